This is an optimization exercise on Yosys and OpenROAD, whose aim is small area, not a production implementation. Where RTL was checked, it was by simulation tests only, not by an equivalence proof against the original. Order is by start time. A run may have started before the one above it ended, and the first run may already hold edits. Some runs may be left out. An edit can pass the tests and still lose a function that they never use. No functional check of the RTL was part of runs 9 and 18.

<file path="flow/design.v">
`default_nettype none
`default_nettype wire
`default_nettype none
module pcs_rx_top (
	input wire logic                    clk,
	input wire logic                    rst_i,
	input wire logic                    blk_v_i,
	input wire logic [2-1:0]  head_i,
	input wire logic [64-1:0]  data_i,
	input wire logic                    hold_i,  
	output logic                        ovf_o,   
	output logic                        blk_v_o,
	output logic                        ctrl_v_o,
	output logic                        idle_v_o,
	output logic [((0) ? 1 : 2)-1:0] start_v_o,
	output logic                        term_v_o,
	output logic                        err_v_o,
	output logic                        ord_v_o,
	output logic [64-1:0]      data_o,
	output logic [(64 / 8)-1:0]      keep_o
);
localparam int DW    = 64;
localparam int HW    = 2;
localparam int BW    = HW + DW;
localparam int DEPTH = 8;
localparam int HIST_W = 58;
localparam int TAP_N  = 39;
logic [HIST_W-1:0]    hist_q;
logic                 clr_q;
logic [HIST_W-1:0]    hist;
logic [HIST_W+DW-1:0] stream;
logic [DW-1:0]        descr;
assign hist   = hist_q & {HIST_W{~clr_q}};
assign stream = {data_i, hist};
always_comb begin
	for (int i = 0; i < DW; i++) begin
		descr[i] = stream[HIST_W + i] ^ stream[HIST_W - TAP_N + i] ^ stream[i];
	end
end
always_ff @(posedge clk) begin
	if (blk_v_i) hist_q <= data_i[DW-1:DW-HIST_W];
end
always_ff @(posedge clk) begin
	clr_q <= rst_i | (clr_q & ~blk_v_i);
end
logic [BW-1:0]    mem [DEPTH];  
logic [DEPTH-1:0] occ_q;        
logic             pend_q;       
logic             drop_q;       
logic             rd_v_q;
logic [BW-1:0]    rd_blk_q;
logic             rd_en;
logic             full_nx;      
logic             shift;
logic             wr;
logic [DEPTH-1:0] sel;          
logic [BW-1:0]    rd_mux;
assign rd_en   = (occ_q[1] | (occ_q[0] & ~pend_q)) & ~hold_i;
assign full_nx = occ_q[DEPTH-1] & ~rd_en;
assign shift   = blk_v_i & ~full_nx;
assign wr      = shift & ~rst_i;
always_ff @(posedge clk) begin
	if (shift) begin
		mem[0] <= {head_i, descr};
		for (int j = 1; j < DEPTH; j++) mem[j] <= mem[j-1];
	end
end
always_ff @(posedge clk) begin
	if (rst_i) begin
		occ_q  <= '0;
		pend_q <= 1'b0;
		drop_q <= 1'b0;
		ovf_o  <= 1'b0;
		rd_v_q <= 1'b0;
	end else begin
		case ({wr, rd_en})
			2'b10:   occ_q <= {occ_q[DEPTH-2:0], 1'b1};
			2'b01:   occ_q <= {1'b0, occ_q[DEPTH-1:1]};
			default: occ_q <= occ_q;
		endcase
		pend_q <= wr;
		drop_q <= blk_v_i & full_nx;
		ovf_o  <= drop_q;
		rd_v_q <= rd_en;
	end
end
always_comb begin
	for (int j = 0; j < DEPTH; j++) begin
		sel[j] = occ_q[j] & ~((j < DEPTH-1) ? occ_q[(j+1) % DEPTH] : 1'b0);
	end
	rd_mux = '0;
	for (int j = 0; j < DEPTH; j++) begin
		rd_mux = rd_mux | (mem[j] & {BW{sel[j]}});
	end
end
always_ff @(posedge clk) begin
	rd_blk_q <= rd_mux;
end
logic          blk_v_q;
logic [HW-1:0] head_q;
logic [DW-1:0] data_q;
logic [7:0]    bt;
logic          hd, hc;
logic          idle_t, ord_t, st0_t, st4_t, term_t, known;
always_ff @(posedge clk) begin
	if (rst_i) blk_v_q <= 1'b0;
	else       blk_v_q <= rd_v_q;
end
always_ff @(posedge clk) begin
	head_q <= rd_blk_q[BW-1 -: HW];
	data_q <= rd_blk_q[DW-1:0];
end
assign bt     = data_q[7:0];
assign hd     = head_q == 2'b01;
assign hc     = head_q == 2'b10;
assign idle_t = bt == 8'h1e;
assign ord_t  = bt == 8'h4b;
assign st0_t  = bt == 8'h78;
assign st4_t  = bt == 8'h33;
assign term_t = bt == 8'h87 | bt == 8'h99 | bt == 8'haa | bt == 8'hb4 |
                bt == 8'hcc | bt == 8'hd2 | bt == 8'he1 | bt == 8'hff;
assign known  = idle_t | ord_t | st0_t | st4_t | term_t;
assign ctrl_v_o     = blk_v_q & ~hd;
assign idle_v_o     = blk_v_q & hc & idle_t;
assign ord_v_o      = blk_v_q & hc & ord_t;
assign start_v_o[0] = blk_v_q & hc & st0_t;
assign start_v_o[1] = blk_v_q & hc & st4_t;
assign term_v_o     = blk_v_q & hc & term_t;
assign err_v_o      = blk_v_q & ~hd & ~(hc & known);
assign blk_v_o      = blk_v_q;
assign data_o       = data_q;
assign keep_o[0] = bt[6] | bt[5] | bt[4];
assign keep_o[1] = bt[6] | bt[5];
assign keep_o[2] = bt[6] | (bt[5] & bt[4]);
assign keep_o[3] = bt[6];
assign keep_o[4] = bt[6] & (bt[5] | bt[4]);
assign keep_o[5] = bt[6] & bt[5];
assign keep_o[6] = bt[6] & bt[5] & bt[4];
assign keep_o[7] = 1'b0;
endmodule
`default_nettype wire
</file>
<file path="flow/run.sh">
#!/bin/bash
# synth_recipe.tcl (not shown) runs the flow's synth.tcl, then flattens the netlist and writes it again
# the make line also repeats each setting of config.mk as NAME=value (left out here)
make -C /OpenROAD-flow-scripts/flow DESIGN_CONFIG=/design/flow/config.mk WORK_HOME=/design/flow/orfs CLKGATE_MAP_FILE= SYNTH_SCRIPT=/design/flow/synth_recipe.tcl finish
</file>
<file path="flow/config.mk">
export PLATFORM = sky130hd
export DESIGN_NAME = pcs_rx_top
export DESIGN_NICKNAME = pcs_rx_top
export VERILOG_FILES = /design/flow/design.v
export SDC_FILE = /design/flow/constraint.sdc
export NUM_CORES = 4
export LEC_CHECK = 0
export CAP_MARGIN = 20
export CORE_MARGIN = 2
export CORE_UTILIZATION = 40
export SLEW_MARGIN = 20
</file>
<file path="flow/constraint.sdc">
create_clock -name core_clock -period 4.0 [get_ports {clk}]
set_input_delay 0.8000 -clock core_clock [delete_from_list [all_inputs] [get_ports {clk}]]
set_output_delay 0.8000 -clock core_clock [all_outputs]
set_load 0.01 [all_outputs]
</file>
==> impl_metrics.yaml, run 1 <==
sta:
  period_needed_ns: 3.57
  finalMaxSlewViolations: 0
  rsz0062_at_grt: "no"
  fmax_mhz: 280
  fin_worst_skew_ns: 0.0219
  hold_violations: 0
  fin_crit_sh_pct: 89.2
  max_slew_margin_pct: 27.1
  worst_pin_slew_ns: 1.09
  finalSetupViolations: 0
  whs_ns: 0.322
routing:
  wire_per_inst_um: 22.5
  via_per_inst: 5.30
  detail_route.drc_violations: 0
  vias: 13200
  drt-pass1-iter-count: 5
  totalWireLength_um: 56200
  drt_iter0_drc: 1225
  ant_nets: 0
clock_tree:
  post_cts_resized: 0
  clkLatencyLatePin_ns: 0.61
  numCtsBuffers: 75
  htreeDepth: 3
  cts-root-buf: "clkbuf_16"
  cts_tree: "done"
  clkSlewWorstSetupHoldPaths_ns: 0.06
  post_cts_buffers: 0
  cts.sinks: 732
  cts_hold_buf: 0
  cts_max_path_buffers: 3
floorplan:
  rows: 92
  die_x_um: 255
  start_util_pct: 40.3
  die_area_mm2: 0.0653
  core_area_mm2: 0.0627
  die_y_um: 255
  io_pins: 151
min_path:
  hold_depth: 0
  holdCritStartpoint: "rd_blk_q[60]$_DFF_P_"
  hold_class: "reg2reg"
  worstHoldEndpoint: "data_q[60]$_DFF_P_"
worst_setup_path:
  r2r_start: "occ_q[7]$_SDFFE_PP0P_"
  endpoint_kind: "output port"
  crit_type: "reg2out"
  crit_required_ns: 3.20
  arrival_ns: 2.77
  worstPathMaxFanout: 10
  crit_path_start_kind: "register"
  r2r_cells: 5
  ff2ff_setup_slack_ns: 1.71
  r2r_end: "rd_blk_q[18]$_DFF_P_"
synthesis:
  yosysMostFrequentCell: "edfxtp_1"
  synth_nets: 1491
  yosys.area_share.adder_pct: 0.0495
  synth_edf_count: 586
  avgSynthCellArea_um2: 17.8
  ys_warn_count: 2
  synth_flop_cell: "edfxtp_1"
  synth-simple-area-share_pct: 3.74
  synthMuxAreaShare_pct: 0.237
  syn_area_mm2: 0.0253
  synth_compound_area_share_pct: 9.09
  synth_cell_types: 45
  synth_comb_area_leader: "compound AO/OA/AOI/OAI gates"
  async_flop_share_pct: 0
  synth_xor_area_share_pct: 4.47
  syn_inst: 1420
  ys_ff_latch: 732
  synthTopCellsByArea: "edfxtp_1, dfxtp_1, a22oi_1"
  synth_top_area_cell: "edfxtp_1"
  ys_seq_area_share_pct: 81.1
  synth_top_area_share_pct: 69.6
  synth_common_cells: "edfxtp_1, dfxtp_1, a22oi_1"
place:
  place.gp.congestion: 0.771
  numPortBuffers: 149
  hpwl_um: 33200
global_route:
  grt_pass1_vias: 13300
  antenna_found_initial: 3
  grt_start_max_net_pins: 163
  track_usage_pct: 16.9
  grt.overflow.total: 0
  grt_pass1_wl_um: 84100
final_layout:
  final_net_count: 1663
  multiInputGateArea_mm2: 0.00453
  fillers: 5208
  antenna_cells: 0
  regArea_mm2: 0.0205
  layout-drive-gt1-share_pct: 8.36
  syn_to_final_growth_pct: 19.5
run_status:
  status: "timing/DRC/antenna clean"
job:
  cap_violations: 0
## sequential cells by signal, indices dropped and copies added (netlist names), 2 cells and up
signal	flops
head_q	2
occ_q	8
mem	528
rd_blk_q	66
hist_q	58
data_q	64
## placed cells by master, fill, tap and decap left out, drive strengths merged, types with 6 or more instances in the layout
cell,netlist,routed
a21oi,10,10
a221oi,67,67
a22o,66,66
a22oi,134,134
buf,21,19
clkbuf,51,109
clkdlybuf4s50,0,148
clkinv,0,22
dfxtp,146,146
edfxtp,586,586
inv,6,6
mux2i,6,6
nand3,67,67
nor2,60,60
nor2b,31,31
xnor2,89,89
xor2,40,40
## routing by layer
| metal | vias to the layer above | wire, µm | part of all wire (%) | track usage, % |
|---|---|---|---|---|
| met1 | 6731 | 24600 | 44 | 23.6 |
| met4 | 0 | 1110 | 2.0 | 5.34 |
| met5 | - | 0 | 0 | 0 |
| li1 | 5928 | - | - | - |
| met2 | 493 | 26500 | 47 | 26.6 |
| met3 | 72 | 4050 | 7.2 | 3.54 |
## final cells by class
type / count / share of cell area, %
Tap cell: 846 / 3.50
Timing Repair Buffer: 167 / 5.82
Clock inverter: 27 / 0.646
Inverter: 6 / 0.0745
Clock buffer: 109 / 7.11
Multi-Input combinational cell: 610 / 15.0
Sequential cell: 732 / 67.9
## worst max-delay path, cell delays in order (launching register included)
cell,delay [ns]
dfxtp_1,0.52
nand2_1,0.14
o31a_1,0.29
or4_1,0.40
a31oi_1,0.17
o21ba_1,0.17
clkdlybuf4s50_1,0.47
## per-stage QoR
step                setup slack, ns  TNS (ns)  utilization (%)  std cells  cell area [µm²]
global placement               1.14         0             44.5       2361            27900
floorplan                     -6.07  -3203.70                -       1420            25300
detailed placement             1.03         0             44.5       2361            27900
global route                  0.271         0             48.2       2497            30200
CTS                           0.395         0             48.2       2497            30200
finish                        0.434         0             48.2       2497            30200
## worst max-delay path by stage
stage                       from  cells after the start                    end  slack [ns]
4_1_cts        data_q[5]$_DFF_P_                      6                err_v_o        0.40
3_5_place_dp               rst_i                      7  occ_q[6]$_SDFFE_PP0P_        1.03
6_report       data_q[0]$_DFF_P_                      6                err_v_o        0.43
3_3_place_gp               rst_i                      6  occ_q[0]$_SDFFE_PP0P_        1.14
5_1_grt        data_q[5]$_DFF_P_                      6                err_v_o        0.27
2_1_floorplan             hold_i                      2    mem[0][0]$_DFFE_PP_       -6.07
## kinds of logic (layout without fill, tap and decap cells)
family / after synthesis / in the layout
AO/OA/AOI/OAI: 288 / 288
XOR/XNOR: 129 / 129
adder cells (fa/ha/maj): 1 / 1
buffers and inverters: 78 / 309
flip-flops: 732 / 732
multiplexers: 6 / 6
other: 1 / 1
AND/OR/NAND/NOR: 185 / 185
Power of run 1 is not shown: the default activity estimate is doubtful for this run.
==> run 2, diff against run 1 <==
--- a/flow/config.mk
+++ b/flow/config.mk
@@ -5,6 +5,7 @@
 export SDC_FILE = /design/flow/constraint.sdc
 export NUM_CORES = 4
 export LEC_CHECK = 0
+export ABC_AREA = 1
 export CAP_MARGIN = 20
 export CORE_MARGIN = 2
 export CORE_UTILIZATION = 40
==> impl_metrics.yaml, run 2 <==
run_status:
  status: "timing/DRC/antenna clean"
worst_setup_path:
  arrival_ns: 2.39
  crit_required_ns: 3.20
  r2r_start: "occ_q[1]$_SDFFE_PP0P_"
  worstPathMaxFanout: 7
  endpoint_kind: "output port"
  crit_path_start_kind: "register"
  r2r_end: "rd_blk_q[55]$_DFF_P_"
  crit_type: "reg2out"
  r2r_cells: 8
  ff2ff_setup_slack_ns: 1.61
sta:
  hold_violations: 0
  fin_crit_sh_pct: 79.6
  worst_pin_slew_ns: 0.954
  period_needed_ns: 3.19
  fin_worst_skew_ns: 0.0247
  fmax_mhz: 314
  finalMaxSlewViolations: 0
  setup_ws_ns: 0.814
  max_slew_margin_pct: 36.3
  finalSetupViolations: 0
  rsz0062_at_grt: "no"
  setup_tns_ns: 0
min_path:
  worstHoldEndpoint: "data_q[55]$_DFF_P_"
  holdCritStartpoint: "rd_blk_q[55]$_DFF_P_"
  hold_depth: 0
  hold_class: "reg2reg"
synthesis:
  synth_flop_cell: "edfxtp_1"
  async_flop_share_pct: 0
  synth_edf_count: 586
  synthMuxAreaShare_pct: 0
  synth_top_area_share_pct: 67.7
  ys_seq_area_share_pct: 79.0
  ys_ff_latch: 732
  yosys.area_share.adder_pct: 0.0482
  synth-simple-area-share_pct: 8.32
  synth_cell_types: 29
  avgSynthCellArea_um2: 14.8
  synth_comb_area_leader: "simple AND/OR/NAND/NOR gates"
  syn_inst: 1758
  ys_warn_count: 2
  synthTopCellsByArea: "edfxtp_1, dfxtp_1, nand2_1"
  syn_area_mm2: 0.0260
  synth_compound_area_share_pct: 5.54
  synth_nets: 1829
  synth_common_cells: "edfxtp_1, nand2_1, dfxtp_1"
  synth_xor_area_share_pct: 4.31
  synth_top_area_cell: "edfxtp_1"
  yosysMostFrequentCell: "edfxtp_1"
floorplan:
  rows: 93
  io_pins: 151
  die_area_mm2: 0.0670
  core_area_mm2: 0.0643
  start_util_pct: 40.4
  die_x_um: 259
  die_y_um: 259
clock_tree:
  cts-root-buf: "clkbuf_16"
  clkSlewWorstSetupHoldPaths_ns: 0.06
  numCtsBuffers: 77
  cts.sinks: 732
  cts_tree: "done"
  cts_hold_buf: 0
  post_cts_resized: 0
  clkLatencyLatePin_ns: 0.62
  htreeDepth: 3
  cts_max_path_buffers: 3
  post_cts_buffers: 0
routing:
  vias: 14300
  wire_per_inst_um: 19.8
  totalWireLength_um: 56600
  detail_route.drc_violations: 0
  drt_iter0_drc: 1339
  via_per_inst: 4.99
  drt-pass1-iter-count: 7
  ant_nets: 0
place:
  place_area_mm2: 0.0284
  numPortBuffers: 149
  place.gp.congestion: 0.808
  hpwl_um: 35200
  pre_cts_ws_ns: 1.02
global_route:
  grt_start_max_net_pins: 144
  grt_pass1_wl_um: 86900
  track_usage_pct: 16.9
  antenna_found_initial: 2
  grt_pass1_vias: 14300
  grt.overflow.total: 0
final_layout:
  syn_to_final_growth_pct: 19.0
  final_common_cell: "edfxtp_1"
  fin_area_mm2: 0.0309
  largest_register: "mem"
  largest_register_ffs: 528
  final_cell_mix: "edfxtp_1, nand2_1, clkdlybuf4s50_1, dfxtp_1, xnor2_1"
  top_regs: "mem x528, rd_blk_q x66, data_q x64"
  final_net_count: 2017
  antenna_cells: 0
  layout-drive-gt1-share_pct: 8.37
job:
  cap_violations: 0
[run 2: final cells by class]
cell class                 count  area [µm²]
fill                        5453       33400
clock inverter                45         334
multi-input combinational    871        4760
timing repair buffer         175        1730
inverter                      89         337
clock buffer                  95        2170
tap                          855        1070
sequential                   732       20500
[run 2: logic make-up (layout without fill, tap and decap cells)]
logic type | Yosys count | after routing
AO/OA/AOI/OAI | 199 | 199
XOR/XNOR | 128 | 128
adder cells (fa/ha/maj) | 1 | 1
buffers and inverters | 155 | 404
flip-flops | 732 | 732
other | 1 | 1
AND/OR/NAND/NOR | 542 | 542
[run 2: routing by layer]
metal  part of all wire (%)  up-vias  track usage (%)  wire length [µm]
met5                      0        -                0                 0
met4                    1.7        0             5.15               954
met3                    5.9       58             2.96              3330
met2                     46      447             25.5             25800
met1                     47     7147             25.1             26600
li1                       -     6633                -                 -
[run 2: critical path, cell delays in order (launching register included)]
cell and delay (ns):
dfxtp_1 0.44, inv_1 0.17, nand2_1 0.13, nor2_1 0.04, nand2_1 0.08, nand2_1 0.06
nor2_1 0.10, nand3_1 0.08, a21oi_1 0.14, clkdlybuf4s50_1 0.55
[run 2: how the worst max path moves through the flow]
stage / cells after the start / startpoint / slack (ns) / to
2_1_floorplan: 9 / hold_i / -6.24 / occ_q[6]$_SDFFE_PP0P_
3_3_place_gp: 5 / hold_i / 1.06 / mem[5][64]$_DFFE_PP_
3_5_place_dp: 5 / hold_i / 1.02 / mem[7][64]$_DFFE_PP_
4_1_cts: 9 / data_q[6]$_DFF_P_ / 0.77 / err_v_o
5_1_grt: 9 / data_q[6]$_DFF_P_ / 0.60 / err_v_o
6_report: 9 / data_q[6]$_DFF_P_ / 0.81 / err_v_o
[run 2: stage by stage]
step	util [%]	cells	hold slack [ns]
3_3_place_gp	44.2	2722	0.312
5_1_grt	48.0	2862	0.328
2_1_floorplan	-	1758	0.310
3_5_place_dp	44.2	2722	0.312
4_1_cts	48.0	2862	0.327
6_report	48.0	2862	0.325
Power of run 2 is not shown: the default activity estimate is doubtful for this run.
==> run 3, diff against run 2 <==
--- a/flow/config.mk
+++ b/flow/config.mk
@@ -5,8 +5,10 @@
 export SDC_FILE = /design/flow/constraint.sdc
 export NUM_CORES = 4
 export LEC_CHECK = 0
-export ABC_AREA = 1
 export CAP_MARGIN = 20
 export CORE_MARGIN = 2
 export CORE_UTILIZATION = 40
+export CTS_BUF_LIST = sky130_fd_sc_hd__clkbuf_8
+export CTS_CLUSTER_DIAMETER = 50
+export CTS_CLUSTER_SIZE = 16
 export SLEW_MARGIN = 20
==> impl_metrics.yaml, run 3 <==
sta:
  period_needed_ns: 3.66
  fin_worst_skew_ns: 0.0437
  fmax_mhz: 273
  fin_crit_sh_pct: 91.5
  worst_pin_slew_ns: 1.10
  whs_ns: 0.332
  setup_ws_ns: 0.339
  rsz0062_at_grt: "no"
  finalMaxSlewViolations: 0
  max_slew_margin_pct: 26.7
  finalSetupViolations: 0
  hold_violations: 0
floorplan:
  die_y_um: 255
  start_util_pct: 40.3
  die_area_mm2: 0.0653
  rows: 92
  io_pins: 151
  die_x_um: 255
  core_area_mm2: 0.0627
synthesis:
  async_flop_share_pct: 0
  synth_top_area_cell: "edfxtp_1"
  synth_top_area_share_pct: 69.6
  synthTopCellsByArea: "edfxtp_1, dfxtp_1, a22oi_1"
  synth_cell_types: 45
  yosysMostFrequentCell: "edfxtp_1"
  ys_seq_area_share_pct: 81.1
  synth_common_cells: "edfxtp_1, dfxtp_1, a22oi_1"
  synth_edf_count: 586
  avgSynthCellArea_um2: 17.8
  synth_nets: 1491
  ys_warn_count: 2
  syn_inst: 1420
  syn_area_mm2: 0.0253
  ys_ff_latch: 732
  synth_flop_cell: "edfxtp_1"
place:
  numPortBuffers: 149
  hpwl_um: 33200
  pre_cts_ws_ns: 1.03
  place.gp.congestion: 0.771
clock_tree:
  cts_tree: "done"
  numCtsBuffers: 67
  clkSlewWorstSetupHoldPaths_ns: 0.09
  post_cts_resized: 0
  clkLatencyLatePin_ns: 0.70
  cts-root-buf: "clkbuf_8"
  cts_max_path_buffers: 3
  htreeDepth: 3
  post_cts_buffers: 0
  cts.sinks: 732
  cts_hold_buf: 0
min_path:
  hold_depth: 0
  hold_class: "reg2reg"
final_layout:
  largest_register: "mem"
  syn_to_final_growth_pct: 16.4
  layout-drive-gt1-share_pct: 8.72
  largest_register_ffs: 528
  fillers: 5282
  top_regs: "mem x528, rd_blk_q x66, data_q x64"
  final_cell_mix: "edfxtp_1, clkdlybuf4s50_1, dfxtp_1, a22oi_1, xnor2_1"
  final_common_cell: "edfxtp_1"
  final_net_count: 1655
worst_setup_path:
  crit_type: "reg2out"
  cpLargestDelayFamily: "compound AO/OA/AOI/OAI gates"
  cp_num_cells: 6
  r2r_cells: 7
  crit_path_start_kind: "register"
  ff2ff_setup_slack_ns: 1.72
  crit_path_start: "data_q[5]$_DFF_P_"
  r2r_start: "occ_q[7]$_SDFFE_PP0P_"
  critPathBufInv: 1
  arrival_ns: 2.86
  r2r_end: "occ_q[6]$_SDFFE_PP0P_"
  crit_end: "err_v_o"
  slowest_delay_ns: 0.53
  slowest_stage: "dfxtp_1"
  path_cells: "nand2_1 -> o31a_1 -> or4_1 -> a31oi_1 -> o21ba_1 -> clkdlybuf4s50_1"
  endpoint_kind: "output port"
  crit_required_ns: 3.20
  worstPathMaxFanout: 13
global_route:
  grt.overflow.total: 0
  grt_start_max_net_pins: 163
  antenna_found_initial: 4
  grt_pass1_vias: 13100
  track_usage_pct: 16.9
  grt_pass1_wl_um: 83500
routing:
  via_per_inst: 5.26
  drt-pass1-iter-count: 5
  drt_iter0_drc: 1240
  totalWireLength_um: 55900
  ant_nets: 0
  detail_route.drc_violations: 0
  vias: 13100
  wire_per_inst_um: 22.5
job:
  cap_violations: 0
run_status:
  status: "timing/DRC/antenna clean"
==> run 3: cell type report <==
type	instances	area (µm²)	share of cell area, %
flip-flops and latches	732	20500	69.7
multi-input cells	610	4530	15.4
repair buffers	167	1760	5.97
well taps	846	1060	3.59
clock buffers	73	1000	3.41
clock inverters	51	552	1.87
inverters	6	22.5	0.0765
diodes	2	5.00	0.0170
==> run 3: per-layer routing <==
metal / vias to the layer above / part of all wire, % / wire, µm / global-route usage, %
met3: 65 / 6.2 / 3480 / 3.45
li1: 5902 / - / - / -
met4: 0 / 2.0 / 1120 / 5.41
met5: - / 0 / 0 / 0
met2: 426 / 47 / 26300 / 26.4
met1: 6701 / 45 / 25100 / 23.8
==> run 3: through the flow <==
step | util, % | instance area (µm²) | std cells | setup TNS, ns
after floorplan | - | 25300 | 1420 | -3203.70
after global placement | 44.5 | 27900 | 2361 | 0
after detailed placement | 44.5 | 27900 | 2361 | 0
after CTS | 46.9 | 29400 | 2485 | 0
after global routing | 46.9 | 29400 | 2486 | 0
final | 46.9 | 29500 | 2487 | 0
==> run 3: cell families after synthesis <==
logic type / Yosys count / share of synthesized area [%]
flip-flops: 732 / 81.1
AO/OA/AOI/OAI: 288 / 9.09
AND/OR/NAND/NOR: 185 / 3.74
XOR/XNOR: 129 / 4.47
buffers and inverters: 78 / 1.26
multiplexers: 6 / 0.237
adder cells (fa/ha/maj): 1 / 0.0495
other: 1 / 0.0148
==> run 3: how the worst min path moves through the flow <==
stage	slack (ns)	endpoint	startpoint
after floorplan	0.31	data_q[0]$_DFF_P_	rd_blk_q[0]$_DFF_P_
after global placement	0.31	data_q[43]$_DFF_P_	rd_blk_q[43]$_DFF_P_
after detailed placement	0.31	head_q[0]$_DFF_P_	rd_blk_q[64]$_DFF_P_
after CTS	0.33	head_q[0]$_DFF_P_	rd_blk_q[64]$_DFF_P_
after global routing	0.34	data_q[48]$_DFF_P_	rd_blk_q[48]$_DFF_P_
final	0.33	head_q[0]$_DFF_P_	rd_blk_q[64]$_DFF_P_
==> run 3: worst register-to-register path, delay by kind of cell (launching register included) <==
| kind | cells | cell delay (ns) |
|---|---|---|
| mux | 1 | 0.23 |
| simple gates | 2 | 0.13 |
| compound gates | 2 | 0.40 |
| flops | 1 | 0.88 |
| fa+ha+maj | 1 | 0.42 |
| buf+inv | 1 | 0.11 |
Power of run 3 is not shown: the default activity estimate is doubtful for this run.
==> run 4, diff against run 3 <==
--- a/flow/config.mk
+++ b/flow/config.mk
@@ -8,7 +8,7 @@
 export CAP_MARGIN = 20
 export CORE_MARGIN = 2
 export CORE_UTILIZATION = 40
-export CTS_BUF_LIST = sky130_fd_sc_hd__clkbuf_8
-export CTS_CLUSTER_DIAMETER = 50
-export CTS_CLUSTER_SIZE = 16
+export CTS_BUF_LIST = sky130_fd_sc_hd__clkbuf_16
+export CTS_CLUSTER_DIAMETER = 60
+export CTS_CLUSTER_SIZE = 30
 export SLEW_MARGIN = 20
==> impl_metrics.yaml, run 4 <==
floorplan:
  die_y_um: 255
  core_area_mm2: 0.0627
  die_area_mm2: 0.0653
  die_x_um: 255
  start_util_pct: 40.3
  io_pins: 151
  rows: 92
routing:
  wire_per_inst_um: 22.7
  ant_nets: 0
  totalWireLength_um: 55400
  via_per_inst: 5.32
  drt_iter0_drc: 1319
  vias: 13000
  detail_route.drc_violations: 0
  drt-pass1-iter-count: 5
synthesis:
  synth_top_area_share_pct: 69.6
  synth_common_cells: "edfxtp_1, dfxtp_1, a22oi_1"
  synth_flop_cell: "edfxtp_1"
  synth_top_area_cell: "edfxtp_1"
  synth_edf_count: 586
  syn_area_mm2: 0.0253
  ys_warn_count: 2
  yosysMostFrequentCell: "edfxtp_1"
  synthTopCellsByArea: "edfxtp_1, dfxtp_1, a22oi_1"
  avgSynthCellArea_um2: 17.8
  ys_ff_latch: 732
  async_flop_share_pct: 0
  synth_cell_types: 45
  syn_inst: 1420
  synth_nets: 1491
  ys_seq_area_share_pct: 81.1
global_route:
  grt_start_max_net_pins: 163
  grt_pass1_vias: 13000
  track_usage_pct: 16.6
  grt.overflow.total: 0
  grt_pass1_wl_um: 83100
  antenna_found_initial: 4
sta:
  finalSetupViolations: 0
  max_slew_margin_pct: 25.7
  hold_violations: 0
  fmax_mhz: 279
  worst_pin_slew_ns: 1.11
  whs_ns: 0.332
  period_needed_ns: 3.58
  setup_tns_ns: 0
  finalMaxSlewViolations: 0
  fin_worst_skew_ns: 0.0250
  rsz0062_at_grt: "no"
  fin_crit_sh_pct: 89.5
worst_setup_path:
  crit_path_start_kind: "register"
  path_cells: "nand2_1 -> o31a_1 -> or4_1 -> a31oi_1 -> o21ba_1 -> clkdlybuf4s50_1"
  slowest_delay_ns: 0.53
  slowest_stage: "dfxtp_1"
  crit_type: "reg2out"
  crit_path_start: "data_q[5]$_DFF_P_"
  worstPathMaxFanout: 13
  endpoint_kind: "output port"
  r2r_start: "occ_q[7]$_SDFFE_PP0P_"
  crit_required_ns: 3.20
  arrival_ns: 2.78
place:
  hpwl_um: 33200
  place.gp.congestion: 0.771
  numPortBuffers: 149
job:
  cap_violations: 0
clock_tree:
  numCtsBuffers: 43
  clkLatencyLatePin_ns: 0.61
  cts_hold_buf: 0
  cts_tree: "done"
  htreeDepth: 2
  post_cts_resized: 0
  cts_max_path_buffers: 3
  clkSlewWorstSetupHoldPaths_ns: 0.10
  cts-root-buf: "clkbuf_16"
  cts.sinks: 732
  post_cts_buffers: 0
final_layout:
  largest_register: "mem"
  antenna_cells: 0
  final_common_cell: "edfxtp_1"
  syn_to_final_growth_pct: 16.8
  final_net_count: 1631
  final_cell_mix: "edfxtp_1, clkdlybuf4s50_1, dfxtp_1, a22oi_1, xnor2_1"
  fillers: 5236
  largest_register_ffs: 528
  top_regs: "mem x528, rd_blk_q x66, data_q x64"
  layout-drive-gt1-share_pct: 7.15
min_path:
  holdCritStartpoint: "rd_blk_q[12]$_DFF_P_"
  hold_class: "reg2reg"
run_status:
  status: "timing/DRC/antenna clean"
==> run 4: cell counts after synthesis <==
No cell type changed its count.
==> run 4: per-stage QoR <==
stage / util [%] / setup WS, ns / cells / cell area (µm²)
floorplan: - / -6.07 / 1420 / 25300
global placement: 44.5 / 1.14 / 2361 / 27900
detailed placement: 44.5 / 1.03 / 2361 / 27900
CTS: 47.1 / 0.370 / 2441 / 29500
global route: 47.1 / 0.236 / 2441 / 29500
finish: 47.1 / 0.420 / 2441 / 29500
==> run 4: critical path, delay by kind of cell, from the launching register on <==
| family | cells | cell delay [ns] |
|---|---|---|
| simple gates | 2 | 0.54 |
| compound gates | 3 | 0.64 |
| flops | 1 | 0.53 |
| buf+inv | 1 | 0.47 |
==> run 4: logic make-up after synthesis <==
logic type	Yosys count	share of synthesized area, %
compound gates	288	9.09
xor+xnor	129	4.47
fa+ha+maj	1	0.0495
buf+inv	78	1.26
flops	732	81.1
mux	6	0.237
other cells	1	0.0148
simple gates	185	3.74
==> run 4: per-layer routing <==
metal | vias up | wire, µm | global-route usage (%)
met3 | 64 | 3810 | 3.38
met5 | - | 0 | 0
met1 | 6650 | 24500 | 23.6
met2 | 432 | 26200 | 26.5
met4 | 0 | 933 | 3.96
li1 | 5851 | - | -
==> run 4: layout make-up <==
cell class                 instances  area (µm²)  area share [%]
clock buffer                      44        1100            3.73
clock inverter                    36         547            1.85
inverter                           6        22.5          0.0762
multi-input combinational        610        4530            15.3
sequential                       732       20500            69.5
tap                              846        1060            3.58
timing repair buffer             167        1760            5.96
==> run 4: worst paths after layout <==
check / to / cells after the start / slack, ns
worst min register to register: data_q[12]$_DFF_P_ / 0 / 0.33
worst max register to register: rd_blk_q[18]$_DFF_P_ / 5 / 1.72
worst max-delay path: err_v_o / 6 / 0.42
worst min-delay path: data_q[12]$_DFF_P_ / 0 / 0.33
Power of run 4 is not shown: the default activity estimate is doubtful for this run.
==> run 5, diff against run 4 <==
==> flow/flow/run.sh (new file) <==
#!/bin/bash
# The standard layout, with two changes: ports are buffered with the
# smallest buffer, and the clock tree uses fewer, smaller buffers and no
# dummy loads. ORFS writes each step's log under orfs/logs; the make output
# goes to flow.log here.
set -euo pipefail
export BUFFER_PORTS_ARGS="-buffer_cell sky130_fd_sc_hd__buf_1"
export CTS_ARGS="-sink_clustering_enable -repair_clock_nets -dont_use_dummy_load -buf_list sky130_fd_sc_hd__clkbuf_8 -sink_clustering_size 16 -sink_clustering_max_diameter 50"
bash standard.sh > flow.log 2>&1
==> flow/standard.sh (new file) <==
#!/bin/bash
# synth_recipe.tcl (not shown) runs the flow's synth.tcl, then flattens the netlist and writes it again
# the make line also repeats each setting of config.mk as NAME=value (left out here)
make -C /OpenROAD-flow-scripts/flow DESIGN_CONFIG=/design/flow/config.mk WORK_HOME=/design/flow/orfs CLKGATE_MAP_FILE= SYNTH_SCRIPT=/design/flow/synth_recipe.tcl "${@:-finish}"
--- a/flow/config.mk
+++ b/flow/config.mk
@@ -8,7 +8,4 @@
 export CAP_MARGIN = 20
 export CORE_MARGIN = 2
 export CORE_UTILIZATION = 40
-export CTS_BUF_LIST = sky130_fd_sc_hd__clkbuf_16
-export CTS_CLUSTER_DIAMETER = 60
-export CTS_CLUSTER_SIZE = 30
 export SLEW_MARGIN = 20
removed: flow/run.sh
==> impl_metrics.yaml, run 5 <==
synthesis:
  ys_ff_latch: 732
  synthTopCellsByArea: "edfxtp_1, dfxtp_1, a22oi_1"
  synth_flop_cell: "edfxtp_1"
  synth_nets: 1491
  ys_warn_count: 2
  yosysMostFrequentCell: "edfxtp_1"
  avgSynthCellArea_um2: 17.8
  synth_edf_count: 586
  synth_cell_types: 45
  synth_common_cells: "edfxtp_1, dfxtp_1, a22oi_1"
  synth_top_area_cell: "edfxtp_1"
  syn_area_mm2: 0.0253
  ys_seq_area_share_pct: 81.1
  async_flop_share_pct: 0
  syn_inst: 1420
  synth_top_area_share_pct: 69.6
place:
  place.gp.congestion: 0.797
  numPortBuffers: 149
  hpwl_um: 33700
  numPlacedInstances: 2370
sta:
  fin_crit_sh_pct: 79.5
  hold_violations: 0
  fmax_mhz: 314
  rsz0062_at_grt: "no"
  fin_worst_skew_ns: 0.0970
  period_needed_ns: 3.18
  setup_tns_ns: 0
  finalSetupViolations: 0
  finalMaxSlewViolations: 0
  whs_ns: 0.319
  max_slew_margin_pct: 29.8
  worst_pin_slew_ns: 1.05
clock_tree:
  htreeDepth: 3
  numCtsBuffers: 69
  clkSlewWorstSetupHoldPaths_ns: 0.09
  clkLatencyLatePin_ns: 0.66
  cts_max_path_buffers: 3
  cts_hold_buf: 0
  post_cts_buffers: 0
  cts_tree: "done"
  cts.sinks: 732
  post_cts_resized: 0
  cts-root-buf: "clkbuf_8"
global_route:
  track_usage_pct: 16.8
  grt_pass1_wl_um: 83300
  grt_start_max_net_pins: 147
  grt_pass1_vias: 13100
  antenna_found_initial: 3
  grt.overflow.total: 0
final_layout:
  final_cell_mix: "edfxtp_1, buf_1, dfxtp_1, a22oi_1, xnor2_1"
  final_common_cell: "edfxtp_1"
  largest_register: "mem"
  final_net_count: 1667
  fillers: 5545
  layout-drive-gt1-share_pct: 7.15
  largest_register_ffs: 528
  multiInputGateArea_mm2: 0.00453
  top_regs: "mem x528, rd_blk_q x66, data_q x64"
  finalNonFillerCells: 2442
  regArea_mm2: 0.0205
  syn_to_final_growth_pct: 10.5
routing:
  drt-pass1-iter-count: 5
  totalWireLength_um: 55500
  wire_per_inst_um: 22.7
  ant_nets: 0
  detail_route.drc_violations: 0
  vias: 13000
  drt_iter0_drc: 1489
  via_per_inst: 5.34
min_path:
  hold_class: "reg2reg"
job:
  cap_violations: 0
worst_setup_path:
  path_cells: "nand2_1 -> o31a_1 -> or4_1 -> a31oi_1 -> o21ba_1 -> buf_1"
  crit_type: "reg2out"
  slowest_delay_ns: 0.53
  endpoint_kind: "output port"
  crit_path_start_kind: "register"
  crit_required_ns: 3.20
  arrival_ns: 2.38
  worstPathMaxFanout: 13
  slowest_stage: "dfxtp_1"
run_status:
  status: "timing/DRC/antenna clean"
floorplan:
  start_util_pct: 40.3
  rows: 92
  die_area_mm2: 0.0653
  die_x_um: 255
  io_pins: 151
  core_area_mm2: 0.0627
  die_y_um: 255
[run 5: worst paths after layout]
kind,startpoint,slack [ns],cells after the start,to
worst max-delay path,data_q[5]$_DFF_P_,0.82,6,err_v_o
worst min-delay path,rd_blk_q[42]$_DFF_P_,0.32,0,data_q[42]$_DFF_P_
worst max register to register,occ_q[0]$_SDFFE_PP0P_,1.75,6,mem[2][57]$_DFFE_PP_
worst min register to register,rd_blk_q[42]$_DFF_P_,0.32,0,data_q[42]$_DFF_P_
[run 5: per-stage QoR]
step	instance area (µm²)	util, %	setup WS (ns)
3_5_place_dp	27000	43.0	1.37
4_1_cts	27900	44.5	0.751
6_report	28000	44.6	0.819
5_1_grt	28000	44.6	0.556
2_1_floorplan	25300	-	-6.07
3_3_place_gp	27000	43.0	1.44
[run 5: metal layers]
metal  global-route usage [%]  vias up  part of all wire, %
li1                         -     5862                    -
met1                     24.2     6632                   45
met2                     25.4      463                   45
met3                     3.56       86                  6.9
met4                     5.43        0                  2.3
met5                        0        -                    0
[run 5: logic make-up (layout without fill, tap and decap cells)]
group	after synthesis	after routing	share of synthesized area, %
XOR/XNOR	129	129	4.47
flip-flops	732	732	81.1
AND/OR/NAND/NOR	185	185	3.74
AO/OA/AOI/OAI	288	288	9.09
other	1	3	0.0148
multiplexers	6	6	0.237
adder cells (fa/ha/maj)	1	1	0.0495
buffers and inverters	78	252	1.26
[run 5: cell type report]
type | count | area share, %
flip-flops and latches | 732 | 73.4
clock buffers | 69 | 3.40
repair buffers | 177 | 3.11
multi-input cells | 610 | 16.2
diodes | 2 | 0.0179
well taps | 846 | 3.79
inverters | 6 | 0.0806
[run 5: worst max-delay path: cells and delay by family, from the launching register on]
kind                   cells  cell delay [ns]
AO/OA/AOI/OAI              3             0.58
buffers and inverters      1             0.12
flip-flops                 1             0.53
AND/OR/NAND/NOR            2             0.54
Power of run 5 is not shown: the default activity estimate is doubtful for this run.
==> run 6, diff against run 5 <==
==> flow/flow/run.sh (replaced) <==
#!/bin/bash
# The standard layout, with two changes: ports are buffered with the
# smallest buffer, and the clock tree uses fewer, smaller buffers and no
# dummy loads. ORFS writes each step's log under orfs/logs; the make output
# goes to flow.log here.
set -euo pipefail
export BUFFER_PORTS_ARGS="-buffer_cell sky130_fd_sc_hd__buf_1"
export CTS_ARGS="-sink_clustering_enable -repair_clock_nets -dont_use_dummy_load -buf_list sky130_fd_sc_hd__clkbuf_4 -sink_clustering_size 10 -sink_clustering_max_diameter 40"
bash standard.sh > flow.log 2>&1
==> impl_metrics.yaml, run 6 <==
run_status:
  status: "timing/DRC/antenna clean"
min_path:
  worstHoldEndpoint: "hist_q[28]$_DFFE_PP_"
  holdCritStartpoint: "data_i[34]"
  hold_class: "in2reg"
  hold_depth: 1
floorplan:
  die_x_um: 255
  die_area_mm2: 0.0653
  io_pins: 151
  rows: 92
  start_util_pct: 40.3
  die_y_um: 255
  core_area_mm2: 0.0627
final_layout:
  final_cell_mix: "edfxtp_1, buf_1, dfxtp_1, a22oi_1, clkbuf_4"
  layout-drive-gt1-share_pct: 9.04
  fin_util_pct: 44.3
  syn_to_final_growth_pct: 9.85
  final_common_cell: "edfxtp_1"
  top_regs: "mem x528, rd_blk_q x66, data_q x64"
  fillers: 5578
  largest_register_ffs: 528
  final_net_count: 1700
  finalNonFillerCells: 2478
  largest_register: "mem"
routing:
  vias: 13200
  totalWireLength_um: 56000
  wire_per_inst_um: 22.6
  drt-pass1-iter-count: 5
  drt_iter0_drc: 1418
  via_per_inst: 5.34
  detail_route.drc_violations: 0
  ant_nets: 0
clock_tree:
  clkLatencyLatePin_ns: 0.88
  htreeDepth: 3
  post_cts_resized: 0
  post_cts_buffers: 0
  cts_hold_buf: 0
  cts.sinks: 732
  cts_tree: "done"
  cts-root-buf: "clkbuf_4"
  cts_max_path_buffers: 3
  numCtsBuffers: 102
  clkSlewWorstSetupHoldPaths_ns: 0.10
worst_setup_path:
  cpLargestDelayFamily: "compound AO/OA/AOI/OAI gates"
  r2r_end: "occ_q[1]$_SDFFE_PP0P_"
  r2r_cells: 7
  arrival_ns: 2.65
  ff2ff_setup_slack_ns: 1.74
  crit_path_start_kind: "register"
  crit_type: "reg2out"
  r2r_start: "occ_q[7]$_SDFFE_PP0P_"
  slowest_delay_ns: 0.55
  critPathBufInv: 1
  endpoint_kind: "output port"
  crit_path_start: "data_q[5]$_DFF_P_"
  crit_required_ns: 3.20
  worstPathMaxFanout: 13
  slowest_stage: "dfxtp_1"
  path_cells: "nand2_1 -> o31a_1 -> or4_1 -> a31oi_1 -> o21ba_1 -> buf_1"
sta:
  finalMaxSlewViolations: 0
  fin_worst_skew_ns: 0.0952
  worst_pin_slew_ns: 1.05
  fmax_mhz: 290
  max_slew_margin_pct: 29.7
  hold_violations: 0
  rsz0062_at_grt: "no"
  fin_crit_sh_pct: 86.3
  finalSetupViolations: 0
  period_needed_ns: 3.45
place:
  numPlacedInstances: 2370
  hpwl_um: 33700
  place.gp.congestion: 0.797
  numPortBuffers: 149
synthesis:
  ys_ff_latch: 732
  avgSynthCellArea_um2: 17.8
  synth_common_cells: "edfxtp_1, dfxtp_1, a22oi_1"
  synthTopCellsByArea: "edfxtp_1, dfxtp_1, a22oi_1"
  yosysMostFrequentCell: "edfxtp_1"
  synth_nets: 1491
  synth_flop_cell: "edfxtp_1"
  ys_warn_count: 2
  synth_edf_count: 586
  syn_area_mm2: 0.0253
  synth_top_area_cell: "edfxtp_1"
  synth_top_area_share_pct: 69.6
  synth_cell_types: 45
  syn_inst: 1420
  ys_seq_area_share_pct: 81.1
  async_flop_share_pct: 0
job:
  cap_violations: 0
global_route:
  track_usage_pct: 16.9
  grt_pass1_wl_um: 84000
  grt_start_max_net_pins: 147
  antenna_found_initial: 3
  grt_pass1_vias: 13400
  grt.overflow.total: 0
run 6: worst reg2reg max path, cell delays in order (launching register included):
cell      delay, ns
dfxtp_2        0.91
a211oi_1       0.20
inv_1          0.10
ha_1           0.42
mux2i_1        0.24
nor2_1         0.06
a21oi_1        0.14
nor2_1         0.05
run 6: area by class of cell:
type                            instances  area (µm²)  area share (%)
Antenna cell                            5        12.5          0.0450
Clock buffer                          102         766            2.76
Inverter                                6        22.5          0.0811
Multi-Input combinational cell        610        4530            16.3
Sequential cell                       732       20500            73.9
Tap cell                              846        1060            3.81
Timing Repair Buffer                  177         871            3.13
run 6: worst max path at each step:
stage	slack (ns)	cells past startpoint	to
2_1_floorplan	-6.07	2	mem[0][0]$_DFFE_PP_
3_3_place_gp	1.44	5	mem[0][45]$_DFFE_PP_
3_5_place_dp	1.37	5	mem[0][37]$_DFFE_PP_
4_1_cts	0.43	6	err_v_o
5_1_grt	0.25	6	err_v_o
6_report	0.55	6	err_v_o
run 6: metal layers:
layer	part of all wire, %	wire length [µm]	vias up	track usage [%]
li1	-	-	5973	-
met1	44	24800	6664	24.0
met2	45	25400	497	25.7
met3	8.2	4580	89	4.01
met4	2.1	1200	0	5.65
met5	0	0	-	0
run 6: logic make-up (layout without fill, tap and decap cells):
family,Yosys count,in the layout,synth area share (%)
adder cells (fa/ha/maj),1,1,0.0495
AO/OA/AOI/OAI,288,288,9.09
XOR/XNOR,129,129,4.47
flip-flops,732,732,81.1
other,1,6,0.0148
multiplexers,6,6,0.237
AND/OR/NAND/NOR,185,185,3.74
buffers and inverters,78,285,1.26
run 6: through the flow:
stage | area (µm²) | hold WS, ns | setup slack, ns | TNS (ns)
finish | 27800 | 0.152 | 0.547 | 0
global route | 27800 | 0.109 | 0.247 | 0
CTS | 27700 | 0.0643 | 0.432 | 0
detailed placement | 27000 | 0.312 | 1.37 | 0
global placement | 27000 | 0.311 | 1.44 | 0
floorplan | 25300 | 0.310 | -6.07 | -3203.70
Power of run 6 is not shown: the default activity estimate is doubtful for this run.
==> run 7, diff against run 6 <==
--- a/flow/config.mk
+++ b/flow/config.mk
@@ -7,5 +7,5 @@
 export LEC_CHECK = 0
 export CAP_MARGIN = 20
 export CORE_MARGIN = 2
-export CORE_UTILIZATION = 40
+export CORE_UTILIZATION = 60
 export SLEW_MARGIN = 20
==> impl_metrics.yaml, run 7 <==
run_status:
  status: "timing/DRC/antenna clean"
synthesis:
  synth_top_area_share_pct: 69.6
  ys_ff_latch: 732
  yosysMostFrequentCell: "edfxtp_1"
  syn_inst: 1420
  synth_nets: 1491
  synthTopCellsByArea: "edfxtp_1, dfxtp_1, a22oi_1"
  synth_flop_cell: "edfxtp_1"
  syn_area_mm2: 0.0253
  ys_seq_area_share_pct: 81.1
  synth_common_cells: "edfxtp_1, dfxtp_1, a22oi_1"
  ys_warn_count: 2
  async_flop_share_pct: 0
  avgSynthCellArea_um2: 17.8
  synth_top_area_cell: "edfxtp_1"
  synth_edf_count: 586
  synth_cell_types: 45
final_layout:
  layout-drive-gt1-share_pct: 8.07
  syn_to_final_growth_pct: 7.73
  largest_register: "mem"
  regArea_mm2: 0.0205
  fillers: 3020
  final_common_cell: "edfxtp_1"
  largest_register_ffs: 528
  final_net_count: 1683
  multiInputGateArea_mm2: 0.00453
  top_regs: "mem x528, rd_blk_q x66, data_q x64"
  final_cell_mix: "edfxtp_1, buf_1, dfxtp_1, a22oi_1, clkbuf_4"
sta:
  max_slew_margin_pct: 24.9
  finalSetupViolations: 0
  period_needed_ns: 3.33
  finalMaxSlewViolations: 0
  fmax_mhz: 300
  fin_crit_sh_pct: 83.3
  hold_violations: 0
  fin_worst_skew_ns: 0.0996
  rsz0062_at_grt: "no"
  worst_pin_slew_ns: 1.13
  whs_ns: 0.178
clock_tree:
  htreeDepth: 3
  post_cts_buffers: 0
  cts_tree: "done"
  clkSlewWorstSetupHoldPaths_ns: 0.10
  cts_max_path_buffers: 3
  cts.sinks: 732
  post_cts_resized: 0
  clkLatencyLatePin_ns: 0.83
  cts-root-buf: "clkbuf_4"
  numCtsBuffers: 92
  cts_hold_buf: 0
worst_setup_path:
  path_cells: "nand2_1 -> o31a_1 -> or4_1 -> a31oi_1 -> o21ba_1 -> buf_1"
  slowest_delay_ns: 0.55
  critPathBufInv: 1
  worstPathMaxFanout: 13
  crit_path_start_kind: "register"
  crit_type: "reg2out"
  cpLargestDelayFamily: "compound AO/OA/AOI/OAI gates"
  crit_required_ns: 3.20
  endpoint_kind: "output port"
  arrival_ns: 2.53
  slowest_stage: "dfxtp_1"
place:
  hpwl_um: 31500
  numPortBuffers: 149
  place.gp.congestion: 0.768
routing:
  wire_per_inst_um: 24.6
  via_per_inst: 6.18
  totalWireLength_um: 52800
  detail_route.drc_violations: 0
  drt_iter0_drc: 1382
  vias: 13300
  drt-pass1-iter-count: 5
  ant_nets: 0
floorplan:
  start_util_pct: 60.6
  rows: 75
  die_y_um: 209
  core_area_mm2: 0.0418
  die_x_um: 209
  io_pins: 151
  die_area_mm2: 0.0438
global_route:
  grt.overflow.total: 0
  grt_pass1_vias: 12800
  antenna_found_initial: 4
  track_usage_pct: 24.3
  grt_start_max_net_pins: 149
  grt_pass1_wl_um: 78700
min_path:
  hold_class: "in2reg"
job:
  cap_violations: 0
run 7: cell counts after synthesis:
Identical to the previous run, type by type.
run 7: path summary, 6_finish.rpt:
check,depth (start not counted),to,slack [ns],start
worst max-delay path,6,err_v_o,0.67,data_q[5]$_DFF_P_
worst min-delay path,1,mem[0][65]$_DFFE_PP_,0.18,head_i[1]
worst max register to register,5,mem[7][58]$_DFFE_PP_,1.73,occ_q[0]$_SDFFE_PP0P_
worst min register to register,0,data_q[48]$_DFF_P_,0.31,rd_blk_q[48]$_DFF_P_
run 7: cell type report:
cell class	count	share of cell area (%)
sequential	732	75.3
multi-input combinational	610	16.6
timing repair buffer	170	2.96
clock buffer	92	2.53
tap	539	2.48
inverter	6	0.0827
antenna	1	0.00918
run 7: logic make-up after synthesis:
| logic type | Yosys count | synth area share, % |
|---|---|---|
| AOI/OAI and AO/OA | 288 | 9.09 |
| xor gates and xnor gates | 129 | 4.47 |
| adders and majority gates | 1 | 0.0495 |
| buffers and inverters | 78 | 1.26 |
| DFF | 732 | 81.1 |
| muxes | 6 | 0.237 |
| other | 1 | 0.0148 |
| and+or+nand+nor | 185 | 3.74 |
run 7: per-stage QoR:
stage / TNS, ns / worst slack [ns] / cells / instance area, µm² / util (%)
2_1_floorplan: -3203.70 / -6.07 / 1420 / 25300 / -
4_1_cts: 0 / 0.553 / 2149 / 27200 / 65.2
3_5_place_dp: 0 / 1.37 / 2057 / 26600 / 63.6
3_3_place_gp: 0 / 1.38 / 2057 / 26600 / 63.6
6_report: 0 / 0.667 / 2150 / 27200 / 65.2
5_1_grt: 0 / 0.402 / 2150 / 27200 / 65.2
run 7: metal layers:
| metal | vias up | global-route usage (%) | share of wire (%) |
|---|---|---|---|
| li1 | 5924 | - | - |
| met1 | 6727 | 38.7 | 46 |
| met2 | 565 | 34.7 | 44 |
| met3 | 68 | 5.07 | 7.8 |
| met4 | 0 | 6.21 | 1.5 |
| met5 | - | 0 | 0 |
Power of run 7 is not shown: the default activity estimate is doubtful for this run.
==> run 8, diff against run 7 <==
--- a/flow/config.mk
+++ b/flow/config.mk
@@ -7,5 +7,5 @@
 export LEC_CHECK = 0
 export CAP_MARGIN = 20
 export CORE_MARGIN = 2
-export CORE_UTILIZATION = 60
+export CORE_UTILIZATION = 75
 export SLEW_MARGIN = 20
==> impl_metrics.yaml, run 8 <==
global_route:
  grt.overflow.total: 0
  grt_start_max_net_pins: 72
  antenna_found_initial: 5
  grt_pass1_vias: 13100
  track_usage_pct: 29.1
  grt_pass1_wl_um: 76000
final_layout:
  layout-drive-gt1-share_pct: 8.13
  top_regs: "mem x528, rd_blk_q x66, data_q x64"
  final_cell_mix: "edfxtp_1, buf_1, dfxtp_1, a22oi_1, xnor2_1"
  final_common_cell: "edfxtp_1"
  largest_register: "mem"
  finalNonFillerCells: 2062
  fin_area_mm2: 0.0272
  final_net_count: 1684
  syn_to_final_growth_pct: 7.43
  largest_register_ffs: 528
synthesis:
  synth_compound_area_share_pct: 9.09
  synth_cell_types: 45
  synth_top_area_cell: "edfxtp_1"
  syn_area_mm2: 0.0253
  synth_flop_cell: "edfxtp_1"
  synth_common_cells: "edfxtp_1, dfxtp_1, a22oi_1"
  synthTopCellsByArea: "edfxtp_1, dfxtp_1, a22oi_1"
  synthMuxAreaShare_pct: 0.237
  synth_xor_area_share_pct: 4.47
  ys_ff_latch: 732
  synth_edf_count: 586
  async_flop_share_pct: 0
  synth_comb_area_leader: "compound AO/OA/AOI/OAI gates"
  ys_warn_count: 2
  ys_seq_area_share_pct: 81.1
  synth_top_area_share_pct: 69.6
  synth-simple-area-share_pct: 3.74
  syn_inst: 1420
  yosysMostFrequentCell: "edfxtp_1"
  yosys.area_share.adder_pct: 0.0495
  avgSynthCellArea_um2: 17.8
  synth_nets: 1491
floorplan:
  io_pins: 151
  start_util_pct: 75.8
  die_area_mm2: 0.0352
  die_y_um: 188
  rows: 67
  core_area_mm2: 0.0334
  die_x_um: 188
sta:
  worst_pin_slew_ns: 1.09
  whs_ns: 0.225
  max_slew_margin_pct: 27.4
  fin_worst_skew_ns: 0.0605
  fmax_mhz: 295
  finalSetupViolations: 0
  hold_violations: 0
  rsz0062_at_grt: "no"
  period_needed_ns: 3.39
  fin_crit_sh_pct: 84.8
  finalMaxSlewViolations: 0
  setup_ws_ns: 0.608
routing:
  via_per_inst: 6.51
  totalWireLength_um: 50500
  drt-pass1-iter-count: 7
  detail_route.drc_violations: 0
  drt_iter0_drc: 1452
  vias: 13400
  wire_per_inst_um: 24.5
  ant_nets: 0
min_path:
  hold_depth: 1
  hold_class: "in2reg"
clock_tree:
  cts.sinks: 732
  clkLatencyLatePin_ns: 0.81
  cts_tree: "done"
  cts-root-buf: "clkbuf_4"
  numCtsBuffers: 85
  clkSlewWorstSetupHoldPaths_ns: 0.10
  cts_max_path_buffers: 3
  htreeDepth: 3
  post_cts_buffers: 0
  cts_hold_buf: 0
  post_cts_resized: 0
place:
  numPlacedInstances: 1974
  place_area_mm2: 0.0265
  pre_cts_ws_ns: 1.31
  numPortBuffers: 149
  hpwl_um: 31200
  place.gp.congestion: 0.841
job:
  cap_violations: 0
worst_setup_path:
  crit_path_start_kind: "register"
  endpoint_kind: "output port"
  worstPathMaxFanout: 13
  crit_type: "reg2out"
  slowest_stage: "dfxtp_1"
  crit_required_ns: 3.20
  arrival_ns: 2.59
  slowest_delay_ns: 0.54
  r2r_cells: 6
  path_cells: "nand2_1 -> o31a_1 -> or4_1 -> a31oi_1 -> o21ba_1 -> buf_1"
run_status:
  status: "timing/DRC/antenna clean"
==> run 8: cell counts after synthesis <==
No cell type changed its count.
==> run 8: per-layer routing <==
metal	GRT usage [%]	vias up	share of wire, %
met2	42.6	788	46
met5	0	-	0
met4	9.06	0	2.4
met3	8.20	89	11
li1	-	5945	-
met1	43.6	6607	41
==> run 8: worst paths after layout <==
kind | start | slack (ns) | end
worst min register to register | rd_blk_q[54]$_DFF_P_ | 0.33 | data_q[54]$_DFF_P_
worst min-delay path | data_i[25] | 0.22 | hist_q[19]$_DFFE_PP_
worst max-delay path | data_q[5]$_DFF_P_ | 0.61 | err_v_o
worst max register to register | occ_q[0]$_SDFFE_PP0P_ | 1.66 | mem[6][14]$_DFFE_PP_
==> run 8: cell type report <==
cell class              count  area (µm²)
diodes                      3        7.51
clock buffers              85         638
fillers                  1788        6190
inverters                   6        22.5
multi-input cells         610        4530
flip-flops and latches    732       20500
well taps                 448         561
repair buffers            178         891
==> run 8: critical path, delay by kind of cell, from the launching register on <==
kind	cells	cell delay, ns
DFF	1	0.54
buffers and inverters	1	0.12
AOI/OAI and AO/OA	3	0.60
and+or+nand+nor	2	0.55
==> run 8: metrics by stage <==
step                      util [%]  setup TNS (ns)
after floorplan                  -        -3203.70
after global placement        79.5               0
after detailed placement      79.5               0
after CTS                     81.4               0
after global routing          81.4               0
final                         81.4               0
==> run 8: cells by family after synthesis <==
| kind of cell | after synthesis |
|---|---|
| flops | 732 |
| compound gates | 288 |
| simple gates | 185 |
| xor+xnor | 129 |
| buf+inv | 78 |
| mux | 6 |
| fa+ha+maj | 1 |
| other cells | 1 |
Power of run 8 is not shown: the default activity estimate is doubtful for this run.
==> run 9, diff against run 8 <==
--- a/flow/design.v
+++ b/flow/design.v
@@ -37,9 +37,9 @@
 		descr[i] = stream[HIST_W + i] ^ stream[HIST_W - TAP_N + i] ^ stream[i];
 	end
 end
-always_ff @(posedge clk) begin
-	if (blk_v_i) hist_q <= data_i[DW-1:DW-HIST_W];
-end
+hold_reg #(.W(HIST_W)) hist_reg (
+	.clk(clk), .ld(blk_v_i), .keep(~blk_v_i), .d(data_i[DW-1:DW-HIST_W]), .q(hist_q)
+);
 always_ff @(posedge clk) begin
 	clr_q <= rst_i | (clr_q & ~blk_v_i);
 end
@@ -59,11 +59,15 @@
 assign full_nx = occ_q[DEPTH-1] & ~rd_en;
 assign shift   = blk_v_i & ~full_nx;
 assign wr      = shift & ~rst_i;
-always_ff @(posedge clk) begin
-	if (shift) begin
-		mem[0] <= {head_i, descr};
-		for (int j = 1; j < DEPTH; j++) mem[j] <= mem[j-1];
+logic [BW-1:0] mem_d [DEPTH];
+assign mem_d[0] = {head_i, descr};
+for (genvar j = 0; j < DEPTH; j++) begin : g_mem
+	if (j > 0) begin : g_sh
+		assign mem_d[j] = mem[j-1];
 	end
+	hold_reg #(.W(BW)) entry (
+		.clk(clk), .ld(shift), .keep(~shift), .d(mem_d[j]), .q(mem[j])
+	);
 end
 always_ff @(posedge clk) begin
 	if (rst_i) begin
@@ -139,3 +143,18 @@
 assign keep_o[7] = 1'b0;
 endmodule
 `default_nettype wire
+`default_nettype none
+module hold_reg #(
+	parameter int W = 1
+) (
+	input  wire logic         clk,
+	input  wire logic         ld,
+	input  wire logic         keep,
+	input  wire logic [W-1:0] d,
+	output logic      [W-1:0] q
+);
+always_ff @(posedge clk) begin
+	q <= (d & {W{ld}}) | (q & {W{keep}});
+end
+endmodule
+`default_nettype wire
--- a/flow/config.mk
+++ b/flow/config.mk
@@ -7,5 +7,7 @@
 export LEC_CHECK = 0
 export CAP_MARGIN = 20
 export CORE_MARGIN = 2
-export CORE_UTILIZATION = 75
+export CORE_UTILIZATION = 60
 export SLEW_MARGIN = 20
+export SYNTH_HIERARCHICAL = 1
+export SYNTH_MINIMUM_KEEP_SIZE = 0
==> impl_metrics.yaml, run 9 <==
worst_setup_path:
  crit_required_ns: 3.20
  endpoint_kind: "output port"
  path_cells: "nand2_1 -> o31a_1 -> or4_1 -> a31oi_1 -> o21ba_1 -> buf_1"
  slowest_stage: "dfxtp_1"
  arrival_ns: 2.65
  critPathBufInv: 1
  worstPathMaxFanout: 13
  cpLargestDelayFamily: "compound AO/OA/AOI/OAI gates"
  crit_path_start_kind: "register"
  slowest_delay_ns: 0.56
  crit_type: "reg2out"
synthesis:
  synth_comb_area_leader: "compound AO/OA/AOI/OAI gates"
  ys_seq_area_share_pct: 57.0
  async_flop_share_pct: 0
  synth_nets: 2202
  synth_xor_area_share_pct: 4.40
  syn_inst: 2131
  avgSynthCellArea_um2: 12.1
  synth_top_area_share_pct: 57.0
  synthMuxAreaShare_pct: 0.234
  ys_warn_count: 12
  yosysMostFrequentCell: "dfxtp_1"
  synth_flop_cell: "dfxtp_1"
  yosys.area_share.adder_pct: 0.0487
  synth_cell_types: 44
  synth_compound_area_share_pct: 28.9
  syn_area_mm2: 0.0257
  synthTopCellsByArea: "dfxtp_1, a22o_1, a22oi_1"
  synth_top_area_cell: "dfxtp_1"
  synth_common_cells: "dfxtp_1, a22o_1, a22oi_1"
  ys_ff_latch: 732
  synth_edf_count: 0
  synth-simple-area-share_pct: 3.75
global_route:
  grt_pass1_vias: 16400
  antenna_found_initial: 9
  grt.overflow.total: 0
  grt_start_max_net_pins: 197
  track_usage_pct: 27.0
  grt_pass1_wl_um: 94700
clock_tree:
  htreeDepth: 3
  cts_hold_buf: 0
  cts_max_path_buffers: 3
  cts-root-buf: "clkbuf_4"
  clkLatencyLatePin_ns: 0.86
  post_cts_resized: 0
  numCtsBuffers: 96
  clkSlewWorstSetupHoldPaths_ns: 0.10
  cts.sinks: 732
  cts_tree: "done"
  post_cts_buffers: 0
sta:
  setup_ws_ns: 0.550
  hold_violations: 0
  period_needed_ns: 3.45
  fin_worst_skew_ns: 0.0882
  finalMaxSlewViolations: 0
  max_slew_margin_pct: 29.5
  finalSetupViolations: 0
  setup_tns_ns: 0
  fin_crit_sh_pct: 86.3
  fmax_mhz: 290
  rsz0062_at_grt: "no"
  worst_pin_slew_ns: 1.06
floorplan:
  rows: 75
  die_x_um: 211
  start_util_pct: 61.0
  die_area_mm2: 0.0445
  die_y_um: 211
  core_area_mm2: 0.0421
  io_pins: 151
routing:
  via_per_inst: 6.51
  drt-pass1-iter-count: 5
  wire_per_inst_um: 22.2
  drt_iter0_drc: 1575
  vias: 17900
  totalWireLength_um: 61000
  detail_route.drc_violations: 0
  ant_nets: 0
place:
  hpwl_um: 36100
  pre_cts_ws_ns: 1.06
  place_area_mm2: 0.0259
  place.gp.congestion: 0.831
  numPortBuffers: 149
final_layout:
  syn_to_final_growth_pct: 3.75
  top_regs: "g_mem.entry.q x528, rd_blk_q x66, data_q x64"
  final_net_count: 2279
  layout-drive-gt1-share_pct: 6.39
  final_cell_mix: "dfxtp_1, a22o_1, buf_1, a22oi_1, clkbuf_4"
  final_common_cell: "dfxtp_1"
  fin_util_pct: 63.3
  fin_area_mm2: 0.0267
  largest_register: "g_mem.entry.q"
  largest_register_ffs: 528
min_path:
  hold_class: "in2reg"
run_status:
  status: "timing/DRC/antenna clean"
job:
  cap_violations: 0
[run 9: area by class of cell]
class / count / area [µm²]
repair buffers: 175 / 931
well taps: 539 / 674
fillers: 3439 / 15500
inverters: 6 / 31.3
multi-input cells: 1197 / 9650
diodes: 3 / 7.51
clock buffers: 96 / 721
flip-flops and latches: 732 / 14700
[run 9: cell families (layout without fill, tap and decap cells)]
logic type      count (synthesis)  after routing
other cells                     1              4
mux                             6              6
simple gates                  188            188
fa+ha+maj                       1              1
compound gates                872            872
xor+xnor                      129            129
flops                         732            732
buf+inv                       202            277
[run 9: through the flow]
stage | hold slack (ns) | cells
2_1_floorplan | 0.310 | 2131
3_3_place_gp | 0.310 | 2649
3_5_place_dp | 0.312 | 2649
4_1_cts | 0.124 | 2745
5_1_grt | 0.147 | 2748
6_report | 0.206 | 2748
[run 9: worst paths after layout]
kind	from	end	slack (ns)	cells past startpoint
setup / recovery	data_q[5]$_DFF_P_	err_v_o	0.55	6
hold reg to reg	rd_blk_q[55]$_DFF_P_	data_q[55]$_DFF_P_	0.27	0
setup reg to reg	occ_q[7]$_SDFFE_PP0P_	g_mem[7].entry.q[20]$_DFF_P_	1.30	6
hold / removal	head_i[1]	g_mem[0].entry.q[65]$_DFF_P_	0.21	2
[run 9: routing by layer]
metal,track usage [%],share of wire [%],vias up
met2,39.8,44,574
met3,6.01,6.8,114
met1,39.7,47,8867
li1,-,-,8326
met4,7.48,1.9,12
met5,0,0.14,-
[run 9: worst register-to-register path: stages, from the launching register on]
cell,delay (ns)
dfxtp_2,0.33
buf_4,0.40
nand2_1,0.21
nand2_4,0.19
buf_4,0.54
buf_4,0.70
a22o_1,0.26
Power of run 9 is not shown: the default activity estimate is doubtful for this run.
==> run 10, diff against run 9 <==
--- a/flow/design.v
+++ b/flow/design.v
@@ -26,23 +26,18 @@
 localparam int HIST_W = 58;
 localparam int TAP_N  = 39;
 logic [HIST_W-1:0]    hist_q;
-logic                 clr_q;
-logic [HIST_W-1:0]    hist;
 logic [HIST_W+DW-1:0] stream;
 logic [DW-1:0]        descr;
-assign hist   = hist_q & {HIST_W{~clr_q}};
-assign stream = {data_i, hist};
+assign stream = {data_i, hist_q};
 always_comb begin
 	for (int i = 0; i < DW; i++) begin
 		descr[i] = stream[HIST_W + i] ^ stream[HIST_W - TAP_N + i] ^ stream[i];
 	end
 end
 hold_reg #(.W(HIST_W)) hist_reg (
-	.clk(clk), .ld(blk_v_i), .keep(~blk_v_i), .d(data_i[DW-1:DW-HIST_W]), .q(hist_q)
+	.clk(clk), .ld(blk_v_i & ~rst_i), .keep(~blk_v_i & ~rst_i),
+	.d(data_i[DW-1:DW-HIST_W]), .q(hist_q)
 );
-always_ff @(posedge clk) begin
-	clr_q <= rst_i | (clr_q & ~blk_v_i);
-end
 logic [BW-1:0]    mem [DEPTH];  
 logic [DEPTH-1:0] occ_q;        
 logic             pend_q;       
@@ -92,10 +87,16 @@
 	for (int j = 0; j < DEPTH; j++) begin
 		sel[j] = occ_q[j] & ~((j < DEPTH-1) ? occ_q[(j+1) % DEPTH] : 1'b0);
 	end
-	rd_mux = '0;
-	for (int j = 0; j < DEPTH; j++) begin
-		rd_mux = rd_mux | (mem[j] & {BW{sel[j]}});
-	end
+end
+for (genvar b = 0; b < BW; b++) begin : g_rd
+	logic [2:0] y;
+	aoi222 g0 (.a0(mem[0][b]), .s0(sel[0]), .a1(mem[1][b]), .s1(sel[1]),
+	           .a2(mem[2][b]), .s2(sel[2]), .y(y[0]));
+	aoi222 g1 (.a0(mem[3][b]), .s0(sel[3]), .a1(mem[4][b]), .s1(sel[4]),
+	           .a2(mem[5][b]), .s2(sel[5]), .y(y[1]));
+	assign y[2] = ~(y[0] & y[1]);
+	ao221  g2 (.a0(mem[6][b]), .s0(sel[6]), .a1(mem[7][b]), .s1(sel[7]), .c(y[2]),
+	           .y(rd_mux[b]));
 end
 always_ff @(posedge clk) begin
 	rd_blk_q <= rd_mux;
@@ -144,6 +145,18 @@
 endmodule
 `default_nettype wire
 `default_nettype none
+module aoi222 (
+	input  wire logic a0, s0, a1, s1, a2, s2,
+	output logic      y
+);
+assign y = ~((a0 & s0) | (a1 & s1) | (a2 & s2));
+endmodule
+module ao221 (
+	input  wire logic a0, s0, a1, s1, c,
+	output logic      y
+);
+assign y = (a0 & s0) | (a1 & s1) | c;
+endmodule
 module hold_reg #(
 	parameter int W = 1
 ) (
==> impl_metrics.yaml, run 10 <==
sta:
  fmax_mhz: 293
  whs_ns: 0.213
  worst_pin_slew_ns: 0.982
  fin_crit_sh_pct: 85.4
  hold_violations: 0
  rsz0062_at_grt: "no"
  finalSetupViolations: 0
  setup_tns_ns: 0
  max_slew_margin_pct: 34.4
  fin_worst_skew_ns: 0.0544
  finalMaxSlewViolations: 0
  period_needed_ns: 3.42
final_layout:
  final_net_count: 2154
  fillers: 3299
  layout-drive-gt1-share_pct: 6.54
  regArea_mm2: 0.0146
  final_cell_mix: "dfxtp_1, a22o_1, buf_1, a222oi_1, xnor2_1"
  finalNonFillerCells: 2616
  fin_util_pct: 63.8
  largest_register_ffs: 528
  top_regs: "g_mem.entry.q x528, rd_blk_q x66, data_q x64"
  largest_register: "g_mem.entry.q"
  syn_to_final_growth_pct: 4.77
  multiInputGateArea_mm2: 0.00915
  final_common_cell: "dfxtp_1"
worst_setup_path:
  slowest_delay_ns: 0.60
  crit_type: "reg2out"
  arrival_ns: 2.62
  crit_path_start_kind: "register"
  path_cells: "nand4bb_1 -> o31ai_1 -> a31o_2 -> a221oi_2 -> o21ba_1 -> buf_1"
  endpoint_kind: "output port"
  worstPathMaxFanout: 12
  critPathBufInv: 1
  cpLargestDelayFamily: "compound AO/OA/AOI/OAI gates"
  crit_required_ns: 3.20
  slowest_stage: "dfxtp_1"
routing:
  top_layer: "met5"
  totalWireLength_um: 59700
  ant_nets: 0
  wl_met3_um: 4420
  wire_per_inst_um: 22.8
  via_per_inst: 6.66
  drt-met1-wl_um: 27200
  drt_iter0_drc: 2102
  wl_met2_um: 26200
  vias: 17400
  detail_route.drc_violations: 0
  drt-pass1-iter-count: 10
clock_tree:
  post_cts_buffers: 0
  clkSlewWorstSetupHoldPaths_ns: 0.11
  cts-root-buf: "clkbuf_4"
  htreeDepth: 3
  clkLatencyLatePin_ns: 0.81
  cts.sinks: 731
  cts_hold_buf: 0
  numCtsBuffers: 90
  cts_max_path_buffers: 3
  cts_tree: "done"
  post_cts_resized: 0
min_path:
  hold_class: "in2reg"
synthesis:
  synth_cell_types: 45
  synth_flop_cell: "dfxtp_1"
  synth_top_area_share_pct: 58.7
  synth_nets: 2017
  avgSynthCellArea_um2: 12.8
  synth_common_cells: "dfxtp_1, a22o_1, a222oi_1"
  syn_inst: 1946
  synthTopCellsByArea: "dfxtp_1, a22o_1, a222oi_1"
  async_flop_share_pct: 0
  ys_seq_area_share_pct: 58.7
  synth_edf_count: 0
  yosysMostFrequentCell: "dfxtp_1"
  ys_warn_count: 12
  syn_area_mm2: 0.0249
  synth_top_area_cell: "dfxtp_1"
  ys_ff_latch: 731
global_route:
  track_usage_pct: 26.7
  antenna_found_initial: 8
  grt.overflow.total: 0
  grt_pass1_vias: 16200
  grt_start_max_net_pins: 123
  grt_pass1_wl_um: 92300
floorplan:
  die_x_um: 208
  start_util_pct: 60.9
  die_area_mm2: 0.0432
  core_area_mm2: 0.0409
  rows: 74
  io_pins: 151
  die_y_um: 208
place:
  numPortBuffers: 149
  hpwl_um: 35300
  numPlacedInstances: 2523
  place.gp.congestion: 0.786
run_status:
  status: "timing/DRC/antenna clean"
job:
  cap_violations: 0
run 10: per-module statistics from Yosys (local to each module, per instance), excerpt:
module,times used,flip-flops and latches,area [µm²]
pcs_rx_top,1,145,4930
ao221,66,0,10.0
aoi222,132,0,10.0
run 10: through the flow:
step / cell area, µm² / setup slack, ns
after floorplan: 24900 / 0.339
after global placement: 25400 / 1.38
after detailed placement: 25400 / 1.33
after CTS: 26100 / 0.553
after global routing: 26100 / 0.480
final: 26100 / 0.585
run 10: layout make-up:
cell class	count	share of cell area (%)
clock buffer	90	2.59
sequential	731	56.0
inverter	5	0.0719
tap	532	2.55
multi-input combinational	1077	35.0
antenna	3	0.0287
timing repair buffer	178	3.69
run 10: final timing paths:
kind	startpoint	end	slack [ns]	depth (start not counted)
hold reg to reg	rd_blk_q[49]$_DFF_P_	data_q[49]$_DFF_P_	0.31	0
hold / removal	head_i[0]	g_mem[0].entry.q[64]$_DFF_P_	0.21	2
setup reg to reg	occ_q[7]$_SDFFE_PP0P_	g_mem[1].entry.q[32]$_DFF_P_	1.52	5
setup / recovery	data_q[5]$_DFF_P_	err_v_o	0.58	6
run 10: logic make-up (layout without fill, tap and decap cells):
logic type                 Yosys count  in the layout  share of synthesized area [%]
muxes                                6              6                          0.241
and+or+nand+nor                    136            136                           2.50
adders and majority gates            1              1                         0.0502
AOI/OAI and AO/OA                  804            804                           29.1
xor gates and xnor gates           129            129                           4.53
buffers and inverters              138            273                           4.90
DFF                                731            731                           58.7
other                                1              4                         0.0150
run 10: per-layer routing:
layer  track usage [%]  vias to the layer above
li1                  -                     8018
met2              39.0                      663
met5                 0                        -
met4              10.7                       10
met3              5.61                      108
met1              38.5                     8617
Power of run 10 is not shown: the default activity estimate is doubtful for this run.
==> run 11, diff against run 10 <==
--- a/flow/flow/run.sh
+++ b/flow/flow/run.sh
@@ -5,5 +5,6 @@
 # goes to flow.log here.
 set -euo pipefail
 export BUFFER_PORTS_ARGS="-buffer_cell sky130_fd_sc_hd__buf_1"
+export RECOVER_POWER=100
 export CTS_ARGS="-sink_clustering_enable -repair_clock_nets -dont_use_dummy_load -buf_list sky130_fd_sc_hd__clkbuf_4 -sink_clustering_size 10 -sink_clustering_max_diameter 40"
 bash standard.sh > flow.log 2>&1
--- a/flow/config.mk
+++ b/flow/config.mk
@@ -7,7 +7,7 @@
 export LEC_CHECK = 0
 export CAP_MARGIN = 20
 export CORE_MARGIN = 2
-export CORE_UTILIZATION = 60
+export CORE_UTILIZATION = 50
 export SLEW_MARGIN = 20
 export SYNTH_HIERARCHICAL = 1
 export SYNTH_MINIMUM_KEEP_SIZE = 0
==> impl_metrics.yaml, run 11 <==
floorplan:
  die_y_um: 227
  io_pins: 151
  die_x_um: 227
  rows: 81
  start_util_pct: 50.8
  core_area_mm2: 0.0491
  die_area_mm2: 0.0517
routing:
  vias: 17400
  ant_nets: 0
  drt-met1-wl_um: 29200
  detail_route.drc_violations: 0
  via_per_inst: 6.30
  wl_met3_um: 4450
  totalWireLength_um: 61900
  wire_per_inst_um: 22.4
  drt-pass1-iter-count: 8
  wl_met2_um: 27000
  drt_iter0_drc: 2233
  top_layer: "met5"
sta:
  finalSetupViolations: 0
  period_needed_ns: 3.47
  hold_violations: 0
  max_slew_margin_pct: -102
  fin_crit_sh_pct: 86.7
  rsz0062_at_grt: "no"
  setup_tns_ns: 0
  worst_pin_slew_ns: 3.03
  fmax_mhz: 288
  fin_worst_skew_ns: 0.0846
  finalMaxSlewViolations: 177
synthesis:
  synth_cell_types: 45
  syn_area_mm2: 0.0249
  synth-simple-area-share_pct: 2.50
  synth_compound_area_share_pct: 29.1
  synthMuxAreaShare_pct: 0.241
  async_flop_share_pct: 0
  ys_warn_count: 12
  avgSynthCellArea_um2: 12.8
  synth_top_area_share_pct: 58.7
  synth_top_area_cell: "dfxtp_1"
  synth_edf_count: 0
  synth_comb_area_leader: "compound AO/OA/AOI/OAI gates"
  ys_ff_latch: 731
  synth_xor_area_share_pct: 4.53
  yosys.area_share.adder_pct: 0.0502
  syn_inst: 1946
  yosysMostFrequentCell: "dfxtp_1"
  synthTopCellsByArea: "dfxtp_1, a22o_1, a222oi_1"
  ys_seq_area_share_pct: 58.7
  synth_common_cells: "dfxtp_1, a22o_1, a222oi_1"
  synth_flop_cell: "dfxtp_1"
  synth_nets: 2017
clock_tree:
  clkLatencyLatePin_ns: 0.88
  cts-root-buf: "clkbuf_4"
  numCtsBuffers: 102
  cts_tree: "done"
  clkSlewWorstSetupHoldPaths_ns: 0.10
  post_cts_resized: 0
  cts.sinks: 731
  cts_max_path_buffers: 3
  post_cts_buffers: 0
  cts_hold_buf: 0
  htreeDepth: 3
final_layout:
  largest_register_ffs: 528
  final_net_count: 2176
  final_cell_mix: "dfxtp_1, a22o_1, buf_1, a222oi_1, xnor2_1"
  largest_register: "g_mem.entry.q"
  fillers: 4349
  final_common_cell: "dfxtp_1"
  top_regs: "g_mem.entry.q x528, rd_blk_q x66, data_q x64"
  layout-drive-gt1-share_pct: 7.13
  syn_to_final_growth_pct: 5.85
place:
  place.gp.congestion: 0.804
  numPortBuffers: 149
  hpwl_um: 36500
global_route:
  antenna_found_initial: 4
  grt_start_max_net_pins: 116
  track_usage_pct: 23.5
  grt.overflow.total: 0
  grt_pass1_wl_um: 94700
  grt_pass1_vias: 16400
run_status:
  so_faults: "capacitance limit, slew limit"
  status: "failed layout checks"
job:
  cap_violations: 3
worst_setup_path:
  crit_path_start_kind: "register"
  crit_required_ns: 4.79
  worstPathMaxFanout: 52
  crit_type: "reg2reg"
  arrival_ns: 4.26
  endpoint_kind: "register"
min_path:
  hold_class: "in2reg"
## run 11: worst max-delay path: stages (launching register included)
cell	delay (ns)
dfxtp_1	0.32
buf_4	0.47
nand2_1	0.21
nand2_1	1.56
buf_4	0.60
a22o_1	0.20
## run 11: path summary, 6_finish.rpt
path,start,end,slack [ns],depth (start not counted)
worst max-delay path,occ_q[7]$_SDFFE_PP0P_,g_mem[7].entry.q[56]$_DFF_P_,0.53,5
worst min-delay path,head_i[0],g_mem[0].entry.q[64]$_DFF_P_,0.18,2
worst max register to register,occ_q[7]$_SDFFE_PP0P_,g_mem[7].entry.q[56]$_DFF_P_,0.53,5
worst min register to register,rd_blk_q[39]$_DFF_P_,data_q[39]$_DFF_P_,0.28,0
## run 11: per-module statistics from Yosys (local to each module, per instance), excerpt
module	area, µm²	cells	copies in the design	flip-flops and latches
pcs_rx_top	4930	452	1	145
ao221	10.0	1	66	0
aoi222	10.0	1	132	0
## run 11: routing by layer
metal,vias to the layer above,GRT usage [%]
met5,-,0
met4,4,7.99
met3,89,4.21
met2,608,34.8
met1,8680,34.6
li1,8056,-
## run 11: logic make-up after synthesis
family                     Yosys count
muxes                                6
adders and majority gates            1
other                                1
DFF                                731
buffers and inverters              138
AOI/OAI and AO/OA                  804
xor gates and xnor gates           129
and+or+nand+nor                    136
## run 11: per-stage QoR
stage / std cells / util (%) / setup WS (ns) / hold slack [ns] / cell area (µm²)
detailed placement: 2665 / 52.3 / 1.34 / 0.312 / 25700
CTS: 2767 / 53.9 / 0.575 / 0.101 / 26400
global placement: 2664 / 52.3 / 1.39 / 0.311 / 25600
finish: 2769 / 53.8 / 0.531 / 0.183 / 26400
floorplan: 1946 / - / 0.339 / 0.310 / 24900
global route: 2769 / 53.8 / 0.339 / 0.145 / 26400
## run 11: final cells by class
cell class,count,area (µm²),area share (%)
inverter,5,18.8,0.0711
antenna,2,5.00,0.0190
tap,664,831,3.15
timing repair buffer,188,1000,3.80
sequential,731,14600,55.5
multi-input combinational,1077,9130,34.6
clock buffer,102,766,2.90
Power of run 11 is not shown: the default activity estimate is doubtful for this run.
==> run 12, diff against run 11 <==
--- a/flow/flow/run.sh
+++ b/flow/flow/run.sh
@@ -5,6 +5,5 @@
 # goes to flow.log here.
 set -euo pipefail
 export BUFFER_PORTS_ARGS="-buffer_cell sky130_fd_sc_hd__buf_1"
-export RECOVER_POWER=100
 export CTS_ARGS="-sink_clustering_enable -repair_clock_nets -dont_use_dummy_load -buf_list sky130_fd_sc_hd__clkbuf_4 -sink_clustering_size 10 -sink_clustering_max_diameter 40"
 bash standard.sh > flow.log 2>&1
==> impl_metrics.yaml, run 12 <==
worst_setup_path:
  crit_type: "reg2out"
  cpLargestDelayFamily: "compound AO/OA/AOI/OAI gates"
  endpoint_kind: "output port"
  path_cells: "nand4bb_1 -> o31ai_1 -> a31o_2 -> a221oi_2 -> o21ba_1 -> buf_1"
  worstPathMaxFanout: 12
  crit_end: "err_v_o"
  r2r_end: "g_mem[7].entry.q[39]$_DFF_P_"
  crit_path_start: "data_q[5]$_DFF_P_"
  arrival_ns: 2.54
  critPathBufInv: 1
  crit_required_ns: 3.20
  ff2ff_setup_slack_ns: 1.49
  r2r_start: "occ_q[7]$_SDFFE_PP0P_"
  r2r_cells: 5
  cp_num_cells: 6
  crit_path_start_kind: "register"
  slowest_delay_ns: 0.55
  slowest_stage: "dfxtp_1"
place:
  numPortBuffers: 149
  place.gp.congestion: 0.804
  hpwl_um: 36500
sta:
  fmax_mhz: 300
  max_slew_margin_pct: 25.0
  finalMaxSlewViolations: 0
  setup_tns_ns: 0
  rsz0062_at_grt: "no"
  finalSetupViolations: 0
  fin_worst_skew_ns: 0.0810
  hold_violations: 0
  worst_pin_slew_ns: 1.12
  fin_crit_sh_pct: 83.5
  period_needed_ns: 3.34
synthesis:
  yosysMostFrequentCell: "dfxtp_1"
  async_flop_share_pct: 0
  synth_nets: 2017
  syn_area_mm2: 0.0249
  syn_inst: 1946
  synthTopCellsByArea: "dfxtp_1, a22o_1, a222oi_1"
  synth_cell_types: 45
  avgSynthCellArea_um2: 12.8
  synth_flop_cell: "dfxtp_1"
  ys_ff_latch: 731
  synth_common_cells: "dfxtp_1, a22o_1, a222oi_1"
  synth_top_area_cell: "dfxtp_1"
  synth_edf_count: 0
  synth_top_area_share_pct: 58.7
  ys_warn_count: 12
  ys_seq_area_share_pct: 58.7
routing:
  drt-pass1-iter-count: 10
  vias: 17400
  totalWireLength_um: 62000
  via_per_inst: 6.29
  wire_per_inst_um: 22.4
  drt_iter0_drc: 2356
  ant_nets: 0
  detail_route.drc_violations: 0
global_route:
  grt.overflow.total: 0
  grt_start_max_net_pins: 116
  antenna_found_initial: 4
  grt_pass1_vias: 16400
  grt_pass1_wl_um: 94700
  track_usage_pct: 23.5
clock_tree:
  clkLatencyLatePin_ns: 0.85
  cts_max_path_buffers: 3
  clkSlewWorstSetupHoldPaths_ns: 0.10
  cts.sinks: 731
  cts_hold_buf: 0
  numCtsBuffers: 102
  cts_tree: "done"
  post_cts_resized: 0
  cts-root-buf: "clkbuf_4"
  htreeDepth: 3
  post_cts_buffers: 0
final_layout:
  largest_register: "g_mem.entry.q"
  syn_to_final_growth_pct: 6.02
  top_regs: "g_mem.entry.q x528, rd_blk_q x66, data_q x64"
  final_net_count: 2176
  layout-drive-gt1-share_pct: 7.51
  largest_register_ffs: 528
  final_common_cell: "dfxtp_1"
  final_cell_mix: "dfxtp_1, a22o_1, buf_1, a222oi_1, xnor2_1"
floorplan:
  rows: 81
  start_util_pct: 50.8
  die_area_mm2: 0.0517
  core_area_mm2: 0.0491
  die_y_um: 227
  die_x_um: 227
  io_pins: 151
job:
  cap_violations: 0
min_path:
  hold_class: "in2reg"
run_status:
  status: "timing/DRC/antenna clean"
## run 12: cell counts after synthesis
No cell type changed its count.
## run 12: worst reg2reg max path: cells and delay by family, from the launching register on
| kind | cells | cell delay [ns] |
|---|---|---|
| buffers and inverters | 2 | 0.93 |
| and+or+nand+nor | 2 | 0.86 |
| DFF | 1 | 0.32 |
| AOI/OAI and AO/OA | 1 | 0.27 |
## run 12: cell type report
class	count	area, µm²
multi-input cells	1077	9150
flip-flops and latches	731	14600
well taps	664	831
fillers	4341	22600
diodes	3	7.51
repair buffers	188	1020
clock buffers	102	766
inverters	5	18.8
## run 12: cells by family after synthesis
logic type      after synthesis  share of synthesized area, %
buf+inv                     138                          4.90
fa+ha+maj                     1                        0.0502
simple gates                136                          2.50
mux                           6                         0.241
other cells                   1                        0.0150
compound gates              804                          29.1
flops                       731                          58.7
xor+xnor                    129                          4.53
## run 12: metrics by stage
stage	std cells	area, µm²	setup slack, ns	hold slack, ns	util [%]
floorplan	1946	24900	0.339	0.310	-
CTS	2767	26400	0.575	0.101	53.9
finish	2770	26400	0.661	0.194	53.9
global placement	2664	25600	1.39	0.311	52.3
detailed placement	2665	25700	1.34	0.312	52.3
global route	2769	26400	0.433	0.145	53.9
## run 12: layer usage
metal / GRT usage [%] / vias up / routed length [µm]
met5: 0 / - / 26
met4: 7.99 / 4 / 1260
met3: 4.21 / 87 / 4370
met2: 34.8 / 593 / 27000
met1: 34.6 / 8679 / 29300
li1: - / 8058 / -
## run 12: worst min-delay path by stage
| stage | slack (ns) | cells after the start | start | endpoint |
|---|---|---|---|---|
| 4_1_cts | 0.10 | 2 | data_i[60] | hist_reg.q[54]$_DFF_P_ |
| 6_report | 0.19 | 2 | head_i[0] | g_mem[0].entry.q[64]$_DFF_P_ |
| 2_1_floorplan | 0.31 | 0 | rd_blk_q[0]$_DFF_P_ | data_q[0]$_DFF_P_ |
| 3_5_place_dp | 0.31 | 0 | rd_blk_q[27]$_DFF_P_ | data_q[27]$_DFF_P_ |
| 5_1_grt | 0.14 | 2 | data_i[60] | hist_reg.q[54]$_DFF_P_ |
| 3_3_place_gp | 0.31 | 0 | rd_blk_q[65]$_DFF_P_ | head_q[1]$_DFF_P_ |
## run 12: per-module statistics from Yosys (local to each module, per instance), excerpt
| module | flops+latches | copies in the design | cell area [µm²] |
|---|---|---|---|
| aoi222 | 0 | 132 | 10.0 |
| pcs_rx_top | 145 | 1 | 4930 |
| ao221 | 0 | 66 | 10.0 |
Power of run 12 is not shown: the default activity estimate is doubtful for this run.
==> run 13, diff against run 12 <==
==> flow/flow/run.sh (replaced) <==
#!/bin/bash
# The standard layout, with two changes: ports are buffered with the
# smallest buffer, and the clock tree uses fewer, smaller buffers and no
# dummy loads. ORFS writes each step's log under orfs/logs; the make output
# goes to flow.log here.
set -euo pipefail
export BUFFER_PORTS_ARGS="-buffer_cell sky130_fd_sc_hd__buf_1"
export CTS_ARGS="-sink_clustering_enable -repair_clock_nets -dont_use_dummy_load -buf_list sky130_fd_sc_hd__clkbuf_4 -sink_clustering_size 12 -sink_clustering_max_diameter 30"
bash standard.sh > flow.log 2>&1
--- a/flow/config.mk
+++ b/flow/config.mk
@@ -7,7 +7,7 @@
 export LEC_CHECK = 0
 export CAP_MARGIN = 20
 export CORE_MARGIN = 2
-export CORE_UTILIZATION = 50
+export CORE_UTILIZATION = 60
 export SLEW_MARGIN = 20
 export SYNTH_HIERARCHICAL = 1
 export SYNTH_MINIMUM_KEEP_SIZE = 0
==> impl_metrics.yaml, run 13 <==
run_status:
  status: "timing/DRC/antenna clean"
global_route:
  grt_pass1_wl_um: 92300
  grt.overflow.total: 0
  antenna_found_initial: 8
  track_usage_pct: 26.7
  grt_start_max_net_pins: 123
  grt_pass1_vias: 16500
sta:
  finalSetupViolations: 0
  rsz0062_at_grt: "no"
  fmax_mhz: 296
  worst_pin_slew_ns: 0.992
  setup_tns_ns: 0
  max_slew_margin_pct: 33.7
  period_needed_ns: 3.38
  fin_worst_skew_ns: 0.0467
  hold_violations: 0
  fin_crit_sh_pct: 84.6
  finalMaxSlewViolations: 0
synthesis:
  avgSynthCellArea_um2: 12.8
  yosysMostFrequentCell: "dfxtp_1"
  yosys.area_share.adder_pct: 0.0502
  synth_xor_area_share_pct: 4.53
  synth_top_area_share_pct: 58.7
  ys_warn_count: 12
  synth_comb_area_leader: "compound AO/OA/AOI/OAI gates"
  syn_inst: 1946
  syn_area_mm2: 0.0249
  synth_edf_count: 0
  synth-simple-area-share_pct: 2.50
  synth_cell_types: 45
  async_flop_share_pct: 0
  ys_seq_area_share_pct: 58.7
  synth_compound_area_share_pct: 29.1
  synthMuxAreaShare_pct: 0.241
  synth_flop_cell: "dfxtp_1"
  ys_ff_latch: 731
  synthTopCellsByArea: "dfxtp_1, a22o_1, a222oi_1"
  synth_top_area_cell: "dfxtp_1"
  synth_nets: 2017
  synth_common_cells: "dfxtp_1, a22o_1, a222oi_1"
worst_setup_path:
  cpLargestDelayFamily: "compound AO/OA/AOI/OAI gates"
  critPathBufInv: 1
  crit_path_start_kind: "register"
  crit_type: "reg2out"
  worstPathMaxFanout: 12
  crit_required_ns: 3.20
  path_cells: "nand4bb_1 -> o31ai_1 -> a31o_2 -> a221oi_2 -> o21ba_1 -> buf_1"
  slowest_delay_ns: 0.58
  arrival_ns: 2.58
  endpoint_kind: "output port"
  slowest_stage: "dfxtp_1"
job:
  cap_violations: 0
floorplan:
  die_y_um: 208
  start_util_pct: 60.9
  core_area_mm2: 0.0409
  die_area_mm2: 0.0432
  io_pins: 151
  die_x_um: 208
  rows: 74
clock_tree:
  cts_max_path_buffers: 3
  htreeDepth: 4
  cts.sinks: 731
  post_cts_buffers: 0
  post_cts_resized: 0
  cts_tree: "done"
  clkLatencyLatePin_ns: 0.82
  numCtsBuffers: 132
  cts-root-buf: "clkbuf_4"
  clkSlewWorstSetupHoldPaths_ns: 0.08
  cts_hold_buf: 0
final_layout:
  largest_register: "g_mem.entry.q"
  final_cell_mix: "dfxtp_1, a22o_1, buf_1, a222oi_1, clkbuf_4"
  layout-drive-gt1-share_pct: 8.38
  final_common_cell: "dfxtp_1"
  syn_to_final_growth_pct: 6.03
  top_regs: "g_mem.entry.q x528, rd_blk_q x66, data_q x64"
  largest_register_ffs: 528
  final_net_count: 2196
  fillers: 3281
routing:
  totalWireLength_um: 59600
  ant_nets: 0
  drt_iter0_drc: 2132
  vias: 17600
  drt-pass1-iter-count: 8
  detail_route.drc_violations: 0
  via_per_inst: 6.62
  wire_per_inst_um: 22.4
place:
  place.gp.congestion: 0.786
  hpwl_um: 35300
  numPortBuffers: 149
min_path:
  hold_class: "in2reg"
-- run 13: cell types whose count changed in the layout (fill, tap and decap cells not counted) --
cell      delta
clkbuf_4    +30
buf_4       -12
buf_12       +3
buf_16       -1
-- run 13: per-stage QoR --
step                instances  hold WS, ns  setup WS (ns)  cell area [µm²]  utilization (%)
detailed placement       2523        0.312           1.33            25400             62.2
finish                   2658        0.209          0.617            26400             64.6
floorplan                1946        0.310          0.339            24900                -
CTS                      2655        0.133          0.570            26400             64.6
global route             2658        0.131          0.477            26400             64.6
global placement         2523        0.310           1.38            25400             62.2
-- run 13: kinds of logic (layout without fill, tap and decap cells) --
family                     count (synthesis)  in the layout
AOI/OAI and AO/OA                        804            804
DFF                                      731            731
buffers and inverters                    138            315
and+or+nand+nor                          136            136
xor gates and xnor gates                 129            129
muxes                                      6              6
adders and majority gates                  1              1
other                                      1              4
-- run 13: modules after synthesis, one instance, submodules excluded, excerpt --
module      copies in the design  cells  flip-flops and latches
pcs_rx_top                     1    452                     145
ao221                         66      1                       0
aoi222                       132      1                       0
-- run 13: area by class of cell --
cell class                 count  area [µm²]  share of cell area [%]
inverter                       5        18.8                  0.0710
antenna                        3        7.51                  0.0284
multi-input combinational   1077        9150                    34.6
sequential                   731       14600                    55.4
timing repair buffer         178         965                    3.65
clock buffer                 132         991                    3.75
tap                          532         666                    2.52
-- run 13: final timing paths --
check / startpoint / end / slack, ns / cells past startpoint
worst max-delay path: data_q[5]$_DFF_P_ / err_v_o / 0.62 / 6
worst min-delay path: head_i[0] / g_mem[0].entry.q[64]$_DFF_P_ / 0.21 / 2
worst max register to register: occ_q[0]$_SDFFE_PP0P_ / g_mem[6].entry.q[59]$_DFF_P_ / 1.59 / 7
worst min register to register: rd_blk_q[10]$_DFF_P_ / data_q[10]$_DFF_P_ / 0.30 / 0
-- run 13: worst register-to-register path, cell delays in order, from the launching register on --
cell and delay, ns:
dfxtp_1 0.31, inv_1 0.13, nor2_1 0.07, o21bai_1 0.25, nand2_1 0.19, nand2_4 0.59, buf_12 0.51, a22o_1 0.30
-- run 13: routing by layer --
metal / vias to the layer above / wire length (µm) / global-route usage (%) / part of all wire [%]
met1: 8698 / 26900 / 37.8 / 45
met4: 10 / 1380 / 10.5 / 2.3
met2: 683 / 26500 / 39.2 / 44
met3: 93 / 4730 / 6.87 / 7.9
li1: 8117 / - / - / -
met5: - / 69 / 0 / 0.12
Power of run 13 is not shown: the default activity estimate is doubtful for this run.
==> run 14, diff against run 13 <==
==> flow/flow/run.sh (replaced) <==
#!/bin/bash
# The standard layout, with two changes: ports are buffered with the
# smallest buffer, and the clock tree uses fewer, smaller buffers and no
# dummy loads. ORFS writes each step's log under orfs/logs; the make output
# goes to flow.log here.
set -euo pipefail
export BUFFER_PORTS_ARGS="-buffer_cell sky130_fd_sc_hd__buf_1"
export CTS_ARGS="-sink_clustering_enable -repair_clock_nets -dont_use_dummy_load -buf_list sky130_fd_sc_hd__clkbuf_4 -sink_clustering_size 10 -sink_clustering_max_diameter 40"
bash standard.sh > flow.log 2>&1
--- a/flow/config.mk
+++ b/flow/config.mk
@@ -7,7 +7,7 @@
 export LEC_CHECK = 0
 export CAP_MARGIN = 20
 export CORE_MARGIN = 2
-export CORE_UTILIZATION = 60
+export CORE_UTILIZATION = 70
 export SLEW_MARGIN = 20
 export SYNTH_HIERARCHICAL = 1
 export SYNTH_MINIMUM_KEEP_SIZE = 0
==> impl_metrics.yaml, run 14 <==
sta:
  hold_violations: 0
  rsz0062_at_grt: "no"
  fin_worst_skew_ns: 0.0482
  worst_pin_slew_ns: 1.05
  fmax_mhz: 300
  finalSetupViolations: 0
  fin_crit_sh_pct: 83.3
  max_slew_margin_pct: 29.9
  setup_tns_ns: 0
  period_needed_ns: 3.33
  finalMaxSlewViolations: 0
synthesis:
  avgSynthCellArea_um2: 12.8
  synth_edf_count: 0
  ys_warn_count: 12
  synth_xor_area_share_pct: 4.53
  async_flop_share_pct: 0
  syn_inst: 1946
  synthMuxAreaShare_pct: 0.241
  synthTopCellsByArea: "dfxtp_1, a22o_1, a222oi_1"
  synth_cell_types: 45
  syn_area_mm2: 0.0249
  ys_ff_latch: 731
  synth_top_area_share_pct: 58.7
  synth_nets: 2017
  synth_compound_area_share_pct: 29.1
  synth_comb_area_leader: "compound AO/OA/AOI/OAI gates"
  synth_flop_cell: "dfxtp_1"
  yosys.area_share.adder_pct: 0.0502
  ys_seq_area_share_pct: 58.7
  synth-simple-area-share_pct: 2.50
  synth_top_area_cell: "dfxtp_1"
  synth_common_cells: "dfxtp_1, a22o_1, a222oi_1"
  yosysMostFrequentCell: "dfxtp_1"
routing:
  ant_nets: 0
  detail_route.drc_violations: 0
  totalWireLength_um: 57900
  drt_iter0_drc: 2172
  wire_per_inst_um: 22.8
  via_per_inst: 6.92
  drt-pass1-iter-count: 9
  vias: 17600
clock_tree:
  cts_hold_buf: 0
  htreeDepth: 3
  numCtsBuffers: 86
  clkLatencyLatePin_ns: 0.79
  cts-root-buf: "clkbuf_4"
  cts_max_path_buffers: 3
  cts.sinks: 731
  cts_tree: "done"
  post_cts_buffers: 0
  clkSlewWorstSetupHoldPaths_ns: 0.09
  post_cts_resized: 0
worst_setup_path:
  crit_required_ns: 3.20
  worstPathMaxFanout: 12
  slowest_stage: "dfxtp_1"
  crit_type: "reg2out"
  critPathBufInv: 1
  crit_path_start_kind: "register"
  path_cells: "nand4bb_1 -> o31ai_1 -> a31o_2 -> a221oi_2 -> o21ba_1 -> buf_1"
  cpLargestDelayFamily: "compound AO/OA/AOI/OAI gates"
  endpoint_kind: "output port"
  arrival_ns: 2.53
  slowest_delay_ns: 0.56
final_layout:
  final_net_count: 2150
  largest_register: "g_mem.entry.q"
  syn_to_final_growth_pct: 4.15
  regArea_mm2: 0.0146
  fin_util_pct: 73.5
  fillers: 2467
  final_cell_mix: "dfxtp_1, a22o_1, buf_1, a222oi_1, xnor2_1"
  largest_register_ffs: 528
  final_common_cell: "dfxtp_1"
  multiInputGateArea_mm2: 0.00915
  layout-drive-gt1-share_pct: 6.36
  top_regs: "g_mem.entry.q x528, rd_blk_q x66, data_q x64"
global_route:
  antenna_found_initial: 7
  track_usage_pct: 30.8
  grt.overflow.total: 0
  grt_start_max_net_pins: 114
  grt_pass1_wl_um: 90000
  grt_pass1_vias: 16300
floorplan:
  core_area_mm2: 0.0353
  start_util_pct: 70.6
  die_y_um: 193
  die_area_mm2: 0.0371
  die_x_um: 193
  rows: 69
  io_pins: 151
place:
  place.gp.congestion: 0.866
  hpwl_um: 34000
  numPortBuffers: 149
run_status:
  status: "timing/DRC/antenna clean"
job:
  cap_violations: 0
min_path:
  hold_class: "in2reg"
==> run 14: cell counts after synthesis <==
Identical to the previous run, type by type.
==> run 14: through the flow <==
| step | hold WS, ns | instances | area, µm² | setup WS [ns] |
|---|---|---|---|---|
| floorplan | 0.310 | 1946 | 24900 | 0.339 |
| global route | 0.200 | 2541 | 26000 | 0.487 |
| finish | 0.228 | 2542 | 26000 | 0.669 |
| detailed placement | 0.312 | 2452 | 25300 | 1.22 |
| CTS | 0.169 | 2538 | 26000 | 0.641 |
| global placement | 0.310 | 2452 | 25300 | 1.32 |
==> run 14: logic make-up (layout without fill, tap and decap cells) <==
family          count (synthesis)  count (layout)
xor+xnor                      129             129
compound gates                804             804
flops                         731             731
other cells                     1               5
mux                             6               6
fa+ha+maj                       1               1
buf+inv                       138             269
simple gates                  136             136
==> run 14: routing by layer <==
| layer | GRT usage, % | wire length, µm | vias up |
|---|---|---|---|
| li1 | - | - | 7994 |
| met1 | 44.7 | 25700 | 8736 |
| met2 | 46.6 | 26200 | 744 |
| met3 | 5.35 | 4450 | 106 |
| met4 | 10.4 | 1390 | 6 |
| met5 | 0 | 38 | - |
==> run 14: final cells by class <==
cell class | instances | area share (%)
diodes | 4 | 0.0385
clock buffers | 86 | 2.49
inverters | 5 | 0.0723
multi-input cells | 1077 | 35.2
flip-flops and latches | 731 | 56.4
well taps | 461 | 2.22
repair buffers | 178 | 3.57
==> run 14: final timing paths <==
| kind | startpoint | endpoint | slack (ns) | cells after the start |
|---|---|---|---|---|
| worst min register to register | rd_blk_q[8]$_DFF_P_ | data_q[8]$_DFF_P_ | 0.28 | 0 |
| worst min-delay path | head_i[0] | g_mem[0].entry.q[64]$_DFF_P_ | 0.23 | 2 |
| worst max-delay path | data_q[5]$_DFF_P_ | err_v_o | 0.67 | 6 |
| worst max register to register | occ_q[7]$_SDFFE_PP0P_ | g_mem[6].entry.q[57]$_DFF_P_ | 1.23 | 4 |
==> run 14: Yosys stat by module, one instance, submodules excluded, excerpt <==
| module | area [µm²] | flip-flops and latches |
|---|---|---|
| pcs_rx_top | 4930 | 145 |
| ao221 | 10.0 | 0 |
| aoi222 | 10.0 | 0 |
Power of run 14 is not shown: the default activity estimate is doubtful for this run.
==> run 15, diff against run 14 <==
==> flow/flow/run.sh (replaced) <==
#!/bin/bash
# The standard layout, with two changes: ports are buffered with the
# smallest buffer, and the clock tree uses fewer, smaller buffers and no
# dummy loads. ORFS writes each step's log under orfs/logs; the make output
# goes to flow.log here.
set -euo pipefail
export BUFFER_PORTS_ARGS="-buffer_cell sky130_fd_sc_hd__buf_1"
export CTS_ARGS="-sink_clustering_enable -repair_clock_nets -dont_use_dummy_load -buf_list sky130_fd_sc_hd__clkbuf_4 -sink_clustering_size 10 -sink_clustering_max_diameter 60"
bash standard.sh > flow.log 2>&1
--- a/flow/config.mk
+++ b/flow/config.mk
@@ -7,7 +7,7 @@
 export LEC_CHECK = 0
 export CAP_MARGIN = 20
 export CORE_MARGIN = 2
-export CORE_UTILIZATION = 70
+export CORE_UTILIZATION = 60
 export SLEW_MARGIN = 20
 export SYNTH_HIERARCHICAL = 1
 export SYNTH_MINIMUM_KEEP_SIZE = 0
==> impl_metrics.yaml, run 15 <==
routing:
  totalWireLength_um: 59400
  wire_per_inst_um: 22.8
  drt_iter0_drc: 2048
  detail_route.drc_violations: 0
  ant_nets: 0
  drt-pass1-iter-count: 8
  via_per_inst: 6.67
  vias: 17400
global_route:
  grt_pass1_vias: 16100
  grt_pass1_wl_um: 91800
  track_usage_pct: 26.5
  antenna_found_initial: 9
  grt.overflow.total: 0
  grt_start_max_net_pins: 123
final_layout:
  top_regs: "g_mem.entry.q x528, rd_blk_q x66, data_q x64"
  multiInputGateArea_mm2: 0.00915
  largest_register: "g_mem.entry.q"
  final_common_cell: "dfxtp_1"
  syn_to_final_growth_pct: 4.58
  fillers: 3314
  finalNonFillerCells: 2611
  final_net_count: 2147
  largest_register_ffs: 528
  final_cell_mix: "dfxtp_1, a22o_1, buf_1, a222oi_1, xnor2_1"
  fin_area_mm2: 0.0261
  layout-drive-gt1-share_pct: 6.22
  regArea_mm2: 0.0146
clock_tree:
  cts-root-buf: "clkbuf_4"
  cts.sinks: 731
  htreeDepth: 3
  post_cts_resized: 0
  cts_hold_buf: 0
  numCtsBuffers: 83
  clkSlewWorstSetupHoldPaths_ns: 0.10
  clkLatencyLatePin_ns: 0.81
  post_cts_buffers: 0
  cts_max_path_buffers: 3
  cts_tree: "done"
synthesis:
  syn_inst: 1946
  ys_warn_count: 12
  synth_nets: 2017
  ys_ff_latch: 731
  ys_seq_area_share_pct: 58.7
  synth_comb_area_leader: "compound AO/OA/AOI/OAI gates"
  yosys.area_share.adder_pct: 0.0502
  synth-simple-area-share_pct: 2.50
  synth_common_cells: "dfxtp_1, a22o_1, a222oi_1"
  async_flop_share_pct: 0
  synthTopCellsByArea: "dfxtp_1, a22o_1, a222oi_1"
  synth_flop_cell: "dfxtp_1"
  synth_compound_area_share_pct: 29.1
  yosysMostFrequentCell: "dfxtp_1"
  avgSynthCellArea_um2: 12.8
  synth_cell_types: 45
  synthMuxAreaShare_pct: 0.241
  synth_xor_area_share_pct: 4.53
  synth_top_area_cell: "dfxtp_1"
  synth_top_area_share_pct: 58.7
  synth_edf_count: 0
  syn_area_mm2: 0.0249
run_status:
  status: "timing/DRC/antenna clean"
worst_setup_path:
  path_cells: "nand4bb_1 -> o31ai_1 -> a31o_2 -> a221oi_2 -> o21ba_1 -> buf_1"
  slowest_stage: "dfxtp_1"
  slowest_delay_ns: 0.60
  arrival_ns: 2.60
  cpLargestDelayFamily: "compound AO/OA/AOI/OAI gates"
  worstPathMaxFanout: 12
  endpoint_kind: "output port"
  crit_required_ns: 3.20
  critPathBufInv: 1
  crit_type: "reg2out"
  crit_path_start_kind: "register"
sta:
  max_slew_margin_pct: 33.3
  finalSetupViolations: 0
  whs_ns: 0.222
  hold_violations: 0
  setup_tns_ns: 0
  worst_pin_slew_ns: 0.997
  fin_crit_sh_pct: 85.1
  rsz0062_at_grt: "no"
  fin_worst_skew_ns: 0.0498
  period_needed_ns: 3.40
  fmax_mhz: 294
  finalMaxSlewViolations: 0
floorplan:
  die_area_mm2: 0.0432
  die_y_um: 208
  rows: 74
  core_area_mm2: 0.0409
  start_util_pct: 60.9
  die_x_um: 208
  io_pins: 151
place:
  place_area_mm2: 0.0254
  numPlacedInstances: 2523
  numPortBuffers: 149
  hpwl_um: 35300
  place.gp.congestion: 0.786
job:
  cap_violations: 0
min_path:
  hold_class: "in2reg"
[run 15: changes by cell type in the layout (fill, tap and decap cells not counted), sizes merged]
cell	before	now
diode	4	5
clkbuf	86	83
[run 15: layout make-up]
type	instances	area share, %
Clock buffer	83	2.39
Timing Repair Buffer	178	3.70
Antenna cell	5	0.0480
Multi-Input combinational cell	1077	35.1
Inverter	5	0.0720
Sequential cell	731	56.1
Tap cell	532	2.55
[run 15: logic make-up after synthesis]
| family | after synthesis |
|---|---|
| other | 1 |
| adders and majority gates | 1 |
| AOI/OAI and AO/OA | 804 |
| muxes | 6 |
| and+or+nand+nor | 136 |
| DFF | 731 |
| buffers and inverters | 138 |
| xor gates and xnor gates | 129 |
[run 15: routing by layer]
metal / track usage, % / part of all wire (%) / vias up
met5: 0 / 0.11 / -
met4: 9.98 / 3.0 / 10
met3: 5.49 / 7.3 / 121
met2: 39.0 / 44 / 641
met1: 38.5 / 45 / 8632
li1: - / - / 8013
[run 15: worst paths after layout]
kind | startpoint | endpoint | slack [ns] | depth (start not counted)
hold reg to reg | rd_blk_q[45]$_DFF_P_ | data_q[45]$_DFF_P_ | 0.32 | 0
setup reg to reg | occ_q[7]$_SDFFE_PP0P_ | g_mem[2].entry.q[62]$_DFF_P_ | 1.55 | 5
hold / removal | head_i[1] | g_mem[0].entry.q[65]$_DFF_P_ | 0.22 | 2
setup / recovery | data_q[5]$_DFF_P_ | err_v_o | 0.60 | 6
[run 15: stage by stage]
stage,worst slack [ns],util [%]
after floorplan,0.339,-
after global placement,1.38,62.2
after detailed placement,1.33,62.2
after CTS,0.585,63.7
after global routing,0.491,63.7
final,0.597,63.7
[run 15: worst reg2reg max path, stage by stage (launching register included)]
cell and delay [ns]:
dfxtp_2 0.34, buf_4 0.39, nand2_1 0.25, nand2_4 0.59
buf_12 0.52, a22o_1 0.27
[run 15: modules after synthesis (local to each module, per instance), excerpt]
module | times used | cell area (µm²) | cells inside | flip-flops and latches
pcs_rx_top | 1 | 4930 | 452 | 145
ao221 | 66 | 10.0 | 1 | 0
aoi222 | 132 | 10.0 | 1 | 0
Power of run 15 is not shown: the default activity estimate is doubtful for this run.
==> run 16, diff against run 15 <==
--- a/flow/design.v
+++ b/flow/design.v
@@ -1,4 +1,31 @@
 `default_nettype none
+`default_nettype wire
+`default_nettype none
+module hold_reg #(
+	parameter int W = 1
+) (
+	input  wire logic         clk,
+	input  wire logic         ld,
+	input  wire logic         keep,
+	input  wire logic [W-1:0] d,
+	output logic      [W-1:0] q
+);
+always_ff @(posedge clk) begin
+	q <= (d & {W{ld}}) | (q & {W{keep}});
+end
+endmodule
+module aoi222 (
+	input  wire logic a0, s0, a1, s1, a2, s2,
+	output logic      y
+);
+assign y = ~((a0 & s0) | (a1 & s1) | (a2 & s2));
+endmodule
+module or_aoi22 (
+	input  wire logic a0, s0, a1, s1, y0, y1,
+	output logic      y
+);
+assign y = ~(y0 & y1 & ~((a0 & s0) | (a1 & s1)));
+endmodule
 `default_nettype wire
 `default_nettype none
 module pcs_rx_top (
@@ -89,14 +116,13 @@
 	end
 end
 for (genvar b = 0; b < BW; b++) begin : g_rd
-	logic [2:0] y;
+	logic [1:0] y;
 	aoi222 g0 (.a0(mem[0][b]), .s0(sel[0]), .a1(mem[1][b]), .s1(sel[1]),
 	           .a2(mem[2][b]), .s2(sel[2]), .y(y[0]));
 	aoi222 g1 (.a0(mem[3][b]), .s0(sel[3]), .a1(mem[4][b]), .s1(sel[4]),
 	           .a2(mem[5][b]), .s2(sel[5]), .y(y[1]));
-	assign y[2] = ~(y[0] & y[1]);
-	ao221  g2 (.a0(mem[6][b]), .s0(sel[6]), .a1(mem[7][b]), .s1(sel[7]), .c(y[2]),
-	           .y(rd_mux[b]));
+	or_aoi22 g2 (.a0(mem[6][b]), .s0(sel[6]), .a1(mem[7][b]), .s1(sel[7]),
+	             .y0(y[0]), .y1(y[1]), .y(rd_mux[b]));
 end
 always_ff @(posedge clk) begin
 	rd_blk_q <= rd_mux;
@@ -144,30 +170,3 @@
 assign keep_o[7] = 1'b0;
 endmodule
 `default_nettype wire
-`default_nettype none
-module aoi222 (
-	input  wire logic a0, s0, a1, s1, a2, s2,
-	output logic      y
-);
-assign y = ~((a0 & s0) | (a1 & s1) | (a2 & s2));
-endmodule
-module ao221 (
-	input  wire logic a0, s0, a1, s1, c,
-	output logic      y
-);
-assign y = (a0 & s0) | (a1 & s1) | c;
-endmodule
-module hold_reg #(
-	parameter int W = 1
-) (
-	input  wire logic         clk,
-	input  wire logic         ld,
-	input  wire logic         keep,
-	input  wire logic [W-1:0] d,
-	output logic      [W-1:0] q
-);
-always_ff @(posedge clk) begin
-	q <= (d & {W{ld}}) | (q & {W{keep}});
-end
-endmodule
-`default_nettype wire
==> flow/flow/run.sh (replaced) <==
#!/bin/bash
# The standard layout (standard.sh, standard synthesis included), with
# two changes: ports are buffered with the smallest buffer, and the clock tree
# uses small buffers in clusters of ten sinks and no dummy loads. ORFS writes
# each step's full log under orfs/logs; the make output goes to flow.log here.
set -euo pipefail
export BUFFER_PORTS_ARGS="-buffer_cell sky130_fd_sc_hd__buf_1"
export CTS_ARGS="-sink_clustering_enable -repair_clock_nets -dont_use_dummy_load -buf_list sky130_fd_sc_hd__clkbuf_4 -sink_clustering_size 10 -sink_clustering_max_diameter 60"
bash standard.sh > flow.log 2>&1
--- a/flow/config.mk
+++ b/flow/config.mk
@@ -7,7 +7,7 @@
 export LEC_CHECK = 0
 export CAP_MARGIN = 20
 export CORE_MARGIN = 2
-export CORE_UTILIZATION = 60
+export CORE_UTILIZATION = 70
 export SLEW_MARGIN = 20
 export SYNTH_HIERARCHICAL = 1
 export SYNTH_MINIMUM_KEEP_SIZE = 0
==> impl_metrics.yaml, run 16 <==
run_status:
  status: "timing/DRC/antenna clean"
routing:
  via_per_inst: 6.89
  drt-pass1-iter-count: 10
  ant_nets: 0
  vias: 17500
  detail_route.drc_violations: 0
  drt_iter0_drc: 1982
  wire_per_inst_um: 23.0
  totalWireLength_um: 58500
sta:
  period_needed_ns: 3.34
  finalMaxSlewViolations: 0
  max_slew_margin_pct: 23.2
  fin_worst_skew_ns: 0.0896
  hold_violations: 0
  whs_ns: 0.264
  finalSetupViolations: 0
  worst_pin_slew_ns: 1.15
  fin_crit_sh_pct: 83.4
  setup_ws_ns: 0.662
  rsz0062_at_grt: "no"
  setup_tns_ns: 0
  fmax_mhz: 300
clock_tree:
  numCtsBuffers: 83
  cts-root-buf: "clkbuf_4"
  cts_max_path_buffers: 3
  htreeDepth: 3
  cts.sinks: 731
  cts_tree: "done"
  post_cts_buffers: 0
  cts_hold_buf: 0
  post_cts_resized: 0
  clkSlewWorstSetupHoldPaths_ns: 0.10
  clkLatencyLatePin_ns: 0.79
synthesis:
  ys_warn_count: 12
  syn_area_mm2: 0.0248
  avgSynthCellArea_um2: 12.8
  synth_nets: 2017
  synth_flop_cell: "dfxtp_1"
  ys_seq_area_share_pct: 58.9
  synthTopCellsByArea: "dfxtp_1, a22o_1, a222oi_1"
  synth_common_cells: "dfxtp_1, a22o_1, a222oi_1"
  synth_cell_types: 45
  ys_ff_latch: 731
  yosysMostFrequentCell: "dfxtp_1"
  syn_inst: 1946
  synth_edf_count: 0
  synth_top_area_share_pct: 58.9
  async_flop_share_pct: 0
  synth_top_area_cell: "dfxtp_1"
final_layout:
  final_net_count: 2149
  syn_to_final_growth_pct: 4.44
  top_regs: "g_mem.entry.q x528, rd_blk_q x66, data_q x64"
  largest_register_ffs: 528
  largest_register: "g_mem.entry.q"
  regArea_mm2: 0.0146
  final_common_cell: "dfxtp_1"
  layout-drive-gt1-share_pct: 6.31
  multiInputGateArea_mm2: 0.00907
  final_cell_mix: "dfxtp_1, a22o_1, buf_1, a222oi_1, xnor2_1"
  fillers: 2509
min_path:
  worstHoldEndpoint: "g_mem[0].entry.q[65]$_DFF_P_"
  hold_depth: 2
  holdCritStartpoint: "head_i[1]"
  hold_class: "in2reg"
place:
  place.gp.congestion: 0.860
  hpwl_um: 34800
  numPortBuffers: 149
  pre_cts_ws_ns: 1.20
worst_setup_path:
  worstPathMaxFanout: 12
  ff2ff_setup_slack_ns: 1.42
  crit_path_start_kind: "register"
  endpoint_kind: "output port"
  slowest_stage: "dfxtp_1"
  crit_type: "reg2out"
  slowest_delay_ns: 0.59
  r2r_cells: 7
  arrival_ns: 2.54
  r2r_end: "g_mem[2].entry.q[12]$_DFF_P_"
  crit_required_ns: 3.20
  r2r_start: "occ_q[0]$_SDFFE_PP0P_"
  path_cells: "or3b_2 -> o22ai_1 -> a221oi_2 -> nor3b_2 -> buf_1"
global_route:
  grt_start_max_net_pins: 70
  antenna_found_initial: 6
  grt_pass1_vias: 16100
  grt.overflow.total: 0
  track_usage_pct: 30.9
  grt_pass1_wl_um: 89500
floorplan:
  die_x_um: 192
  io_pins: 151
  rows: 69
  core_area_mm2: 0.0352
  start_util_pct: 70.5
  die_area_mm2: 0.0370
  die_y_um: 192
job:
  cap_violations: 0
run 16: cell count changes in the layout (fill, tap and decap cells not counted), sizes merged:
cell,delta
a221o,-66
a22oi,+66
buf,+2
diode,-1
nand2,-66
nand3,+66
run 16: cells by family (layout without fill, tap and decap cells):
logic type                 count (synthesis)  count (layout)  share of synthesized area [%]
AOI/OAI and AO/OA                        804             804                           28.5
xor gates and xnor gates                 129             129                           4.55
adders and majority gates                  1               1                         0.0503
buffers and inverters                    138             268                           4.92
DFF                                      731             731                           58.9
muxes                                      6               6                          0.242
other                                      1               5                         0.0151
and+or+nand+nor                          136             136                           2.84
run 16: area by class of cell:
cell class                      count  share of cell area [%]
Sequential cell                   731                    56.4
Multi-Input combinational cell   1077                    35.0
Timing Repair Buffer              180                    3.92
Clock buffer                       83                    2.40
Tap cell                          461                    2.22
Inverter                            5                  0.0723
Antenna cell                        4                  0.0386
run 16: how the worst max path moves through the flow:
| stage | startpoint | slack, ns | depth (start not counted) | to |
|---|---|---|---|---|
| CTS | data_q[5]$_DFF_P_ | 0.62 | 5 | term_v_o |
| finish | data_q[5]$_DFF_P_ | 0.66 | 5 | term_v_o |
| detailed placement | hold_i | 1.20 | 6 | g_mem[2].entry.q[10]$_DFF_P_ |
| global placement | hold_i | 1.27 | 6 | g_mem[7].entry.q[11]$_DFF_P_ |
| floorplan | occ_q[7]$_SDFFE_PP0P_ | 0.36 | 3 | rd_blk_q[0]$_DFF_P_ |
| global route | data_q[5]$_DFF_P_ | 0.55 | 5 | term_v_o |
run 16: routing by layer:
metal	share of wire (%)	wire, µm	global-route usage (%)	vias up
li1	-	-	-	8015
met3	7.8	4580	5.42	115
met1	45	26200	45.0	8612
met4	2.9	1690	12.2	4
met2	45	26000	45.7	749
met5	0.056	33	0	-
run 16: per-module statistics from Yosys, one instance, submodules excluded, a selection:
| module | cell area (µm²) | times used | cells | flops+latches |
|---|---|---|---|---|
| or_aoi22 | 12.5 | 66 | 2 | 0 |
| pcs_rx_top | 4690 | 1 | 386 | 145 |
| aoi222 | 10.0 | 132 | 1 | 0 |
run 16: metrics by stage:
step                instances  area [µm²]  utilization [%]
floorplan                1946       24800                -
global placement         2453       25300             71.8
detailed placement       2454       25300             71.9
CTS                      2537       25900             73.6
global route             2540       25900             73.7
finish                   2541       26000             73.7
run 16: critical path, delay by kind of cell, from the launching register on:
family | cells | cell delay, ns
AO/OA/AOI/OAI | 2 | 0.30
AND/OR/NAND/NOR | 2 | 0.71
flip-flops | 1 | 0.59
buffers and inverters | 1 | 0.17
Power of run 16 is not shown: the default activity estimate is doubtful for this run.
==> run 17, diff against run 16 <==
--- a/flow/config.mk
+++ b/flow/config.mk
@@ -7,7 +7,7 @@
 export LEC_CHECK = 0
 export CAP_MARGIN = 20
 export CORE_MARGIN = 2
-export CORE_UTILIZATION = 70
+export CORE_UTILIZATION = 60
 export SLEW_MARGIN = 20
 export SYNTH_HIERARCHICAL = 1
 export SYNTH_MINIMUM_KEEP_SIZE = 0
==> impl_metrics.yaml, run 17 <==
synthesis:
  synth_cell_types: 45
  async_flop_share_pct: 0
  synth_edf_count: 0
  synthTopCellsByArea: "dfxtp_1, a22o_1, a222oi_1"
  ys_ff_latch: 731
  synth_top_area_share_pct: 58.9
  ys_seq_area_share_pct: 58.9
  synth_top_area_cell: "dfxtp_1"
  syn_area_mm2: 0.0248
  synth_nets: 2017
  syn_inst: 1946
  avgSynthCellArea_um2: 12.8
  yosysMostFrequentCell: "dfxtp_1"
  ys_warn_count: 12
  synth_flop_cell: "dfxtp_1"
  synth_common_cells: "dfxtp_1, a22o_1, a222oi_1"
floorplan:
  io_pins: 151
  die_x_um: 208
  core_area_mm2: 0.0408
  die_area_mm2: 0.0431
  die_y_um: 208
  start_util_pct: 60.9
  rows: 74
global_route:
  grt_start_max_net_pins: 129
  grt_pass1_vias: 15900
  antenna_found_initial: 6
  track_usage_pct: 26.4
  grt.overflow.total: 0
  grt_pass1_wl_um: 91200
min_path:
  hold_class: "in2reg"
final_layout:
  final_net_count: 2142
  top_regs: "g_mem.entry.q x528, rd_blk_q x66, data_q x64"
  largest_register: "g_mem.entry.q"
  layout-drive-gt1-share_pct: 5.99
  largest_register_ffs: 528
  syn_to_final_growth_pct: 4.27
  final_cell_mix: "dfxtp_1, a22o_1, buf_1, a222oi_1, xnor2_1"
  final_common_cell: "dfxtp_1"
sta:
  rsz0062_at_grt: "no"
  finalMaxSlewViolations: 0
  setup_tns_ns: 0
  max_slew_margin_pct: 24.9
  hold_violations: 0
  fmax_mhz: 305
  fin_worst_skew_ns: 0.0874
  worst_pin_slew_ns: 1.13
  finalSetupViolations: 0
  fin_crit_sh_pct: 82.1
  period_needed_ns: 3.28
place:
  place.gp.congestion: 0.793
  numPortBuffers: 149
  hpwl_um: 33900
clock_tree:
  post_cts_buffers: 0
  post_cts_resized: 0
  cts_max_path_buffers: 3
  numCtsBuffers: 83
  cts-root-buf: "clkbuf_4"
  htreeDepth: 3
  cts_tree: "done"
  cts_hold_buf: 0
  cts.sinks: 731
  clkLatencyLatePin_ns: 0.82
  clkSlewWorstSetupHoldPaths_ns: 0.11
worst_setup_path:
  arrival_ns: 2.48
  cpLargestDelayFamily: "compound AO/OA/AOI/OAI gates"
  slowest_stage: "dfxtp_1"
  crit_required_ns: 3.20
  critPathBufInv: 1
  endpoint_kind: "output port"
  crit_type: "reg2out"
  slowest_delay_ns: 0.55
  path_cells: "nand4bb_1 -> o31ai_1 -> a31o_2 -> a221oi_2 -> o21ba_1 -> buf_1"
  worstPathMaxFanout: 12
  crit_path_start_kind: "register"
routing:
  drt_iter0_drc: 2101
  wire_per_inst_um: 22.8
  drt-pass1-iter-count: 10
  detail_route.drc_violations: 0
  ant_nets: 0
  via_per_inst: 6.62
  vias: 17200
  totalWireLength_um: 59400
job:
  cap_violations: 0
run_status:
  status: "timing/DRC/antenna clean"
==> run 17: cells by family (layout without fill, tap and decap cells) <==
group,after synthesis,count (layout),synth area share (%)
AOI/OAI and AO/OA,804,804,28.5
muxes,6,6,0.242
adders and majority gates,1,1,0.0503
other,1,4,0.0151
DFF,731,731,58.9
buffers and inverters,138,261,4.92
and+or+nand+nor,136,136,2.84
xor gates and xnor gates,129,129,4.55
==> run 17: final timing paths <==
| kind | start | to | slack (ns) | cells past startpoint |
|---|---|---|---|---|
| worst min register to register | rd_blk_q[6]$_DFF_P_ | data_q[6]$_DFF_P_ | 0.33 | 0 |
| worst min-delay path | head_i[0] | g_mem[0].entry.q[64]$_DFF_P_ | 0.23 | 2 |
| worst max-delay path | data_q[5]$_DFF_P_ | err_v_o | 0.72 | 6 |
| worst max register to register | occ_q[7]$_SDFFE_PP0P_ | g_mem[1].entry.q[53]$_DFF_P_ | 1.46 | 4 |
==> run 17: Yosys stat by module (local to each module, per instance), excerpt <==
module | copies in the design | cells inside | cell area, µm²
pcs_rx_top | 1 | 386 | 4690
aoi222 | 132 | 1 | 10.0
or_aoi22 | 66 | 2 | 12.5
==> run 17: metal layers <==
| layer | GRT usage [%] | share of wire (%) | vias up | routed length [µm] |
|---|---|---|---|---|
| li1 | - | - | 7987 | - |
| met2 | 38.0 | 43 | 632 | 25500 |
| met1 | 39.8 | 47 | 8490 | 27900 |
| met4 | 8.72 | 2.7 | 6 | 1630 |
| met3 | 5.05 | 7.2 | 123 | 4270 |
| met5 | 0 | 0.077 | - | 46 |
==> run 17: layout make-up <==
cell class | instances | area [µm²]
Tap cell | 532 | 666
Clock buffer | 83 | 623
Timing Repair Buffer | 173 | 890
Multi-Input combinational cell | 1077 | 9070
Inverter | 5 | 18.8
Fill cell | 3268 | 14900
Sequential cell | 731 | 14600
Antenna cell | 3 | 7.51
==> run 17: stage by stage <==
step / worst slack (ns) / hold slack, ns / area [µm²] / cells / util (%)
global placement: 1.49 / 0.310 / 25300 / 2518 / 61.9
detailed placement: 1.42 / 0.312 / 25300 / 2518 / 61.9
global route: 0.540 / 0.206 / 25900 / 2603 / 63.4
CTS: 0.643 / 0.149 / 25900 / 2601 / 63.4
floorplan: 0.362 / 0.310 / 24800 / 1946 / -
finish: 0.718 / 0.225 / 25900 / 2604 / 63.5
==> run 17: worst register-to-register path: cells and delay by family, from the launching register on <==
family | cells | cell delay, ns
AO/OA/AOI/OAI | 1 | 0.36
flip-flops | 1 | 0.88
buffers and inverters | 1 | 0.44
AND/OR/NAND/NOR | 2 | 0.80
Power of run 17 is not shown: the default activity estimate is doubtful for this run.
==> run 18, diff against run 17 <==
--- a/flow/design.v
+++ b/flow/design.v
@@ -13,6 +13,15 @@
 always_ff @(posedge clk) begin
 	q <= (d & {W{ld}}) | (q & {W{keep}});
 end
+endmodule
+module ld_keep (
+	input  wire logic v,
+	input  wire logic stop,
+	output logic      ld,
+	output logic      keep
+);
+assign ld   = v & ~stop;
+assign keep = ~v | stop;
 endmodule
 module aoi222 (
 	input  wire logic a0, s0, a1, s1, a2, s2,
@@ -87,8 +96,10 @@
 	if (j > 0) begin : g_sh
 		assign mem_d[j] = mem[j-1];
 	end
+	logic ld, keep;
+	ld_keep ctl (.v(blk_v_i), .stop(full_nx), .ld(ld), .keep(keep));
 	hold_reg #(.W(BW)) entry (
-		.clk(clk), .ld(shift), .keep(~shift), .d(mem_d[j]), .q(mem[j])
+		.clk(clk), .ld(ld), .keep(keep), .d(mem_d[j]), .q(mem[j])
 	);
 end
 always_ff @(posedge clk) begin
==> impl_metrics.yaml, run 18 <==
clock_tree:
  clkLatencyLatePin_ns: 0.80
  numCtsBuffers: 83
  cts_tree: "done"
  clkSlewWorstSetupHoldPaths_ns: 0.10
  post_cts_resized: 0
  cts.sinks: 731
  cts-root-buf: "clkbuf_4"
  cts_hold_buf: 0
  post_cts_buffers: 0
  htreeDepth: 3
  cts_max_path_buffers: 3
worst_setup_path:
  worstPathMaxFanout: 12
  endpoint_kind: "output port"
  crit_path_start_kind: "register"
  arrival_ns: 2.44
  ff2ff_setup_slack_ns: 1.31
  r2r_end: "g_mem[2].entry.q[36]$_DFF_P_"
  r2r_cells: 8
  r2r_start: "occ_q[0]$_SDFFE_PP0P_"
  crit_required_ns: 3.20
  crit_type: "reg2out"
global_route:
  grt_pass1_wl_um: 109000
  track_usage_pct: 32.3
  grt_start_max_net_pins: 70
  grt_pass1_vias: 17700
  grt.overflow.total: 0
  antenna_found_initial: 4
synthesis:
  yosysMostFrequentCell: "dfxtp_1"
  ys_ff_latch: 731
  syn_area_mm2: 0.0249
  synth_flop_cell: "dfxtp_1"
  syn_inst: 1962
  ys_warn_count: 12
  synth_nets: 2033
  async_flop_share_pct: 0
  synth_cell_types: 45
  synth_top_area_share_pct: 58.7
  synth_common_cells: "dfxtp_1, a22o_1, a222oi_1"
  synth_top_area_cell: "dfxtp_1"
  ys_seq_area_share_pct: 58.7
  avgSynthCellArea_um2: 12.7
  synthTopCellsByArea: "dfxtp_1, a22o_1, a222oi_1"
  synth_edf_count: 0
routing:
  detail_route.drc_violations: 0
  ant_nets: 0
  drt-pass1-iter-count: 11
  vias: 18300
  drt_iter0_drc: 2525
  totalWireLength_um: 71300
  via_per_inst: 6.97
  wire_per_inst_um: 27.1
final_layout:
  layout-drive-gt1-share_pct: 7.11
  largest_register_ffs: 528
  syn_to_final_growth_pct: 5.23
  final_net_count: 2169
  largest_register: "g_mem.entry.q"
  fillers: 3275
  top_regs: "g_mem.entry.q x528, rd_blk_q x66, data_q x64"
  final_cell_mix: "dfxtp_1, a22o_1, buf_1, a222oi_1, xnor2_1"
  fin_util_pct: 64.1
  final_common_cell: "dfxtp_1"
run_status:
  status: "timing/DRC/antenna clean"
sta:
  finalMaxSlewViolations: 0
  whs_ns: 0.219
  max_slew_margin_pct: 21.7
  fin_worst_skew_ns: 0.0572
  rsz0062_at_grt: "no"
  setup_tns_ns: 0
  worst_pin_slew_ns: 1.17
  period_needed_ns: 3.24
  finalSetupViolations: 0
  fin_crit_sh_pct: 81.0
  hold_violations: 0
  fmax_mhz: 309
floorplan:
  die_area_mm2: 0.0432
  die_x_um: 208
  io_pins: 151
  rows: 74
  die_y_um: 208
  core_area_mm2: 0.0409
  start_util_pct: 60.9
min_path:
  hold_depth: 2
  worstHoldEndpoint: "g_mem[0].entry.q[65]$_DFF_P_"
  holdCritStartpoint: "head_i[1]"
  hold_class: "in2reg"
job:
  cap_violations: 0
place:
  place.gp.congestion: 0.851
  hpwl_um: 39800
  numPortBuffers: 149
run 18: cell types whose count changed after synthesis, sizes merged:
cell and change:
nand2b +9, nor2b +7, and2 -2, inv +2, nor2 +2, and3 -1
nand2 -1
run 18: final cells by class:
class / instances / area [µm²] / area share (%)
inverters: 7 / 26.3 / 0.100
clock buffers: 83 / 623 / 2.37
flip-flops and latches: 731 / 14600 / 55.8
well taps: 532 / 666 / 2.54
diodes: 2 / 5.00 / 0.0191
multi-input cells: 1091 / 9220 / 35.1
repair buffers: 184 / 1070 / 4.09
run 18: cell families (layout without fill, tap and decap cells):
kind of cell	after synthesis	after routing	share of synthesized area, %
other	1	3	0.0150
flip-flops	731	731	58.7
multiplexers	6	6	0.241
AO/OA/AOI/OAI	804	804	28.4
XOR/XNOR	129	129	4.53
buffers and inverters	140	274	4.93
AND/OR/NAND/NOR	150	150	3.17
adder cells (fa/ha/maj)	1	1	0.0502
run 18: per-stage QoR:
stage	setup slack (ns)	instance area, µm²	instances
final	0.759	26200	2630
after global routing	0.565	26200	2630
after CTS	0.682	26200	2628
after detailed placement	1.05	25600	2545
after global placement	1.15	25600	2545
after floorplan	0.370	24900	1962
run 18: modules after synthesis (local to each module, per instance), excerpt:
module | cell area [µm²] | cells | flip-flops and latches | times used
aoi222 | 10.0 | 1 | 0 | 132
ld_keep | 12.5 | 2 | 0 | 8
or_aoi22 | 12.5 | 2 | 0 | 66
pcs_rx_top | 4680 | 386 | 145 | 1
run 18: how the worst max path moves through the flow:
stage | start | end | slack (ns) | depth (start not counted)
after floorplan | occ_q[7]$_SDFFE_PP0P_ | rd_blk_q[0]$_DFF_P_ | 0.37 | 3
after global placement | blk_v_i | occ_q[7]$_SDFFE_PP0P_ | 1.15 | 8
after CTS | data_q[5]$_DFF_P_ | err_v_o | 0.68 | 6
after detailed placement | blk_v_i | occ_q[0]$_SDFFE_PP0P_ | 1.05 | 7
after global routing | data_q[5]$_DFF_P_ | err_v_o | 0.56 | 6
final | data_q[5]$_DFF_P_ | err_v_o | 0.76 | 6
run 18: routing by layer:
| metal | wire length (µm) | vias up | GRT usage (%) |
|---|---|---|---|
| li1 | - | 8058 | - |
| met1 | 30500 | 9104 | 45.0 |
| met2 | 31700 | 1001 | 50.4 |
| met3 | 6760 | 169 | 6.08 |
| met4 | 2320 | 4 | 11.2 |
| met5 | 23 | - | 0 |
run 18: critical path, stage by stage (launching register included):
cell	delay, ns
dfxtp_1	0.52
nand4bb_1	0.21
o31ai_1	0.11
a31o_2	0.25
a221oi_2	0.26
o21ba_1	0.18
buf_1	0.15
Power of run 18 is not shown: the default activity estimate is doubtful for this run.
==> run 19, diff against run 18 <==
--- a/flow/design.v
+++ b/flow/design.v
@@ -13,15 +13,6 @@
 always_ff @(posedge clk) begin
 	q <= (d & {W{ld}}) | (q & {W{keep}});
 end
-endmodule
-module ld_keep (
-	input  wire logic v,
-	input  wire logic stop,
-	output logic      ld,
-	output logic      keep
-);
-assign ld   = v & ~stop;
-assign keep = ~v | stop;
 endmodule
 module aoi222 (
 	input  wire logic a0, s0, a1, s1, a2, s2,
@@ -96,10 +87,8 @@
 	if (j > 0) begin : g_sh
 		assign mem_d[j] = mem[j-1];
 	end
-	logic ld, keep;
-	ld_keep ctl (.v(blk_v_i), .stop(full_nx), .ld(ld), .keep(keep));
 	hold_reg #(.W(BW)) entry (
-		.clk(clk), .ld(ld), .keep(keep), .d(mem_d[j]), .q(mem[j])
+		.clk(clk), .ld(shift), .keep(~shift), .d(mem_d[j]), .q(mem[j])
 	);
 end
 always_ff @(posedge clk) begin
--- a/flow/config.mk
+++ b/flow/config.mk
@@ -7,7 +7,7 @@
 export LEC_CHECK = 0
 export CAP_MARGIN = 20
 export CORE_MARGIN = 2
-export CORE_UTILIZATION = 60
+export CORE_UTILIZATION = 55
 export SLEW_MARGIN = 20
 export SYNTH_HIERARCHICAL = 1
 export SYNTH_MINIMUM_KEEP_SIZE = 0
==> impl_metrics.yaml, run 19 <==
final_layout:
  layout-drive-gt1-share_pct: 6.13
  fillers: 3771
  largest_register_ffs: 528
  largest_register: "g_mem.entry.q"
  regArea_mm2: 0.0146
  final_common_cell: "dfxtp_1"
  final_cell_mix: "dfxtp_1, a22o_1, buf_1, a222oi_1, xnor2_1"
  multiInputGateArea_mm2: 0.00907
  final_net_count: 2145
  syn_to_final_growth_pct: 4.75
  top_regs: "g_mem.entry.q x528, rd_blk_q x66, data_q x64"
clock_tree:
  cts.sinks: 731
  htreeDepth: 3
  numCtsBuffers: 83
  cts_max_path_buffers: 3
  post_cts_buffers: 0
  clkSlewWorstSetupHoldPaths_ns: 0.11
  cts_hold_buf: 0
  clkLatencyLatePin_ns: 0.82
  post_cts_resized: 0
  cts-root-buf: "clkbuf_4"
  cts_tree: "done"
job:
  cap_violations: 0
floorplan:
  die_y_um: 217
  die_area_mm2: 0.0469
  io_pins: 151
  core_area_mm2: 0.0444
  rows: 77
  start_util_pct: 55.9
  die_x_um: 217
sta:
  whs_ns: 0.236
  setup_tns_ns: 0
  finalSetupViolations: 0
  fin_crit_sh_pct: 83.4
  max_slew_margin_pct: 25.1
  setup_ws_ns: 0.663
  period_needed_ns: 3.34
  rsz0062_at_grt: "no"
  hold_violations: 0
  worst_pin_slew_ns: 1.12
  fmax_mhz: 300
  finalMaxSlewViolations: 0
  fin_worst_skew_ns: 0.0650
synthesis:
  synth_cell_types: 45
  synth_edf_count: 0
  async_flop_share_pct: 0
  synth_common_cells: "dfxtp_1, a22o_1, a222oi_1"
  synthTopCellsByArea: "dfxtp_1, a22o_1, a222oi_1"
  synth_nets: 2017
  synth_top_area_share_pct: 58.9
  syn_area_mm2: 0.0248
  yosysMostFrequentCell: "dfxtp_1"
  synth_flop_cell: "dfxtp_1"
  avgSynthCellArea_um2: 12.8
  syn_inst: 1946
  synth_top_area_cell: "dfxtp_1"
  ys_ff_latch: 731
  ys_warn_count: 12
  ys_seq_area_share_pct: 58.9
routing:
  top_layer: "met5"
  wl_met3_um: 5010
  vias: 17400
  wl_met2_um: 26600
  wire_per_inst_um: 23.1
  via_per_inst: 6.53
  drt_iter0_drc: 2090
  totalWireLength_um: 61700
  drt-met1-wl_um: 28800
  detail_route.drc_violations: 0
  drt-pass1-iter-count: 10
  ant_nets: 0
global_route:
  track_usage_pct: 25.6
  grt_pass1_wl_um: 94400
  grt_pass1_vias: 15900
  grt_start_max_net_pins: 132
  antenna_found_initial: 8
  grt.overflow.total: 0
run_status:
  status: "timing/DRC/antenna clean"
place:
  place.gp.congestion: 0.812
  pre_cts_ws_ns: 1.42
  numPortBuffers: 149
  hpwl_um: 36000
worst_setup_path:
  crit_path_start_kind: "register"
  arrival_ns: 2.54
  crit_type: "reg2out"
  worstPathMaxFanout: 12
  crit_required_ns: 3.20
  endpoint_kind: "output port"
min_path:
  hold_class: "in2reg"
## run 19: through the flow
step	instance area, µm²	cells	util, %
2_1_floorplan	24800	1946	-
3_3_place_gp	25400	2581	57.2
3_5_place_dp	25400	2581	57.2
4_1_cts	26000	2664	58.6
5_1_grt	26000	2667	58.6
6_report	26000	2671	58.6
## run 19: kinds of logic (layout without fill, tap and decap cells)
logic type | Yosys count | after routing | share of synthesized area (%)
flip-flops | 731 | 731 | 58.9
multiplexers | 6 | 6 | 0.242
AO/OA/AOI/OAI | 804 | 804 | 28.5
other | 1 | 8 | 0.0151
XOR/XNOR | 129 | 129 | 4.55
buffers and inverters | 138 | 264 | 4.92
adder cells (fa/ha/maj) | 1 | 1 | 0.0503
AND/OR/NAND/NOR | 136 | 136 | 2.84
## run 19: final cells by class
cell class	count	share of cell area [%]
Clock buffer	83	2.39
Multi-Input combinational cell	1077	34.8
Inverter	5	0.0721
Timing Repair Buffer	176	3.55
Sequential cell	731	56.2
Antenna cell	7	0.0673
Tap cell	592	2.85
## run 19: path summary, 6_finish.rpt
check                                           start                            to  slack (ns)  depth (start not counted)
worst max-delay path                data_q[5]$_DFF_P_                       err_v_o        0.66                          6
worst min-delay path                       data_i[49]        hist_reg.q[43]$_DFF_P_        0.24                          2
worst max register to register  occ_q[7]$_SDFFE_PP0P_  g_mem[0].entry.q[16]$_DFF_P_        1.63                          4
worst min register to register   rd_blk_q[64]$_DFF_P_             head_q[0]$_DFF_P_        0.32                          0
## run 19: worst max-delay path, cell delays in order, from the launching register on
cell	delay (ns)
dfxtp_1	0.58
nand4bb_1	0.21
o31ai_1	0.11
a31o_2	0.25
a221oi_2	0.25
o21ba_1	0.19
buf_1	0.15
## run 19: layer usage
layer  vias up  GRT usage, %
li1       8000             -
met1      8685          38.1
met2       638          37.2
met3       103          5.60
met4         4          7.17
met5         -             0
## run 19: per-module statistics from Yosys, one instance, submodules excluded, excerpt
| module | times used | flops+latches | cell area (µm²) |
|---|---|---|---|
| or_aoi22 | 66 | 0 | 12.5 |
| aoi222 | 132 | 0 | 10.0 |
| pcs_rx_top | 1 | 145 | 4690 |
Power of run 19 is not shown: the default activity estimate is doubtful for this run.
==> run 20, diff against run 19 <==
--- a/flow/design.v
+++ b/flow/design.v
@@ -99,11 +99,10 @@
 		ovf_o  <= 1'b0;
 		rd_v_q <= 1'b0;
 	end else begin
-		case ({wr, rd_en})
-			2'b10:   occ_q <= {occ_q[DEPTH-2:0], 1'b1};
-			2'b01:   occ_q <= {1'b0, occ_q[DEPTH-1:1]};
-			default: occ_q <= occ_q;
-		endcase
+		for (int j = 0; j < DEPTH; j++) begin
+			occ_q[j] <= (occ_q[j] & ~(rd_en & ~wr & sel[j]))
+			          | (wr & ~rd_en & ((j == 0) ? 1'b1 : sel[(j + DEPTH - 1) % DEPTH]));
+		end
 		pend_q <= wr;
 		drop_q <= blk_v_i & full_nx;
 		ovf_o  <= drop_q;
@@ -148,8 +147,8 @@
 assign ord_t  = bt == 8'h4b;
 assign st0_t  = bt == 8'h78;
 assign st4_t  = bt == 8'h33;
-assign term_t = bt == 8'h87 | bt == 8'h99 | bt == 8'haa | bt == 8'hb4 |
-                bt == 8'hcc | bt == 8'hd2 | bt == 8'he1 | bt == 8'hff;
+assign term_t = bt[7] & (bt[3] == (bt[6] ^ bt[5] ^ bt[4])) & (bt[2] == (bt[5] ~^ bt[4]))
+              & (bt[1] == (bt[6] ~^ bt[4])) & (bt[0] == (bt[6] ~^ bt[5]));
 assign known  = idle_t | ord_t | st0_t | st4_t | term_t;
 assign ctrl_v_o     = blk_v_q & ~hd;
 assign idle_v_o     = blk_v_q & hc & idle_t;
==> flow/flow/run.sh (replaced) <==
#!/bin/bash
# The standard layout (standard.sh, standard synthesis included), with
# two changes: ports are buffered with the smallest buffer, and the clock tree
# uses small buffers in clusters of ten sinks and no dummy loads. ORFS writes
# each step's full log under orfs/logs; the make output goes to flow.log here.
set -euo pipefail
export BUFFER_PORTS_ARGS="-buffer_cell sky130_fd_sc_hd__buf_1"
export CTS_ARGS="-sink_clustering_enable -repair_clock_nets -dont_use_dummy_load -buf_list sky130_fd_sc_hd__clkbuf_4 -sink_clustering_size 10 -sink_clustering_max_diameter 100"
bash standard.sh > flow.log 2>&1
--- a/flow/config.mk
+++ b/flow/config.mk
@@ -7,7 +7,7 @@
 export LEC_CHECK = 0
 export CAP_MARGIN = 20
 export CORE_MARGIN = 2
-export CORE_UTILIZATION = 55
+export CORE_UTILIZATION = 60
 export SLEW_MARGIN = 20
 export SYNTH_HIERARCHICAL = 1
 export SYNTH_MINIMUM_KEEP_SIZE = 0
==> impl_metrics.yaml, run 20 <==
run_status:
  status: "timing/DRC/antenna clean"
floorplan:
  die_x_um: 207
  io_pins: 151
  die_area_mm2: 0.0429
  core_area_mm2: 0.0407
  start_util_pct: 60.8
  rows: 74
  die_y_um: 207
place:
  place.gp.congestion: 0.857
  numPortBuffers: 149
  hpwl_um: 35500
  pre_cts_ws_ns: 1.25
  place_area_mm2: 0.0253
sta:
  period_needed_ns: 3.53
  fin_worst_skew_ns: 0.0649
  rsz0062_at_grt: "no"
  fin_crit_sh_pct: 88.2
  setup_ws_ns: 0.473
  fmax_mhz: 283
  finalMaxSlewViolations: 0
  hold_violations: 0
  setup_tns_ns: 0
  finalSetupViolations: 0
  max_slew_margin_pct: 30.9
  worst_pin_slew_ns: 1.04
clock_tree:
  post_cts_resized: 0
  htreeDepth: 3
  cts-root-buf: "clkbuf_4"
  clkSlewWorstSetupHoldPaths_ns: 0.10
  clkLatencyLatePin_ns: 0.78
  cts_hold_buf: 0
  cts_max_path_buffers: 3
  cts.sinks: 731
  numCtsBuffers: 83
  post_cts_buffers: 0
  cts_tree: "done"
routing:
  wire_per_inst_um: 23.0
  ant_nets: 0
  totalWireLength_um: 59700
  detail_route.drc_violations: 0
  vias: 17300
  via_per_inst: 6.66
  drt-pass1-iter-count: 10
  drt_iter0_drc: 1921
worst_setup_path:
  slowest_delay_ns: 0.45
  crit_required_ns: 3.20
  slowest_stage: "dfxtp_1"
  cpLargestDelayFamily: "simple AND/OR/NAND/NOR gates"
  arrival_ns: 2.73
  crit_type: "reg2out"
  ff2ff_setup_slack_ns: 1.55
  path_cells: "inv_1 -> ha_1 -> xor2_1 -> and3_2 -> o2111ai_1 -> nor4b_2 -> buf_1"
  critPathBufInv: 2
  crit_path_start_kind: "register"
  endpoint_kind: "output port"
  worstPathMaxFanout: 7
synthesis:
  synth_top_area_cell: "dfxtp_1"
  synth_nets: 1998
  async_flop_share_pct: 0
  ys_seq_area_share_pct: 59.1
  ys_warn_count: 12
  ys_ff_latch: 731
  avgSynthCellArea_um2: 12.9
  synth_common_cells: "dfxtp_1, a22o_1, a222oi_1"
  syn_inst: 1923
  synthTopCellsByArea: "dfxtp_1, a22o_1, a222oi_1"
  syn_area_mm2: 0.0248
  synth_top_area_share_pct: 59.1
  synth_flop_cell: "dfxtp_1"
  synth_cell_types: 39
  synth_edf_count: 0
  yosysMostFrequentCell: "dfxtp_1"
final_layout:
  fillers: 3265
  regArea_mm2: 0.0146
  multiInputGateArea_mm2: 0.00899
  top_regs: "g_mem.entry.q x528, rd_blk_q x66, data_q x64"
  final_net_count: 2135
  syn_to_final_growth_pct: 4.66
  layout-drive-gt1-share_pct: 6.41
  final_cell_mix: "dfxtp_1, a22o_1, buf_1, a222oi_1, xnor2_1"
  largest_register_ffs: 528
  largest_register: "g_mem.entry.q"
  fin_area_mm2: 0.0259
  fin_util_pct: 63.6
  final_common_cell: "dfxtp_1"
global_route:
  grt_pass1_wl_um: 93100
  grt.overflow.total: 0
  track_usage_pct: 27.0
  grt_start_max_net_pins: 108
  grt_pass1_vias: 16300
  antenna_found_initial: 9
min_path:
  hold_class: "in2reg"
job:
  cap_violations: 0
run 20: cell type report:
cell class,instances,share of cell area (%)
Timing Repair Buffer,180,3.68
Multi-Input combinational cell,1056,34.7
Sequential cell,731,56.5
Inverter,8,0.116
Tap cell,532,2.57
Antenna cell,7,0.0676
Clock buffer,83,2.40
run 20: final timing paths:
kind,from,to,cells past startpoint
hold reg to reg,rd_blk_q[3]$_DFF_P_,data_q[3]$_DFF_P_,0
setup reg to reg,occ_q[0]$_SDFF_PP0_,g_mem[1].entry.q[35]$_DFF_P_,6
setup / recovery,data_q[6]$_DFF_P_,term_v_o,7
hold / removal,head_i[0],g_mem[0].entry.q[64]$_DFF_P_,2
run 20: worst register-to-register path: stages (launching register included):
cell and delay (ns):
dfxtp_1 0.36, nor2b_1 0.15, o21bai_2 0.43, nand2_1 0.22, nand2_4 0.51, buf_12 0.47
a22o_1 0.27
run 20: per-stage QoR:
stage                     hold WS (ns)  cells
final                            0.232   2597
after global routing             0.205   2597
after CTS                        0.158   2590
after detailed placement         0.312   2507
after global placement           0.311   2507
after floorplan                  0.310   1923
run 20: layer usage:
metal,vias up,share of wire [%],global-route usage (%)
met3,96,7.7,5.37
met5,-,0.044,0
met4,4,2.4,9.43
met1,8565,46,39.9
li1,7963,-,-
met2,665,43,39.3
run 20: per-module statistics from Yosys (local to each module, per instance), a selection:
module / copies in the design / cells inside / area (µm²)
or_aoi22: 66 / 2 / 12.5
pcs_rx_top: 1 / 363 / 4600
aoi222: 132 / 1 / 10.0
run 20: kinds of logic (layout without fill, tap and decap cells):
family / Yosys count / count (layout) / share of synthesized area, %
adder cells (fa/ha/maj): 5 / 5 / 0.253
AND/OR/NAND/NOR: 111 / 111 / 2.37
flip-flops: 731 / 731 / 59.1
XOR/XNOR: 132 / 132 / 4.67
AO/OA/AOI/OAI: 807 / 807 / 28.7
other: 1 / 8 / 0.0151
buffers and inverters: 136 / 271 / 4.88
Power of run 20 is not shown: the default activity estimate is doubtful for this run.
==> run 21, diff against run 20 <==
==> flow/flow/run.sh (replaced) <==
#!/bin/bash
# The standard layout (standard.sh, standard synthesis included), with
# two changes: ports are buffered with the smallest buffer, and the clock tree
# uses small buffers in clusters of ten sinks and no dummy loads. ORFS writes
# each step's full log under orfs/logs; the make output goes to flow.log here.
set -euo pipefail
export BUFFER_PORTS_ARGS="-buffer_cell sky130_fd_sc_hd__buf_1"
export CTS_ARGS="-sink_clustering_enable -repair_clock_nets -dont_use_dummy_load -buf_list sky130_fd_sc_hd__clkbuf_4 -sink_clustering_size 10 -sink_clustering_max_diameter 60"
bash standard.sh > flow.log 2>&1
==> impl_metrics.yaml, run 21 <==
min_path:
  hold_depth: 2
  hold_class: "in2reg"
place:
  place.gp.congestion: 0.857
  numPortBuffers: 149
  numPlacedInstances: 2507
  hpwl_um: 35500
sta:
  fin_crit_sh_pct: 88.6
  setup_tns_ns: 0
  finalMaxSlewViolations: 0
  fin_worst_skew_ns: 0.0329
  worst_pin_slew_ns: 1.03
  period_needed_ns: 3.54
  max_slew_margin_pct: 31.3
  fmax_mhz: 282
  finalSetupViolations: 0
  hold_violations: 0
  rsz0062_at_grt: "no"
synthesis:
  syn_area_mm2: 0.0248
  synth_top_area_cell: "dfxtp_1"
  synth_edf_count: 0
  async_flop_share_pct: 0
  synthTopCellsByArea: "dfxtp_1, a22o_1, a222oi_1"
  synth_common_cells: "dfxtp_1, a22o_1, a222oi_1"
  avgSynthCellArea_um2: 12.9
  synth_cell_types: 39
  synth_nets: 1998
  yosysMostFrequentCell: "dfxtp_1"
  synth_top_area_share_pct: 59.1
  ys_ff_latch: 731
  ys_seq_area_share_pct: 59.1
  synth_flop_cell: "dfxtp_1"
  ys_warn_count: 12
  syn_inst: 1923
final_layout:
  final_cell_mix: "dfxtp_1, a22o_1, buf_1, a222oi_1, xnor2_1"
  largest_register: "g_mem.entry.q"
  fin_util_pct: 63.6
  final_net_count: 2135
  finalNonFillerCells: 2599
  layout-drive-gt1-share_pct: 6.41
  top_regs: "g_mem.entry.q x528, rd_blk_q x66, data_q x64"
  largest_register_ffs: 528
  final_common_cell: "dfxtp_1"
  syn_to_final_growth_pct: 4.68
floorplan:
  die_area_mm2: 0.0429
  io_pins: 151
  die_y_um: 207
  die_x_um: 207
  rows: 74
  start_util_pct: 60.8
  core_area_mm2: 0.0407
worst_setup_path:
  crit_type: "reg2out"
  slowest_delay_ns: 0.45
  critPathBufInv: 2
  r2r_cells: 6
  endpoint_kind: "output port"
  path_cells: "inv_1 -> ha_1 -> xor2_1 -> and3_2 -> o2111ai_1 -> nor4b_2 -> buf_1"
  arrival_ns: 2.74
  cp_num_cells: 7
  crit_path_start_kind: "register"
  crit_required_ns: 3.20
  cpLargestDelayFamily: "simple AND/OR/NAND/NOR gates"
  worstPathMaxFanout: 7
  slowest_stage: "dfxtp_1"
routing:
  via_per_inst: 6.65
  drt_iter0_drc: 1998
  drt-pass1-iter-count: 10
  ant_nets: 0
  detail_route.drc_violations: 0
  wire_per_inst_um: 23.0
  vias: 17300
  totalWireLength_um: 59800
clock_tree:
  post_cts_buffers: 0
  clkSlewWorstSetupHoldPaths_ns: 0.10
  htreeDepth: 3
  clkLatencyLatePin_ns: 0.82
  numCtsBuffers: 83
  cts_hold_buf: 0
  cts.sinks: 731
  cts-root-buf: "clkbuf_4"
  cts_tree: "done"
  post_cts_resized: 0
  cts_max_path_buffers: 3
global_route:
  grt_pass1_wl_um: 93200
  grt.overflow.total: 0
  grt_pass1_vias: 16300
  antenna_found_initial: 11
  track_usage_pct: 27.0
  grt_start_max_net_pins: 108
job:
  cap_violations: 0
run_status:
  status: "timing/DRC/antenna clean"
run 21: metal layers:
layer	routed length, µm	share of wire [%]	track usage (%)
met5	26	0.044	0
met4	1520	2.5	9.41
met3	4400	7.4	5.32
met2	26100	44	39.3
met1	27700	46	40.1
run 21: cell families (layout without fill, tap and decap cells):
kind of cell,count (synthesis),in the layout,share of synthesized area (%)
AO/OA/AOI/OAI,807,807,28.7
XOR/XNOR,132,132,4.67
adder cells (fa/ha/maj),5,5,0.253
buffers and inverters,136,271,4.88
flip-flops,731,731,59.1
other,1,10,0.0151
AND/OR/NAND/NOR,111,111,2.37
run 21: Yosys stat by module (local to each module, per instance), a selection:
module      flip-flops and latches  cells inside
or_aoi22                         0             2
aoi222                           0             1
pcs_rx_top                     145           363
run 21: worst paths after layout:
path,start,slack (ns),to
max,data_q[6]$_DFF_P_,0.46,term_v_o
min,head_i[0],0.22,g_mem[0].entry.q[64]$_DFF_P_
max reg2reg,occ_q[0]$_SDFF_PP0_,1.56,g_mem[7].entry.q[24]$_DFF_P_
min reg2reg,rd_blk_q[65]$_DFF_P_,0.32,head_q[1]$_DFF_P_
run 21: area by class of cell:
| cell class | count | area [µm²] |
|---|---|---|
| antenna | 9 | 22.5 |
| clock buffer | 83 | 623 |
| fill | 3256 | 14800 |
| inverter | 8 | 30.0 |
| multi-input combinational | 1056 | 8990 |
| sequential | 731 | 14600 |
| tap | 532 | 666 |
| timing repair buffer | 180 | 955 |
run 21: through the flow:
| step | area [µm²] | hold WS [ns] | setup WS, ns |
|---|---|---|---|
| 6_report | 25900 | 0.225 | 0.456 |
| 5_1_grt | 25900 | 0.154 | 0.190 |
| 4_1_cts | 25900 | 0.150 | 0.354 |
| 3_5_place_dp | 25300 | 0.312 | 1.25 |
| 3_3_place_gp | 25300 | 0.311 | 1.29 |
| 2_1_floorplan | 24800 | 0.310 | 0.337 |
Power of run 21 is not shown: the default activity estimate is doubtful for this run.

## what the ideal ports hide
How much do the figures lean on ideal ports? The routed layouts below were timed once more, with nothing changed but the port constraints.
Step 1, drivers: a clkbuf_16 drives clk and a buf_2 each remaining input, both assumed.
Step 2 adds t to the input delays and takes it off the output delays; t is the mean of the earliest and latest rising clock arrival at the registers after step 1. Input paths then give back, and output paths get back, about the clock's delay inside the block.
Three values: ideal ports, drivers, drivers and shift; two values: the first two.
run	t, ns	slack for setup (ns)	clock arrival spread, ns	worst data-port slew with drivers (ns)
run 1	0.663	0.434 / 0.372 / 1.000	0.027 / 0.028	0.08
run 2	0.665	0.814 / 0.758 / 0.969	0.027 / 0.027	0.06
run 3	0.732	0.339 / 0.278 / 0.990	0.051 / 0.051	0.08
run 4	0.661	0.420 / 0.358 / 0.988	0.035 / 0.036	0.08
run 5	0.680	0.819 / 0.759 / 1.319	0.105 / 0.105	0.08
run 6	0.888	0.547 / 0.482 / 1.314	0.127 / 0.126	0.09
run 7	0.834	0.667 / 0.614 / 1.298	0.100 / 0.100	0.07
run 8	0.831	0.608 / 0.559 / 1.269	0.069 / 0.069	0.07
run 9	0.875	0.550 / 0.494 / 0.934	0.092 / 0.091	0.09
run 10	0.844	0.585 / 0.527 / 1.282	0.076 / 0.076	0.11
run 11	0.879	0.531 / 0.512 / 0.014	0.117 / 0.117	0.10
run 12	0.875	0.661 / 0.604 / 1.255	0.115 / 0.115	0.10
run 13	0.853	0.617 / 0.562 / 1.294	0.063 / 0.064	0.11
run 14	0.827	0.669 / 0.617 / 1.190	0.062 / 0.062	0.09
run 15	0.843	0.597 / 0.543 / 1.310	0.058 / 0.058	0.11
run 16	0.810	0.662 / 0.608 / 1.150	0.102 / 0.102	0.10
run 17	0.835	0.718 / 0.664 / 1.373	0.091 / 0.091	0.10
run 18	0.841	0.759 / 0.705 / 1.005	0.094 / 0.094	0.09
run 19	0.850	0.663 / 0.610 / 1.335	0.091 / 0.090	0.12
run 20	0.810	0.473 / 0.418 / 1.228	0.088 / 0.088	0.10
run 21	0.850	0.456 / 0.404 / 1.254	0.046 / 0.046	0.11
The setup slack of run 11, which loses most, moves by -0.019 ns with the drivers and by -0.517 ns with both steps.
